Background: an optimization exercise with open tools, aiming at small area, a short achievable clock period and few clock cycles. Do not read the settings as production practice.
RTL that was checked went through simulation tests only; none was proved equivalent to the original.
The runs stand in the order in which they began. Some may have run side by side, so a run need not build on the results above it, and the first need not be the original design.
Some runs may be left out. An edit can pass the tests and still lose a function that they never use.
The RTL of runs 5 to 8, 10, 11, 13 to 20, 25 and 31 was laid out without a check of its function.
Power and IR drop assume default switching activity.

==> flow/design.v <==
`timescale 1ns/1ns
`default_nettype none
package cache_pkg;
	typedef logic [32-1:0]  word_t;
	typedef logic [30-1:0] paddr_t;    
	typedef logic [28-1:0] laddr_t;    
	typedef logic [128-1:0]  line_t;     
	typedef logic [26-1:0]    tag_t;
	typedef logic [2-1:0]  index_t;
	typedef logic [2-1:0] offset_t;
	typedef logic way_t;
	typedef enum logic [1:0] {
		ST_READY     = 2'd0,    
		ST_WRITEBACK = 2'd1,    
		ST_REFILL    = 2'd2     
	} cache_state_e;
endpackage
`default_nettype wire
`timescale 1ns/1ns
`default_nettype none
module cache_top (
	input  wire         clk,
	input  wire         rst_n,
	input  wire         i_proc_read,
	input  wire         i_proc_write,
	input  wire [30-1:0] i_proc_addr,
	input  wire [32-1:0]  i_proc_wdata,
	output logic [32-1:0]       o_proc_rdata,
	output logic        o_proc_stall,
	output logic        o_mem_read,
	output logic        o_mem_write,
	output logic [28-1:0]      o_mem_addr,
	output logic [128-1:0]       o_mem_wdata,
	input  wire [128-1:0]  i_mem_rdata,
	input  wire         i_mem_ready
);
	logic        valid;
	logic        dirty;    
	logic [28-1:0] tag;
	logic [128-1:0]  line;
	logic [28-1:0] laddr;
	logic [2-1:0] off;
	logic        req;
	logic        hit;
	logic        fill;     
	logic        wr_done;  
	assign laddr = i_proc_addr[30-1:2];
	assign off   = i_proc_addr[2-1:0];
	assign req   = i_proc_read | i_proc_write;
	assign hit   = valid & (tag == laddr);
	assign o_mem_write = dirty;
	assign o_mem_read  = ~dirty & req & ~hit;
	assign o_mem_addr  = dirty ? tag : laddr;
	assign o_mem_wdata = line;
	assign fill    = i_mem_ready & ~dirty;
	assign wr_done = i_proc_write & (hit | fill);
	assign o_proc_stall = ~(hit | fill);
	always_comb begin
		o_proc_rdata = '1;
		if (i_proc_read)
			o_proc_rdata = fill ? i_mem_rdata[off*32 +: 32]
			                    : line[off*32 +: 32];
	end
	always_ff @(posedge clk or negedge rst_n) begin
		if (!rst_n) begin
			valid <= 1'b0;
			dirty <= 1'b0;
		end else begin
			if (fill & req)
				valid <= 1'b1;
			dirty <= wr_done | (dirty & ~i_mem_ready);
		end
	end
	always_ff @(posedge clk) begin
		if (fill & req) begin
			tag  <= laddr;
			line <= i_mem_rdata;
			if (i_proc_write)
				line[off*32 +: 32] <= i_proc_wdata;
		end else if (i_proc_write & hit) begin
			line[off*32 +: 32] <= i_proc_wdata;
		end
	end
endmodule
`default_nettype wire
==> flow/run.sh <==
#!/bin/bash
# synth_recipe.tcl (not shown) runs the flow's synth.tcl, then flattens the netlist and writes it again
# the make line also repeats each setting of config.mk as NAME=value (left out here)
make -C /OpenROAD-flow-scripts/flow DESIGN_CONFIG=/design/flow/config.mk WORK_HOME=/design/flow/orfs CLKGATE_MAP_FILE= SYNTH_SCRIPT=/design/flow/synth_recipe.tcl finish
==> flow/config.mk <==
export PLATFORM = sky130hd
export DESIGN_NAME = cache_top
export DESIGN_NICKNAME = cache_top
export VERILOG_FILES = /design/flow/design.v
export SDC_FILE = /design/flow/constraint.sdc
export NUM_CORES = 4
export LEC_CHECK = 0
export CAP_MARGIN = 20
export CORE_MARGIN = 2
export CORE_UTILIZATION = 40
export SLEW_MARGIN = 20
==> flow/constraint.sdc <==
create_clock -name core_clock -period 8.0 [get_ports {clk}]
set_input_delay 1.6000 -clock core_clock [delete_from_list [all_inputs] [get_ports {clk}]]
set_output_delay 1.6000 -clock core_clock [all_outputs]
set_load 0.01 [all_outputs]
==> results of run 1 <==
worst max-delay path by stage:
stage	start	to	slack (ps)	cells after the start
finish	i_mem_ready	o_proc_rdata[31]	2130	7
detailed placement	i_mem_ready	o_proc_rdata[31]	2100	7
CTS	i_mem_ready	o_proc_rdata[31]	2100	7
global placement	i_mem_ready	o_proc_rdata[5]	2130	7
global route	i_mem_ready	o_proc_rdata[21]	1970	7
floorplan	i_proc_addr[25]	line[0]	1780	4
critical path, cell delays in order:
cell	delay, ps
clkdlybuf4s50_1	520
nor2b_4	190
buf_4	570
mux4_2	600
nand2_1	80
nand3_1	70
clkdlybuf4s50_1	580
registers in the layout, indices dropped and copies added (netlist names):
register / count
valid: 1
line: 128
tag: 28
dirty: 1
logic make-up (layout without fill, tap and decap cells):
group	Yosys count	after routing	synth area share, %
adders and majority gates	4	4	0.453
other	0	3	0
DFF	158	158	42.8
buffers and inverters	150	441	6.69
AOI/OAI and AO/OA	262	262	22.3
muxes	92	92	15.9
xor gates and xnor gates	28	28	2.22
and+or+nand+nor	253	253	9.67
metal layers:
layer,vias up,global-route usage [%],wire length [µm]
li1,4496,-,-
met1,5379,40.7,17800
met2,728,49.3,21400
met3,81,8.14,5250
met4,4,9.22,1020
met5,-,0,22
through the flow:
stage / area, µm² / worst slack [ps] / utilization (%) / total power [mW] / cells
floorplan: 11100 / 1780 / - / 1.53 / 947
global placement: 14800 / 2130 / 54.8 / 1.93 / 1547
detailed placement: 14800 / 2100 / 54.9 / 1.94 / 1547
CTS: 15400 / 2100 / 57.1 / 2.79 / 1579
global route: 15400 / 1970 / 57.1 / 2.89 / 1580
finish: 15400 / 2130 / 57.1 / 2.79 / 1582
layout make-up:
cell class / instances / area (µm²)
antenna: 3 / 7.51
clock buffer: 17 / 425
clock inverter: 15 / 174
fill: 2317 / 11600
inverter: 7 / 31.3
multi-input combinational: 639 / 5650
sequential: 158 / 4730
tap: 341 / 427
timing repair buffer: 402 / 3980
where the power goes:
group          leakage, nW  total (mW)  internal (mW)  switching (mW)
Sequential            1.49        1.07           1.01          0.0598
Clock                0.296       0.866          0.472           0.393
Combinational         3.29       0.851          0.437           0.414
Total                 5.08        2.79           1.92           0.867
Yosys cell counts (all sizes together), types with 2 or more instances:
library cell / number
a221oi: 256
edfxtp: 156
nor2: 129
clkbuf: 77
nand2: 69
buf: 66
mux4: 64
nand3: 33
mux2: 28
xor2: 15
xnor2: 13
inv: 7
and2: 4
ha: 4
nand4: 4
nor4: 4
nor3b: 3
o21ai: 3
a21oi: 2
dfrtp: 2
nor2b: 2
==> impl_metrics.ini, run 1 <==
[status]
outcome = timing/DRC/antenna clean

[synthesis]
synth.distinct_cells = 33
netlist.area_leader.share_pct = 42.4
yosys_warnings = 1
synth_ff_type = edfxtp_1
synthTopCellsByArea = edfxtp_1 42%, a221oi_1 18%, mux4_2 13%, nor2_1 4.4%, a221oi_2 4.1%
syn-cell-area_um2 = 11100
yosysTopAreaCell = edfxtp_1
synthCells = 947
synth_enable_flop_cells = 156
synth-async-reset-ratio_pct = 1.27
syn_avg_cell_area_um2 = 11.7
synth_nets = 1146
synth_seq_cells = 158
ys_seq_area_share_pct = 42.8

[detailed_routing]
first_pass_iters = 7
vias = 10700
postRouteAntennaNets = 0
wl_per_cell_um = 28.8
drt_wl_total_mm = 45.6
drc = 0
first_iter_violations = 1163
via_per_inst = 6.76

[grt]
grt_usage_pct = 30.7
gr-total-overflow = 0
grt_max_degree = 129
grt_pass1_wl_mm = 67.1
grt_pass1_vias = 10500
antenna_found_initial = 4

[setup_path]
crit_fanout = 34
reg2reg_depth = 8
r2r-start = dirty
crit_required_ps = 6400
worstPathArrival_ps = 4270
crit_type = in2out
cp-start-kind = input pin
r2r-end = line[91]
r2r_setup_slack_ps = 4680
critPathCaptureType = output port

[clock_network]
clock_latency_ps = 440
cts_sinks = 158
cts_max_level = 4
cts.path.max_buffers = 2
postCtsResizedCells = 0
cts_buffers = 17
postCtsHoldBufs = 0
postCtsSetupBuffers = 0
clk_pin_slew_ps = 70
ctsRootBufferMaster = clkbuf_16
cts_tree = done

[floorplan]
ioPinCount = 386
fp.dieW_um = 170
die_area_um2 = 29000
coreArea_um2 = 27000
rows = 60
initial_utilization_pct = 40.9
die_h_um = 170

[placement]
dp_hpwl_mm = 28.1
port_buffers = 385
gp_congestion = 0.811

[timing]
worst_pin_slew_ps = 1100
period_minus_slack_ps = 5870
hold_violations = 0
fin_crit_sh_pct = 73.4
max_freq_mhz = 170
slew_viol_final = 0
final-setup-viol-count = 0
relSlewSlack_pct = 26.9
grt_setup_unrepaired = no
setup_tns_ps = 0
finClkSkew_ps = 15.1
timing.hold.ws_ps = 487

[finish]
synthToLayoutAreaGrowth_pct = 39.6
mostFrequentLayoutCells = 382 x clkdlybuf4s50_1, 226 x a221oi_1, 156 x edfxtp_1
mostFrequentLayoutCell = clkdlybuf4s50_1
final_nets = 1424
drive_above_1_share_pct = 15.3

[pwr]
p_per_area_nw_per_um2 = 181
irDropWorstVdd_mv = 0.0914
p_leak_nw = 5.08

[hold_path]
whs_endpoint = valid
worstHoldStart = valid
holdPathStages = 1
min_path_type = reg2reg

[job]
cap_violations = 0
Testbench counts, summed over its fixed seeds: cycles 85,285.
==> inputs of run 2 (changes only) <==
--- a/flow/design.v
+++ b/flow/design.v
@@ -36,50 +36,81 @@
 );
 	logic        valid;
 	logic        dirty;    
-	logic [28-1:0] tag;
+	logic [28-1:0] tag;    
 	logic [128-1:0]  line;
+	logic        done;     
+	logic        pend;     
+	logic        rd;       
+	logic        wb;       
+	logic [32-1:0] rdata;
 	logic [28-1:0] laddr;
 	logic [2-1:0] off;
 	logic        req;
+	logic        fresh;
 	logic        hit;
-	logic        fill;     
-	logic        wr_done;  
+	logic        lookup_hit;
+	logic        lookup_miss;
+	logic        rd_ready;
+	logic        dirty_eff;
+	logic        dirty_nxt;
+	logic        port_free;
+	logic        start_rd;
+	logic        start_wb;
+	logic        done_nxt;
 	assign laddr = i_proc_addr[30-1:2];
 	assign off   = i_proc_addr[2-1:0];
 	assign req   = i_proc_read | i_proc_write;
+	assign fresh = ~done & ~pend;
 	assign hit   = valid & (tag == laddr);
-	assign o_mem_write = dirty;
-	assign o_mem_read  = ~dirty & req & ~hit;
-	assign o_mem_addr  = dirty ? tag : laddr;
-	assign o_mem_wdata = line;
-	assign fill    = i_mem_ready & ~dirty;
-	assign wr_done = i_proc_write & (hit | fill);
-	assign o_proc_stall = ~(hit | fill);
-	always_comb begin
-		o_proc_rdata = '1;
-		if (i_proc_read)
-			o_proc_rdata = fill ? i_mem_rdata[off*32 +: 32]
-			                    : line[off*32 +: 32];
-	end
+	assign lookup_hit  = fresh & req & hit;
+	assign lookup_miss = fresh & req & ~hit;
+	assign rd_ready    = rd & i_mem_ready;
+	assign dirty_eff = dirty & ~(wb & i_mem_ready);
+	assign dirty_nxt = dirty_eff | (i_proc_write & (lookup_hit | rd_ready));
+	assign port_free = ~((wb | rd) & ~i_mem_ready);
+	assign start_rd  = (lookup_miss | (pend & ~rd)) & port_free & ~dirty_eff;
+	assign start_wb  = port_free & dirty_nxt & ~start_rd;
+	assign done_nxt  = lookup_hit | rd_ready;
+	assign o_proc_stall = ~done;
+	assign o_proc_rdata = rdata;
+	assign o_mem_read   = rd;
+	assign o_mem_write  = wb;
+	assign o_mem_addr   = tag;
+	assign o_mem_wdata  = line;
 	always_ff @(posedge clk or negedge rst_n) begin
 		if (!rst_n) begin
 			valid <= 1'b0;
 			dirty <= 1'b0;
+			done  <= 1'b0;
+			pend  <= 1'b0;
+			rd    <= 1'b0;
+			wb    <= 1'b0;
 		end else begin
-			if (fill & req)
+			dirty <= dirty_nxt;
+			done  <= done_nxt;
+			pend  <= (lookup_miss | pend) & ~rd_ready;
+			rd    <= (rd & ~i_mem_ready) | start_rd;
+			wb    <= (wb & ~i_mem_ready) | start_wb;
+			if (start_rd)
+				valid <= 1'b0;
+			else if (rd_ready)
 				valid <= 1'b1;
-			dirty <= wr_done | (dirty & ~i_mem_ready);
 		end
 	end
 	always_ff @(posedge clk) begin
-		if (fill & req) begin
-			tag  <= laddr;
+		if (start_rd)
+			tag <= laddr;
+		if (rd_ready) begin
 			line <= i_mem_rdata;
 			if (i_proc_write)
 				line[off*32 +: 32] <= i_proc_wdata;
-		end else if (i_proc_write & hit) begin
+		end else if (lookup_hit & i_proc_write) begin
 			line[off*32 +: 32] <= i_proc_wdata;
 		end
+		rdata <= '1;
+		if (done_nxt & i_proc_read)
+			rdata <= rd_ready ? i_mem_rdata[off*32 +: 32]
+			                  : line[off*32 +: 32];
 	end
 endmodule
 `default_nettype wire
==> run 2 against run 1 <==
Synthesized cell count shrank 16%. Synthesized area down 8.4%. Hold slack gained 84 ps. Clock skew grew 2.1 ps. Sequential share of layout area grew 6.0 points. Cell area fell by 3.4%. Highest routed layer unchanged.
==> impl_metrics.ini, run 2 <==
[synthesis]
yosysMostFrequentCell = edfxtp_1
synthTopCellsByArea = edfxtp_1 46%, mux4_2 12%, a222oi_1 8.3%, dfxtp_1 6.3%, mux2i_1 3.5%
syn-cell-area_um2 = 10100
syn_avg_cell_area_um2 = 12.7
synth-async-reset-ratio_pct = 3.09
synth_enable_flop_cells = 156
ys_seq_area_share_pct = 54.0
synthCells = 796
yosys_warnings = 1
synth_nets = 995
synth_seq_cells = 194
yosysTopAreaCell = edfxtp_1
netlist.area_leader.share_pct = 46.2
ys_top_cells_by_count = 156 x edfxtp_1, 93 x inv_1, 84 x a222oi_1, 70 x nand2_1, 55 x clkbuf_1
synth.distinct_cells = 43
synth_ff_type = edfxtp_1

[timing]
hold_violations = 0
final-setup-viol-count = 0
max_freq_mhz = 184
setup_tns_ps = 0
slew_viol_final = 0
grt_setup_unrepaired = no
fin_crit_sh_pct = 68.0
worst_pin_slew_ps = 1020
finClkSkew_ps = 17.2
relSlewSlack_pct = 31.9
period_minus_slack_ps = 5440

[floorplan]
die_h_um = 163
ioPinCount = 386
coreArea_um2 = 25000
die_area_um2 = 26600
initial_utilization_pct = 40.5
fp.dieW_um = 163
rows = 58

[setup_path]
r2r-start = tag[10]
path_cells = clkdlybuf4s50_1 > xnor2_1 > o211ai_1 > or4_4 > nor4_4 > a21o_2 > o21a_4 > buf_4
reg2reg_depth = 7
cp-start-kind = input pin
slowest_stage = o21a_4
r2r_setup_slack_ps = 3800
r2r-end = line[111]
critPathCaptureType = register
worstPathArrival_ps = 5510
crit_type = in2reg
crit_required_ps = 8070
crit_fanout = 57
slowest_delay_ps = 800

[grt]
grt.busiest_layer = met2
globalRouteMet2Util_pct = 45.6
antenna_found_initial = 6
grt_max_degree = 60
grtUsageMet1_pct = 37.2
gr-total-overflow = 0
grt_pass1_vias = 9000
met3_usage_pct = 7.19
grt_pass1_wl_mm = 56.0
grt_usage_pct = 28.3

[clock_network]
cts.path.max_buffers = 2
clock_latency_ps = 440
postCtsHoldBufs = 0
postCtsSetupBuffers = 0
postCtsResizedCells = 0
cts_tree = done
clk_pin_slew_ps = 80
cts_buffers = 17
ctsRootBufferMaster = clkbuf_16
cts_max_level = 4
cts_sinks = 194

[finish]
synthToLayoutAreaGrowth_pct = 47.1
reg_top3 = line x128, rdata x32, tag x28
mostFrequentLayoutCells = 383 x clkdlybuf4s50_1, 156 x edfxtp_1, 93 x inv_1
fillers = 2116
mostFrequentLayoutCell = clkdlybuf4s50_1
largest_register_ffs = 128
postLayoutCellArea_um2 = 14900
top_register = line
final_nets = 1351
final_cells = 1501
drive_above_1_share_pct = 10.9

[hold_path]
holdPathStages = 2
worstHoldStart = valid
min_path_type = reg2reg
whs_endpoint = valid

[detailed_routing]
drc = 0
first_iter_violations = 1295
vias = 9031
drt_wl_total_mm = 38.5
via_per_inst = 6.02
wl_per_cell_um = 25.7
postRouteAntennaNets = 0
first_pass_iters = 9

[status]
outcome = timing/DRC/antenna clean

[pwr]
power_frac_clock_pct = 22.1
swShare_pct = 34.0
internal_power_mw = 2.57
pwr-share-comb_pct = 38.8
irDropWorstVdd_mv = 0.115
p_leak_nw = 5.51
p_per_area_nw_per_um2 = 261
p_sw_mw = 1.32
totalPowerFinal_mw = 3.89
p_seq_share_pct = 39.1

[placement]
postPlaceCellArea_um2 = 14300
dp_hpwl_mm = 26.7
port_buffers = 385
gp_congestion = 0.819
placedCellCount = 1463

[job]
cap_violations = 0
-- run 2: cell count changes in the layout (fill, tap and decap cells not counted), sizes merged, moves of 32 or more --
| cell | before | now |
|---|---|---|
| nor2 | 129 | 31 |
| a221oi | 256 | 1 |
| mux2i | 0 | 35 |
| dfxtp | 0 | 32 |
| inv | 14 | 101 |
| a222oi | 0 | 84 |
-- run 2: worst max-delay path by stage --
stage,from,end,slack (ps),depth (start not counted)
3_3_place_gp,i_proc_addr[12],line[112],2130,8
2_1_floorplan,i_proc_addr[12],line[0],1610,7
3_5_place_dp,i_proc_addr[12],line[123],2080,8
4_1_cts,i_proc_addr[12],line[7],2540,8
5_1_grt,i_proc_addr[12],line[90],2420,8
6_report,i_proc_addr[12],line[111],2560,8
-- run 2: layout make-up --
cell class	count	area, µm²	area share [%]
Sequential cell	194	5480	36.7
Multi-Input combinational cell	437	4060	27.2
Timing Repair Buffer	408	4020	27.0
Clock buffer	17	425	2.85
Tap cell	330	413	2.77
Inverter	94	353	2.37
Clock inverter	15	145	0.973
Antenna cell	6	15.0	0.101
-- run 2: per-stage QoR --
step                worst slack [ps]  hold WS (ps)  util, %
floorplan                       1610           495        -
detailed placement              2080           572     57.2
global placement                2130           570     57.1
finish                          2560           572     59.6
global route                    2420           610     59.6
CTS                             2540           590     59.5
-- run 2: worst max-delay path: cells and delay by family --
kind,cells,cell delay [ps]
buf+inv,2,1090
compound gates,3,1680
xor+xnor,1,130
simple gates,2,970
-- run 2: per-layer routing --
layer | routed length (µm) | part of all wire (%) | up-vias
li1 | - | - | 3917
met1 | 14800 | 38 | 4451
met2 | 18700 | 48 | 597
met3 | 4000 | 10 | 64
met4 | 1020 | 2.6 | 2
met5 | 15 | 0.039 | -
-- run 2: logic make-up (layout without fill, tap and decap cells) --
logic type	count (synthesis)	count (layout)	share of synthesized area, %
multiplexers	87	87	15.0
other	0	6	0
AO/OA/AOI/OAI	173	173	15.0
XOR/XNOR	23	23	1.99
flip-flops	194	194	54.0
adder cells (fa/ha/maj)	4	4	0.494
AND/OR/NAND/NOR	150	150	6.88
buffers and inverters	165	534	6.57
-- run 2: power by group through the flow --
stage          clock, mW  sequential (mW)  combinational (mW)
3_3_place_gp           0             1.54                1.49
6_report           0.858             1.52                1.51
5_1_grt            0.906             1.54                1.62
3_5_place_dp           0             1.54                1.51
4_1_cts            0.871             1.52                1.51
2_1_floorplan          0             1.60               0.725
Testbench counts for the RTL of run 2, summed over its fixed seeds: cycles 107,107.
==> inputs of run 3 (changes only) <==
==> flow/design.v (replaced) <==
`timescale 1ns/1ns
`default_nettype none
package cache_pkg;
	typedef logic [32-1:0]  word_t;
	typedef logic [30-1:0] paddr_t;    
	typedef logic [28-1:0] laddr_t;    
	typedef logic [128-1:0]  line_t;     
	typedef logic [26-1:0]    tag_t;
	typedef logic [2-1:0]  index_t;
	typedef logic [2-1:0] offset_t;
	typedef logic way_t;
	typedef enum logic [1:0] {
		ST_READY     = 2'd0,    
		ST_WRITEBACK = 2'd1,    
		ST_REFILL    = 2'd2     
	} cache_state_e;
endpackage
`default_nettype wire
`timescale 1ns/1ns
`default_nettype none
module cache_top (
	input  wire         clk,
	input  wire         rst_n,
	input  wire         i_proc_read,
	input  wire         i_proc_write,
	input  wire [30-1:0] i_proc_addr,
	input  wire [32-1:0]  i_proc_wdata,
	output logic [32-1:0]       o_proc_rdata,
	output logic        o_proc_stall,
	output logic        o_mem_read,
	output logic        o_mem_write,
	output logic [28-1:0]      o_mem_addr,
	output logic [128-1:0]       o_mem_wdata,
	input  wire [128-1:0]  i_mem_rdata,
	input  wire         i_mem_ready
);
	logic        valid;
	logic        dirty;    
	logic [28-1:0] tag;
	logic [128-1:0]  line;
	logic [28-1:0] laddr;
	logic [2-1:0] off;
	logic        req;
	logic        hit;
	logic        fill;     
	logic        wr_done;  
	assign laddr = i_proc_addr[30-1:2];
	assign off   = i_proc_addr[2-1:0];
	assign req   = i_proc_read | i_proc_write;
	assign hit   = valid & (tag == laddr);
	assign o_mem_write = dirty;
	assign o_mem_read  = ~dirty & req & ~hit;
	assign o_mem_addr  = dirty ? tag : laddr;
	assign o_mem_wdata = line;
	assign fill    = i_mem_ready & ~dirty;
	assign wr_done = i_proc_write & (hit | fill);
	assign o_proc_stall = ~(hit | fill);
	always_comb begin
		o_proc_rdata = '1;
		if (i_proc_read)
			o_proc_rdata = fill ? i_mem_rdata[off*32 +: 32]
			                    : line[off*32 +: 32];
	end
	always_ff @(posedge clk or negedge rst_n) begin
		if (!rst_n) begin
			valid <= 1'b0;
			dirty <= 1'b0;
		end else begin
			if (fill & req)
				valid <= 1'b1;
			dirty <= wr_done | (dirty & ~i_mem_ready);
		end
	end
	always_ff @(posedge clk) begin
		if (fill & req) begin
			tag  <= laddr;
			line <= i_mem_rdata;
			if (i_proc_write)
				line[off*32 +: 32] <= i_proc_wdata;
		end else if (i_proc_write & hit) begin
			line[off*32 +: 32] <= i_proc_wdata;
		end
	end
endmodule
`default_nettype wire
--- a/flow/config.mk
+++ b/flow/config.mk
@@ -5,7 +5,9 @@
 export SDC_FILE = /design/flow/constraint.sdc
 export NUM_CORES = 4
 export LEC_CHECK = 0
+export ABC_CLOCK_PERIOD_IN_PS = 2500
 export CAP_MARGIN = 20
 export CORE_MARGIN = 2
 export CORE_UTILIZATION = 40
+export SETUP_SLACK_MARGIN = 5
 export SLEW_MARGIN = 20
==> run 3 against run 2 <==
Sequential share of layout area fell by 15 points. Sequential cell count fell by 36. Power fell by 11%. Hold slack got worse by 63 ps. Core utilization rose by 21 points. Die area rose by 8.9%. Global-route usage rose by 13 points. Cell count rose by 22%. Synthesized cell count rose by 19%. Clock skew fell by 5.2 ps. Wire length rose by 67%. Critical endpoint is now o_proc_rdata[5]. Clock power rose by 3.5%.
==> impl_metrics.ini, run 3 <==
[synthesis]
yosysTopAreaCell = edfxtp_1
synthTopCellsByArea = edfxtp_1 42%, a221oi_1 18%, mux4_2 13%, nor2_1 4.4%, a221oi_2 4.1%
syn_avg_cell_area_um2 = 11.7
synth_ff_type = edfxtp_1
synth_enable_flop_cells = 156
ys_top_cells_by_count = 226 x a221oi_1, 156 x edfxtp_1, 129 x nor2_1, 77 x clkbuf_1, 69 x nand2_1
synth_seq_cells = 158
netlist.area_leader.share_pct = 42.4
syn-cell-area_um2 = 11100
ys_seq_area_share_pct = 42.8
synthCells = 947
yosys_warnings = 1
synth.distinct_cells = 33
yosysMostFrequentCell = a221oi_1
synth-async-reset-ratio_pct = 1.27
synth_nets = 1146

[placement]
gp_congestion = 0.816
port_buffers = 385
place_ws_ps = 2070
dp_hpwl_mm = 29.5
postPlaceCellArea_um2 = 15800
placedCellCount = 1553

[timing]
final-setup-viol-count = 0
setup_tns_ps = 0
grt_setup_unrepaired = yes
finClkSkew_ps = 12.0
slew_viol_final = 0
max_freq_mhz = 207
worst_pin_slew_ps = 963
hold_violations = 0
period_minus_slack_ps = 4830
relSlewSlack_pct = 35.7
fin_crit_sh_pct = 60.3
timing.hold.ws_ps = 509
finalWorstSetupSlack_ps = 3170

[finish]
reg_top3 = line x128, tag x28
mostFrequentLayoutCell = a221oi_2
synthToLayoutAreaGrowth_pct = 98.0
postLayoutCellArea_um2 = 21900
largest_register_ffs = 128
drive_above_1_share_pct = 55.1
final_nets = 1673
finalCoreUtilization_pct = 81.0
top_register = line
final_cells = 1834
mostFrequentLayoutCells = 221 x a221oi_2, 167 x clkdlybuf4s50_1, 156 x edfxtp_1

[floorplan]
rows = 60
fp.dieW_um = 170
ioPinCount = 386
initial_utilization_pct = 40.9
die_area_um2 = 29000
die_h_um = 170
coreArea_um2 = 27000

[grt]
grt_pass1_wl_mm = 87.6
gr-total-overflow = 0
grt.busiest_layer = met2
met3_usage_pct = 13.1
globalRouteMet2Util_pct = 64.3
grt_pass1_vias = 13000
grt_usage_pct = 41.5
grtUsageMet1_pct = 51.8
antenna_found_initial = 3
grt_max_degree = 37

[hold_path]
min_path_type = reg2reg
holdPathStages = 1

[pwr]
p_per_area_nw_per_um2 = 157
power_frac_clock_pct = 25.8
p_leak_nw = 8.59
pwr-share-comb_pct = 42.9
totalPowerFinal_mw = 3.44
p_sw_mw = 1.17
swShare_pct = 33.9
internal_power_mw = 2.27
p_seq_share_pct = 31.3
irDropWorstVdd_mv = 0.145

[detailed_routing]
first_pass_iters = 5
drc = 0
drt_wl_total_mm = 64.2
vias = 13200
postRouteAntennaNets = 0
first_iter_violations = 1969
via_per_inst = 7.22
wl_per_cell_um = 35.0

[job]
cap_violations = 0

[clock_network]
clock_latency_ps = 440
cts_max_level = 4
cts_tree = done
cts.path.max_buffers = 2
cts_sinks = 158
postCtsHoldBufs = 0
clk_pin_slew_ps = 70
cts_buffers = 17
ctsRootBufferMaster = clkbuf_16

[setup_path]
cp-start-kind = input pin
crit_required_ps = 6400
critPathCaptureType = output port
reg2reg_depth = 23
worstPathArrival_ps = 3230
r2r_setup_slack_ps = 4450
crit_type = in2out
crit_fanout = 7

[status]
outcome = timing/DRC/antenna clean
==> run 3: area by class of cell <==
class	count	area [µm²]
timing repair buffer	642	8110
timing repair inverter	5	75.1
clock inverter	15	173
tap	341	427
inverter	7	72.6
clock buffer	17	425
sequential	158	4740
fill	1444	5130
antenna	6	15.0
multi-input combinational	643	7870
==> run 3: worst max-delay path, cell delays in order <==
cell	delay, ps
buf_8	80
nor2b_4	190
buf_12	160
buf_12	150
buf_6	130
mux4_2	520
nand2_1	110
nand3_2	100
buf_6	170
==> run 3: power groups by stage <==
stage / combinational, mW / sequential, mW / clock [mW]
3_3_place_gp: 0.905 / 1.09 / 0
6_report: 1.48 / 1.08 / 0.888
2_1_floorplan: 0.503 / 1.10 / 0
3_5_place_dp: 0.913 / 1.09 / 0
4_1_cts: 1.34 / 1.07 / 0.874
5_1_grt: 1.52 / 1.08 / 0.913
==> run 3: path summary, 6_finish.rpt <==
path                             start         endpoint
min in group asynchronous        rst_n            dirty
min reg2reg                      valid            valid
max reg2reg                     tag[2]         line[20]
max                        i_mem_ready  o_proc_rdata[5]
max in group asynchronous        rst_n            dirty
min                              valid            valid
==> run 3: kinds of logic after synthesis <==
group | after synthesis | synth area share, %
AO/OA/AOI/OAI | 262 | 22.3
adder cells (fa/ha/maj) | 4 | 0.453
AND/OR/NAND/NOR | 253 | 9.67
flip-flops | 158 | 42.8
multiplexers | 92 | 15.9
buffers and inverters | 150 | 6.69
XOR/XNOR | 28 | 2.22
==> run 3: layer usage <==
layer,wire (µm),part of all wire [%]
met2,28800,45
met3,9130,14
met1,21800,34
met4,4510,7.0
met5,0,0
==> run 3: timing repair <==
item	4_1_cts	5_1_grt
cloned	67	2
gates resized for setup	885	135
setup buffers	131	43
endpoints found under the setup margin	419	402
pin swaps	119	44
Testbench counts for the RTL of run 3, summed over its fixed seeds: cycles 85,285.
==> inputs of run 4 (changes only) <==
==> flow/design.v: back to that of run 2 <==
==> run 4 against run 3 <==
Global-route usage down 10 points. Count of clock-buffer cells in the layout up 2. Sequential cell count up 36. Synthesized area down 8.4%. Synthesized cell count down 16%.
==> impl_metrics.ini, run 4 <==
[status]
outcome = timing/DRC/antenna clean

[detailed_routing]
via_per_inst = 6.07
wl_per_cell_um = 26.7
postRouteAntennaNets = 0
drc = 0
first_iter_violations = 1306
drt_wl_total_mm = 42.7
vias = 9717
first_pass_iters = 7

[setup_path]
cp_top_family = simple AND/OR/NAND/NOR gates
slowest_stage = or4_4
crit_fanout = 10
r2r-start = tag[10]
cp-start-kind = input pin
r2r-end = line[13]
crit_type = in2reg
path_cells = dlygate4sd2_1 > o22ai_1 > or4_4 > nor4_4 > a21o_4 > o21a_4 > buf_6 > buf_8 > buf_12 > buf_16
worstPathArrival_ps = 3650
critPathCaptureType = register
slowest_delay_ps = 540
r2r_setup_slack_ps = 5270
path_buf_inv = 5
reg2reg_depth = 10
crit_required_ps = 8140

[pwr]
pwr-share-comb_pct = 44.6
swShare_pct = 34.9
internal_power_mw = 2.76
p_sw_mw = 1.48
power_frac_clock_pct = 19.8
p_leak_nw = 7.05
p_seq_share_pct = 35.6
totalPowerFinal_mw = 4.24
irDropWorstVdd_mv = 0.176
p_per_area_nw_per_um2 = 252

[clock_network]
ctsRootBufferMaster = clkbuf_16
cts_max_level = 4
postCtsHoldBufs = 0
cts.path.max_buffers = 2
cts_buffers = 17
cts_tree = done
clk_pin_slew_ps = 70
cts_sinks = 194
clock_latency_ps = 440

[timing]
relSlewSlack_pct = 31.0
slew_viol_final = 0
timing.hold.ws_ps = 560
setup_tns_ps = 0
fin_crit_sh_pct = 43.9
final-setup-viol-count = 0
max_freq_mhz = 285
period_minus_slack_ps = 3510
hold_violations = 0
worst_pin_slew_ps = 1030
finClkSkew_ps = 20.7
grt_setup_unrepaired = yes

[synthesis]
yosys_warnings = 1
syn_avg_cell_area_um2 = 12.7
synth_compound_area_share_pct = 15.0
yosysTopAreaCell = edfxtp_1
synth_seq_cells = 194
synth-async-reset-ratio_pct = 3.09
synthTopCellsByArea = edfxtp_1 46%, mux4_2 12%, a222oi_1 8.3%, dfxtp_1 6.3%, mux2i_1 3.5%
syn-cell-area_um2 = 10100
netlist.area_leader.share_pct = 46.2
synth_comb_area_leader = compound AO/OA/AOI/OAI gates
synth.distinct_cells = 43
synth_nets = 995
synthSimpleGateAreaFrac_pct = 6.88
synth_ff_type = edfxtp_1
synthCells = 796
yosysMostFrequentCell = edfxtp_1
synth_enable_flop_cells = 156
synth.area.mux_share_pct = 15.0
synth_xor_area_share_pct = 1.99
ys_seq_area_share_pct = 54.0
yosys.area_share.adder_pct = 0.494
ys_top_cells_by_count = 156 x edfxtp_1, 93 x inv_1, 84 x a222oi_1, 70 x nand2_1, 55 x clkbuf_1

[grt]
antenna_found_initial = 3
gr-total-overflow = 0
grt_max_degree = 58
grt_pass1_wl_mm = 61.5
grt_usage_pct = 31.4
grt_pass1_vias = 9573

[finish]
drive_above_1_share_pct = 21.6
largest_register_ffs = 128
multi_input_area_um2 = 4490
reg_top3 = line x128, rdata x32, tag x28
final_nets = 1452
mostFrequentLayoutCells = 247 x clkdlybuf4s50_1, 156 x edfxtp_1, 89 x inv_1
register_area_um2 = 5480
top_register = line
synthToLayoutAreaGrowth_pct = 65.7
mostFrequentLayoutCell = clkdlybuf4s50_1
final_cells = 1600
fillers = 1965

[placement]
placedCellCount = 1459
gp_congestion = 0.825
dp_hpwl_mm = 25.6
port_buffers = 385

[floorplan]
ioPinCount = 386
initial_utilization_pct = 40.5
die_h_um = 163
fp.dieW_um = 163
rows = 58
die_area_um2 = 26600
coreArea_um2 = 25000

[hold_path]
whs_endpoint = valid
holdPathStages = 2
worstHoldStart = valid
min_path_type = reg2reg

[job]
cap_violations = 0
-- run 4: metal layers --
layer  up-vias  routed length [µm]  track usage (%)
met1      4842               16600             42.1
met2       664               20200             48.9
met4         2                1300             12.3
met5         -                  13                0
met3        62                4640             8.28
li1       4147                   -                -
-- run 4: metrics by stage --
step	worst slack (ps)	cell area, µm²	util [%]
after global routing	4390	16800	67.1
after CTS	4510	16400	65.4
final	4490	16800	67.1
after detailed placement	2300	14500	57.7
after floorplan	3770	10500	-
after global placement	2300	14400	57.6
-- run 4: power by group through the flow --
stage	registers [mW]	logic [mW]	clock network, mW
6_report	1.51	1.89	0.841
5_1_grt	1.53	2.00	0.877
4_1_cts	1.51	1.85	0.842
3_5_place_dp	1.53	1.52	0
3_3_place_gp	1.54	1.52	0
2_1_floorplan	1.59	0.770	0
-- run 4: final cells by class --
| type | count | share of cell area (%) |
|---|---|---|
| clock buffer | 19 | 2.58 |
| timing repair inverter | 1 | 0.0968 |
| multi-input combinational | 450 | 26.7 |
| timing repair buffer | 495 | 32.5 |
| sequential | 194 | 32.6 |
| tap | 330 | 2.46 |
| antenna | 4 | 0.0596 |
| clock inverter | 13 | 0.708 |
| inverter | 94 | 2.28 |
-- run 4: cells by family (layout without fill, tap and decap cells) --
family | Yosys count | in the layout
buffers and inverters | 165 | 622
adders and majority gates | 4 | 4
DFF | 194 | 194
and+or+nand+nor | 150 | 156
AOI/OAI and AO/OA | 173 | 180
muxes | 87 | 87
xor gates and xnor gates | 23 | 23
other | 0 | 4
-- run 4: worst reg2reg max path, delay by kind of cell, from the launching register on --
family,cells,cell delay (ps)
xor+xnor,1,170
flops,1,440
simple gates,2,900
compound gates,3,430
buf+inv,4,500
-- run 4: how the worst max path moves through the flow --
| stage | start | end | slack [ps] | cells past startpoint |
|---|---|---|---|---|
| 2_1_floorplan | i_proc_addr[24] | line[0] | 3770 | 7 |
| 3_3_place_gp | i_proc_addr[5] | line[123] | 2300 | 8 |
| 3_5_place_dp | i_proc_addr[5] | line[112] | 2300 | 8 |
| 4_1_cts | i_proc_addr[12] | line[13] | 4510 | 11 |
| 5_1_grt | i_proc_addr[12] | line[63] | 4390 | 11 |
| 6_report | i_proc_addr[29] | line[13] | 4490 | 10 |
-- run 4: timing repair --
action | in CTS | in global routing
endpoints found under the setup margin | 368 | 325
gates resized for setup | 169 | 90
pin swaps | 25 | 12
setup buffers | 58 | 15
cloned | 30 | 2
Testbench counts for the RTL of run 4, summed over its fixed seeds: cycles 107,107.
==> inputs of run 5 (changes only) <==
--- a/flow/design.v
+++ b/flow/design.v
@@ -48,29 +48,25 @@
 	logic        req;
 	logic        fresh;
 	logic        hit;
-	logic        lookup_hit;
-	logic        lookup_miss;
 	logic        rd_ready;
 	logic        dirty_eff;
 	logic        dirty_nxt;
 	logic        port_free;
+	logic        load_tag;
 	logic        start_rd;
 	logic        start_wb;
-	logic        done_nxt;
 	assign laddr = i_proc_addr[30-1:2];
 	assign off   = i_proc_addr[2-1:0];
 	assign req   = i_proc_read | i_proc_write;
 	assign fresh = ~done & ~pend;
 	assign hit   = valid & (tag == laddr);
-	assign lookup_hit  = fresh & req & hit;
-	assign lookup_miss = fresh & req & ~hit;
-	assign rd_ready    = rd & i_mem_ready;
+	assign rd_ready = rd & i_mem_ready;
 	assign dirty_eff = dirty & ~(wb & i_mem_ready);
-	assign dirty_nxt = dirty_eff | (i_proc_write & (lookup_hit | rd_ready));
+	assign dirty_nxt = dirty_eff | (i_proc_write & (done | rd_ready | (fresh & hit)));
 	assign port_free = ~((wb | rd) & ~i_mem_ready);
-	assign start_rd  = (lookup_miss | (pend & ~rd)) & port_free & ~dirty_eff;
-	assign start_wb  = port_free & dirty_nxt & ~start_rd;
-	assign done_nxt  = lookup_hit | rd_ready;
+	assign load_tag  = ((fresh & req) | (pend & ~rd)) & port_free & ~dirty_eff;
+	assign start_rd  = load_tag & ~(fresh & hit);
+	assign start_wb  = port_free & dirty_nxt;
 	assign o_proc_stall = ~done;
 	assign o_proc_rdata = rdata;
 	assign o_mem_read   = rd;
@@ -87,28 +83,23 @@
 			wb    <= 1'b0;
 		end else begin
 			dirty <= dirty_nxt;
-			done  <= done_nxt;
-			pend  <= (lookup_miss | pend) & ~rd_ready;
+			done  <= (fresh & req & hit) | rd_ready;
+			pend  <= ((fresh & req & ~hit) | pend) & ~rd_ready;
 			rd    <= (rd & ~i_mem_ready) | start_rd;
 			wb    <= (wb & ~i_mem_ready) | start_wb;
-			if (start_rd)
-				valid <= 1'b0;
-			else if (rd_ready)
+			if (rd_ready)
 				valid <= 1'b1;
 		end
 	end
 	always_ff @(posedge clk) begin
-		if (start_rd)
+		if (load_tag)
 			tag <= laddr;
-		if (rd_ready) begin
+		if (rd_ready)
 			line <= i_mem_rdata;
-			if (i_proc_write)
-				line[off*32 +: 32] <= i_proc_wdata;
-		end else if (lookup_hit & i_proc_write) begin
+		else if (done & i_proc_write)
 			line[off*32 +: 32] <= i_proc_wdata;
-		end
 		rdata <= '1;
-		if (done_nxt & i_proc_read)
+		if (i_proc_read & ~done)
 			rdata <= rd_ready ? i_mem_rdata[off*32 +: 32]
 			                  : line[off*32 +: 32];
 	end
==> run 5 against run 4 <==
Still clean. Clock power up 4.3%. Core utilization shrank 5.7 points. Sequential share of layout area grew 1.7 points. Die area rose by 4.8%. Critical path type unchanged.
==> impl_metrics.ini, run 5 <==
[status]
outcome = timing/DRC/antenna clean

[synthesis]
ys_top_cells_by_count = 156 x edfxtp_1, 128 x a221o_1, 128 x nor3b_1, 70 x nand2_1, 64 x mux4_2
netlist.area_leader.share_pct = 44.1
ys_seq_area_share_pct = 51.5
synth_nets = 968
syn_avg_cell_area_um2 = 13.8
synth-async-reset-ratio_pct = 3.09
yosys_warnings = 1
synthCells = 769
synthTopCellsByArea = edfxtp_1 44%, mux4_2 14%, a221o_1 12%, nor3b_1 9.0%, dfxtp_1 6.0%
synth_ff_type = edfxtp_1
syn-cell-area_um2 = 10600
yosysMostFrequentCell = edfxtp_1
synth.distinct_cells = 35
yosysTopAreaCell = edfxtp_1
synth_seq_cells = 194
synth_enable_flop_cells = 156

[setup_path]
worstPathArrival_ps = 3060
reg2reg_depth = 6
path_buf_inv = 1
path_cells = clkdlybuf4s50_1 > nand2_1 > nand2_8
crit_type = in2reg
r2r-start = rd
cp-start-kind = input pin
slowest_delay_ps = 550
r2r_setup_slack_ps = 6000
crit_required_ps = 8080
r2r-end = rdata[19]
slowest_stage = clkdlybuf4s50_1
critPathCaptureType = register
crit_fanout = 64
cp_top_family = simple AND/OR/NAND/NOR gates

[clock_network]
cts_buffers = 17
ctsRootBufferMaster = clkbuf_16
clk_pin_slew_ps = 80
cts_sinks = 194
clock_latency_ps = 450
cts_max_level = 4
postCtsHoldBufs = 0
cts.path.max_buffers = 2
cts_tree = done

[finish]
synthToLayoutAreaGrowth_pct = 50.4
mostFrequentLayoutCells = 240 x clkdlybuf4s50_1, 156 x edfxtp_1, 128 x nor3b_1, 128 x a221o_1, 90 x dlygate4sd2_1
final_nets = 1355
top_register = line
mostFrequentLayoutCell = clkdlybuf4s50_1
largest_register_ffs = 128
fillers = 2093
reg_top3 = line x128, rdata x32, tag x28
multi_input_area_um2 = 4850
register_area_um2 = 5480
finalCoreUtilization_pct = 61.4
drive_above_1_share_pct = 15.1

[timing]
period_minus_slack_ps = 2980
final-setup-viol-count = 0
fin_crit_sh_pct = 37.3
setup_tns_ps = 0
worst_pin_slew_ps = 1080
max_freq_mhz = 336
finalWorstSetupSlack_ps = 5020
timing.hold.ws_ps = 476
relSlewSlack_pct = 27.9
slew_viol_final = 0
finClkSkew_ps = 11.7
hold_violations = 0
grt_setup_unrepaired = yes

[detailed_routing]
first_iter_violations = 996
drt_wl_total_mm = 42.0
drc = 0
first_pass_iters = 5
via_per_inst = 6.25
vias = 9410
postRouteAntennaNets = 0
wl_per_cell_um = 27.9

[hold_path]
holdPathStages = 1
whs_endpoint = valid
worstHoldStart = valid
min_path_type = reg2reg

[pwr]
p_leak_nw = 6.13
swShare_pct = 34.5
power_frac_clock_pct = 17.9
internal_power_mw = 3.22
pwr-share-comb_pct = 45.4
p_sw_mw = 1.70
p_per_area_nw_per_um2 = 307
p_seq_share_pct = 36.8
irDropWorstVdd_mv = 0.148
totalPowerFinal_mw = 4.91

[grt]
antenna_found_initial = 5
grt_max_degree = 79
grt_pass1_vias = 9341
gr-total-overflow = 0
grt_pass1_wl_mm = 61.5
grt_usage_pct = 29.3

[floorplan]
fp.dieW_um = 167
coreArea_um2 = 26100
die_area_um2 = 27900
rows = 59
initial_utilization_pct = 40.8
ioPinCount = 386
die_h_um = 167

[placement]
dp_hpwl_mm = 25.4
port_buffers = 385
gp_congestion = 0.824
place_ws_ps = 3310

[job]
cap_violations = 0
run 5: layout make-up:
| type | count | share of cell area, % |
|---|---|---|
| Antenna cell | 1 | 0.0157 |
| Clock buffer | 18 | 2.75 |
| Clock inverter | 14 | 0.876 |
| Inverter | 3 | 0.227 |
| Multi-Input combinational cell | 499 | 30.3 |
| Sequential cell | 194 | 34.3 |
| Tap cell | 335 | 2.62 |
| Timing Repair Buffer | 441 | 28.9 |
run 5: worst max-delay path by stage:
stage	slack [ps]	end	from	depth (start not counted)
after floorplan	4980	line[66]	i_proc_addr[0]	7
after global placement	3100	line[113]	i_proc_addr[0]	7
after detailed placement	3310	line[62]	i_proc_addr[0]	7
after CTS	5000	o_mem_wdata[117]	line[117]	1
after global routing	4980	line[57]	i_proc_write	3
final	5020	line[60]	i_proc_write	3
run 5: through the flow:
step,cells,area (µm²)
final,1505,16000
after floorplan,769,10800
after CTS,1494,15700
after detailed placement,1421,14600
after global placement,1420,14600
after global routing,1505,16000
run 5: cells by family (layout without fill, tap and decap cells):
family	Yosys count	in the layout	share of synthesized area [%]
other	0	1	0
xor gates and xnor gates	28	28	2.31
AOI/OAI and AO/OA	140	140	12.8
buffers and inverters	81	476	4.57
adders and majority gates	4	4	0.471
DFF	194	194	51.5
muxes	64	64	13.6
and+or+nand+nor	258	263	14.8
run 5: metal layers:
metal	up-vias	track usage, %	wire length, µm
met5	-	0	30
met4	4	8.36	931
met3	57	7.37	4220
met2	591	47.0	20000
met1	4773	39.5	16800
li1	3985	-	-
run 5: power groups by stage:
stage / Clock (mW) / Sequential, mW / Combinational, mW
floorplan: 0 / 1.91 / 1.07
global placement: 0 / 1.84 / 2.08
detailed placement: 0 / 1.84 / 2.10
CTS: 0.888 / 1.81 / 2.22
global route: 0.923 / 1.85 / 2.36
finish: 0.877 / 1.81 / 2.23
run 5: timing repair:
item                       4_1_cts  5_1_grt
cloned                          10        2
pin swaps                        7        2
gates resized for setup        114       65
setup buffers                   31        8
setup endpoints to repair      410      250
==> inputs of run 6 (changes only) <==
==> flow/flow/run.sh (new file) <==
#!/bin/bash
# The standard layout, with the port buffers made of the smallest buffer cell
set -euo pipefail
export BUFFER_PORTS_ARGS="-buffer_cell sky130_fd_sc_hd__buf_1"
bash standard.sh > standard_flow.log 2>&1
==> flow/standard.sh (new file) <==
#!/bin/bash
# synth_recipe.tcl (not shown) runs the flow's synth.tcl, then flattens the netlist and writes it again
# the make line also repeats each setting of config.mk as NAME=value (left out here)
make -C /OpenROAD-flow-scripts/flow DESIGN_CONFIG=/design/flow/config.mk WORK_HOME=/design/flow/orfs CLKGATE_MAP_FILE= SYNTH_SCRIPT=/design/flow/synth_recipe.tcl "${@:-finish}"
removed: flow/run.sh
==> run 6 against run 5 <==
Cell area shrank 16%. Die area unchanged. Core utilization down 10 points. Synthesized area unchanged. Sequential power is essentially flat. Count of clock-buffer cells in the layout decreased by 1. Non-clock buffer count shrank 18. Wire length fell by 8.0%. Maximum frequency grew 0.29%. Highest routed layer is now met4.
==> impl_metrics.ini, run 6 <==
[setup_path]
slowest_stage = a221o_1
crit_path_frequent_cell = buf_4
crit_cells = 8
path_buf_inv = 5
cp_top_family = buffers and inverters
worstPathArrival_ps = 3150
crit_required_ps = 8180
crit_fanout = 15
crit_type = in2reg
path_cells = clkbuf_4 > buf_16 > clkinv_16 > ha_4 > nor4b_4 > buf_4 > buf_4 > a221o_1
slowest_delay_ps = 320
critPathCaptureType = register
reg2reg_depth = 4
cp-start-kind = input pin

[finish]
drive_above_1_share_pct = 13.3
largest_register_ffs = 128
top_register = line
reg_top3 = line x128, rdata x32, tag x28
fillers = 2386
register_area_um2 = 5480
synthToLayoutAreaGrowth_pct = 25.7
finalCoreUtilization_pct = 51.3
final_nets = 1334
mostFrequentLayoutCells = 382 x buf_1, 156 x edfxtp_1, 128 x nor3b_1, 128 x a221o_1, 69 x nand2_1
multi_input_area_um2 = 4800
mostFrequentLayoutCell = buf_1

[floorplan]
initial_utilization_pct = 40.8
ioPinCount = 386
coreArea_um2 = 26100
die_h_um = 167
fp.dieW_um = 167
rows = 59
die_area_um2 = 27900

[clock_network]
cts_tree = done
clk_pin_slew_ps = 80
cts.path.max_buffers = 2
cts_sinks = 194
cts_buffers = 17
clock_latency_ps = 440
cts_max_level = 4
ctsRootBufferMaster = clkbuf_16

[placement]
port_buffers = 385
dp_hpwl_mm = 23.4
gp_congestion = 0.813

[synthesis]
yosysMostFrequentCell = edfxtp_1
synth_enable_flop_cells = 156
ys_seq_area_share_pct = 51.5
synth-async-reset-ratio_pct = 3.09
synth_seq_cells = 194
synthSimpleGateAreaFrac_pct = 14.8
synth_nets = 968
synth.distinct_cells = 35
synth_xor_area_share_pct = 2.31
synth_comb_area_leader = simple AND/OR/NAND/NOR gates
synth_compound_area_share_pct = 12.8
synthTopCellsByArea = edfxtp_1 44%, mux4_2 14%, a221o_1 12%, nor3b_1 9.0%, dfxtp_1 6.0%
yosysTopAreaCell = edfxtp_1
syn_avg_cell_area_um2 = 13.8
yosys.area_share.adder_pct = 0.471
synthCells = 769
synth.area.mux_share_pct = 13.6
yosys_warnings = 1
netlist.area_leader.share_pct = 44.1
syn-cell-area_um2 = 10600
synth_ff_type = edfxtp_1
ys_top_cells_by_count = 156 x edfxtp_1, 128 x a221o_1, 128 x nor3b_1, 70 x nand2_1, 64 x mux4_2

[grt]
grt_pass1_wl_mm = 56.0
grt_max_degree = 129
gr-total-overflow = 0
grt_usage_pct = 26.4
antenna_found_initial = 1
grt_pass1_vias = 8964

[timing]
final-setup-viol-count = 0
finClkSkew_ps = 13.9
grt_setup_unrepaired = no
setup_tns_ps = 0
fin_crit_sh_pct = 37.1
worst_pin_slew_ps = 1090
relSlewSlack_pct = 27.5
max_freq_mhz = 337
period_minus_slack_ps = 2970
hold_violations = 0
slew_viol_final = 0

[detailed_routing]
drt_wl_total_mm = 38.6
first_pass_iters = 7
wl_per_cell_um = 26.0
vias = 9170
first_iter_violations = 877
postRouteAntennaNets = 0
via_per_inst = 6.18
drc = 0

[pwr]
p_sw_mw = 1.64
p_seq_share_pct = 40.6
pwr-share-comb_pct = 39.5
totalPowerFinal_mw = 4.48
irDropWorstVdd_mv = 0.196
p_leak_nw = 4.35
swShare_pct = 36.6
p_per_area_nw_per_um2 = 335
power_frac_clock_pct = 19.9
internal_power_mw = 2.84

[hold_path]
min_path_type = reg2reg
holdPathStages = 1

[job]
cap_violations = 0

[status]
outcome = timing/DRC/antenna clean
run 6: cell types whose count changed in the layout (fill, tap and decap cells not counted), sizes merged:
cell / delta
nor2: -1
inv: -1
and2: -2
clkinv: +3
dlymetal6s2s: -52
buf: +360
bufbuf: +1
clkdlybuf4s50: -240
clkbuf: +2
dlygate4sd2: -90
nand2: -1
run 6: kinds of logic after synthesis:
kind of cell | Yosys count
xor+xnor | 28
flops | 194
compound gates | 140
fa+ha+maj | 4
simple gates | 258
mux | 64
buf+inv | 81
run 6: timing repair:
action	CTS	global route
hold buffers	0	0
endpoints found under the setup margin	159	120
pin swaps	3	1
resized for setup	18	5
gates cloned	8	2
setup buffers	13	7
run 6: cell type report:
class	count	area share (%)
Tap cell	335	3.14
Clock inverter	15	1.29
Timing Repair inverter	1	0.0843
Sequential cell	194	41.0
Antenna cell	1	0.0187
Multi-Input combinational cell	495	35.9
Timing Repair Buffer	423	15.0
Inverter	3	0.403
Clock buffer	17	3.18
run 6: power by group through the flow:
stage               clock [mW]  combinational, mW  sequential, mW
floorplan                    0               1.07            1.91
global placement             0               1.62            1.83
detailed placement           0               1.65            1.83
CTS                      0.899               1.76            1.82
global route             0.939               1.90            1.86
finish                   0.890               1.77            1.82
run 6: worst reg2reg max path, stage by stage (launching register included):
cell	delay [ps]
dfrtp_1	480
nor2_1	130
o21ai_0	160
a211o_1	340
nor2_4	650
run 6: stage by stage:
stage / setup slack (ps) / hold WS [ps] / instances / cell area (µm²)
6_report: 5030 / 476 / 1484 / 13400
3_5_place_dp: 3240 / 462 / 1421 / 12200
5_1_grt: 5000 / 498 / 1484 / 13400
4_1_cts: 4960 / 484 / 1474 / 13300
2_1_floorplan: 4980 / 435 / 769 / 10800
3_3_place_gp: 3390 / 453 / 1421 / 12200
run 6: final timing paths:
check                               start        to  slack [ps]
min reg2reg                         valid     valid         480
min                                 valid     valid         480
max reg2reg                          done   tag[17]        5880
max in group asynchronous           rst_n     dirty        6740
max                        i_proc_addr[0]  line[59]        5030
min in group asynchronous           rst_n        wb        1020
run 6: metal layers:
layer / wire, µm / vias up / GRT usage (%) / part of all wire [%]
met2: 18400 / 528 / 41.9 / 48
met3: 3340 / 62 / 5.92 / 8.6
met4: 1020 / 0 / 9.11 / 2.6
li1: - / 3931 / - / -
met1: 15900 / 4649 / 36.0 / 41
met5: 0 / - / 0 / 0
==> inputs of run 7 (changes only) <==
--- a/flow/design.v
+++ b/flow/design.v
@@ -55,6 +55,9 @@
 	logic        load_tag;
 	logic        start_rd;
 	logic        start_wb;
+	logic [4-1:0] wen;
+	logic [32-1:0] mem_word;
+	logic [32-1:0] line_word;
 	assign laddr = i_proc_addr[30-1:2];
 	assign off   = i_proc_addr[2-1:0];
 	assign req   = i_proc_read | i_proc_write;
@@ -67,6 +70,17 @@
 	assign load_tag  = ((fresh & req) | (pend & ~rd)) & port_free & ~dirty_eff;
 	assign start_rd  = load_tag & ~(fresh & hit);
 	assign start_wb  = port_free & dirty_nxt;
+	always_comb begin
+		mem_word  = '0;
+		line_word = '0;
+		for (int k = 0; k < 4; k++) begin
+			wen[k] = done & i_proc_write & (off == k);
+			if (off == k) begin
+				mem_word  = i_mem_rdata[k*32 +: 32];
+				line_word = line[k*32 +: 32];
+			end
+		end
+	end
 	assign o_proc_stall = ~done;
 	assign o_proc_rdata = rdata;
 	assign o_mem_read   = rd;
@@ -94,14 +108,13 @@
 	always_ff @(posedge clk) begin
 		if (load_tag)
 			tag <= laddr;
-		if (rd_ready)
-			line <= i_mem_rdata;
-		else if (done & i_proc_write)
-			line[off*32 +: 32] <= i_proc_wdata;
+		for (int k = 0; k < 4; k++)
+			if (rd_ready | wen[k])
+				line[k*32 +: 32] <= rd_ready ? i_mem_rdata[k*32 +: 32]
+				                                                    : i_proc_wdata;
 		rdata <= '1;
 		if (i_proc_read & ~done)
-			rdata <= rd_ready ? i_mem_rdata[off*32 +: 32]
-			                  : line[off*32 +: 32];
+			rdata <= rd_ready ? mem_word : line_word;
 	end
 endmodule
 `default_nettype wire
==> flow/flow/run.sh (replaced) <==
#!/bin/bash
# The standard layout, with the port buffers made of the smallest buffer cell and
# timing repair aiming for extra setup slack
set -euo pipefail
export BUFFER_PORTS_ARGS="-buffer_cell sky130_fd_sc_hd__buf_1"
export SETUP_SLACK_MARGIN=5.5
bash standard.sh > standard_flow.log 2>&1
--- a/flow/config.mk
+++ b/flow/config.mk
@@ -9,5 +9,4 @@
 export CAP_MARGIN = 20
 export CORE_MARGIN = 2
 export CORE_UTILIZATION = 40
-export SETUP_SLACK_MARGIN = 5
 export SLEW_MARGIN = 20
==> run 7 against run 6 <==
Still clean on timing, DRC and antenna. Cell count up 14%. Critical path depth decreased by 7. Combinational power hardly changed. First-iteration DRC count is 12% lower. Sequential power down 11%. Count of clock-buffer cells in the layout up 3. Global-route usage rose by 3.6 points. Hold slack improved by 12 ps. Setup slack better by 320 ps. Sequential cell count stayed put. Maximum frequency increased by 12%. Non-clock buffer count rose by 125. Critical endpoint is now o_mem_wdata[21]. Largest cell class unchanged.
==> impl_metrics.ini, run 7 <==
[status]
outcome = timing/DRC/antenna clean

[finish]
postLayoutCellArea_um2 = 14000
register_area_um2 = 5500
top_register = line
mostFrequentLayoutCell = nand2_1
diodes = 0
fillers = 1888
mostFrequentLayoutCells = 321 x nand2_1, 195 x buf_1, 156 x edfxtp_1
finalCoreUtilization_pct = 63.8
drive_above_1_share_pct = 33.4
final_nets = 1593
reg_top3 = line x128, rdata x32, tag x28
synthToLayoutAreaGrowth_pct = 55.7
multi_input_area_um2 = 3750
largest_register_ffs = 128

[clock_network]
cts_tree = done
cts.path.max_buffers = 2
cts_sinks = 194
cts_buffers = 17
clock_latency_ps = 430
ctsRootBufferMaster = clkbuf_16
cts_max_level = 4
postCtsHoldBufs = 0
clk_pin_slew_ps = 80

[detailed_routing]
via_per_inst = 5.46
postRouteAntennaNets = 0
wl_per_cell_um = 23.1
first_pass_iters = 5
drt_wl_total_mm = 39.0
first_iter_violations = 768
vias = 9225
drc = 0

[hold_path]
min_path_type = reg2reg

[grt]
grt_max_degree = 89
grt_pass1_wl_mm = 53.1
grt_usage_pct = 30.0
met3_usage_pct = 7.81
gr-total-overflow = 0
grtUsageMet1_pct = 35.8
grt_pass1_vias = 8926
grt.busiest_layer = met2
antenna_found_initial = 0
globalRouteMet2Util_pct = 53.7

[synthesis]
syn_avg_cell_area_um2 = 10.3
synth-async-reset-ratio_pct = 3.09
synthTopCellsByArea = edfxtp_1 52%, nand2_1 14%, dfxtp_1 7.1%, a211oi_1 5.3%, mux2i_1 3.6%
syn-cell-area_um2 = 9000
synth_ff_type = edfxtp_1
yosys_warnings = 1
synth_nets = 1070
synth_enable_flop_cells = 156
ys_seq_area_share_pct = 60.8
synthCells = 875
netlist.area_leader.share_pct = 52.0
yosysTopAreaCell = edfxtp_1
synth.distinct_cells = 36
yosysMostFrequentCell = nand2_1
ys_top_cells_by_count = 329 x nand2_1, 156 x edfxtp_1, 64 x a211oi_1, 35 x nor2_1
synth_seq_cells = 194

[floorplan]
fp.dieW_um = 154
die_area_um2 = 23700
rows = 54
initial_utilization_pct = 41.0
ioPinCount = 386
die_h_um = 154
coreArea_um2 = 22000

[pwr]
p_leak_nw = 5.98
p_per_area_nw_per_um2 = 305
irDropWorstVdd_mv = 0.158
totalPowerFinal_mw = 4.27

[setup_path]
cp-start-kind = register
path_cells = buf_6
critPathCaptureType = output port
cp_top_family = flip-flops
crit_fanout = 2
path_buf_inv = 1
crit_required_ps = 6400
crit_type = reg2out
slowest_stage = edfxtp_1
slowest_delay_ps = 460
worstPathArrival_ps = 1060

[timing]
worst_pin_slew_ps = 735
finClkSkew_ps = 12.4
fin_crit_sh_pct = 33.2
setup_tns_ps = 0
final-setup-viol-count = 0
relSlewSlack_pct = 50.5
finalWorstSetupSlack_ps = 5340
period_minus_slack_ps = 2660
slew_viol_final = 0
hold_violations = 0
grt_setup_unrepaired = yes
max_freq_mhz = 376

[job]
cap_violations = 0

[placement]
port_buffers = 385
dp_hpwl_mm = 21.5
postPlaceCellArea_um2 = 10800
gp_congestion = 0.885
place_ws_ps = 3640
-- run 7: cell count changes in the layout (fill, tap and decap cells not counted), sizes merged, moves of 17 or more --
cell,previous run,this run
o21ai,5,38
mux4,64,0
nand3,32,1
a21oi,2,33
buf,413,430
nor3b,128,1
a221oi,1,32
a211oi,1,64
a221o,128,0
nand2,70,335
nor2,6,36
clkbuf,21,133
mux2i,0,32
-- run 7: kinds of logic after synthesis --
kind of cell | count (synthesis) | synth area share (%)
AND/OR/NAND/NOR | 384 | 16.6
multiplexers | 32 | 3.56
AO/OA/AOI/OAI | 176 | 13.3
XOR/XNOR | 28 | 2.72
flip-flops | 194 | 60.8
buffers and inverters | 61 | 2.99
-- run 7: timing repair --
action	CTS	global route
setup buffers	84	53
setup endpoints to repair	512	317
pin swaps	13	21
resized for setup	168	221
cloned	21	7
-- run 7: layout make-up --
type	instances	share of cell area (%)
sequential	194	39.3
tap	280	2.50
multi-input combinational	632	26.8
inverter	5	0.179
timing repair buffer	548	27.2
clock buffer	20	3.26
clock inverter	12	0.839
-- run 7: worst paths after layout --
check	start	to	slack (ps)	cells after the start
setup / recovery	line[21]	o_mem_wdata[21]	5340	1
hold / removal	valid	valid	490	1
setup reg to reg	tag[20]	dirty	5980	9
hold reg to reg	valid	valid	490	1
max in group asynchronous	rst_n	done	6660	1
min in group asynchronous	rst_n	wb	1050	1
-- run 7: metrics by stage --
stage,hold WS [ps],instances
detailed placement,490,1494
floorplan,435,875
global placement,490,1494
CTS,504,1631
global route,507,1691
finish,488,1691
-- run 7: layer usage --
metal	wire, µm	up-vias	part of all wire [%]
met2	19800	584	51
li1	-	4208	-
met1	14500	4366	37
met4	847	0	2.2
met5	0	-	0
met3	3870	67	9.9
-- run 7: where the power goes --
| group | switching, mW | internal (mW) | leakage (nW) |
|---|---|---|---|
| Clock | 0.418 | 0.430 | 0.283 |
| Sequential | 0.159 | 1.46 | 1.80 |
| Combinational | 0.998 | 0.804 | 3.89 |
| Total | 1.58 | 2.70 | 5.98 |
==> inputs of run 8 (changes only) <==
==> flow/flow/run.sh (replaced) <==
#!/bin/bash
# The standard layout, with the port buffers made of the smallest buffer cell and
# timing repair aiming for extra setup slack
set -euo pipefail
export BUFFER_PORTS_ARGS="-buffer_cell sky130_fd_sc_hd__buf_1"
export SETUP_SLACK_MARGIN=5.0
bash standard.sh > standard_flow.log 2>&1
==> run 8 against run 7 <==
Cell area down 18%. Setup slack worse by 270 ps. Maximum frequency down 9.3%. Clock skew up 0.51 ps. Critical path depth up 3. Die area unchanged. Combinational power down 36%. Critical path type is now in2reg. First-iteration DRC count down 15%. Wire length down 19%. Hold slack better by 25 ps.
==> impl_metrics.ini, run 8 <==
[detailed_routing]
drt_wl_total_mm = 31.5
drc = 0
wl_per_cell_um = 20.5
vias = 8353
first_pass_iters = 5
postRouteAntennaNets = 0
via_per_inst = 5.44
first_iter_violations = 655

[synthesis]
synth_ff_type = edfxtp_1
synth_seq_cells = 194
netlist.area_leader.share_pct = 52.0
synth_enable_flop_cells = 156
syn-cell-area_um2 = 9000
synth.distinct_cells = 36
synth_nets = 1070
synth-async-reset-ratio_pct = 3.09
yosysTopAreaCell = edfxtp_1
synthTopCellsByArea = edfxtp_1 52%, nand2_1 14%, dfxtp_1 7.1%, a211oi_1 5.3%, mux2i_1 3.6%
synthCells = 875
syn_avg_cell_area_um2 = 10.3
ys_top_cells_by_count = 329 x nand2_1, 156 x edfxtp_1, 64 x a211oi_1, 35 x nor2_1
ys_seq_area_share_pct = 60.8
yosys_warnings = 1
yosysMostFrequentCell = nand2_1

[setup_path]
crit_type = in2reg
critPathCaptureType = register
crit_required_ps = 8100
worstPathArrival_ps = 3030
cp-start-kind = input pin
crit_fanout = 27

[pwr]
irDropWorstVdd_mv = 0.152
totalPowerFinal_mw = 3.65
p_per_area_nw_per_um2 = 318
p_leak_nw = 4.29

[placement]
placedCellCount = 1493
dp_hpwl_mm = 21.0
gp_congestion = 0.849
postPlaceCellArea_um2 = 10700
port_buffers = 385
place_ws_ps = 3760

[timing]
finalWorstSetupSlack_ps = 5070
final-setup-viol-count = 0
setup_tns_ps = 0
period_minus_slack_ps = 2930
relSlewSlack_pct = 33.6
finClkSkew_ps = 12.9
grt_setup_unrepaired = no
fin_crit_sh_pct = 36.6
slew_viol_final = 0
timing.hold.ws_ps = 513
worst_pin_slew_ps = 992
hold_violations = 0
max_freq_mhz = 341

[floorplan]
initial_utilization_pct = 41.0
coreArea_um2 = 22000
fp.dieW_um = 154
die_h_um = 154
rows = 54
ioPinCount = 386
die_area_um2 = 23700

[grt]
grt_pass1_wl_mm = 46.4
grt_usage_pct = 25.8
antenna_found_initial = 0
gr-total-overflow = 0
grt_pass1_vias = 8023
grt_max_degree = 93

[status]
outcome = timing/DRC/antenna clean

[clock_network]
cts_buffers = 17
postCtsHoldBufs = 0
ctsRootBufferMaster = clkbuf_16
cts_sinks = 194
clk_pin_slew_ps = 80
cts.path.max_buffers = 2
clock_latency_ps = 430
cts_tree = done
cts_max_level = 4

[finish]
mostFrequentLayoutCells = 382 x buf_1, 325 x nand2_1, 156 x edfxtp_1
finalCoreUtilization_pct = 52.3
final_cells = 1535
postLayoutCellArea_um2 = 11500
reg_top3 = line x128, rdata x32, tag x28
mostFrequentLayoutCell = buf_1
synthToLayoutAreaGrowth_pct = 27.6
drive_above_1_share_pct = 5.50
largest_register_ffs = 128
top_register = line
final_nets = 1436

[hold_path]
min_path_type = reg2reg

[job]
cap_violations = 0
==> run 8: cell type report <==
type | count | area [µm²]
Antenna cell | 1 | 2.50
Clock buffer | 17 | 425
Clock inverter | 15 | 165
Fill cell | 2098 | 10500
Inverter | 5 | 18.8
Multi-Input combinational cell | 624 | 3410
Sequential cell | 194 | 5480
Tap cell | 280 | 350
Timing Repair Buffer | 399 | 1640
==> run 8: power by group <==
| part | total [mW] | internal, mW | switching, mW |
|---|---|---|---|
| combinational | 1.15 | 0.370 | 0.782 |
| sequential | 1.63 | 1.46 | 0.173 |
| clock | 0.864 | 0.447 | 0.418 |
| total | 3.65 | 2.27 | 1.37 |
==> run 8: path summary, 6_finish.rpt <==
kind | startpoint | to | slack, ps | depth (start not counted)
max | i_proc_addr[0] | line[41] | 5070 | 4
min | valid | valid | 510 | 1
max reg2reg | rd | line[41] | 5790 | 4
min reg2reg | valid | valid | 510 | 1
max in group asynchronous | rst_n | done | 6690 | 1
min in group asynchronous | rst_n | rd | 1040 | 1
==> run 8: worst max-delay path, stage by stage <==
cell     delay, ps
buf_6          300
inv_1          260
o31ai_4        520
buf_8          330
==> run 8: metal layers <==
layer / track usage [%] / part of all wire, %
met5: 0 / 0
met4: 9.30 / 2.6
met1: 33.4 / 41
met2: 42.4 / 48
met3: 6.17 / 8.6
==> run 8: kinds of logic (layout without fill, tap and decap cells) <==
| logic type | after synthesis | count (layout) | share of synthesized area, % |
|---|---|---|---|
| AOI/OAI and AO/OA | 176 | 177 | 13.3 |
| xor gates and xnor gates | 28 | 28 | 2.72 |
| buffers and inverters | 61 | 436 | 2.99 |
| DFF | 194 | 194 | 60.8 |
| muxes | 32 | 32 | 3.56 |
| other | 0 | 1 | 0 |
| and+or+nand+nor | 384 | 387 | 16.6 |
==> run 8: what timing repair did <==
action / in CTS / in global routing
cloned: 4 / 0
setup buffers: 5 / 0
gates resized for setup: 16 / 10
setup endpoints to repair: 234 / 111
pin swaps: 5 / 0
==> inputs of run 9 (changes only) <==
--- a/flow/design.v
+++ b/flow/design.v
@@ -56,6 +56,8 @@
 	logic        start_rd;
 	logic        start_wb;
 	logic [4-1:0] wen;
+	logic [128-1:0]  line_nxt;
+	logic [28-1:0] tag_nxt;
 	logic [32-1:0] mem_word;
 	logic [32-1:0] line_word;
 	assign laddr = i_proc_addr[30-1:2];
@@ -105,13 +107,17 @@
 				valid <= 1'b1;
 		end
 	end
+	always_comb begin
+		for (int k = 0; k < 4; k++)
+			line_nxt[k*32 +: 32] =
+				({32{rd_ready}} & i_mem_rdata[k*32 +: 32]) |
+				({32{wen[k]}} & i_proc_wdata) |
+				({32{~rd_ready & ~wen[k]}} & line[k*32 +: 32]);
+		tag_nxt = tag ^ ({28{load_tag}} & (laddr ^ tag));
+	end
 	always_ff @(posedge clk) begin
-		if (load_tag)
-			tag <= laddr;
-		for (int k = 0; k < 4; k++)
-			if (rd_ready | wen[k])
-				line[k*32 +: 32] <= rd_ready ? i_mem_rdata[k*32 +: 32]
-				                                                    : i_proc_wdata;
+		tag  <= tag_nxt;
+		line <= line_nxt;
 		rdata <= '1;
 		if (i_proc_read & ~done)
 			rdata <= rd_ready ? mem_word : line_word;
==> run 9 against run 8 <==
Largest cell class is now multi-input gates. Combinational power increased by about 50%. Non-clock buffer count increased by 8. Global-route usage increased by 5.2 points. Sequential share of layout area decreased by 10 points. Sequential cell count unchanged.
==> impl_metrics.ini, run 9 <==
[status]
outcome = timing/DRC/antenna clean

[finish]
diodes = 0
synthToLayoutAreaGrowth_pct = 27.1
drive_above_1_share_pct = 8.21
register_area_um2 = 4190
mostFrequentLayoutCell = buf_1
mostFrequentLayoutCells = 383 x buf_1, 324 x nand2_1, 160 x dfxtp_1
postLayoutCellArea_um2 = 11200
fillers = 2174
multi_input_area_um2 = 4390
final_nets = 1559

[setup_path]
reg2reg_depth = 5
worstPathArrival_ps = 3300
path_cells = clkbuf_2 > buf_8 > or2_4 > nor2_8 > nor2_4 > buf_12 > nand2_1 > nand3_1
r2r-end = rdata[30]
r2r_setup_slack_ps = 5950
crit_fanout = 39
slowest_delay_ps = 480
slowest_stage = nor2_8
critPathCaptureType = register
crit_type = in2reg
cp-start-kind = input pin
r2r-start = rd
crit_required_ps = 8320

[pwr]
totalPowerFinal_mw = 4.40
p_per_area_nw_per_um2 = 391
power_frac_clock_pct = 19.5
pwr-share-comb_pct = 39.4
p_leak_nw = 4.36
p_sw_mw = 1.86
swShare_pct = 42.3
irDropWorstVdd_mv = 0.151
internal_power_mw = 2.54
p_seq_share_pct = 41.0

[grt]
grt_pass1_wl_mm = 55.6
grt_usage_pct = 31.0
grt_max_degree = 95
gr-total-overflow = 0
antenna_found_initial = 0
grt_pass1_vias = 9143

[clock_network]
cts.path.max_buffers = 2
clock_latency_ps = 440
clk_pin_slew_ps = 70
cts_buffers = 17
cts_max_level = 4
cts_tree = done
cts_sinks = 194
ctsRootBufferMaster = clkbuf_16

[timing]
period_minus_slack_ps = 2980
slew_viol_final = 0
grt_setup_unrepaired = no
setup_tns_ps = 0
final-setup-viol-count = 0
hold_violations = 0
worst_pin_slew_ps = 921
finalWorstSetupSlack_ps = 5020
relSlewSlack_pct = 38.4
fin_crit_sh_pct = 37.3
finClkSkew_ps = 12.5
max_freq_mhz = 335

[synthesis]
synth_seq_cells = 194
syn_avg_cell_area_um2 = 8.81
synth_enable_flop_cells = 28
yosysMostFrequentCell = nand2_1
synthCells = 1004
ys_top_cells_by_count = 326 x nand2_1, 160 x dfxtp_1, 96 x a22oi_1, 59 x a221oi_1, 45 x buf_2
ys_seq_area_share_pct = 47.4
synth_nets = 1199
synthTopCellsByArea = dfxtp_1 36%, nand2_1 14%, edfxtp_1 9.5%, a22oi_1 8.1%, a221oi_1 5.8%
yosys_warnings = 1
synth.distinct_cells = 38
netlist.area_leader.share_pct = 36.2
synth-async-reset-ratio_pct = 3.09
syn-cell-area_um2 = 8850
yosysTopAreaCell = dfxtp_1
synth_ff_type = dfxtp_1

[placement]
place_ws_ps = 3040
dp_hpwl_mm = 22.1
gp_congestion = 0.852
port_buffers = 385
postPlaceCellArea_um2 = 10300

[job]
cap_violations = 0

[floorplan]
coreArea_um2 = 21800
fp.dieW_um = 153
rows = 54
die_h_um = 153
ioPinCount = 386
initial_utilization_pct = 40.7
die_area_um2 = 23300

[detailed_routing]
drt_wl_total_mm = 37.4
drc = 0
postRouteAntennaNets = 0
wl_per_cell_um = 22.5
via_per_inst = 5.68
vias = 9420
first_iter_violations = 656
first_pass_iters = 5

[hold_path]
worstHoldStart = line[65]
min_path_type = reg2reg
whs_endpoint = line[65]
holdPathStages = 2
-- run 9: worst max-delay path by stage --
stage / from / endpoint / slack [ps] / cells past startpoint
final: i_proc_addr[0] / line[9] / 5020 / 8
after global routing: i_proc_addr[0] / line[16] / 5000 / 8
after global placement: i_proc_addr[1] / line[67] / 3180 / 7
after CTS: i_proc_addr[1] / line[113] / 5060 / 7
after detailed placement: i_proc_addr[1] / line[73] / 3040 / 7
after floorplan: i_proc_write / register / 4650 / 3
-- run 9: metal layers --
metal	track usage, %	vias up	wire [µm]
met3	6.57	80	3210
met1	39.3	4441	14900
met4	12.4	0	1260
li1	-	4362	-
met2	51.7	537	18000
met5	0	-	0
-- run 9: worst max-delay path, delay by kind of cell --
kind	cells	cell delay [ps]
and+or+nand+nor	5	1160
buffers and inverters	3	500
-- run 9: metrics by stage --
step | hold WS [ps] | instances | util (%)
2_1_floorplan | 435 | 1004 | -
3_3_place_gp | 444 | 1597 | 47.3
3_5_place_dp | 449 | 1597 | 47.3
4_1_cts | 460 | 1657 | 51.7
5_1_grt | 475 | 1657 | 51.7
6_report | 459 | 1657 | 51.7
-- run 9: cell families after synthesis --
family	share of synthesized area, %
flip-flops	47.4
buffers and inverters	5.43
AND/OR/NAND/NOR	18.6
AO/OA/AOI/OAI	21.8
multiplexers	3.99
XOR/XNOR	2.77
-- run 9: area by class of cell --
class | count | area share (%)
multi-input cells | 743 | 39.0
flip-flops and latches | 194 | 37.3
repair buffers | 407 | 15.5
clock buffers | 17 | 3.78
well taps | 280 | 3.12
clock inverters | 15 | 1.29
inverters | 1 | 0.0334
-- run 9: timing repair --
action                     CTS  global route
setup endpoints to repair  160            20
setup buffers               15             0
pin swaps                    8             0
gates cloned                13             0
hold buffers                 0             0
gates resized for setup     19             2
-- run 9: power by group through the flow --
stage,registers (mW),clock network [mW],logic [mW]
2_1_floorplan,1.95,0,0.849
3_3_place_gp,1.80,0,1.61
3_5_place_dp,1.81,0,1.64
4_1_cts,1.80,0.874,1.73
5_1_grt,1.86,0.906,1.90
6_report,1.80,0.859,1.73
Testbench counts for the RTL of run 9, summed over its fixed seeds: cycles 107,445.
==> inputs of run 10 (changes only) <==
--- a/flow/design.v
+++ b/flow/design.v
@@ -56,6 +56,7 @@
 	logic        start_rd;
 	logic        start_wb;
 	logic [4-1:0] wen;
+	logic [4-1:0] wsel;    
 	logic [128-1:0]  line_nxt;
 	logic [28-1:0] tag_nxt;
 	logic [32-1:0] mem_word;
@@ -76,7 +77,7 @@
 		mem_word  = '0;
 		line_word = '0;
 		for (int k = 0; k < 4; k++) begin
-			wen[k] = done & i_proc_write & (off == k);
+			wen[k] = done & wsel[k];
 			if (off == k) begin
 				mem_word  = i_mem_rdata[k*32 +: 32];
 				line_word = line[k*32 +: 32];
@@ -117,6 +118,8 @@
 	end
 	always_ff @(posedge clk) begin
 		tag  <= tag_nxt;
+		for (int k = 0; k < 4; k++)
+			wsel[k] <= i_proc_write & (off == k);
 		line <= line_nxt;
 		rdata <= '1;
 		if (i_proc_read & ~done)
==> flow/flow/run.sh (replaced) <==
#!/bin/bash
# The standard layout, with the port buffers made of the smallest buffer cell and
# timing repair aiming for extra setup slack
set -euo pipefail
export BUFFER_PORTS_ARGS="-buffer_cell sky130_fd_sc_hd__buf_1"
export SETUP_SLACK_MARGIN=5.3
bash standard.sh > standard_flow.log 2>&1
==> run 10 against run 9 <==
Clock power is 5.5% higher. Maximum frequency is 7.1% higher. Sequential cell count is 4 higher. Synthesized area is 1.0% lower. Critical path depth is 3 lower. Critical path type unchanged. Largest power group unchanged.
==> impl_metrics.ini, run 10 <==
[status]
outcome = timing/DRC/antenna clean

[clock_network]
clk_pin_slew_ps = 80
postCtsHoldBufs = 0
clock_latency_ps = 440
cts_max_level = 4
cts_sinks = 198
cts_tree = done
cts.path.max_buffers = 2
cts_buffers = 17
ctsRootBufferMaster = clkbuf_16

[timing]
grt_setup_unrepaired = yes
fin_crit_sh_pct = 34.8
setup_tns_ps = 0
worst_pin_slew_ps = 1060
max_freq_mhz = 359
finClkSkew_ps = 11.1
relSlewSlack_pct = 29.0
slew_viol_final = 0
hold_violations = 0
final-setup-viol-count = 0
period_minus_slack_ps = 2790

[setup_path]
startpoint = i_proc_addr[7]
cp_top_family = simple AND/OR/NAND/NOR gates
slowest_delay_ps = 540
crit_type = in2reg
worstPathArrival_ps = 3120
cp-start-kind = input pin
crit_required_ps = 8330
crit_fanout = 5
r2r-end = line[37]
r2r-start = done
path_cells = buf_6 > xor2_1 > or4_1 > or4_4 > a22o_2
reg2reg_depth = 5
critPathCaptureType = register
path_buf_inv = 1
slowest_stage = or4_4
r2r_setup_slack_ps = 5910

[synthesis]
ys_top_cells_by_count = 328 x nand2_1, 164 x dfxtp_1, 96 x a22oi_1, 69 x clkbuf_1, 64 x a211oi_1
yosysMostFrequentCell = nand2_1
syn_avg_cell_area_um2 = 8.42
netlist.area_leader.share_pct = 37.5
synthCells = 1040
yosysTopAreaCell = dfxtp_1
synth_nets = 1235
synthTopCellsByArea = dfxtp_1 38%, nand2_1 14%, edfxtp_1 9.6%, a22oi_1 8.2%, a211oi_1 5.5%
ys_seq_area_share_pct = 48.8
synth.distinct_cells = 37
synth-async-reset-ratio_pct = 3.03
yosys_warnings = 1
synth_ff_type = dfxtp_1
synth_seq_cells = 198
synth_enable_flop_cells = 28
syn-cell-area_um2 = 8750

[detailed_routing]
wl_per_cell_um = 20.8
first_iter_violations = 571
drt_wl_total_mm = 34.9
via_per_inst = 5.59
drc = 0
first_pass_iters = 6
postRouteAntennaNets = 0
vias = 9394

[placement]
dp_hpwl_mm = 21.5
placedCellCount = 1631
gp_congestion = 0.835
postPlaceCellArea_um2 = 10400
port_buffers = 385

[floorplan]
fp.dieW_um = 152
coreArea_um2 = 21600
die_h_um = 152
rows = 54
ioPinCount = 386
die_area_um2 = 23100
initial_utilization_pct = 40.5

[finish]
postLayoutCellArea_um2 = 11300
final_cells = 1680
drive_above_1_share_pct = 6.50
mostFrequentLayoutCell = buf_1
synthToLayoutAreaGrowth_pct = 29.4
mostFrequentLayoutCells = 377 x buf_1, 325 x nand2_1, 164 x dfxtp_1
final_nets = 1581
finalCoreUtilization_pct = 52.4
fillers = 2223

[grt]
grt_usage_pct = 28.6
gr-total-overflow = 0
antenna_found_initial = 1
grt_max_degree = 78
grt_pass1_vias = 8788
grt_pass1_wl_mm = 51.5

[hold_path]
holdPathStages = 2
whs_endpoint = line[48]
worstHoldStart = line[48]
min_path_type = reg2reg

[job]
cap_violations = 0

[pwr]
p_seq_share_pct = 41.3
p_sw_mw = 1.82
pwr-share-comb_pct = 37.8
p_leak_nw = 4.54
power_frac_clock_pct = 20.9
p_per_area_nw_per_um2 = 383
swShare_pct = 41.9
internal_power_mw = 2.52
irDropWorstVdd_mv = 0.153
-- run 10: changes by cell type in the layout (fill, tap and decap cells not counted), sizes merged, moves of 5 or more --
cell,before,now
a221oi,59,32
xor2,3,19
inv,9,14
nor2b,11,3
a211oi,39,64
buf,404,396
mux2i,6,32
mux2,26,0
nand4,8,3
nor2,26,45
xnor2,25,4
-- run 10: cells by family (layout without fill, tap and decap cells) --
group	count (synthesis)	count (layout)	synth area share (%)
AND/OR/NAND/NOR	424	430	19.4
AO/OA/AOI/OAI	274	275	22.0
flip-flops	198	198	48.8
buffers and inverters	89	441	3.87
multiplexers	32	32	3.66
XOR/XNOR	23	23	2.30
other	0	1	0
-- run 10: final cells by class --
type	count	area, µm²	share of cell area [%]
antenna	1	2.50	0.0221
clock buffer	17	425	3.75
clock inverter	15	188	1.66
inverter	7	26.3	0.232
multi-input combinational	760	4340	38.3
sequential	198	4280	37.7
tap	280	350	3.09
timing repair buffer	402	1720	15.2
-- run 10: what timing repair did --
action                     CTS  global route
gates cloned                 6             2
gates resized for setup     27            19
setup buffers                6             2
pin swaps                   10             4
setup endpoints to repair  196            81
-- run 10: worst reg2reg max path: stages, from the launching register on --
cell and delay (ps):
dfrtp_2 410, buf_4 150, and2_2 510, nor2_4 760
nand2_1 130, nand2_1 80
-- run 10: metrics by stage --
stage | setup slack (ps) | hold WS, ps | total power, mW
6_report | 5210 | 459 | 4.34
5_1_grt | 5190 | 485 | 4.62
3_3_place_gp | 4220 | 444 | 3.33
4_1_cts | 5170 | 461 | 4.31
2_1_floorplan | 4990 | 427 | 2.70
3_5_place_dp | 4190 | 449 | 3.36
-- run 10: power groups by stage --
stage / Sequential, mW / Clock, mW / Combinational (mW)
after floorplan: 1.95 / 0 / 0.746
after global placement: 1.81 / 0 / 1.52
after detailed placement: 1.81 / 0 / 1.54
after CTS: 1.79 / 0.917 / 1.61
after global routing: 1.84 / 0.960 / 1.81
final: 1.79 / 0.906 / 1.64
-- run 10: per-layer routing --
metal	vias to the layer above	part of all wire (%)	wire, µm	global-route usage, %
met5	-	0	0	0
met4	0	3.1	1080	11.5
met3	66	7.9	2750	5.25
met2	481	47	16600	47.1
met1	4441	42	14500	37.2
li1	4406	-	-	-
-- run 10: worst max-delay path by stage --
stage / cells after the start / endpoint
global placement: 6 / line[117]
finish: 5 / pend
CTS: 5 / pend
global route: 6 / pend
detailed placement: 6 / line[126]
floorplan: 4 / pend
==> inputs of run 11 (changes only) <==
--- a/flow/config.mk
+++ b/flow/config.mk
@@ -9,4 +9,6 @@
 export CAP_MARGIN = 20
 export CORE_MARGIN = 2
 export CORE_UTILIZATION = 40
+export CTS_CLUSTER_DIAMETER = 200
+export CTS_CLUSTER_SIZE = 50
 export SLEW_MARGIN = 20
==> run 11 against run 10 <==
Global-route usage unchanged. Highest routed layer unchanged. Core utilization unchanged. Sequential share of layout area unchanged. Still clean on timing, DRC and antenna. Non-clock buffer count unchanged. Wire length unchanged. Synthesized cell count unchanged. Maximum frequency is the same. Setup slack unchanged. First-iteration DRC count did not move. Cell count stayed put. Combinational power is essentially flat. Count of clock-buffer cells in the layout did not move.
==> impl_metrics.ini, run 11 <==
[status]
outcome = timing/DRC/antenna clean

[job]
cap_violations = 0

[setup_path]
slowest_delay_ps = 540
r2r-end = line[37]
path_buf_inv = 1
crit_required_ps = 8330
reg2reg_depth = 5
r2r_setup_slack_ps = 5910
slowest_stage = or4_4
endpoint = pend
crit_type = in2reg
r2r-start = done
cp_top_family = simple AND/OR/NAND/NOR gates
startpoint = i_proc_addr[7]
crit_cells = 5
cp-start-kind = input pin
worstPathArrival_ps = 3120
critPathCaptureType = register
crit_fanout = 5
path_cells = buf_6 > xor2_1 > or4_1 > or4_4 > a22o_2

[timing]
max_freq_mhz = 359
relSlewSlack_pct = 29.0
fin_crit_sh_pct = 34.8
setup_tns_ps = 0
final-setup-viol-count = 0
period_minus_slack_ps = 2790
worst_pin_slew_ps = 1060
grt_setup_unrepaired = yes
finClkSkew_ps = 11.1
slew_viol_final = 0
hold_violations = 0

[detailed_routing]
drc = 0
first_iter_violations = 571
postRouteAntennaNets = 0
via_per_inst = 5.59
drt_wl_total_mm = 34.9
vias = 9394
wl_per_cell_um = 20.8
first_pass_iters = 6

[grt]
grt_max_degree = 78
gr-total-overflow = 0
grt_usage_pct = 28.6
grt_pass1_vias = 8788
grt_pass1_wl_mm = 51.5
antenna_found_initial = 1

[floorplan]
fp.dieW_um = 152
initial_utilization_pct = 40.5
die_h_um = 152
rows = 54
coreArea_um2 = 21600
ioPinCount = 386
die_area_um2 = 23100

[hold_path]
min_path_type = reg2reg

[placement]
gp_congestion = 0.835
port_buffers = 385
dp_hpwl_mm = 21.5

[synthesis]
synth_nets = 1235
syn-cell-area_um2 = 8750
netlist.area_leader.share_pct = 37.5
yosys_warnings = 1
synth_ff_type = dfxtp_1
synth.distinct_cells = 37
synth-async-reset-ratio_pct = 3.03
synthCells = 1040
yosysMostFrequentCell = nand2_1
synth_enable_flop_cells = 28
ys_top_cells_by_count = 328 x nand2_1, 164 x dfxtp_1, 96 x a22oi_1, 69 x clkbuf_1, 64 x a211oi_1
synth_seq_cells = 198
yosysTopAreaCell = dfxtp_1
synthTopCellsByArea = dfxtp_1 38%, nand2_1 14%, edfxtp_1 9.6%, a22oi_1 8.2%, a211oi_1 5.5%
ys_seq_area_share_pct = 48.8
syn_avg_cell_area_um2 = 8.42

[finish]
mostFrequentLayoutCells = 377 x buf_1, 325 x nand2_1, 164 x dfxtp_1
final_nets = 1581
drive_above_1_share_pct = 6.50
fillers = 2223
synthToLayoutAreaGrowth_pct = 29.4
finalCoreUtilization_pct = 52.4
mostFrequentLayoutCell = buf_1

[clock_network]
cts_tree = done
clock_latency_ps = 440
clk_pin_slew_ps = 80
cts_max_level = 4
cts_sinks = 198
ctsRootBufferMaster = clkbuf_16
cts_buffers = 17
cts.path.max_buffers = 2

[pwr]
irDropWorstVdd_mv = 0.153
p_per_area_nw_per_um2 = 383
p_leak_nw = 4.54
==> run 11: cell counts after synthesis <==
Identical to the previous run, type by type.
==> run 11: metal layers <==
layer | track usage (%) | part of all wire [%] | routed length [µm] | vias up
met3 | 5.25 | 7.9 | 2750 | 66
met5 | 0 | 0 | 0 | -
met1 | 37.2 | 42 | 14500 | 4441
met4 | 11.5 | 3.1 | 1080 | 0
met2 | 47.1 | 47 | 16600 | 481
li1 | - | - | - | 4406
==> run 11: report_power, final <==
part | total, mW | internal (mW) | switching, mW
Combinational | 1.64 | 0.573 | 1.07
Clock | 0.906 | 0.476 | 0.430
Sequential | 1.79 | 1.47 | 0.322
==> run 11: worst min path at each step <==
| stage | start | to | cells past startpoint |
|---|---|---|---|
| 2_1_floorplan | valid | valid | 1 |
| 6_report | line[48] | line[48] | 2 |
| 3_5_place_dp | line[48] | line[48] | 2 |
| 3_3_place_gp | line[31] | line[31] | 2 |
| 4_1_cts | line[31] | line[31] | 2 |
| 5_1_grt | line[70] | line[70] | 2 |
==> run 11: logic make-up after synthesis <==
kind of cell,Yosys count,share of synthesized area (%)
DFF,198,48.8
buffers and inverters,89,3.87
muxes,32,3.66
xor gates and xnor gates,23,2.30
AOI/OAI and AO/OA,274,22.0
and+or+nand+nor,424,19.4
==> run 11: worst min-delay path, delay by kind of cell (launching register included) <==
family	cells	cell delay, ps
flip-flops	1	320
AND/OR/NAND/NOR	2	100
==> run 11: cell type report <==
class,instances,area [µm²],area share [%]
Clock inverter,15,188,1.66
Multi-Input combinational cell,760,4340,38.3
Timing Repair Buffer,402,1720,15.2
Inverter,7,26.3,0.232
Clock buffer,17,425,3.75
Sequential cell,198,4280,37.7
Tap cell,280,350,3.09
Antenna cell,1,2.50,0.0221
==> run 11: timing repair <==
item / 4_1_cts / 5_1_grt
gates cloned: 6 / 2
setup buffers: 6 / 2
hold buffers: 0 / 0
resized for setup: 27 / 19
pin swaps: 10 / 4
setup endpoints to repair: 196 / 81
==> run 11: stage by stage <==
step / cells / hold WS (ps) / worst slack (ps) / instance area [µm²] / power [mW]
floorplan: 1040 / 427 / 4990 / 8790 / 2.70
global placement: 1631 / 444 / 4220 / 10400 / 3.33
finish: 1680 / 459 / 5210 / 11300 / 4.34
detailed placement: 1631 / 449 / 4190 / 10400 / 3.36
CTS: 1675 / 461 / 5170 / 11200 / 4.31
global route: 1680 / 485 / 5190 / 11300 / 4.62
==> inputs of run 12 (changes only) <==
--- a/flow/design.v
+++ b/flow/design.v
@@ -56,7 +56,6 @@
 	logic        start_rd;
 	logic        start_wb;
 	logic [4-1:0] wen;
-	logic [4-1:0] wsel;    
 	logic [128-1:0]  line_nxt;
 	logic [28-1:0] tag_nxt;
 	logic [32-1:0] mem_word;
@@ -77,7 +76,7 @@
 		mem_word  = '0;
 		line_word = '0;
 		for (int k = 0; k < 4; k++) begin
-			wen[k] = done & wsel[k];
+			wen[k] = done & i_proc_write & (off == k);
 			if (off == k) begin
 				mem_word  = i_mem_rdata[k*32 +: 32];
 				line_word = line[k*32 +: 32];
@@ -118,8 +117,6 @@
 	end
 	always_ff @(posedge clk) begin
 		tag  <= tag_nxt;
-		for (int k = 0; k < 4; k++)
-			wsel[k] <= i_proc_write & (off == k);
 		line <= line_nxt;
 		rdata <= '1;
 		if (i_proc_read & ~done)
--- a/flow/config.mk
+++ b/flow/config.mk
@@ -9,6 +9,4 @@
 export CAP_MARGIN = 20
 export CORE_MARGIN = 2
 export CORE_UTILIZATION = 40
-export CTS_CLUSTER_DIAMETER = 200
-export CTS_CLUSTER_SIZE = 50
 export SLEW_MARGIN = 20
==> run 12 against run 11 <==
Via count up 1.2%. Setup slack better by 110 ps. Global-route usage up 1.5 points. Critical path depth up 2. Synthesized area up 1.0%. Synthesized cell count down 3.5%. Non-clock buffer count up 24. Wire length up 4.2%. Register-to-register slack better by 230 ps. Combinational power up 12%. Sequential power about the same. Critical path type unchanged. Critical endpoint is now rdata[0]. Largest cell class unchanged.
==> impl_metrics.ini, run 12 <==
[status]
outcome = timing/DRC/antenna clean

[floorplan]
coreArea_um2 = 21800
die_h_um = 153
fp.dieW_um = 153
ioPinCount = 386
die_area_um2 = 23300
initial_utilization_pct = 40.7
rows = 54

[synthesis]
synth_enable_flop_cells = 28
synth_ff_type = dfxtp_1
syn_avg_cell_area_um2 = 8.81
synth_seq_cells = 194
ys_top_cells_by_count = 326 x nand2_1, 160 x dfxtp_1, 96 x a22oi_1, 59 x a221oi_1, 45 x buf_2
netlist.area_leader.share_pct = 36.2
yosys_warnings = 1
yosysMostFrequentCell = nand2_1
synthTopCellsByArea = dfxtp_1 36%, nand2_1 14%, edfxtp_1 9.5%, a22oi_1 8.1%, a221oi_1 5.8%
ys_seq_area_share_pct = 47.4
synthCells = 1004
syn-cell-area_um2 = 8850
synth.distinct_cells = 38
synth-async-reset-ratio_pct = 3.09
yosysTopAreaCell = dfxtp_1
synth_nets = 1199

[grt]
antenna_found_initial = 2
gr-total-overflow = 0
grt_usage_pct = 30.1
grt_pass1_wl_mm = 54.3
grt_pass1_vias = 9159
grt_max_degree = 74

[timing]
grt_setup_unrepaired = yes
finClkSkew_ps = 13.9
worst_pin_slew_ps = 856
period_minus_slack_ps = 2680
setup_tns_ps = 0
max_freq_mhz = 373
relSlewSlack_pct = 42.7
hold_violations = 0
final-setup-viol-count = 0
slew_viol_final = 0
fin_crit_sh_pct = 33.5

[setup_path]
reg2reg_depth = 7
worstPathArrival_ps = 3040
r2r-end = rdata[0]
critPathCaptureType = register
crit_required_ps = 8360
cp-start-kind = input pin
crit_type = in2reg
r2r-start = rd
r2r_setup_slack_ps = 6140
crit_fanout = 73

[hold_path]
holdPathStages = 2
worstHoldStart = line[127]
whs_endpoint = line[127]
min_path_type = reg2reg

[finish]
mostFrequentLayoutCells = 380 x buf_1, 324 x nand2_1, 160 x dfxtp_1
mostFrequentLayoutCell = buf_1
postLayoutCellArea_um2 = 11600
drive_above_1_share_pct = 9.54
synthToLayoutAreaGrowth_pct = 30.9
final_nets = 1576
finalCoreUtilization_pct = 53.2

[clock_network]
cts_buffers = 17
cts_tree = done
clk_pin_slew_ps = 70
cts.path.max_buffers = 2
cts_sinks = 194
clock_latency_ps = 440
cts_max_level = 4
ctsRootBufferMaster = clkbuf_16

[detailed_routing]
via_per_inst = 5.67
drt_wl_total_mm = 36.4
vias = 9506
postRouteAntennaNets = 0
first_pass_iters = 7
wl_per_cell_um = 21.7
drc = 0
first_iter_violations = 771

[pwr]
p_per_area_nw_per_um2 = 387
p_seq_share_pct = 39.8
swShare_pct = 41.3
power_frac_clock_pct = 19.3
irDropWorstVdd_mv = 0.205
internal_power_mw = 2.63
pwr-share-comb_pct = 40.9
p_sw_mw = 1.85
p_leak_nw = 4.56

[placement]
postPlaceCellArea_um2 = 10300
port_buffers = 385
gp_congestion = 0.856
dp_hpwl_mm = 22.5

[job]
cap_violations = 0
-- run 12: cell count changes in the layout (fill, tap and decap cells not counted), moves of 5 or more --
cell      before  now
nor2_1        37   12
xnor2_1        4   25
buf_4          7   16
o21ai_1        2   20
mux2_2         0   26
nand4_1        3    8
inv_1          6    0
xor2_1        19    3
o21ai_0       35   17
mux2i_1       32    6
a221oi_1      32   59
a211oi_1      63   39
buf_12         7   16
-- run 12: routing by layer --
layer  track usage (%)  vias to the layer above  routed length [µm]
li1                  -                     4397                   -
met1              37.8                     4508               14800
met2              49.7                      524               17200
met3              6.97                       77                3140
met4              12.5                        0                1220
met5                 0                        -                   0
-- run 12: final cells by class --
type / instances / area [µm²]
Fill cell: 2201 / 10200
Multi-Input combinational cell: 741 / 4380
Sequential cell: 194 / 4200
Timing Repair Buffer: 426 / 2060
Clock buffer: 21 / 462
Tap cell: 280 / 350
Clock inverter: 11 / 119
Antenna cell: 2 / 5.00
Inverter: 1 / 3.75
-- run 12: through the flow --
| step | hold slack [ps] | power [mW] | setup WS (ps) | std cells |
|---|---|---|---|---|
| CTS | 459 | 4.45 | 5270 | 1668 |
| global placement | 444 | 3.42 | 3820 | 1600 |
| detailed placement | 449 | 3.44 | 3760 | 1600 |
| global route | 468 | 4.75 | 5250 | 1676 |
| finish | 458 | 4.48 | 5320 | 1676 |
| floorplan | 435 | 2.80 | 4650 | 1004 |
-- run 12: how the worst max path moves through the flow --
stage	from	endpoint	slack, ps	cells past startpoint
4_1_cts	i_proc_write	line[53]	5270	8
5_1_grt	i_mem_ready	rdata[0]	5250	7
3_3_place_gp	i_proc_addr[1]	line[75]	3820	7
2_1_floorplan	i_proc_write	register	4650	3
6_report	i_mem_ready	rdata[0]	5320	7
3_5_place_dp	i_proc_addr[1]	line[68]	3760	7
-- run 12: what timing repair did --
item | 4_1_cts | 5_1_grt
pin swaps | 13 | 2
endpoints found under the setup margin | 162 | 120
gates cloned | 12 | 0
hold buffers | 0 | 0
gates resized for setup | 32 | 13
setup buffers | 24 | 6
-- run 12: cell families (layout without fill, tap and decap cells) --
logic type	count (synthesis)	count (layout)	share of synthesized area (%)
XOR/XNOR	28	28	2.77
buffers and inverters	80	459	5.43
other	0	2	0
AND/OR/NAND/NOR	401	412	18.6
flip-flops	194	194	47.4
AO/OA/AOI/OAI	269	269	21.8
multiplexers	32	32	3.99
-- run 12: worst max-delay path, stage by stage --
cell and delay [ps]:
buf_2 230, and2_4 280, buf_16 310, nand2_1 160
a21oi_1 210, a211oi_1 90, o21ai_0 110
-- run 12: power by group through the flow --
stage	clock, mW	sequential [mW]	combinational (mW)
after global routing	0.920	1.83	2.00
after floorplan	0	1.95	0.849
after detailed placement	0	1.80	1.64
final	0.864	1.78	1.83
after CTS	0.882	1.78	1.79
after global placement	0	1.80	1.62
Testbench counts for the RTL of run 12, summed over its fixed seeds: cycles 107,445.
==> inputs of run 13 (changes only) <==
--- a/flow/design.v
+++ b/flow/design.v
@@ -56,6 +56,7 @@
 	logic        start_rd;
 	logic        start_wb;
 	logic [4-1:0] wen;
+	logic [4-1:0] wsel;    
 	logic [128-1:0]  line_nxt;
 	logic [28-1:0] tag_nxt;
 	logic [32-1:0] mem_word;
@@ -76,7 +77,7 @@
 		mem_word  = '0;
 		line_word = '0;
 		for (int k = 0; k < 4; k++) begin
-			wen[k] = done & i_proc_write & (off == k);
+			wen[k] = done & wsel[k];
 			if (off == k) begin
 				mem_word  = i_mem_rdata[k*32 +: 32];
 				line_word = line[k*32 +: 32];
@@ -117,6 +118,8 @@
 	end
 	always_ff @(posedge clk) begin
 		tag  <= tag_nxt;
+		for (int k = 0; k < 4; k++)
+			wsel[k] <= i_proc_write & (off == k);
 		line <= line_nxt;
 		rdata <= '1;
 		if (i_proc_read & ~done)
--- a/flow/config.mk
+++ b/flow/config.mk
@@ -8,5 +8,5 @@
 export ABC_CLOCK_PERIOD_IN_PS = 2500
 export CAP_MARGIN = 20
 export CORE_MARGIN = 2
-export CORE_UTILIZATION = 40
+export CORE_UTILIZATION = 60
 export SLEW_MARGIN = 20
==> run 13 against run 12 <==
Still clean on timing, DRC and antenna. Clock skew fell by 7.7 ps. Hold slack about the same. Power barely moved. Count of clock-buffer cells in the layout is 2 higher. Setup slack got worse by 230 ps. Sequential cell count up 4. Critical endpoint is now dirty.
==> impl_metrics.ini, run 13 <==
[status]
outcome = timing/DRC/antenna clean

[detailed_routing]
wl_per_cell_um = 22.7
first_iter_violations = 1376
wl_met3_mm = 4.56
drt_wl_total_mm = 36.3
dr_wl_met2_mm = 17.0
m1WireLength_mm = 12.7
vias = 10200
postRouteAntennaNets = 0
first_pass_iters = 9
via_per_inst = 6.41
top_layer = met4
drc = 0

[setup_path]
crit_fanout = 5
cp-start-kind = input pin
critPathCaptureType = register
crit_required_ps = 8330
worstPathArrival_ps = 3250
crit_type = in2reg

[pwr]
irDropWorstVdd_mv = 0.196
p_leak_nw = 4.63
totalPowerFinal_mw = 4.48
p_per_area_nw_per_um2 = 393

[timing]
hold_violations = 0
grt_setup_unrepaired = yes
max_freq_mhz = 343
worst_pin_slew_ps = 1120
relSlewSlack_pct = 25.4
final-setup-viol-count = 0
fin_crit_sh_pct = 36.4
slew_viol_final = 0
period_minus_slack_ps = 2910
setup_tns_ps = 0
finClkSkew_ps = 6.21
finalWorstSetupSlack_ps = 5090

[placement]
place_ws_ps = 3890
gp_congestion = 0.866
port_buffers = 385
dp_hpwl_mm = 21.3

[grt]
grt_pass1_vias = 9374
grt_max_degree = 93
gr-total-overflow = 0
grt_pass1_wl_mm = 53.0
grt_usage_pct = 43.5
antenna_found_initial = 1

[finish]
mostFrequentLayoutCell = buf_1
finalCoreUtilization_pct = 79.2
synthToLayoutAreaGrowth_pct = 30.0
drive_above_1_share_pct = 7.52
mostFrequentLayoutCells = 374 x buf_1, 325 x nand2_1, 163 x dfxtp_1
final_nets = 1592

[floorplan]
initial_utilization_pct = 60.9
die_area_um2 = 15600
fp.dieW_um = 125
ioPinCount = 386
die_h_um = 125
coreArea_um2 = 14400
rows = 44

[synthesis]
ys_seq_area_share_pct = 48.8
syn_avg_cell_area_um2 = 8.42
yosysMostFrequentCell = nand2_1
synth_enable_flop_cells = 28
ys_top_cells_by_count = 328 x nand2_1, 164 x dfxtp_1, 96 x a22oi_1, 69 x clkbuf_1, 64 x a211oi_1
yosysTopAreaCell = dfxtp_1
synth_ff_type = dfxtp_1
synth.distinct_cells = 37
netlist.area_leader.share_pct = 37.5
syn-cell-area_um2 = 8750
synthCells = 1040
synth_seq_cells = 198
synth_nets = 1235
synthTopCellsByArea = dfxtp_1 38%, nand2_1 14%, edfxtp_1 9.6%, a22oi_1 8.2%, a211oi_1 5.5%
synth-async-reset-ratio_pct = 3.03
yosys_warnings = 1

[clock_network]
cts_buffers = 17
cts_sinks = 198
postCtsHoldBufs = 0
cts.path.max_buffers = 2
clk_pin_slew_ps = 70
cts_tree = done
cts_max_level = 4
clock_latency_ps = 440
ctsRootBufferMaster = clkbuf_16

[hold_path]
min_path_type = reg2reg

[job]
cap_violations = 0
[run 13: cell types whose count changed after synthesis, moves of 21 or more]
cell | before | now
nor2_1 | 14 | 41
mux2_2 | 26 | 0
o21ai_0 | 17 | 38
a221oi_1 | 59 | 32
buf_2 | 45 | 4
a211oi_1 | 39 | 64
mux2i_1 | 6 | 32
xnor2_1 | 25 | 4
clkbuf_1 | 15 | 69
[run 13: metal layers]
metal	GRT usage [%]	vias up
met5	0	-
met1	54.4	4713
met4	22.3	0
met2	70.9	911
li1	-	4434
met3	9.66	173
[run 13: final timing paths]
kind,from,to,slack [ps],cells after the start
max in group asynchronous,rst_n,rd,6690,1
hold / removal,line[0],line[0],460,2
setup / recovery,i_proc_addr[20],dirty,5090,6
setup reg to reg,register,dirty,5830,5
hold reg to reg,line[0],line[0],460,2
min in group asynchronous,rst_n,wb,1030,1
[run 13: power by group]
group          internal (mW)  switching (mW)
clock                  0.532           0.382
combinational          0.603            1.15
sequential              1.47           0.339
total                   2.61            1.87
[run 13: through the flow]
step / std cells / hold slack (ps) / area, µm²
6_report: 1596 / 458 / 11400
3_3_place_gp: 1534 / 444 / 10200
2_1_floorplan: 1040 / 427 / 8790
4_1_cts: 1584 / 458 / 11200
5_1_grt: 1594 / 468 / 11400
3_5_place_dp: 1534 / 447 / 10200
[run 13: worst max-delay path, stage by stage]
cell and delay (ps):
buf_6 100, inv_2 70, o22ai_2 70, or4_4 540
or4_4 600, o211ai_1 270
[run 13: kinds of logic after synthesis]
kind of cell / synth area share, %
AOI/OAI and AO/OA: 22.0
xor gates and xnor gates: 2.30
buffers and inverters: 3.87
DFF: 48.8
muxes: 3.66
and+or+nand+nor: 19.4
[run 13: area by class of cell]
cell class,count,area (µm²)
sequential,198,4280
clock inverter,9,124
antenna,2,5.00
clock buffer,23,498
multi-input combinational,763,4410
timing repair buffer,410,1810
tap,184,230
inverter,7,26.3
fill,1052,2990
[run 13: timing repair]
action                     in CTS  in global routing
gates resized for setup        30                 27
gates cloned                    7                  4
setup buffers                  11                  6
pin swaps                      14                  9
setup endpoints to repair     196                 97
==> inputs of run 14 (changes only) <==
--- a/flow/design.v
+++ b/flow/design.v
@@ -39,6 +39,7 @@
 	logic [28-1:0] tag;    
 	logic [128-1:0]  line;
 	logic        done;     
+	logic        stall;    
 	logic        pend;     
 	logic        rd;       
 	logic        wb;       
@@ -84,7 +85,7 @@
 			end
 		end
 	end
-	assign o_proc_stall = ~done;
+	assign o_proc_stall = stall;
 	assign o_proc_rdata = rdata;
 	assign o_mem_read   = rd;
 	assign o_mem_write  = wb;
@@ -95,12 +96,14 @@
 			valid <= 1'b0;
 			dirty <= 1'b0;
 			done  <= 1'b0;
+			stall <= 1'b1;
 			pend  <= 1'b0;
 			rd    <= 1'b0;
 			wb    <= 1'b0;
 		end else begin
 			dirty <= dirty_nxt;
 			done  <= (fresh & req & hit) | rd_ready;
+			stall <= ~((fresh & req & hit) | rd_ready);
 			pend  <= ((fresh & req & ~hit) | pend) & ~rd_ready;
 			rd    <= (rd & ~i_mem_ready) | start_rd;
 			wb    <= (wb & ~i_mem_ready) | start_wb;
==> flow/flow/run.sh (replaced) <==
#!/bin/bash
# The standard layout, with the port buffers made of the smallest buffer cell and
# timing repair aiming for extra setup slack
set -euo pipefail
export BUFFER_PORTS_ARGS="-buffer_cell sky130_fd_sc_hd__buf_1"
export SETUP_SLACK_MARGIN=5.5
bash standard.sh > standard_flow.log 2>&1
--- a/flow/config.mk
+++ b/flow/config.mk
@@ -8,5 +8,5 @@
 export ABC_CLOCK_PERIOD_IN_PS = 2500
 export CAP_MARGIN = 20
 export CORE_MARGIN = 2
-export CORE_UTILIZATION = 60
+export CORE_UTILIZATION = 40
 export SLEW_MARGIN = 20
==> run 14 against run 13 <==
Via count up 3.3%. Cell count grew 18%. Hold slack better by 9.0 ps. Register-to-register slack about the same. Synthesized cell count is 0.29% higher. Core utilization down 8.4 points. Cell area rose by 35%. Power rose by 32%. Critical path depth stayed put. Sequential cell count is 1 higher. Non-clock buffer count rose by 191. Count of clock-buffer cells in the layout shrank 5.
==> impl_metrics.ini, run 14 <==
[clock_network]
ctsRootBufferMaster = clkbuf_16
cts_buffers = 17
clock_latency_ps = 440
cts.path.max_buffers = 2
clk_pin_slew_ps = 80
cts_max_level = 4
postCtsHoldBufs = 0
cts_sinks = 199
cts_tree = done

[grt]
met3_usage_pct = 6.54
grt.busiest_layer = met2
gr-total-overflow = 0
grt_max_degree = 44
grtUsageMet1_pct = 40.4
antenna_found_initial = 3
grt_usage_pct = 31.9
grt_pass1_wl_mm = 58.0
grt_pass1_vias = 10200
globalRouteMet2Util_pct = 52.9

[timing]
setup_tns_ps = 0
worst_pin_slew_ps = 1060
finClkSkew_ps = 13.9
max_freq_mhz = 361
period_minus_slack_ps = 2770
grt_setup_unrepaired = yes
slew_viol_final = 0
relSlewSlack_pct = 29.4
hold_violations = 0
fin_crit_sh_pct = 34.7
final-setup-viol-count = 0

[pwr]
p_sw_mw = 2.18
swShare_pct = 36.8
p_seq_share_pct = 31.7
power_frac_clock_pct = 15.4
internal_power_mw = 3.74
p_leak_nw = 6.61
irDropWorstVdd_mv = 0.189
p_per_area_nw_per_um2 = 386
pwr-share-comb_pct = 52.9

[floorplan]
die_area_um2 = 23200
initial_utilization_pct = 40.5
ioPinCount = 386
fp.dieW_um = 152
coreArea_um2 = 21700
die_h_um = 152
rows = 54

[setup_path]
crit_required_ps = 8340
crit_fanout = 6
crit_type = in2reg
cp-start-kind = input pin
critPathCaptureType = register
worstPathArrival_ps = 3110

[synthesis]
yosysMostFrequentCell = nand2_1
syn_avg_cell_area_um2 = 8.43
syn-cell-area_um2 = 8790
yosysTopAreaCell = dfxtp_1
yosys_warnings = 1
synth_seq_cells = 199
synth_ff_type = dfxtp_1
netlist.area_leader.share_pct = 37.4
synth_nets = 1238
ys_top_cells_by_count = 327 x nand2_1, 164 x dfxtp_1, 96 x a22oi_1, 73 x clkbuf_1, 64 x a211oi_1
synth.distinct_cells = 37
ys_seq_area_share_pct = 48.9
synthTopCellsByArea = dfxtp_1 37%, nand2_1 14%, edfxtp_1 9.6%, a22oi_1 8.2%, a211oi_1 5.5%
synth-async-reset-ratio_pct = 3.52
synth_enable_flop_cells = 28
synthCells = 1043

[finish]
mostFrequentLayoutCell = nand2_1
final_nets = 1785
drive_above_1_share_pct = 48.0
final_cells = 1884
mostFrequentLayoutCells = 308 x nand2_1, 195 x buf_1, 184 x buf_4
synthToLayoutAreaGrowth_pct = 74.6
fillers = 1682
postLayoutCellArea_um2 = 15300

[placement]
postPlaceCellArea_um2 = 11100
port_buffers = 385
placedCellCount = 1636
gp_congestion = 0.855
dp_hpwl_mm = 21.9

[detailed_routing]
vias = 10600
drc = 0
wl_per_cell_um = 21.2
postRouteAntennaNets = 0
first_iter_violations = 709
first_pass_iters = 8
drt_wl_total_mm = 39.9
via_per_inst = 5.61

[job]
cap_violations = 0

[hold_path]
min_path_type = reg2reg

[status]
outcome = timing/DRC/antenna clean
## run 14: cell type report
class | instances | area (µm²) | area share [%]
Timing Repair Buffer | 601 | 4730 | 30.8
Tap cell | 280 | 350 | 2.28
Clock inverter | 14 | 176 | 1.15
Sequential cell | 199 | 4490 | 29.3
Antenna cell | 1 | 2.50 | 0.0163
Multi-Input combinational cell | 765 | 5140 | 33.5
Inverter | 6 | 22.5 | 0.147
Clock buffer | 18 | 429 | 2.80
## run 14: through the flow
step	worst slack, ps	utilization (%)	power [mW]	hold slack (ps)
6_report	5230	70.8	5.92	467
5_1_grt	5210	70.8	6.21	493
2_1_floorplan	4930	-	2.97	427
3_5_place_dp	3760	51.3	3.50	447
4_1_cts	5190	67.5	5.65	461
3_3_place_gp	3800	51.3	3.48	441
## run 14: logic make-up after synthesis
logic type | share of synthesized area, %
muxes | 3.64
and+or+nand+nor | 19.4
xor gates and xnor gates | 2.29
buffers and inverters | 3.84
AOI/OAI and AO/OA | 21.9
DFF | 48.9
## run 14: worst paths after layout
kind	cells past startpoint	end	slack [ps]	startpoint
min	2	line[60]	470	line[60]
max	6	pend	5230	i_proc_addr[20]
min reg2reg	2	line[60]	470	line[60]
max reg2reg	7	pend	5840	register
min in group asynchronous	1	pend	1080	rst_n
max in group asynchronous	1	rd	6570	rst_n
## run 14: routing by layer
layer / share of wire (%) / wire length (µm) / up-vias
met5: 0.068 / 27 / -
met4: 3.4 / 1370 / 4
met3: 8.5 / 3400 / 101
met2: 47 / 18900 / 563
met1: 41 / 16200 / 5074
li1: - / - / 4831
## run 14: worst max-delay path, stage by stage
cell and delay, ps:
buf_6 100, inv_2 50, o22ai_1 60, or4_1 520, or4_4 560, a22o_4 230
## run 14: power by group through the flow
stage               registers (mW)  clock network (mW)  logic, mW
floorplan                     1.97                   0      0.994
global route                  1.92               0.957       3.33
detailed placement            1.83                   0       1.67
CTS                           1.86               0.921       2.87
global placement              1.83                   0       1.65
finish                        1.88               0.912       3.13
## run 14: what timing repair did
action / CTS / global route
gates cloned: 11 / 6
setup buffers: 159 / 39
endpoints found under the hold margin: 0 / 0
gates resized for setup: 505 / 75
pin swaps: 15 / 11
endpoints found under the setup margin: 385 / 235
==> inputs of run 15 (changes only) <==
==> flow/flow/run.sh (replaced) <==
#!/bin/bash
# The standard layout, with the port buffers made of the smallest buffer cell and
# timing repair aiming for extra setup slack
set -euo pipefail
export BUFFER_PORTS_ARGS="-buffer_cell sky130_fd_sc_hd__buf_1"
export SETUP_SLACK_MARGIN=5.3
bash standard.sh > standard_flow.log 2>&1
==> run 15 against run 14 <==
Synthesized cell count is the same. Sequential cell count unchanged. Synthesized area unchanged. Cell area fell by 25%. Still clean on timing, DRC and antenna. Critical endpoint unchanged. Highest routed layer is now met4. Die area is the same. Critical path depth is 1 lower. Clock power increased by 4.4%.
==> impl_metrics.ini, run 15 <==
[placement]
port_buffers = 385
placedCellCount = 1632
place_ws_ps = 4020
gp_congestion = 0.854
dp_hpwl_mm = 21.9

[grt]
grt_max_degree = 80
antenna_found_initial = 1
gr-total-overflow = 0
grt_pass1_vias = 8749
grt_usage_pct = 28.4
grt_pass1_wl_mm = 51.6

[pwr]
p_leak_nw = 4.64
irDropWorstVdd_mv = 0.178
totalPowerFinal_mw = 4.46
p_per_area_nw_per_um2 = 387

[synthesis]
netlist.area_leader.share_pct = 37.4
yosysMostFrequentCell = nand2_1
synthCells = 1043
synth-async-reset-ratio_pct = 3.52
yosys_warnings = 1
synth_seq_cells = 199
ys_top_cells_by_count = 327 x nand2_1, 164 x dfxtp_1, 96 x a22oi_1, 73 x clkbuf_1, 64 x a211oi_1
synthTopCellsByArea = dfxtp_1 37%, nand2_1 14%, edfxtp_1 9.6%, a22oi_1 8.2%, a211oi_1 5.5%
synth_enable_flop_cells = 28
synth_nets = 1238
syn_avg_cell_area_um2 = 8.43
syn-cell-area_um2 = 8790
synth_ff_type = dfxtp_1
synth.distinct_cells = 37
yosysTopAreaCell = dfxtp_1
ys_seq_area_share_pct = 48.9

[clock_network]
cts_sinks = 199
cts.path.max_buffers = 2
clock_latency_ps = 450
cts_max_level = 4
clk_pin_slew_ps = 80
postCtsHoldBufs = 0
ctsRootBufferMaster = clkbuf_16
cts_tree = done
cts_buffers = 17

[setup_path]
crit_type = in2reg
reg2reg_depth = 4
crit_fanout = 6
path_buf_inv = 1
crit_required_ps = 8330
worstPathArrival_ps = 3110
r2r-end = line[11]
cp_top_family = simple AND/OR/NAND/NOR gates
slowest_delay_ps = 550
r2r_setup_slack_ps = 5740
r2r-start = done
slowest_stage = or4_4
path_cells = buf_6 > xor2_1 > or4_1 > or4_4 > a22o_2
cp-start-kind = input pin
critPathCaptureType = register

[floorplan]
die_h_um = 152
die_area_um2 = 23200
coreArea_um2 = 21700
rows = 54
initial_utilization_pct = 40.5
fp.dieW_um = 152
ioPinCount = 386

[timing]
max_freq_mhz = 360
setup_tns_ps = 0
relSlewSlack_pct = 26.3
worst_pin_slew_ps = 1100
slew_viol_final = 0
grt_setup_unrepaired = yes
final-setup-viol-count = 0
fin_crit_sh_pct = 34.7
finalWorstSetupSlack_ps = 5220
period_minus_slack_ps = 2780
finClkSkew_ps = 13.6
hold_violations = 0

[detailed_routing]
drc = 0
first_iter_violations = 727
via_per_inst = 5.63
first_pass_iters = 5
drt_wl_total_mm = 35.1
vias = 9510
wl_per_cell_um = 20.8
postRouteAntennaNets = 0

[finish]
drive_above_1_share_pct = 6.82
mostFrequentLayoutCell = buf_1
final_nets = 1589
synthToLayoutAreaGrowth_pct = 31.2
final_cells = 1688
mostFrequentLayoutCells = 377 x buf_1, 324 x nand2_1, 164 x dfxtp_1
fillers = 2158

[hold_path]
min_path_type = reg2reg
worstHoldStart = line[32]
whs_endpoint = line[32]
holdPathStages = 2

[status]
outcome = timing/DRC/antenna clean

[job]
cap_violations = 0
run 15: how the worst max path moves through the flow:
stage,slack [ps],cells past startpoint,from,end
global placement,4100,7,i_mem_ready,rdata[15]
CTS,5180,5,i_proc_addr[7],wb
finish,5220,5,i_proc_addr[7],pend
floorplan,4930,6,i_proc_addr[24],pend
detailed placement,4020,7,i_mem_ready,rdata[20]
global route,5220,5,i_proc_addr[7],pend
run 15: layout make-up:
cell class                 instances  area [µm²]  area share (%)
tap                              280         350            3.04
clock inverter                    15         224            1.94
multi-input combinational        760        4330            37.5
clock buffer                      17         425            3.69
timing repair buffer             410        1880            16.3
inverter                           6        22.5           0.195
antenna                            1        2.50          0.0217
sequential                       199        4300            37.3
run 15: per-stage QoR:
step / utilization [%] / hold slack [ps] / area (µm²)
finish: 53.2 / 460 / 11500
global route: 53.2 / 479 / 11500
CTS: 51.9 / 462 / 11200
detailed placement: 48.0 / 449 / 10400
global placement: 48.0 / 447 / 10400
floorplan: - / 427 / 8830
run 15: tightest hold or removal path, delay by kind of cell, from the launching register on:
family / cells / cell delay [ps]
and+or+nand+nor: 2 / 100
DFF: 1 / 330
run 15: logic make-up after synthesis:
kind of cell | count (synthesis) | share of synthesized area (%)
compound gates | 274 | 21.9
xor+xnor | 23 | 2.29
buf+inv | 89 | 3.84
flops | 199 | 48.9
mux | 32 | 3.64
simple gates | 426 | 19.4
run 15: power by group:
part | internal (mW) | total, mW | switching, mW
combinational | 0.625 | 1.69 | 1.07
sequential | 1.48 | 1.81 | 0.332
clock | 0.513 | 0.952 | 0.440
total | 2.62 | 4.46 | 1.84
run 15: timing repair:
item | 4_1_cts | 5_1_grt
gates resized for setup | 27 | 23
setup buffers | 6 | 9
pin swaps | 7 | 8
gates cloned | 4 | 3
endpoints found under the setup margin | 194 | 102
run 15: per-layer routing:
metal  routed length [µm]  global-route usage [%]
met5                    0                       0
met4                  701                    9.57
met3                 3210                    6.80
met2                16900                    46.5
met1                14300                    37.1
==> inputs of run 16 (changes only) <==
--- a/flow/design.v
+++ b/flow/design.v
@@ -39,7 +39,6 @@
 	logic [28-1:0] tag;    
 	logic [128-1:0]  line;
 	logic        done;     
-	logic        stall;    
 	logic        pend;     
 	logic        rd;       
 	logic        wb;       
@@ -85,7 +84,7 @@
 			end
 		end
 	end
-	assign o_proc_stall = stall;
+	assign o_proc_stall = ~done;
 	assign o_proc_rdata = rdata;
 	assign o_mem_read   = rd;
 	assign o_mem_write  = wb;
@@ -96,14 +95,12 @@
 			valid <= 1'b0;
 			dirty <= 1'b0;
 			done  <= 1'b0;
-			stall <= 1'b1;
 			pend  <= 1'b0;
 			rd    <= 1'b0;
 			wb    <= 1'b0;
 		end else begin
 			dirty <= dirty_nxt;
 			done  <= (fresh & req & hit) | rd_ready;
-			stall <= ~((fresh & req & hit) | rd_ready);
 			pend  <= ((fresh & req & ~hit) | pend) & ~rd_ready;
 			rd    <= (rd & ~i_mem_ready) | start_rd;
 			wb    <= (wb & ~i_mem_ready) | start_wb;
==> flow/flow/run.sh (replaced) <==
#!/bin/bash
# The standard layout, with:
#  - the port buffers made of the smallest buffer cell,
#  - timing repair aiming for extra setup slack,
#  - the slow many-input OR/NOR cells (or4*, nor4*, nor3*) added to the platform's
#    don't-use list (flow/dont_use.txt holds the platform's list and these), so that
#    the tag compare maps to faster gates.
set -euo pipefail
here=$(cd "$(dirname "$0")" && pwd)
export BUFFER_PORTS_ARGS="-buffer_cell sky130_fd_sc_hd__buf_1"
export SETUP_SLACK_MARGIN=5.3
bash standard.sh "DONT_USE_CELLS=$(cat "$here/dont_use.txt")" finish > standard_flow.log 2>&1
==> flow/flow/dont_use.txt (new file) <==
sky130_fd_sc_hd__probe_p_8 sky130_fd_sc_hd__probec_p_8 sky130_fd_sc_hd__lpflow_bleeder_1 sky130_fd_sc_hd__lpflow_clkbufkapwr_1 sky130_fd_sc_hd__lpflow_clkbufkapwr_16 sky130_fd_sc_hd__lpflow_clkbufkapwr_2 sky130_fd_sc_hd__lpflow_clkbufkapwr_4 sky130_fd_sc_hd__lpflow_clkbufkapwr_8 sky130_fd_sc_hd__lpflow_clkinvkapwr_1 sky130_fd_sc_hd__lpflow_clkinvkapwr_16 sky130_fd_sc_hd__lpflow_clkinvkapwr_2 sky130_fd_sc_hd__lpflow_clkinvkapwr_4 sky130_fd_sc_hd__lpflow_clkinvkapwr_8 sky130_fd_sc_hd__lpflow_decapkapwr_12 sky130_fd_sc_hd__lpflow_decapkapwr_3 sky130_fd_sc_hd__lpflow_decapkapwr_4 sky130_fd_sc_hd__lpflow_decapkapwr_6 sky130_fd_sc_hd__lpflow_decapkapwr_8 sky130_fd_sc_hd__lpflow_inputiso0n_1 sky130_fd_sc_hd__lpflow_inputiso0p_1 sky130_fd_sc_hd__lpflow_inputiso1n_1 sky130_fd_sc_hd__lpflow_inputiso1p_1 sky130_fd_sc_hd__lpflow_inputisolatch_1 sky130_fd_sc_hd__lpflow_isobufsrc_1 sky130_fd_sc_hd__lpflow_isobufsrc_16 sky130_fd_sc_hd__lpflow_isobufsrc_2 sky130_fd_sc_hd__lpflow_isobufsrc_4 sky130_fd_sc_hd__lpflow_isobufsrc_8 sky130_fd_sc_hd__lpflow_isobufsrckapwr_16 sky130_fd_sc_hd__lpflow_lsbuf_lh_hl_isowell_tap_1 sky130_fd_sc_hd__lpflow_lsbuf_lh_hl_isowell_tap_2 sky130_fd_sc_hd__lpflow_lsbuf_lh_hl_isowell_tap_4 sky130_fd_sc_hd__lpflow_lsbuf_lh_isowell_4 sky130_fd_sc_hd__lpflow_lsbuf_lh_isowell_tap_1 sky130_fd_sc_hd__lpflow_lsbuf_lh_isowell_tap_2 sky130_fd_sc_hd__lpflow_lsbuf_lh_isowell_tap_4 sky130_fd_sc_hd__or4_1 sky130_fd_sc_hd__or4_2 sky130_fd_sc_hd__or4_4 sky130_fd_sc_hd__or4b_1 sky130_fd_sc_hd__or4b_2 sky130_fd_sc_hd__or4b_4 sky130_fd_sc_hd__or4bb_1 sky130_fd_sc_hd__or4bb_2 sky130_fd_sc_hd__or4bb_4 sky130_fd_sc_hd__nor4_1 sky130_fd_sc_hd__nor4_2 sky130_fd_sc_hd__nor4_4 sky130_fd_sc_hd__nor4b_1 sky130_fd_sc_hd__nor4b_2 sky130_fd_sc_hd__nor4b_4 sky130_fd_sc_hd__nor4bb_1 sky130_fd_sc_hd__nor4bb_2 sky130_fd_sc_hd__nor4bb_4 sky130_fd_sc_hd__nor3_1 sky130_fd_sc_hd__nor3_2 sky130_fd_sc_hd__nor3_4 sky130_fd_sc_hd__nor3b_1 sky130_fd_sc_hd__nor3b_2 sky130_fd_sc_hd__nor3b_4
==> run 16 against run 15 <==
Still clean. Sequential power about the same. Clock skew is 1.1 ps lower. Core utilization fell by 0.80 points. Non-clock buffer count up 2. Critical endpoint is now line[25]. Largest power group unchanged.
==> impl_metrics.ini, run 16 <==
[status]
outcome = timing/DRC/antenna clean

[timing]
grt_setup_unrepaired = yes
hold_violations = 0
slew_viol_final = 0
period_minus_slack_ps = 2760
max_freq_mhz = 363
final-setup-viol-count = 0
finClkSkew_ps = 12.5
setup_tns_ps = 0
fin_crit_sh_pct = 34.5
worst_pin_slew_ps = 1130
timing.hold.ws_ps = 458
relSlewSlack_pct = 24.6

[pwr]
swShare_pct = 41.2
p_sw_mw = 1.78
irDropWorstVdd_mv = 0.150
p_leak_nw = 4.42
p_seq_share_pct = 41.7
pwr-share-comb_pct = 38.8
p_per_area_nw_per_um2 = 381
power_frac_clock_pct = 19.6
internal_power_mw = 2.55

[floorplan]
ioPinCount = 386
coreArea_um2 = 21700
die_area_um2 = 23200
fp.dieW_um = 152
die_h_um = 152
initial_utilization_pct = 40.6
rows = 54

[synthesis]
yosys_warnings = 1
ys_seq_area_share_pct = 48.6
synth_ff_type = dfxtp_1
yosysTopAreaCell = dfxtp_1
synth_seq_cells = 198
synth_enable_flop_cells = 28
synth.distinct_cells = 38
syn_avg_cell_area_um2 = 8.69
synth-async-reset-ratio_pct = 3.03
synthTopCellsByArea = dfxtp_1 37%, nand2_1 14%, edfxtp_1 9.6%, a22oi_1 8.2%, a221oi_1 6.4%
ys_top_cells_by_count = 330 x nand2_1, 164 x dfxtp_1, 96 x a22oi_1, 64 x a221oi_1, 52 x clkbuf_1
syn-cell-area_um2 = 8800
synthCells = 1012
synth_nets = 1207
yosysMostFrequentCell = nand2_1
netlist.area_leader.share_pct = 37.3

[detailed_routing]
vias = 9384
drc = 0
postRouteAntennaNets = 0
first_pass_iters = 5
wl_per_cell_um = 20.8
drt_wl_total_mm = 34.7
via_per_inst = 5.63
first_iter_violations = 695

[clock_network]
cts_sinks = 198
postCtsHoldBufs = 0
clock_latency_ps = 440
cts.path.max_buffers = 2
cts_tree = done
ctsRootBufferMaster = clkbuf_16
cts_buffers = 17
clk_pin_slew_ps = 80
cts_max_level = 4

[grt]
gr-total-overflow = 0
grt_usage_pct = 28.5
grt_pass1_wl_mm = 52.3
grt_pass1_vias = 9078
grt_max_degree = 80
antenna_found_initial = 1

[setup_path]
critPathCaptureType = register
slowest_stage = nor2_2
reg2reg_depth = 5
crit_required_ps = 8380
cp_top_family = simple AND/OR/NAND/NOR gates
r2r_setup_slack_ps = 5670
cp-start-kind = input pin
worstPathArrival_ps = 3140
crit_fanout = 16
crit_type = in2reg
path_buf_inv = 1
r2r-end = line[25]
r2r-start = done
crit_path_frequent_cell = nand2_1
slowest_delay_ps = 870
path_cells = buf_2 > and2_4 > nor2_2 > nand2_1 > nand2_1

[placement]
dp_hpwl_mm = 21.4
postPlaceCellArea_um2 = 10400
gp_congestion = 0.807
port_buffers = 385

[hold_path]
whs_endpoint = line[27]
min_path_type = reg2reg
holdPathStages = 2
worstHoldStart = line[27]

[finish]
mostFrequentLayoutCells = 381 x buf_1, 328 x nand2_1, 164 x dfxtp_1
drive_above_1_share_pct = 9.17
mostFrequentLayoutCell = buf_1
final_nets = 1567
postLayoutCellArea_um2 = 11400
finalCoreUtilization_pct = 52.4
synthToLayoutAreaGrowth_pct = 29.1

[job]
cap_violations = 0
## run 16: changes by cell type after synthesis, moves of 17 or more
cell      previous run  this run
a221oi_1            32        64
mux2i_1             32         0
xnor2_1              4        21
xor2_1              19         1
clkbuf_1            73        52
nor2_1              43        13
mux2_2               0        32
a211oi_1            64        32
buf_2                3        22
## run 16: worst min-delay path, cell delays in order (launching register included)
cell     delay, ps
dfxtp_1        320
nand2_1         50
nand2_1         40
## run 16: cells by family after synthesis
group | count (synthesis) | share of synthesized area, %
simple gates | 401 | 18.4
buf+inv | 85 | 3.94
flops | 198 | 48.6
mux | 32 | 4.10
xor+xnor | 22 | 2.19
compound gates | 274 | 22.8
## run 16: area by class of cell
type / count / area (µm²)
antenna: 1 / 2.50
tap: 280 / 350
multi-input combinational: 738 / 4350
fill: 2154 / 10300
timing repair buffer: 412 / 1800
sequential: 198 / 4280
clock inverter: 12 / 116
inverter: 5 / 18.8
clock buffer: 20 / 447
## run 16: power groups by stage
stage	registers [mW]	clock network (mW)	logic (mW)
after floorplan	1.95	0	0.785
after global placement	1.82	0	1.54
after detailed placement	1.82	0	1.56
after CTS	1.80	0.860	1.63
after global routing	1.85	0.904	1.85
final	1.80	0.848	1.68
## run 16: metrics by stage
step / setup slack [ps] / cells / power (mW)
3_5_place_dp: 4040 / 1605 / 3.38
2_1_floorplan: 5170 / 1012 / 2.73
4_1_cts: 5300 / 1658 / 4.29
5_1_grt: 5210 / 1666 / 4.61
6_report: 5240 / 1666 / 4.33
3_3_place_gp: 4100 / 1605 / 3.36
## run 16: worst max path at each step
stage,endpoint,from,depth (start not counted)
5_1_grt,line[3],i_mem_ready,5
2_1_floorplan,pend,i_proc_addr[18],5
4_1_cts,line[1],i_mem_ready,5
6_report,line[25],i_mem_ready,5
3_3_place_gp,line[78],i_mem_ready,6
3_5_place_dp,line[87],i_mem_ready,6
## run 16: layer usage
metal  global-route usage, %  vias up  part of all wire (%)
li1                        -     4372                     -
met3                    5.57       75                   7.7
met5                       0        -                     0
met4                    10.1        0                   3.0
met1                    36.6     4426                    42
met2                    47.7      511                    48
## run 16: repair_timing
| item | 4_1_cts | 5_1_grt |
|---|---|---|
| pin swaps | 5 | 7 |
| setup buffers | 14 | 5 |
| cloned | 7 | 2 |
| resized for setup | 16 | 9 |
| endpoints found under the setup margin | 192 | 134 |
==> inputs of run 17 (changes only) <==
--- a/flow/design.v
+++ b/flow/design.v
@@ -111,10 +111,10 @@
 	always_comb begin
 		for (int k = 0; k < 4; k++)
 			line_nxt[k*32 +: 32] =
-				({32{rd_ready}} & i_mem_rdata[k*32 +: 32]) |
+				({32{rd}} & i_mem_rdata[k*32 +: 32]) |
 				({32{wen[k]}} & i_proc_wdata) |
-				({32{~rd_ready & ~wen[k]}} & line[k*32 +: 32]);
-		tag_nxt = tag ^ ({28{load_tag}} & (laddr ^ tag));
+				({32{~rd & ~wen[k]}} & line[k*32 +: 32]);
+		tag_nxt = ({28{load_tag}} & laddr) | ({28{~load_tag}} & tag);
 	end
 	always_ff @(posedge clk) begin
 		tag  <= tag_nxt;
@@ -123,7 +123,7 @@
 		line <= line_nxt;
 		rdata <= '1;
 		if (i_proc_read & ~done)
-			rdata <= rd_ready ? mem_word : line_word;
+			rdata <= rd ? mem_word : line_word;    
 	end
 endmodule
 `default_nettype wire
==> flow/flow/run.sh (replaced) <==
#!/bin/bash
# The standard layout, with the port buffers made of the smallest buffer cell and
# timing repair aiming for extra setup slack
set -euo pipefail
export BUFFER_PORTS_ARGS="-buffer_cell sky130_fd_sc_hd__buf_1"
export SETUP_SLACK_MARGIN=5.3
bash standard.sh > standard_flow.log 2>&1
removed: flow/flow/dont_use.txt
==> run 17 against run 16 <==
Hold slack got worse by 1.2 ps. Setup slack improved by 69 ps. Sequential power increased by 3%. Cell area increased by 1.6%. Clock power increased by 1%. Synthesized area increased by 2.7%. Sequential share of layout area decreased by 0.56 points. Via count decreased by 7.1%. Count of clock-buffer cells in the layout decreased by 3. Cell count decreased by 4.6%. Sequential cell count unchanged.
==> impl_metrics.ini, run 17 <==
[detailed_routing]
first_pass_iters = 7
via_per_inst = 5.48
postRouteAntennaNets = 0
drc = 0
vias = 8714
first_iter_violations = 574
wl_per_cell_um = 20.6
drt_wl_total_mm = 32.8

[timing]
setup_tns_ps = 0
relSlewSlack_pct = 26.4
hold_violations = 0
slew_viol_final = 0
fin_crit_sh_pct = 33.6
finClkSkew_ps = 15.5
max_freq_mhz = 372
worst_pin_slew_ps = 1100
grt_setup_unrepaired = yes
period_minus_slack_ps = 2690
final-setup-viol-count = 0

[finish]
diodes = 0
mostFrequentLayoutCell = buf_1
synthToLayoutAreaGrowth_pct = 27.7
mostFrequentLayoutCells = 379 x buf_1, 276 x nand2_1, 164 x dfxtp_1
register_area_um2 = 4280
multi_input_area_um2 = 4550
final_nets = 1487
drive_above_1_share_pct = 10.1
fillers = 2172

[synthesis]
yosysTopAreaCell = dfxtp_1
ys_top_cells_by_count = 278 x nand2_1, 164 x dfxtp_1, 145 x a22oi_1, 49 x clkbuf_1, 48 x mux2i_1
synth_seq_cells = 198
synth_nets = 1132
synth-async-reset-ratio_pct = 3.03
yosysMostFrequentCell = nand2_1
synth_ff_type = dfxtp_1
syn-cell-area_um2 = 9040
ys_seq_area_share_pct = 47.3
syn_avg_cell_area_um2 = 9.65
netlist.area_leader.share_pct = 36.3
synthCells = 937
synthTopCellsByArea = dfxtp_1 36%, a22oi_1 12%, nand2_1 12%, edfxtp_1 9.3%, mux4_2 8.0%
synth_enable_flop_cells = 28
synth.distinct_cells = 37
yosys_warnings = 1

[floorplan]
initial_utilization_pct = 40.3
coreArea_um2 = 22400
ioPinCount = 386
fp.dieW_um = 154
die_h_um = 154
rows = 55
die_area_um2 = 23800

[clock_network]
clock_latency_ps = 440
clk_pin_slew_ps = 80
postCtsHoldBufs = 0
cts_max_level = 4
cts.path.max_buffers = 2
cts_buffers = 17
cts_tree = done
ctsRootBufferMaster = clkbuf_16
cts_sinks = 198

[hold_path]
min_path_type = reg2reg

[pwr]
p_sw_mw = 2.03
p_seq_share_pct = 39.2
power_frac_clock_pct = 18.2
totalPowerFinal_mw = 4.72
p_per_area_nw_per_um2 = 409
irDropWorstVdd_mv = 0.167
pwr-share-comb_pct = 42.6
p_leak_nw = 4.55
internal_power_mw = 2.69
swShare_pct = 42.9

[placement]
gp_congestion = 0.802
dp_hpwl_mm = 21.1
port_buffers = 385

[setup_path]
crit_type = in2reg
worstPathArrival_ps = 2770
cp-start-kind = input pin
slowest_delay_ps = 490
crit_required_ps = 8090
path_buf_inv = 1
cp_top_family = compound AO/OA/AOI/OAI gates
path_cells = buf_1 > o21a_1 > nand2_1 > a21oi_4
crit_fanout = 14
critPathCaptureType = register
slowest_stage = a21oi_4

[grt]
gr-total-overflow = 0
antenna_found_initial = 0
grt_pass1_vias = 8219
grt_max_degree = 94
grt_pass1_wl_mm = 48.5
grt_usage_pct = 26.5

[job]
cap_violations = 0

[status]
outcome = timing/DRC/antenna clean
run 17: changes by cell type in the layout (fill, tap and decap cells not counted), moves of 31 or more:
cell | before | now
mux4_2 | 0 | 32
mux2_2 | 32 | 0
nand3_1 | 33 | 2
nand2_1 | 328 | 276
a221oi_1 | 64 | 2
a211oi_1 | 32 | 0
a22oi_1 | 96 | 142
mux2i_1 | 0 | 48
run 17: cell families (layout without fill, tap and decap cells):
logic type	Yosys count	in the layout	synth area share (%)
flops	198	198	47.3
buf+inv	83	446	4.17
compound gates	213	214	17.7
mux	80	80	13.3
xor+xnor	23	23	2.23
simple gates	340	344	15.3
run 17: path summary, 6_finish.rpt:
kind,from,endpoint,slack (ps),cells after the start
max in group asynchronous,rst_n,rd,6660,1
setup reg to reg,rd,rdata[6],5430,5
hold / removal,line[119],line[119],460,2
hold reg to reg,line[119],line[119],460,2
min in group asynchronous,rst_n,pend,1040,1
setup / recovery,i_proc_read,register,5310,4
run 17: power by group through the flow:
stage / combinational, mW / clock (mW) / sequential [mW]
2_1_floorplan: 1.04 / 0 / 2.00
3_3_place_gp: 1.85 / 0 / 1.91
3_5_place_dp: 1.87 / 0 / 1.91
4_1_cts: 1.99 / 0.877 / 1.84
5_1_grt: 2.20 / 0.915 / 1.91
6_report: 2.01 / 0.858 / 1.85
run 17: layout make-up:
| class | instances | area share [%] |
|---|---|---|
| Inverter | 9 | 0.293 |
| Multi-Input combinational cell | 661 | 39.4 |
| Tap cell | 285 | 3.09 |
| Timing Repair Buffer | 405 | 15.1 |
| Clock buffer | 17 | 3.68 |
| Clock inverter | 15 | 1.34 |
| Sequential cell | 198 | 37.1 |
run 17: tightest hold or removal path, stage by stage, from the launching register on:
cell and delay, ps:
dfxtp_1 320, nand2_1 50, nand2_1 40
run 17: stage by stage:
stage	worst slack [ps]	utilization, %	hold slack, ps	std cells	cell area [µm²]
after floorplan	5190	-	427	937	9130
after global placement	4200	47.3	437	1536	10600
after detailed placement	4130	47.3	444	1536	10600
after CTS	5250	51.0	454	1586	11400
after global routing	5220	51.5	472	1590	11500
final	5310	51.5	457	1590	11500
run 17: repair_timing:
action	CTS	global route
cloned	4	3
setup buffers	14	1
pin swaps	1	1
setup endpoints to repair	67	19
hold endpoints to repair	0	0
resized for setup	12	6
run 17: layer usage:
| layer | vias to the layer above | global-route usage, % | part of all wire (%) |
|---|---|---|---|
| li1 | 4092 | - | - |
| met1 | 4185 | 34.2 | 42 |
| met2 | 403 | 45.4 | 49 |
| met3 | 34 | 6.08 | 7.9 |
| met4 | 0 | 6.00 | 1.6 |
| met5 | - | 0 | 0 |
==> inputs of run 18 (changes only) <==
==> flow/flow/run.sh (replaced) <==
#!/bin/bash
# The standard layout, with:
#  - the port buffers made of the smallest buffer cell,
#  - timing repair aiming for extra setup slack,
#  - the slow many-input OR/NOR cells (or4*, nor4*, nor3*) added to the platform's
#    don't-use list (flow/dont_use.txt holds the platform's list and these), so that
#    the tag compare maps to faster gates.
set -euo pipefail
here=$(cd "$(dirname "$0")" && pwd)
export BUFFER_PORTS_ARGS="-buffer_cell sky130_fd_sc_hd__buf_1"
export SETUP_SLACK_MARGIN=5.3
bash standard.sh "DONT_USE_CELLS=$(cat "$here/dont_use.txt")" finish > standard_flow.log 2>&1
==> flow/flow/dont_use.txt (new file) <==
sky130_fd_sc_hd__probe_p_8 sky130_fd_sc_hd__probec_p_8 sky130_fd_sc_hd__lpflow_bleeder_1 sky130_fd_sc_hd__lpflow_clkbufkapwr_1 sky130_fd_sc_hd__lpflow_clkbufkapwr_16 sky130_fd_sc_hd__lpflow_clkbufkapwr_2 sky130_fd_sc_hd__lpflow_clkbufkapwr_4 sky130_fd_sc_hd__lpflow_clkbufkapwr_8 sky130_fd_sc_hd__lpflow_clkinvkapwr_1 sky130_fd_sc_hd__lpflow_clkinvkapwr_16 sky130_fd_sc_hd__lpflow_clkinvkapwr_2 sky130_fd_sc_hd__lpflow_clkinvkapwr_4 sky130_fd_sc_hd__lpflow_clkinvkapwr_8 sky130_fd_sc_hd__lpflow_decapkapwr_12 sky130_fd_sc_hd__lpflow_decapkapwr_3 sky130_fd_sc_hd__lpflow_decapkapwr_4 sky130_fd_sc_hd__lpflow_decapkapwr_6 sky130_fd_sc_hd__lpflow_decapkapwr_8 sky130_fd_sc_hd__lpflow_inputiso0n_1 sky130_fd_sc_hd__lpflow_inputiso0p_1 sky130_fd_sc_hd__lpflow_inputiso1n_1 sky130_fd_sc_hd__lpflow_inputiso1p_1 sky130_fd_sc_hd__lpflow_inputisolatch_1 sky130_fd_sc_hd__lpflow_isobufsrc_1 sky130_fd_sc_hd__lpflow_isobufsrc_16 sky130_fd_sc_hd__lpflow_isobufsrc_2 sky130_fd_sc_hd__lpflow_isobufsrc_4 sky130_fd_sc_hd__lpflow_isobufsrc_8 sky130_fd_sc_hd__lpflow_isobufsrckapwr_16 sky130_fd_sc_hd__lpflow_lsbuf_lh_hl_isowell_tap_1 sky130_fd_sc_hd__lpflow_lsbuf_lh_hl_isowell_tap_2 sky130_fd_sc_hd__lpflow_lsbuf_lh_hl_isowell_tap_4 sky130_fd_sc_hd__lpflow_lsbuf_lh_isowell_4 sky130_fd_sc_hd__lpflow_lsbuf_lh_isowell_tap_1 sky130_fd_sc_hd__lpflow_lsbuf_lh_isowell_tap_2 sky130_fd_sc_hd__lpflow_lsbuf_lh_isowell_tap_4 sky130_fd_sc_hd__or4_1 sky130_fd_sc_hd__or4_2 sky130_fd_sc_hd__or4_4 sky130_fd_sc_hd__or4b_1 sky130_fd_sc_hd__or4b_2 sky130_fd_sc_hd__or4b_4 sky130_fd_sc_hd__or4bb_1 sky130_fd_sc_hd__or4bb_2 sky130_fd_sc_hd__or4bb_4 sky130_fd_sc_hd__nor4_1 sky130_fd_sc_hd__nor4_2 sky130_fd_sc_hd__nor4_4 sky130_fd_sc_hd__nor4b_1 sky130_fd_sc_hd__nor4b_2 sky130_fd_sc_hd__nor4b_4 sky130_fd_sc_hd__nor4bb_1 sky130_fd_sc_hd__nor4bb_2 sky130_fd_sc_hd__nor4bb_4 sky130_fd_sc_hd__nor3_1 sky130_fd_sc_hd__nor3_2 sky130_fd_sc_hd__nor3_4 sky130_fd_sc_hd__nor3b_1 sky130_fd_sc_hd__nor3b_2 sky130_fd_sc_hd__nor3b_4
==> run 18 against run 17 <==
Sequential power hardly changed. Synthesized area is 0.25% higher. Synthesized cell count is the same. Clock power decreased by 0.5%. Clock skew grew 1.4 ps. Cell count is the same. Maximum frequency is 1.0% higher. Largest cell class unchanged.
==> impl_metrics.ini, run 18 <==
[detailed_routing]
drt_wl_total_mm = 33.8
drc = 0
first_iter_violations = 706
postRouteAntennaNets = 0
first_pass_iters = 8
wl_per_cell_um = 21.2
vias = 8891
via_per_inst = 5.59

[timing]
grt_setup_unrepaired = yes
relSlewSlack_pct = 24.7
slew_viol_final = 0
max_freq_mhz = 376
hold_violations = 0
worst_pin_slew_ps = 1130
setup_tns_ps = 0
finClkSkew_ps = 17.0
period_minus_slack_ps = 2660
fin_crit_sh_pct = 33.3
final-setup-viol-count = 0

[floorplan]
ioPinCount = 386
rows = 55
die_area_um2 = 23900
die_h_um = 155
fp.dieW_um = 155
coreArea_um2 = 22400
initial_utilization_pct = 40.4

[synthesis]
synth-async-reset-ratio_pct = 3.03
synth_nets = 1132
synthTopCellsByArea = dfxtp_1 36%, a22oi_1 12%, nand2_1 12%, edfxtp_1 9.3%, mux4_2 8.0%
yosysMostFrequentCell = nand2_1
netlist.area_leader.share_pct = 36.2
synth_enable_flop_cells = 28
synth_ff_type = dfxtp_1
synth.distinct_cells = 41
yosys_warnings = 1
synthCells = 937
syn-cell-area_um2 = 9060
synth_seq_cells = 198
yosysTopAreaCell = dfxtp_1
ys_top_cells_by_count = 278 x nand2_1, 164 x dfxtp_1, 145 x a22oi_1, 49 x clkbuf_1, 48 x mux2i_1
syn_avg_cell_area_um2 = 9.67
ys_seq_area_share_pct = 47.2

[pwr]
p_per_area_nw_per_um2 = 409
p_leak_nw = 4.58
p_seq_share_pct = 38.9
swShare_pct = 42.5
power_frac_clock_pct = 18.0
pwr-share-comb_pct = 43.1
internal_power_mw = 2.73
p_sw_mw = 2.02
irDropWorstVdd_mv = 0.163

[finish]
register_area_um2 = 4280
synthToLayoutAreaGrowth_pct = 28.3
fillers = 2185
diodes = 0
multi_input_area_um2 = 4610
mostFrequentLayoutCell = buf_1
finalCoreUtilization_pct = 51.8
final_nets = 1487
mostFrequentLayoutCells = 380 x buf_1, 276 x nand2_1, 164 x dfxtp_1
drive_above_1_share_pct = 10.5

[placement]
dp_hpwl_mm = 21.7
gp_congestion = 0.842
port_buffers = 385

[clock_network]
cts_tree = done
cts_sinks = 198
cts.path.max_buffers = 2
ctsRootBufferMaster = clkbuf_16
postCtsHoldBufs = 0
clk_pin_slew_ps = 80
cts_max_level = 4
clock_latency_ps = 440
cts_buffers = 17

[setup_path]
reg2reg_depth = 5
path_cells = buf_1
crit_fanout = 3
crit_type = reg2out
cp-start-kind = register
path_buf_inv = 1
crit_cells = 1
critPathCaptureType = output port
slowest_delay_ps = 370
slowest_stage = dfxtp_1
cp_top_family = flip-flops
worstPathArrival_ps = 1060
crit_required_ps = 6400

[grt]
grt_usage_pct = 27.1
gr-total-overflow = 0
grt_pass1_wl_mm = 49.6
grt_pass1_vias = 8682
grt_max_degree = 89
antenna_found_initial = 1

[status]
outcome = timing/DRC/antenna clean

[hold_path]
min_path_type = reg2reg
holdPathStages = 2

[job]
cap_violations = 0
## run 18: cell count changes in the layout (fill, tap and decap cells not counted), sizes merged, moves of 2 or more
cell / previous run / this run
clkinv: 6 / 3
clkinvlp: 1 / 5
nor4: 3 / 0
and4: 0 / 2
inv: 17 / 13
nand4: 5 / 3
## run 18: power groups by stage
stage	Sequential, mW	Clock, mW	Combinational [mW]
global route	1.90	0.908	2.25
finish	1.85	0.854	2.05
floorplan	2.00	0	1.04
CTS	1.84	0.871	2.00
global placement	1.92	0	1.84
detailed placement	1.92	0	1.86
## run 18: area by class of cell
type	instances	area share [%]
well taps	285	3.07
flip-flops and latches	198	36.8
repair buffers	405	15.3
inverters	8	0.258
clock inverters	14	1.23
multi-input cells	662	39.6
clock buffers	18	3.69
## run 18: path summary, 6_finish.rpt
path,startpoint,to,slack (ps)
max reg2reg,done,line[18],5560
min reg2reg,line[8],line[8],450
max,line[69],o_mem_wdata[69],5340
min in group asynchronous,rst_n,done,1040
max in group asynchronous,rst_n,rd,6660
min,line[8],line[8],450
## run 18: cells by family (layout without fill, tap and decap cells)
group | count (synthesis) | count (layout) | share of synthesized area, %
AOI/OAI and AO/OA | 214 | 215 | 17.8
DFF | 198 | 198 | 47.2
and+or+nand+nor | 341 | 345 | 15.5
xor gates and xnor gates | 22 | 22 | 2.13
muxes | 80 | 80 | 13.3
buffers and inverters | 82 | 445 | 4.11
## run 18: per-stage QoR
stage | worst slack (ps) | power [mW] | hold slack (ps) | area (µm²) | std cells
finish | 5340 | 4.75 | 453 | 11600 | 1590
global route | 5280 | 5.06 | 470 | 11600 | 1590
CTS | 5230 | 4.71 | 453 | 11500 | 1583
detailed placement | 4090 | 3.79 | 444 | 10700 | 1537
global placement | 4190 | 3.77 | 437 | 10700 | 1537
floorplan | 5190 | 3.05 | 435 | 9170 | 937
## run 18: repair_timing
item / in CTS / in global routing
setup buffers: 10 / 4
gates cloned: 4 / 3
pin swaps: 0 / 2
setup endpoints to repair: 66 / 34
gates resized for setup: 10 / 9
## run 18: metal layers
layer  up-vias  global-route usage [%]  part of all wire (%)
met1      4295                    32.9                    40
met5         -                       0                 0.039
met4         2                    8.55                   2.3
met3        56                    7.68                   8.6
met2       435                    46.6                    49
li1       4103                       -                     -
==> inputs of run 19 (changes only) <==
--- a/flow/design.v
+++ b/flow/design.v
@@ -43,6 +43,12 @@
 	logic        rd;       
 	logic        wb;       
 	logic [32-1:0] rdata;
+	logic        stall_q;
+	logic        rd_q;
+	logic        wb_q;
+	logic        done_nxt;
+	logic        rd_nxt;
+	logic        wb_nxt;
 	logic [28-1:0] laddr;
 	logic [2-1:0] off;
 	logic        req;
@@ -59,8 +65,7 @@
 	logic [4-1:0] wsel;    
 	logic [128-1:0]  line_nxt;
 	logic [28-1:0] tag_nxt;
-	logic [32-1:0] mem_word;
-	logic [32-1:0] line_word;
+	logic [32-1:0] nxt_word;
 	assign laddr = i_proc_addr[30-1:2];
 	assign off   = i_proc_addr[2-1:0];
 	assign req   = i_proc_read | i_proc_write;
@@ -73,21 +78,22 @@
 	assign load_tag  = ((fresh & req) | (pend & ~rd)) & port_free & ~dirty_eff;
 	assign start_rd  = load_tag & ~(fresh & hit);
 	assign start_wb  = port_free & dirty_nxt;
+	assign done_nxt  = (fresh & req & hit) | rd_ready;
+	assign rd_nxt    = (rd & ~i_mem_ready) | start_rd;
+	assign wb_nxt    = (wb & ~i_mem_ready) | start_wb;
 	always_comb begin
-		mem_word  = '0;
-		line_word = '0;
+		nxt_word  = '0;
 		for (int k = 0; k < 4; k++) begin
 			wen[k] = done & wsel[k];
 			if (off == k) begin
-				mem_word  = i_mem_rdata[k*32 +: 32];
-				line_word = line[k*32 +: 32];
+				nxt_word  = line_nxt[k*32 +: 32];
 			end
 		end
 	end
-	assign o_proc_stall = ~done;
+	assign o_proc_stall = stall_q;
 	assign o_proc_rdata = rdata;
-	assign o_mem_read   = rd;
-	assign o_mem_write  = wb;
+	assign o_mem_read   = rd_q;
+	assign o_mem_write  = wb_q;
 	assign o_mem_addr   = tag;
 	assign o_mem_wdata  = line;
 	always_ff @(posedge clk or negedge rst_n) begin
@@ -100,10 +106,10 @@
 			wb    <= 1'b0;
 		end else begin
 			dirty <= dirty_nxt;
-			done  <= (fresh & req & hit) | rd_ready;
+			done  <= done_nxt;
 			pend  <= ((fresh & req & ~hit) | pend) & ~rd_ready;
-			rd    <= (rd & ~i_mem_ready) | start_rd;
-			wb    <= (wb & ~i_mem_ready) | start_wb;
+			rd    <= rd_nxt;
+			wb    <= wb_nxt;
 			if (rd_ready)
 				valid <= 1'b1;
 		end
@@ -118,12 +124,15 @@
 	end
 	always_ff @(posedge clk) begin
 		tag  <= tag_nxt;
+		stall_q <= ~done_nxt;
+		rd_q    <= rd_nxt;
+		wb_q    <= wb_nxt;
 		for (int k = 0; k < 4; k++)
 			wsel[k] <= i_proc_write & (off == k);
 		line <= line_nxt;
 		rdata <= '1;
 		if (i_proc_read & ~done)
-			rdata <= rd ? mem_word : line_word;    
+			rdata <= nxt_word;    
 	end
 endmodule
 `default_nettype wire
==> run 19 against run 18 <==
Clock skew shrank 8.6 ps. Cell count down 8.7%. Die area fell by 5.1%. Still clean on timing, DRC and antenna. Setup slack worse by 5.1 ps.
==> impl_metrics.ini, run 19 <==
[status]
outcome = timing/DRC/antenna clean

[clock_network]
postCtsHoldBufs = 0
clk_pin_slew_ps = 60
cts.path.max_buffers = 3
cts_max_level = 1
cts_tree = done
ctsRootBufferMaster = clkbuf_16
cts_buffers = 23
cts_sinks = 201
clock_latency_ps = 490

[synthesis]
synth_nets = 981
synthCells = 786
yosysTopAreaCell = dfxtp_1
synthTopCellsByArea = dfxtp_1 39%, a22oi_1 11%, edfxtp_1 9.8%, a21boi_1 9.0%, mux4_2 8.4%
syn_avg_cell_area_um2 = 10.9
ys_seq_area_share_pct = 50.5
synth_enable_flop_cells = 28
syn-cell-area_um2 = 8580
synth_seq_cells = 201
synth_ff_type = dfxtp_1
ys_top_cells_by_count = 167 x dfxtp_1, 130 x inv_1, 129 x a22oi_1, 103 x a21boi_1, 38 x nand2_1
yosysMostFrequentCell = dfxtp_1
synth.distinct_cells = 29
netlist.area_leader.share_pct = 39.0
yosys_warnings = 1
synth-async-reset-ratio_pct = 2.99

[floorplan]
rows = 53
ioPinCount = 386
coreArea_um2 = 21000
die_area_um2 = 22600
fp.dieW_um = 150
initial_utilization_pct = 40.8
die_h_um = 150

[setup_path]
critPathCaptureType = output port
crit_type = reg2out
crit_fanout = 2
path_buf_inv = 1
slowest_delay_ps = 420
r2r_setup_slack_ps = 5400
slowest_stage = edfxtp_1
crit_required_ps = 6400
path_cells = buf_1
cp-start-kind = register
cp_top_family = flip-flops
worstPathArrival_ps = 1070

[timing]
finalWorstSetupSlack_ps = 5330
finClkSkew_ps = 8.37
grt_setup_unrepaired = yes
slew_viol_final = 0
worst_pin_slew_ps = 1120
relSlewSlack_pct = 25.2
hold_violations = 0
fin_crit_sh_pct = 33.3
period_minus_slack_ps = 2670
final-setup-viol-count = 0
setup_tns_ps = 0
max_freq_mhz = 375

[finish]
synthToLayoutAreaGrowth_pct = 27.1
multi_input_area_um2 = 3420
fillers = 2058
final_nets = 1354
register_area_um2 = 4340
mostFrequentLayoutCells = 378 x buf_1, 166 x dfxtp_1, 130 x inv_1
mostFrequentLayoutCell = buf_1
final_cells = 1451
postLayoutCellArea_um2 = 10900
drive_above_1_share_pct = 9.02

[detailed_routing]
first_pass_iters = 5
via_per_inst = 5.19
vias = 7527
drc = 0
wl_per_cell_um = 20.0
postRouteAntennaNets = 0
drt_wl_total_mm = 29.1
first_iter_violations = 331

[hold_path]
min_path_type = reg2reg

[placement]
place_ws_ps = 4750
port_buffers = 385
gp_congestion = 0.793
placedCellCount = 1395
postPlaceCellArea_um2 = 10000
dp_hpwl_mm = 19.0

[grt]
grt_pass1_vias = 7397
grt_usage_pct = 24.3
gr-total-overflow = 0
grt_max_degree = 76
antenna_found_initial = 1
grt_pass1_wl_mm = 41.6

[pwr]
totalPowerFinal_mw = 4.78
irDropWorstVdd_mv = 0.170
p_leak_nw = 4.51
p_per_area_nw_per_um2 = 439

[job]
cap_violations = 0
run 19: cell count changes after synthesis, moves of 13 or more:
cell / change
a21boi_0: +25
inv_1: +122
clkbuf_1: -43
nand2_1: -240
buf_6: +20
mux2i_1: -48
a221oi_2: -13
or3_1: -16
o21ai_0: -14
a21oi_1: -18
a22oi_1: -16
a21boi_1: +103
nor2_1: -15
run 19: kinds of logic after synthesis:
kind of cell / Yosys count / synth area share (%)
xor gates and xnor gates: 28 / 2.86
buffers and inverters: 184 / 10.7
AOI/OAI and AO/OA: 271 / 23.5
and+or+nand+nor: 70 / 4.05
DFF: 201 / 50.5
muxes: 32 / 8.40
run 19: what timing repair did:
item / 4_1_cts / 5_1_grt
pin swaps: 4 / 1
resized for setup: 5 / 6
endpoints found under the setup margin: 61 / 45
cloned: 4 / 1
setup buffers: 0 / 9
run 19: area by class of cell:
| cell class | count | share of cell area [%] |
|---|---|---|
| well taps | 275 | 3.15 |
| clock inverters | 6 | 0.298 |
| inverters | 130 | 4.47 |
| repair buffers | 397 | 14.5 |
| flip-flops and latches | 201 | 39.8 |
| diodes | 1 | 0.0229 |
| clock buffers | 35 | 6.38 |
| multi-input cells | 406 | 31.4 |
run 19: path summary, 6_finish.rpt:
check	to	startpoint	cells past startpoint
worst min-delay path	line[73]	line[73]	2
worst max-delay path	o_mem_addr[14]	register	1
worst min register to register	line[73]	line[73]	2
min in group asynchronous	wb	rst_n	1
max in group asynchronous	rd	rst_n	1
worst max register to register	rdata[5]	done	5
run 19: per-stage QoR:
step / hold slack [ps] / util [%]
after CTS: 464 / 51.3
after global routing: 487 / 51.9
final: 460 / 51.9
after detailed placement: 451 / 47.6
after floorplan: 434 / -
after global placement: 448 / 47.6
run 19: report_power, final:
group,leakage [nW],switching [mW],internal (mW)
logic,2.41,1.18,0.775
clock network,0.366,0.404,0.597
registers,1.73,0.301,1.52
total,4.51,1.89,2.90
run 19: metal layers:
metal,global-route usage (%),wire [µm],share of wire [%]
met3,5.70,2520,8.7
met2,42.8,14300,49
met5,0,0,0
met1,29.7,11600,40
met4,6.79,673,2.3
==> inputs of run 20 (changes only) <==
--- a/flow/design.v
+++ b/flow/design.v
@@ -64,7 +64,6 @@
 	logic [4-1:0] wen;
 	logic [4-1:0] wsel;    
 	logic [128-1:0]  line_nxt;
-	logic [28-1:0] tag_nxt;
 	logic [32-1:0] nxt_word;
 	assign laddr = i_proc_addr[30-1:2];
 	assign off   = i_proc_addr[2-1:0];
@@ -120,10 +119,10 @@
 				({32{rd}} & i_mem_rdata[k*32 +: 32]) |
 				({32{wen[k]}} & i_proc_wdata) |
 				({32{~rd & ~wen[k]}} & line[k*32 +: 32]);
-		tag_nxt = ({28{load_tag}} & laddr) | ({28{~load_tag}} & tag);
 	end
 	always_ff @(posedge clk) begin
-		tag  <= tag_nxt;
+		if (load_tag)
+			tag <= laddr;
 		stall_q <= ~done_nxt;
 		rd_q    <= rd_nxt;
 		wb_q    <= wb_nxt;
==> run 20 against run 19 <==
Clock skew rose by 6.3 ps. Hold slack improved by 2.0 ps. Via count rose by 1.7%. Still clean on timing, DRC and antenna. Setup slack got worse by 7.9 ps. Combinational power fell by 3%. Cell count rose by 0.55%. Global-route usage fell by 0.34 points. Maximum frequency fell by 0.30%. Highest routed layer unchanged. Sequential power fell by 2%. Critical endpoint is now o_mem_addr[15]. Count of clock-buffer cells in the layout fell by 5.
==> impl_metrics.ini, run 20 <==
[floorplan]
ioPinCount = 386
die_area_um2 = 22300
rows = 53
initial_utilization_pct = 40.5
coreArea_um2 = 20900
fp.dieW_um = 149
die_h_um = 149

[finish]
fillers = 1983
postLayoutCellArea_um2 = 11000
drive_above_1_share_pct = 9.38
largest_register_ffs = 128
final_nets = 1363
synthToLayoutAreaGrowth_pct = 29.6
diodes = 0
mostFrequentLayoutCells = 377 x buf_1, 167 x dfxtp_1, 131 x inv_1
mostFrequentLayoutCell = buf_1
reg_top3 = line x128, rdata x32, tag x28
finalCoreUtilization_pct = 52.5
top_register = line

[setup_path]
crit_required_ps = 6400
cp-start-kind = register
slowest_delay_ps = 420
critPathCaptureType = output port
r2r-start = rd
worstPathArrival_ps = 1070
path_cells = buf_1
crit_fanout = 2
slowest_stage = edfxtp_1
startpoint = tag[15]
path_buf_inv = 1
cp_top_family = flip-flops
crit_type = reg2out

[synthesis]
synth_ff_type = dfxtp_1
syn-cell-area_um2 = 8450
yosysMostFrequentCell = dfxtp_1
netlist.area_leader.share_pct = 39.5
synth.distinct_cells = 32
synth-async-reset-ratio_pct = 2.99
synth_compound_area_share_pct = 24.0
syn_avg_cell_area_um2 = 10.7
yosys.area_share.adder_pct = 0
synth.area.mux_share_pct = 8.52
yosysTopAreaCell = dfxtp_1
yosys_warnings = 1
synth_enable_flop_cells = 28
ys_top_cells_by_count = 167 x dfxtp_1, 131 x inv_1, 129 x a22oi_1, 83 x a21boi_1, 45 x a21boi_0
synth_comb_area_leader = compound AO/OA/AOI/OAI gates
synthSimpleGateAreaFrac_pct = 4.08
synth_seq_cells = 201
synthTopCellsByArea = dfxtp_1 40%, a22oi_1 11%, edfxtp_1 9.9%, mux4_2 8.5%, a21boi_1 7.4%
synth_nets = 988
synthCells = 793
synth_xor_area_share_pct = 2.90
ys_seq_area_share_pct = 51.3

[placement]
postPlaceCellArea_um2 = 10100
port_buffers = 385
gp_congestion = 0.783
place_ws_ps = 4650
dp_hpwl_mm = 18.3

[pwr]
p_per_area_nw_per_um2 = 433
p_leak_nw = 4.55
irDropWorstVdd_mv = 0.259

[grt]
grt.busiest_layer = met2
grtUsageMet1_pct = 28.0
globalRouteMet2Util_pct = 42.7
antenna_found_initial = 0
grt_max_degree = 61
gr-total-overflow = 0
grt_pass1_vias = 7440
grt_pass1_wl_mm = 41.0
met3_usage_pct = 5.93
grt_usage_pct = 24.0

[timing]
finalWorstSetupSlack_ps = 5330
setup_tns_ps = 0
finClkSkew_ps = 14.6
hold_violations = 0
period_minus_slack_ps = 2670
fin_crit_sh_pct = 33.4
final-setup-viol-count = 0
timing.hold.ws_ps = 462
relSlewSlack_pct = 20.1
grt_setup_unrepaired = yes
slew_viol_final = 0
worst_pin_slew_ps = 1200
max_freq_mhz = 374

[detailed_routing]
postRouteAntennaNets = 0
drc = 0
wl_per_cell_um = 19.5
first_pass_iters = 5
first_iter_violations = 306
via_per_inst = 5.25
drt_wl_total_mm = 28.4
vias = 7653

[clock_network]
clk_pin_slew_ps = 60
cts_max_level = 1
cts.path.max_buffers = 3
clock_latency_ps = 500
postCtsHoldBufs = 0
cts_tree = done
ctsRootBufferMaster = clkbuf_16
cts_buffers = 23
cts_sinks = 201

[status]
outcome = timing/DRC/antenna clean

[job]
cap_violations = 0

[hold_path]
worstHoldStart = line[7]
min_path_type = reg2reg
==> run 20: layout make-up <==
cell class              instances  area, µm²  share of cell area (%)
multi-input cells             408       3430                    31.3
flip-flops and latches        201       4340                    39.6
clock buffers                  30        643                    5.87
inverters                     131        492                    4.49
clock inverters                11        106                   0.971
well taps                     275        344                    3.14
repair buffers                403       1610                    14.7
==> run 20: per-layer routing <==
metal	wire length (µm)	up-vias	part of all wire (%)
li1	-	3580	-
met1	11100	3639	39
met5	0	-	0
met4	732	0	2.6
met2	14100	376	50
met3	2490	58	8.8
==> run 20: report_power, final <==
group | switching, mW | leakage (nW) | total [mW] | internal (mW)
Clock | 0.413 | 0.379 | 1.04 | 0.630
Sequential | 0.273 | 1.73 | 1.79 | 1.52
Combinational | 1.16 | 2.44 | 1.91 | 0.754
Total | 1.85 | 4.55 | 4.75 | 2.90
==> run 20: cell families (layout without fill, tap and decap cells) <==
logic type                after synthesis  in the layout
and+or+nand+nor                        71             73
muxes                                  32             32
AOI/OAI and AO/OA                     274            275
DFF                                   201            201
buffers and inverters                 187            575
xor gates and xnor gates               28             28
==> run 20: per-stage QoR <==
| stage | cells | power (mW) |
|---|---|---|
| 3_3_place_gp | 1403 | 3.62 |
| 3_5_place_dp | 1403 | 3.65 |
| 6_report | 1459 | 4.75 |
| 4_1_cts | 1447 | 4.75 |
| 2_1_floorplan | 793 | 2.96 |
| 5_1_grt | 1459 | 5.06 |
==> run 20: worst reg2reg max path: stages (launching register included) <==
cell	delay, ps
dfrtp_4	720
nor2_2	1030
a21boi_1	230
mux4_2	490
nand2_1	70
==> run 20: final timing paths <==
path	endpoint	slack, ps	depth (start not counted)
setup / recovery	o_mem_addr[15]	5330	1
hold / removal	line[7]	460	2
setup reg to reg	rdata[13]	5380	4
hold reg to reg	line[7]	460	2
max in group asynchronous	rd	6750	1
min in group asynchronous	rd	970	1
==> run 20: what timing repair did <==
action / CTS / global route
resized for setup: 4 / 6
pin swaps: 2 / 1
gates cloned: 2 / 1
setup buffers: 1 / 11
endpoints found under the setup margin: 62 / 34
==> inputs of run 21 (changes only) <==
--- a/flow/design.v
+++ b/flow/design.v
@@ -43,12 +43,6 @@
 	logic        rd;       
 	logic        wb;       
 	logic [32-1:0] rdata;
-	logic        stall_q;
-	logic        rd_q;
-	logic        wb_q;
-	logic        done_nxt;
-	logic        rd_nxt;
-	logic        wb_nxt;
 	logic [28-1:0] laddr;
 	logic [2-1:0] off;
 	logic        req;
@@ -77,9 +71,6 @@
 	assign load_tag  = ((fresh & req) | (pend & ~rd)) & port_free & ~dirty_eff;
 	assign start_rd  = load_tag & ~(fresh & hit);
 	assign start_wb  = port_free & dirty_nxt;
-	assign done_nxt  = (fresh & req & hit) | rd_ready;
-	assign rd_nxt    = (rd & ~i_mem_ready) | start_rd;
-	assign wb_nxt    = (wb & ~i_mem_ready) | start_wb;
 	always_comb begin
 		nxt_word  = '0;
 		for (int k = 0; k < 4; k++) begin
@@ -89,10 +80,10 @@
 			end
 		end
 	end
-	assign o_proc_stall = stall_q;
+	assign o_proc_stall = ~done;
 	assign o_proc_rdata = rdata;
-	assign o_mem_read   = rd_q;
-	assign o_mem_write  = wb_q;
+	assign o_mem_read   = rd;
+	assign o_mem_write  = wb;
 	assign o_mem_addr   = tag;
 	assign o_mem_wdata  = line;
 	always_ff @(posedge clk or negedge rst_n) begin
@@ -105,10 +96,10 @@
 			wb    <= 1'b0;
 		end else begin
 			dirty <= dirty_nxt;
-			done  <= done_nxt;
+			done  <= (fresh & req & hit) | rd_ready;
 			pend  <= ((fresh & req & ~hit) | pend) & ~rd_ready;
-			rd    <= rd_nxt;
-			wb    <= wb_nxt;
+			rd    <= (rd & ~i_mem_ready) | start_rd;
+			wb    <= (wb & ~i_mem_ready) | start_wb;
 			if (rd_ready)
 				valid <= 1'b1;
 		end
@@ -123,9 +114,6 @@
 	always_ff @(posedge clk) begin
 		if (load_tag)
 			tag <= laddr;
-		stall_q <= ~done_nxt;
-		rd_q    <= rd_nxt;
-		wb_q    <= wb_nxt;
 		for (int k = 0; k < 4; k++)
 			wsel[k] <= i_proc_write & (off == k);
 		line <= line_nxt;
==> run 21 against run 20 <==
Cell count shrank 1.3%. Sequential cell count shrank 3. Synthesized cell count shrank 0.50%. Global-route usage increased by 1.0 points. Count of clock-buffer cells in the layout fell by 12. Critical path depth grew 1. Maximum frequency grew 0.21%. Hold slack lost 12 ps. Die area decreased by 0.96%. Non-clock buffer count shrank 5. Sequential share of layout area rose by 0.37 points. Highest routed layer unchanged.
==> impl_metrics.ini, run 21 <==
[timing]
finClkSkew_ps = 12.7
fin_crit_sh_pct = 33.3
grt_setup_unrepaired = yes
hold_violations = 0
relSlewSlack_pct = 25.3
final-setup-viol-count = 0
slew_viol_final = 0
finalWorstSetupSlack_ps = 5330
setup_tns_ps = 0
timing.hold.ws_ps = 450
worst_pin_slew_ps = 1120
max_freq_mhz = 375
period_minus_slack_ps = 2670

[clock_network]
cts_max_level = 4
clk_pin_slew_ps = 70
cts_tree = done
clock_latency_ps = 430
cts_sinks = 198
postCtsHoldBufs = 0
cts_buffers = 17
ctsRootBufferMaster = clkbuf_16
cts.path.max_buffers = 2

[finish]
top_register = line
multi_input_area_um2 = 3410
reg_top3 = line x128, rdata x32, tag x28
mostFrequentLayoutCell = buf_1
synthToLayoutAreaGrowth_pct = 28.0
fillers = 2000
final_cells = 1440
register_area_um2 = 4280
final_nets = 1351
postLayoutCellArea_um2 = 10700
drive_above_1_share_pct = 8.47
mostFrequentLayoutCells = 381 x buf_1, 164 x dfxtp_1, 137 x inv_1
largest_register_ffs = 128

[detailed_routing]
wl_per_cell_um = 20.1
postRouteAntennaNets = 0
drt_wl_total_mm = 28.9
drc = 0
vias = 7490
first_iter_violations = 317
via_per_inst = 5.20
first_pass_iters = 5

[pwr]
p_seq_share_pct = 38.6
power_frac_clock_pct = 18.4
internal_power_mw = 2.70
p_leak_nw = 4.43
swShare_pct = 40.8
irDropWorstVdd_mv = 0.164
p_per_area_nw_per_um2 = 426
p_sw_mw = 1.86
pwr-share-comb_pct = 43.0

[grt]
grt_usage_pct = 25.0
grt_pass1_vias = 7300
grt_max_degree = 97
grt_pass1_wl_mm = 41.2
gr-total-overflow = 0
antenna_found_initial = 1

[floorplan]
fp.dieW_um = 149
coreArea_um2 = 20400
die_area_um2 = 22100
initial_utilization_pct = 41.1
rows = 52
ioPinCount = 386
die_h_um = 149

[synthesis]
syn-cell-area_um2 = 8370
synth_xor_area_share_pct = 2.72
synth-async-reset-ratio_pct = 3.03
ys_seq_area_share_pct = 51.1
netlist.area_leader.share_pct = 39.2
yosys_warnings = 1
yosysMostFrequentCell = dfxtp_1
synth_compound_area_share_pct = 24.5
synth_ff_type = dfxtp_1
yosysTopAreaCell = dfxtp_1
synth_comb_area_leader = compound AO/OA/AOI/OAI gates
synth_nets = 984
synth_seq_cells = 198
synth_enable_flop_cells = 28
synth.area.mux_share_pct = 8.61
ys_top_cells_by_count = 164 x dfxtp_1, 137 x inv_1, 129 x a22oi_1, 70 x a21boi_0, 58 x a21boi_1
yosys.area_share.adder_pct = 0
synthTopCellsByArea = dfxtp_1 39%, a22oi_1 12%, edfxtp_1 10%, mux4_2 8.6%, a21boi_0 6.3%
synthSimpleGateAreaFrac_pct = 3.68
synthCells = 789
synth.distinct_cells = 34
syn_avg_cell_area_um2 = 10.6

[setup_path]
path_buf_inv = 2
critPathCaptureType = output port
cp_top_family = flip-flops
cp-start-kind = register
worstPathArrival_ps = 1070
slowest_stage = dfrtp_2
r2r_setup_slack_ps = 5400
slowest_delay_ps = 440
crit_fanout = 5
crit_type = reg2out
crit_required_ps = 6400
path_cells = inv_1 > buf_6

[placement]
port_buffers = 385
placedCellCount = 1391
postPlaceCellArea_um2 = 9940
dp_hpwl_mm = 18.8
place_ws_ps = 4860
gp_congestion = 0.839

[hold_path]
min_path_type = reg2reg

[job]
cap_violations = 0

[status]
outcome = timing/DRC/antenna clean
[run 21: cell count changes after synthesis, moves of 4 or more]
cell	before	now
inv_1	131	137
xnor2_1	28	23
buf_2	39	43
a21boi_1	83	58
a21boi_0	45	70
buf_4	6	2
[run 21: power groups by stage]
stage / Clock [mW] / Combinational [mW] / Sequential (mW)
6_report: 0.838 / 1.96 / 1.76
5_1_grt: 0.897 / 2.15 / 1.81
3_5_place_dp: 0 / 1.81 / 1.81
4_1_cts: 0.857 / 1.93 / 1.76
2_1_floorplan: 0 / 0.983 / 1.94
3_3_place_gp: 0 / 1.78 / 1.82
[run 21: area by class of cell]
cell class,count,share of cell area (%)
diodes,1,0.0234
clock buffers,18,4.10
clock inverters,14,1.25
inverters,137,4.80
multi-input cells,404,31.8
flip-flops and latches,198,40.0
well taps,270,3.15
repair buffers,398,14.9
[run 21: cell families (layout without fill, tap and decap cells)]
kind of cell / count (synthesis) / after routing
DFF: 198 / 198
AOI/OAI and AO/OA: 276 / 277
and+or+nand+nor: 65 / 69
other: 0 / 1
muxes: 32 / 32
buffers and inverters: 192 / 567
xor gates and xnor gates: 26 / 26
[run 21: per-layer routing]
layer  vias to the layer above  track usage, %  routed length [µm]
met4                         0            6.95                 380
li1                       3525               -                   -
met5                         -               0                   0
met3                        18            5.40                2170
met1                      3625            31.0               11700
met2                       322            43.9               14600
[run 21: stage by stage]
step                utilization, %  power (mW)
floorplan                        -        2.92
global placement              48.8        3.60
detailed placement            48.8        3.62
CTS                           52.1        4.54
global route                  52.6        4.86
finish                        52.6        4.56
[run 21: path summary, 6_finish.rpt]
path                             from            to  depth (start not counted)
max in group asynchronous       rst_n            rd                          1
worst min register to register  valid         valid                          2
min in group asynchronous       rst_n         dirty                          1
worst max-delay path             done  o_proc_stall                          2
worst max register to register   done     rdata[30]                          6
worst min-delay path            valid         valid                          2
[run 21: repair_timing]
action,in CTS,in global routing
gates resized for setup,6,3
hold endpoints to repair,0,0
setup endpoints to repair,34,51
cloned,4,1
pin swaps,4,3
setup buffers,4,7
[run 21: worst register-to-register path, cell delays in order (launching register included)]
cell and delay [ps]:
dfrtp_2 440, buf_4 150, and2_2 530, nor2_4 670, a21boi_1 190, mux4_2 460, nand2_1 80
Testbench counts for the RTL of run 21, summed over its fixed seeds: cycles 107,445.
==> inputs of run 22 (changes only) <==
==> flow/flow/run.sh (replaced) <==
#!/bin/bash
# The standard layout, with:
#  - the port buffers made of the smallest buffer cell,
#  - timing repair aiming for extra setup slack,
#  - the slow many-input OR/NOR cells (or4*, nor4*, nor3*) added to the platform's
#    don't-use list (flow/dont_use.txt holds the platform's list and these), so that
#    the tag compare maps to faster gates,
#  - clock tree synthesis without dummy loads, with small buffers at the leaves.
set -euo pipefail
here=$(cd "$(dirname "$0")" && pwd)
export BUFFER_PORTS_ARGS="-buffer_cell sky130_fd_sc_hd__buf_1"
export SETUP_SLACK_MARGIN=5.3
export CTS_ARGS="-sink_clustering_enable -repair_clock_nets -dont_use_dummy_load -sink_clustering_buffer sky130_fd_sc_hd__clkbuf_4 -buf_list {sky130_fd_sc_hd__clkbuf_4 sky130_fd_sc_hd__clkbuf_8 sky130_fd_sc_hd__clkbuf_16}"
bash standard.sh "DONT_USE_CELLS=$(cat "$here/dont_use.txt")" finish > standard_flow.log 2>&1
==> run 22 against run 21 <==
Still clean. Hold slack got worse by 2.1 ps. Global-route usage fell by 0.051 points. Clock skew rose by 14 ps. Register-to-register slack better by 50 ps. Combinational power about the same. Critical path depth is 1 lower. Cell count shrank 1.3%. Synthesized cell count unchanged. Sequential cell count unchanged. Sequential power hardly changed. Count of clock-buffer cells in the layout down 1.
==> impl_metrics.ini, run 22 <==
[status]
outcome = timing/DRC/antenna clean

[clock_network]
clk_pin_slew_ps = 70
cts_max_level = 4
clock_latency_ps = 430
cts.path.max_buffers = 2
ctsRootBufferMaster = clkbuf_16
cts_sinks = 198
cts_buffers = 17
cts_tree = done

[timing]
max_freq_mhz = 377
worst_pin_slew_ps = 1100
finalWorstSetupSlack_ps = 5350
grt_setup_unrepaired = yes
final-setup-viol-count = 0
finClkSkew_ps = 26.9
relSlewSlack_pct = 26.4
hold_violations = 0
slew_viol_final = 0
setup_tns_ps = 0
timing.hold.ws_ps = 448
period_minus_slack_ps = 2650
fin_crit_sh_pct = 33.1

[synthesis]
yosysMostFrequentCell = dfxtp_1
synth_enable_flop_cells = 28
synth_seq_cells = 198
synthTopCellsByArea = dfxtp_1 39%, a22oi_1 12%, edfxtp_1 10%, mux4_2 8.6%, a21boi_0 6.3%
yosysTopAreaCell = dfxtp_1
synthSimpleGateAreaFrac_pct = 3.68
yosys.area_share.adder_pct = 0
yosys_warnings = 1
syn-cell-area_um2 = 8370
ys_seq_area_share_pct = 51.1
synth.area.mux_share_pct = 8.61
synth_compound_area_share_pct = 24.5
synth_nets = 984
synth.distinct_cells = 34
ys_top_cells_by_count = 164 x dfxtp_1, 137 x inv_1, 129 x a22oi_1, 70 x a21boi_0, 58 x a21boi_1
synth-async-reset-ratio_pct = 3.03
synth_xor_area_share_pct = 2.72
synth_comb_area_leader = compound AO/OA/AOI/OAI gates
synthCells = 789
syn_avg_cell_area_um2 = 10.6
netlist.area_leader.share_pct = 39.2
synth_ff_type = dfxtp_1

[setup_path]
crit_type = reg2out
r2r-end = rdata[12]
cp_top_family = flip-flops
cp-start-kind = register
path_buf_inv = 1
r2r_setup_slack_ps = 5450
slowest_delay_ps = 500
crit_required_ps = 6400
path_cells = buf_1
slowest_stage = dfrtp_4
crit_fanout = 3
reg2reg_depth = 5
worstPathArrival_ps = 1050
r2r-start = done
critPathCaptureType = output port

[floorplan]
initial_utilization_pct = 41.1
coreArea_um2 = 20400
rows = 52
fp.dieW_um = 149
ioPinCount = 386
die_area_um2 = 22100
die_h_um = 149

[detailed_routing]
wl_per_cell_um = 20.3
via_per_inst = 5.27
first_pass_iters = 5
drt_wl_total_mm = 28.8
vias = 7483
first_iter_violations = 289
drc = 0
postRouteAntennaNets = 0

[hold_path]
holdPathStages = 2
worstHoldStart = valid
whs_endpoint = valid
min_path_type = reg2reg

[grt]
grt_usage_pct = 24.9
grt_pass1_vias = 7255
gr-total-overflow = 0
antenna_found_initial = 1
grt_pass1_wl_mm = 41.0
grt_max_degree = 97

[placement]
place_ws_ps = 4860
port_buffers = 385
postPlaceCellArea_um2 = 9940
placedCellCount = 1391
dp_hpwl_mm = 18.8
gp_congestion = 0.839

[finish]
reg_top3 = line x128, rdata x32, tag x28
final_nets = 1347
fillers = 2014
multi_input_area_um2 = 3410
mostFrequentLayoutCell = buf_1
register_area_um2 = 4280
largest_register_ffs = 128
final_cells = 1421
synthToLayoutAreaGrowth_pct = 25.8
top_register = line
mostFrequentLayoutCells = 382 x buf_1, 164 x dfxtp_1, 136 x inv_1
drive_above_1_share_pct = 6.96
postLayoutCellArea_um2 = 10500
finalCoreUtilization_pct = 51.7

[pwr]
totalPowerFinal_mw = 4.42
irDropWorstVdd_mv = 0.174
p_per_area_nw_per_um2 = 419
p_leak_nw = 4.34

[job]
cap_violations = 0
## run 22: cell counts after synthesis
No cell type changed its count.
## run 22: worst max-delay path by stage
stage / startpoint / to / slack, ps / depth (start not counted)
floorplan: i_proc_addr[0] / rdata[10] / 5320 / 4
global placement: rd / rdata[31] / 4910 / 5
detailed placement: rd / rdata[1] / 4860 / 5
CTS: done / o_proc_stall / 5300 / 2
global route: done / rdata[1] / 5300 / 5
finish: rd / o_mem_read / 5350 / 1
## run 22: report_power, final
group          switching (mW)  internal [mW]  total [mW]
clock                   0.333          0.371       0.704
combinational            1.19          0.754        1.95
sequential              0.265           1.50        1.76
## run 22: final cells by class
class	count	share of cell area (%)
diodes	1	0.0238
clock buffers	17	4.04
inverters	137	4.88
multi-input cells	404	32.4
flip-flops and latches	198	40.6
well taps	270	3.21
repair buffers	394	14.8
## run 22: layer usage
metal	track usage (%)	up-vias	share of wire (%)	wire length [µm]
met5	0	-	0	0
met3	5.49	25	8.3	2400
met1	30.8	3617	40	11600
met4	6.90	0	1.6	468
met2	43.9	341	50	14400
li1	-	3500	-	-
## run 22: logic make-up (layout without fill, tap and decap cells)
| kind of cell | Yosys count | in the layout |
|---|---|---|
| buf+inv | 192 | 548 |
| xor+xnor | 26 | 26 |
| compound gates | 276 | 277 |
| flops | 198 | 198 |
| simple gates | 65 | 69 |
| other cells | 0 | 1 |
| mux | 32 | 32 |
## run 22: repair_timing
item                       in CTS  in global routing
setup endpoints to repair      34                 33
setup buffers                   4                  3
cloned                          4                  1
gates resized for setup         6                  4
pin swaps                       4                  1
hold buffers                    0                  0
==> inputs of run 23 (changes only) <==
==> flow/flow/run.sh (replaced) <==
#!/bin/bash
# The standard layout, with:
#  - the port buffers made of the smallest buffer cell,
#  - timing repair aiming for extra setup slack,
#  - the slow many-input OR/NOR cells (or4*, nor4*, nor3*) added to the platform's
#    don't-use list (flow/dont_use.txt holds the platform's list and these), so that
#    the tag compare maps to faster gates,
#  - clock tree synthesis without dummy loads and free to use smaller clock buffers.
set -euo pipefail
here=$(cd "$(dirname "$0")" && pwd)
export BUFFER_PORTS_ARGS="-buffer_cell sky130_fd_sc_hd__buf_1"
export SETUP_SLACK_MARGIN=5.3
export CTS_ARGS="-sink_clustering_enable -repair_clock_nets -dont_use_dummy_load -buf_list {sky130_fd_sc_hd__clkbuf_4 sky130_fd_sc_hd__clkbuf_8 sky130_fd_sc_hd__clkbuf_16}"
bash standard.sh "DONT_USE_CELLS=$(cat "$here/dont_use.txt")" finish > standard_flow.log 2>&1
==> run 23 against run 22 <==
Core utilization unchanged. Sequential share of layout area unchanged. Still clean. Count of clock-buffer cells in the layout unchanged. Via count did not move. Non-clock buffer count unchanged. Wire length is the same. Critical path type unchanged. Largest cell class unchanged. Sequential power is essentially flat. Die area stayed put. Cell count unchanged. Maximum frequency unchanged. Hold slack stayed put. Register-to-register slack hardly changed.
==> impl_metrics.ini, run 23 <==
[timing]
slew_viol_final = 0
worst_pin_slew_ps = 1100
fin_crit_sh_pct = 33.1
hold_violations = 0
relSlewSlack_pct = 26.4
final-setup-viol-count = 0
grt_setup_unrepaired = yes
setup_tns_ps = 0
finClkSkew_ps = 26.9
period_minus_slack_ps = 2650
max_freq_mhz = 377

[clock_network]
cts_buffers = 17
clock_latency_ps = 430
cts_sinks = 198
cts.path.max_buffers = 2
cts_max_level = 4
cts_tree = done
clk_pin_slew_ps = 70
ctsRootBufferMaster = clkbuf_16

[synthesis]
synth-async-reset-ratio_pct = 3.03
synth_seq_cells = 198
ys_seq_area_share_pct = 51.1
synth_enable_flop_cells = 28
syn_avg_cell_area_um2 = 10.6
synthTopCellsByArea = dfxtp_1 39%, a22oi_1 12%, edfxtp_1 10%, mux4_2 8.6%, a21boi_0 6.3%
netlist.area_leader.share_pct = 39.2
synth.distinct_cells = 34
synth_comb_area_leader = compound AO/OA/AOI/OAI gates
yosys_warnings = 1
synthSimpleGateAreaFrac_pct = 3.68
ys_top_cells_by_count = 164 x dfxtp_1, 137 x inv_1, 129 x a22oi_1, 70 x a21boi_0, 58 x a21boi_1
yosysMostFrequentCell = dfxtp_1
synth_ff_type = dfxtp_1
synth_nets = 984
yosys.area_share.adder_pct = 0
synth_compound_area_share_pct = 24.5
synthCells = 789
synth.area.mux_share_pct = 8.61
synth_xor_area_share_pct = 2.72
syn-cell-area_um2 = 8370
yosysTopAreaCell = dfxtp_1

[setup_path]
crit_type = reg2out
cp_top_family = flip-flops
crit_fanout = 3
crit_required_ps = 6400
path_cells = buf_1
path_buf_inv = 1
slowest_stage = dfrtp_4
critPathCaptureType = output port
slowest_delay_ps = 500
cp-start-kind = register
worstPathArrival_ps = 1050

[grt]
gr-total-overflow = 0
grt_pass1_wl_mm = 41.0
grt_usage_pct = 24.9
antenna_found_initial = 1
grt_pass1_vias = 7255
grt_max_degree = 97

[detailed_routing]
drt_wl_total_mm = 28.8
dr_wl_met2_mm = 14.4
via_per_inst = 5.27
vias = 7483
postRouteAntennaNets = 0
m1WireLength_mm = 11.6
top_layer = met4
wl_per_cell_um = 20.3
drc = 0
first_pass_iters = 5
first_iter_violations = 289
wl_met3_mm = 2.40

[finish]
final_cells = 1421
top_register = line
mostFrequentLayoutCell = buf_1
synthToLayoutAreaGrowth_pct = 25.8
drive_above_1_share_pct = 6.96
mostFrequentLayoutCells = 382 x buf_1, 164 x dfxtp_1, 136 x inv_1
final_nets = 1347
finalCoreUtilization_pct = 51.7
largest_register_ffs = 128
reg_top3 = line x128, rdata x32, tag x28

[floorplan]
rows = 52
coreArea_um2 = 20400
fp.dieW_um = 149
die_h_um = 149
initial_utilization_pct = 41.1
ioPinCount = 386
die_area_um2 = 22100

[pwr]
irDropWorstVdd_mv = 0.174
p_per_area_nw_per_um2 = 419
p_leak_nw = 4.34

[placement]
placedCellCount = 1391
gp_congestion = 0.839
dp_hpwl_mm = 18.8
port_buffers = 385

[status]
outcome = timing/DRC/antenna clean

[job]
cap_violations = 0

[hold_path]
min_path_type = reg2reg
==> run 23: cell counts in the layout (fill, tap and decap cells not counted) <==
No cell type changed its count.
==> run 23: cell type report <==
cell class              instances  area (µm²)
well taps                     270         338
flip-flops and latches        198        4280
multi-input cells             404        3410
diodes                          1        2.50
clock buffers                  17         425
repair buffers                394        1560
fillers                      2014        9830
inverters                     137         514
==> run 23: what timing repair did <==
action | 4_1_cts | 5_1_grt
pin swaps | 4 | 1
gates resized for setup | 6 | 4
endpoints found under the setup margin | 34 | 33
setup buffers | 4 | 3
gates cloned | 4 | 1
hold buffers | 0 | 0
==> run 23: worst paths after layout <==
kind | from | to | slack, ps | cells after the start
max | rd | o_mem_read | 5350 | 1
max in group asynchronous | rst_n | rd | 6610 | 1
max reg2reg | done | rdata[12] | 5450 | 5
min reg2reg | valid | valid | 450 | 2
min in group asynchronous | rst_n | wb | 1070 | 1
min | valid | valid | 450 | 2
==> run 23: layer usage <==
| metal | global-route usage, % | vias to the layer above |
|---|---|---|
| li1 | - | 3500 |
| met2 | 43.9 | 341 |
| met3 | 5.49 | 25 |
| met4 | 6.90 | 0 |
| met5 | 0 | - |
| met1 | 30.8 | 3617 |
==> run 23: stage by stage <==
step	hold WS, ps	worst slack (ps)	cell area [µm²]	power (mW)
final	448	5350	10500	4.42
after global routing	498	5300	10500	4.70
after CTS	457	5300	10500	4.41
after detailed placement	440	4860	9940	3.62
after global placement	431	4910	9940	3.60
after floorplan	414	5320	8390	2.92
==> run 23: power by group <==
group	internal, mW	leakage [nW]	switching [mW]
combinational	0.754	2.42	1.19
sequential	1.50	1.71	0.265
clock	0.371	0.209	0.333
==> run 23: kinds of logic (layout without fill, tap and decap cells) <==
kind of cell / Yosys count / in the layout
xor+xnor: 26 / 26
flops: 198 / 198
simple gates: 65 / 69
buf+inv: 192 / 548
other cells: 0 / 1
mux: 32 / 32
compound gates: 276 / 277
==> inputs of run 24 (changes only) <==
--- a/flow/flow/run.sh
+++ b/flow/flow/run.sh
@@ -9,6 +9,6 @@
 set -euo pipefail
 here=$(cd "$(dirname "$0")" && pwd)
 export BUFFER_PORTS_ARGS="-buffer_cell sky130_fd_sc_hd__buf_1"
-export SETUP_SLACK_MARGIN=5.3
+export SETUP_SLACK_MARGIN=5.4
 export CTS_ARGS="-sink_clustering_enable -repair_clock_nets -dont_use_dummy_load -buf_list {sky130_fd_sc_hd__clkbuf_4 sky130_fd_sc_hd__clkbuf_8 sky130_fd_sc_hd__clkbuf_16}"
 bash standard.sh "DONT_USE_CELLS=$(cat "$here/dont_use.txt")" finish > standard_flow.log 2>&1
==> run 24 against run 23 <==
Critical path depth up 1. Core utilization up 3.2 points. Still clean on timing, DRC and antenna. Highest routed layer unchanged. Sequential share of layout area down 2.3 points. Critical path type unchanged.
==> impl_metrics.ini, run 24 <==
[status]
outcome = timing/DRC/antenna clean

[finish]
synthToLayoutAreaGrowth_pct = 33.5
mostFrequentLayoutCell = buf_1
postLayoutCellArea_um2 = 11200
final_nets = 1402
largest_register_ffs = 128
mostFrequentLayoutCells = 352 x buf_1, 164 x dfxtp_1, 134 x inv_1
top_register = line
reg_top3 = line x128, rdata x32, tag x28
drive_above_1_share_pct = 14.1

[pwr]
irDropWorstVdd_mv = 0.165
p_leak_nw = 4.77
totalPowerFinal_mw = 4.71
p_per_area_nw_per_um2 = 422

[synthesis]
ys_seq_area_share_pct = 51.1
ys_top_cells_by_count = 164 x dfxtp_1, 137 x inv_1, 129 x a22oi_1, 70 x a21boi_0, 58 x a21boi_1
synth.distinct_cells = 34
synthTopCellsByArea = dfxtp_1 39%, a22oi_1 12%, edfxtp_1 10%, mux4_2 8.6%, a21boi_0 6.3%
synth_ff_type = dfxtp_1
synth_nets = 984
syn_avg_cell_area_um2 = 10.6
syn-cell-area_um2 = 8370
synth-async-reset-ratio_pct = 3.03
yosys_warnings = 1
yosysMostFrequentCell = dfxtp_1
synth_seq_cells = 198
synth_enable_flop_cells = 28
netlist.area_leader.share_pct = 39.2
yosysTopAreaCell = dfxtp_1
synthCells = 789

[clock_network]
ctsRootBufferMaster = clkbuf_16
cts_sinks = 198
cts.path.max_buffers = 2
cts_buffers = 17
cts_tree = done
clock_latency_ps = 420
clk_pin_slew_ps = 70
cts_max_level = 4

[setup_path]
reg2reg_depth = 7
crit_type = reg2out
path_cells = buf_16 > buf_6
cp-start-kind = register
worstPathArrival_ps = 1160
crit_required_ps = 6400
slowest_stage = dfrtp_4
critPathCaptureType = output port
crit_fanout = 2
slowest_delay_ps = 500

[hold_path]
min_path_type = reg2reg
holdPathStages = 2

[detailed_routing]
drc = 0
first_pass_iters = 6
via_per_inst = 5.22
first_iter_violations = 410
vias = 7709
postRouteAntennaNets = 0
wl_per_cell_um = 20.2
drt_wl_total_mm = 29.8

[timing]
fin_crit_sh_pct = 34.5
finClkSkew_ps = 24.8
setup_tns_ps = 0
grt_setup_unrepaired = yes
worst_pin_slew_ps = 1090
final-setup-viol-count = 0
hold_violations = 0
relSlewSlack_pct = 27.3
slew_viol_final = 0
max_freq_mhz = 362
period_minus_slack_ps = 2760

[floorplan]
die_h_um = 149
die_area_um2 = 22100
coreArea_um2 = 20400
initial_utilization_pct = 41.1
rows = 52
fp.dieW_um = 149
ioPinCount = 386

[grt]
grt_pass1_vias = 7427
grt_usage_pct = 26.1
grt_pass1_wl_mm = 42.9
gr-total-overflow = 0
antenna_found_initial = 1
grt_max_degree = 38

[job]
cap_violations = 0

[placement]
gp_congestion = 0.818
dp_hpwl_mm = 18.6
postPlaceCellArea_um2 = 9960
port_buffers = 385
[run 24: final timing paths]
path | startpoint | to | slack (ps)
worst max-delay path | rd | o_mem_read | 5240
worst min-delay path | valid | valid | 460
worst max register to register | done | rdata[7] | 5560
worst min register to register | valid | valid | 460
max in group asynchronous | rst_n | rd | 6660
min in group asynchronous | rst_n | dirty | 1050
[run 24: metrics by stage]
| stage | worst slack [ps] | utilization [%] | instances | hold WS [ps] |
|---|---|---|---|---|
| after floorplan | 5390 | - | 789 | 414 |
| after global placement | 4540 | 48.9 | 1391 | 432 |
| after detailed placement | 4530 | 48.9 | 1391 | 440 |
| after CTS | 5210 | 53.4 | 1450 | 457 |
| after global routing | 5200 | 54.9 | 1476 | 484 |
| final | 5240 | 54.9 | 1476 | 456 |
[run 24: repair_timing]
item | in CTS | in global routing
gates cloned | 8 | 0
setup endpoints to repair | 71 | 97
pin swaps | 4 | 6
hold buffers | 0 | 0
endpoints found under the hold margin | 0 | 0
setup buffers | 34 | 25
gates resized for setup | 20 | 28
[run 24: area by class of cell]
type | instances | area [µm²]
inverters | 137 | 522
well taps | 270 | 338
fillers | 1978 | 9190
diodes | 1 | 2.50
repair buffers | 449 | 2190
clock buffers | 17 | 425
multi-input cells | 404 | 3420
flip-flops and latches | 198 | 4280
[run 24: layer usage]
metal  up-vias  GRT usage (%)  part of all wire (%)
li1       3624              -                     -
met2       360           46.5                    52
met5         -              0                     0
met3        20           5.49                   7.7
met4         0           6.71                   1.1
met1      3705           32.3                    40
[run 24: kinds of logic (layout without fill, tap and decap cells)]
kind of cell              after synthesis  count (layout)  share of synthesized area, %
other                                   0               1                             0
xor gates and xnor gates               26              26                          2.72
buffers and inverters                 192             603                          9.43
AOI/OAI and AO/OA                     276             277                          24.5
muxes                                  32              32                          8.61
and+or+nand+nor                        65              69                          3.68
DFF                                   198             198                          51.1
[run 24: worst max-delay path: cells and delay by family, from the launching register on]
| kind | cells | cell delay, ps |
|---|---|---|
| buffers and inverters | 2 | 250 |
| flip-flops | 1 | 500 |
[run 24: power breakdown]
part	leakage, nW	internal, mW	switching, mW
Sequential	1.71	1.50	0.255
Combinational	2.85	0.991	1.28
Clock	0.209	0.371	0.323
==> inputs of run 25 (changes only) <==
--- a/flow/design.v
+++ b/flow/design.v
@@ -43,6 +43,12 @@
 	logic        rd;       
 	logic        wb;       
 	logic [32-1:0] rdata;
+	logic        stall_q;
+	logic        rd_q;
+	logic        wb_q;
+	logic        done_nxt;
+	logic        rd_nxt;
+	logic        wb_nxt;
 	logic [28-1:0] laddr;
 	logic [2-1:0] off;
 	logic        req;
@@ -71,6 +77,9 @@
 	assign load_tag  = ((fresh & req) | (pend & ~rd)) & port_free & ~dirty_eff;
 	assign start_rd  = load_tag & ~(fresh & hit);
 	assign start_wb  = port_free & dirty_nxt;
+	assign done_nxt  = (fresh & req & hit) | rd_ready;
+	assign rd_nxt    = (rd & ~i_mem_ready) | start_rd;
+	assign wb_nxt    = (wb & ~i_mem_ready) | start_wb;
 	always_comb begin
 		nxt_word  = '0;
 		for (int k = 0; k < 4; k++) begin
@@ -80,10 +89,10 @@
 			end
 		end
 	end
-	assign o_proc_stall = ~done;
+	assign o_proc_stall = stall_q;
 	assign o_proc_rdata = rdata;
-	assign o_mem_read   = rd;
-	assign o_mem_write  = wb;
+	assign o_mem_read   = rd_q;
+	assign o_mem_write  = wb_q;
 	assign o_mem_addr   = tag;
 	assign o_mem_wdata  = line;
 	always_ff @(posedge clk or negedge rst_n) begin
@@ -96,10 +105,10 @@
 			wb    <= 1'b0;
 		end else begin
 			dirty <= dirty_nxt;
-			done  <= (fresh & req & hit) | rd_ready;
+			done  <= done_nxt;
 			pend  <= ((fresh & req & ~hit) | pend) & ~rd_ready;
-			rd    <= (rd & ~i_mem_ready) | start_rd;
-			wb    <= (wb & ~i_mem_ready) | start_wb;
+			rd    <= rd_nxt;
+			wb    <= wb_nxt;
 			if (rd_ready)
 				valid <= 1'b1;
 		end
@@ -114,6 +123,9 @@
 	always_ff @(posedge clk) begin
 		if (load_tag)
 			tag <= laddr;
+		stall_q <= ~done_nxt;
+		rd_q    <= rd_nxt;
+		wb_q    <= wb_nxt;
 		for (int k = 0; k < 4; k++)
 			wsel[k] <= i_proc_write & (off == k);
 		line <= line_nxt;
==> run 25 against run 24 <==
Largest power group unchanged. Combinational power about the same. Maximum frequency increased by 4.8%. Global-route usage decreased by 1.1 points. Clock skew decreased by 6.0 ps. Critical path type unchanged. Synthesized area increased by 1.0%. Still clean.
==> impl_metrics.ini, run 25 <==
[synthesis]
syn_avg_cell_area_um2 = 10.7
synth_nets = 988
syn-cell-area_um2 = 8450
netlist.area_leader.share_pct = 39.5
synthCells = 793
ys_top_cells_by_count = 167 x dfxtp_1, 131 x inv_1, 129 x a22oi_1, 83 x a21boi_1, 45 x a21boi_0
synth-async-reset-ratio_pct = 2.99
yosysTopAreaCell = dfxtp_1
synth.distinct_cells = 32
yosysMostFrequentCell = dfxtp_1
synth_ff_type = dfxtp_1
synth_seq_cells = 201
ys_seq_area_share_pct = 51.3
synthTopCellsByArea = dfxtp_1 40%, a22oi_1 11%, edfxtp_1 9.9%, mux4_2 8.5%, a21boi_1 7.4%
synth_enable_flop_cells = 28
yosys_warnings = 1

[finish]
top_register = line
largest_register_ffs = 128
drive_above_1_share_pct = 27.2
diodes = 0
final_nets = 1406
mostFrequentLayoutCell = buf_1
mostFrequentLayoutCells = 222 x buf_1, 133 x dfxtp_1, 131 x inv_1
reg_top3 = line x128, rdata x32, tag x28
synthToLayoutAreaGrowth_pct = 36.4

[detailed_routing]
postRouteAntennaNets = 0
first_pass_iters = 5
drc = 0
vias = 7745
drt_wl_total_mm = 29.3
via_per_inst = 5.22
wl_per_cell_um = 19.7
first_iter_violations = 289

[setup_path]
critPathCaptureType = output port
startpoint = tag[5]
crit_type = reg2out
slowest_delay_ps = 410
cp-start-kind = register
cp_top_family = flip-flops
path_buf_inv = 1
r2r-end = rdata[0]
crit_fanout = 2
crit_required_ps = 6400
path_cells = clkbuf_2
r2r_setup_slack_ps = 5500
slowest_stage = edfxtp_1
worstPathArrival_ps = 1040
reg2reg_depth = 6
r2r-start = rd

[pwr]
totalPowerFinal_mw = 4.92
p_per_area_nw_per_um2 = 427
p_leak_nw = 5.19
irDropWorstVdd_mv = 0.196

[hold_path]
holdPathStages = 2
min_path_type = reg2reg
worstHoldStart = line[30]
whs_endpoint = line[30]

[timing]
finalWorstSetupSlack_ps = 5360
setup_tns_ps = 0
grt_setup_unrepaired = yes
max_freq_mhz = 379
worst_pin_slew_ps = 1090
fin_crit_sh_pct = 33.0
final-setup-viol-count = 0
relSlewSlack_pct = 27.4
slew_viol_final = 0
period_minus_slack_ps = 2640
finClkSkew_ps = 18.8
hold_violations = 0

[grt]
grt_usage_pct = 25.0
gr-total-overflow = 0
antenna_found_initial = 0
grt_pass1_wl_mm = 42.3
grt_pass1_vias = 7524
grt_max_degree = 61

[clock_network]
ctsRootBufferMaster = clkbuf_16
clock_latency_ps = 490
cts_sinks = 201
cts_buffers = 22
cts.path.max_buffers = 3
cts_tree = done
cts_max_level = 1
clk_pin_slew_ps = 50

[floorplan]
coreArea_um2 = 20900
fp.dieW_um = 149
die_area_um2 = 22300
die_h_um = 149
initial_utilization_pct = 40.5
rows = 53
ioPinCount = 386

[placement]
place_ws_ps = 4630
dp_hpwl_mm = 18.3
gp_congestion = 0.859
port_buffers = 385

[job]
cap_violations = 0

[status]
outcome = timing/DRC/antenna clean
-- run 25: area by class of cell --
cell class / instances / area (µm²)
fillers: 1979 / 9360
flip-flops and latches: 201 / 4380
multi-input cells: 410 / 3460
repair buffers: 445 / 2310
clock buffers: 22 / 551
inverters: 131 / 492
well taps: 275 / 344
-- run 25: logic make-up (layout without fill, tap and decap cells) --
logic type	after synthesis	after routing	share of synthesized area [%]
XOR/XNOR	28	28	2.90
AO/OA/AOI/OAI	274	275	24.0
flip-flops	201	201	51.3
AND/OR/NAND/NOR	71	75	4.08
buffers and inverters	187	598	9.19
multiplexers	32	32	8.52
-- run 25: layer usage --
| layer | vias to the layer above | global-route usage [%] | wire, µm |
|---|---|---|---|
| li1 | 3631 | - | - |
| met1 | 3719 | 29.9 | 11300 |
| met2 | 338 | 45.1 | 14900 |
| met3 | 57 | 4.65 | 2190 |
| met4 | 0 | 8.52 | 874 |
| met5 | - | 0 | 0 |
-- run 25: worst max-delay path by stage --
| stage | cells after the start | endpoint |
|---|---|---|
| detailed placement | 4 | tag[25] |
| global placement | 4 | tag[15] |
| floorplan | 4 | tag[0] |
| CTS | 1 | o_mem_addr[2] |
| global route | 1 | o_mem_addr[9] |
| finish | 1 | o_mem_addr[5] |
-- run 25: where the power goes --
part           leakage, nW  switching, mW  internal (mW)  total [mW]
registers             1.74          0.279           1.54        1.81
logic                 3.19           1.22           1.04        2.26
clock network        0.271          0.365          0.481       0.847
-- run 25: per-stage QoR --
step	hold WS, ps	utilization [%]	instance area, µm²	instances
4_1_cts	461	53.3	11100	1463
5_1_grt	481	55.2	11500	1484
3_3_place_gp	445	48.1	10000	1401
6_report	460	55.2	11500	1484
2_1_floorplan	435	-	8520	793
3_5_place_dp	450	48.2	10100	1402
-- run 25: what timing repair did --
action | in CTS | in global routing
pin swaps | 5 | 4
setup buffers | 34 | 21
gates cloned | 5 | 0
setup endpoints to repair | 188 | 165
hold buffers | 0 | 0
gates resized for setup | 110 | 119
==> inputs of run 26 (changes only) <==
--- a/flow/design.v
+++ b/flow/design.v
@@ -43,12 +43,6 @@
 	logic        rd;       
 	logic        wb;       
 	logic [32-1:0] rdata;
-	logic        stall_q;
-	logic        rd_q;
-	logic        wb_q;
-	logic        done_nxt;
-	logic        rd_nxt;
-	logic        wb_nxt;
 	logic [28-1:0] laddr;
 	logic [2-1:0] off;
 	logic        req;
@@ -77,9 +71,6 @@
 	assign load_tag  = ((fresh & req) | (pend & ~rd)) & port_free & ~dirty_eff;
 	assign start_rd  = load_tag & ~(fresh & hit);
 	assign start_wb  = port_free & dirty_nxt;
-	assign done_nxt  = (fresh & req & hit) | rd_ready;
-	assign rd_nxt    = (rd & ~i_mem_ready) | start_rd;
-	assign wb_nxt    = (wb & ~i_mem_ready) | start_wb;
 	always_comb begin
 		nxt_word  = '0;
 		for (int k = 0; k < 4; k++) begin
@@ -89,10 +80,10 @@
 			end
 		end
 	end
-	assign o_proc_stall = stall_q;
+	assign o_proc_stall = ~done;
 	assign o_proc_rdata = rdata;
-	assign o_mem_read   = rd_q;
-	assign o_mem_write  = wb_q;
+	assign o_mem_read   = rd;
+	assign o_mem_write  = wb;
 	assign o_mem_addr   = tag;
 	assign o_mem_wdata  = line;
 	always_ff @(posedge clk or negedge rst_n) begin
@@ -105,10 +96,10 @@
 			wb    <= 1'b0;
 		end else begin
 			dirty <= dirty_nxt;
-			done  <= done_nxt;
+			done  <= (fresh & req & hit) | rd_ready;
 			pend  <= ((fresh & req & ~hit) | pend) & ~rd_ready;
-			rd    <= rd_nxt;
-			wb    <= wb_nxt;
+			rd    <= (rd & ~i_mem_ready) | start_rd;
+			wb    <= (wb & ~i_mem_ready) | start_wb;
 			if (rd_ready)
 				valid <= 1'b1;
 		end
@@ -123,9 +114,6 @@
 	always_ff @(posedge clk) begin
 		if (load_tag)
 			tag <= laddr;
-		stall_q <= ~done_nxt;
-		rd_q    <= rd_nxt;
-		wb_q    <= wb_nxt;
 		for (int k = 0; k < 4; k++)
 			wsel[k] <= i_proc_write & (off == k);
 		line <= line_nxt;
==> flow/flow/run.sh (replaced) <==
#!/bin/bash
# The standard layout, with:
#  - the port buffers made of the smallest buffer cell,
#  - timing repair aiming for extra setup slack,
#  - the slow many-input OR/NOR cells (or4*, nor4*, nor3*) added to the platform's
#    don't-use list (flow/dont_use.txt holds the platform's list and these), so that
#    the tag compare maps to faster gates,
#  - clock tree synthesis without dummy loads and built of clkbuf_8 cells.
set -euo pipefail
here=$(cd "$(dirname "$0")" && pwd)
export BUFFER_PORTS_ARGS="-buffer_cell sky130_fd_sc_hd__buf_1"
export SETUP_SLACK_MARGIN=5.3
export CTS_ARGS="-sink_clustering_enable -repair_clock_nets -dont_use_dummy_load -buf_list {sky130_fd_sc_hd__clkbuf_8}"
bash standard.sh "DONT_USE_CELLS=$(cat "$here/dont_use.txt")" finish > standard_flow.log 2>&1
==> run 26 against run 25 <==
Count of clock-buffer cells in the layout decreased by 5. Critical path depth stayed put. Die area fell by 0.96%. Combinational power fell by 11%. Clock skew rose by 18 ps. Sequential share of layout area grew 2.7 points. Global-route usage decreased by 0.15 points. Non-clock buffer count is 30 lower. Maximum frequency fell by 1.3%. Wire length fell by 1.5%. Via count fell by 3.1%. Power decreased by 13%. Largest cell class unchanged. Largest power group unchanged.
==> impl_metrics.ini, run 26 <==
[clock_network]
postCtsHoldBufs = 0
cts_buffers = 17
cts_sinks = 198
clock_latency_ps = 460
clk_pin_slew_ps = 100
cts.path.max_buffers = 2
cts_tree = done
cts_max_level = 4
ctsRootBufferMaster = clkbuf_8

[placement]
gp_congestion = 0.839
place_ws_ps = 4860
port_buffers = 385
dp_hpwl_mm = 18.8
placedCellCount = 1391

[finish]
largest_register_ffs = 128
mostFrequentLayoutCells = 378 x buf_1, 164 x dfxtp_1, 136 x inv_1
fillers = 2020
final_cells = 1442
drive_above_1_share_pct = 8.89
top_register = line
mostFrequentLayoutCell = buf_1
reg_top3 = line x128, rdata x32, tag x28
synthToLayoutAreaGrowth_pct = 25.5
final_nets = 1367

[detailed_routing]
wl_per_cell_um = 20.0
vias = 7508
postRouteAntennaNets = 0
first_pass_iters = 5
drc = 0
via_per_inst = 5.21
first_iter_violations = 334
drt_wl_total_mm = 28.8

[synthesis]
synth_ff_type = dfxtp_1
synth-async-reset-ratio_pct = 3.03
syn-cell-area_um2 = 8370
netlist.area_leader.share_pct = 39.2
synth.distinct_cells = 34
ys_top_cells_by_count = 164 x dfxtp_1, 137 x inv_1, 129 x a22oi_1, 70 x a21boi_0, 58 x a21boi_1
synthCells = 789
yosysMostFrequentCell = dfxtp_1
syn_avg_cell_area_um2 = 10.6
synth_enable_flop_cells = 28
yosys_warnings = 1
synth_seq_cells = 198
synthTopCellsByArea = dfxtp_1 39%, a22oi_1 12%, edfxtp_1 10%, mux4_2 8.6%, a21boi_0 6.3%
ys_seq_area_share_pct = 51.1
synth_nets = 984
yosysTopAreaCell = dfxtp_1

[timing]
finClkSkew_ps = 36.5
finalWorstSetupSlack_ps = 5330
setup_tns_ps = 0
hold_violations = 0
worst_pin_slew_ps = 1120
slew_viol_final = 0
fin_crit_sh_pct = 33.4
relSlewSlack_pct = 25.3
grt_setup_unrepaired = yes
final-setup-viol-count = 0
timing.hold.ws_ps = 455
max_freq_mhz = 374
period_minus_slack_ps = 2670

[setup_path]
crit_type = reg2out
worstPathArrival_ps = 1070
crit_fanout = 3
slowest_stage = dfrtp_4
path_cells = buf_6
critPathCaptureType = output port
cp_top_family = flip-flops
slowest_delay_ps = 500
path_buf_inv = 1
cp-start-kind = register
crit_required_ps = 6400

[grt]
antenna_found_initial = 2
grt_pass1_wl_mm = 40.9
grt_usage_pct = 24.9
grt_max_degree = 97
gr-total-overflow = 0
grt_pass1_vias = 7214

[pwr]
swShare_pct = 41.4
internal_power_mw = 2.51
power_frac_clock_pct = 11.7
p_per_area_nw_per_um2 = 407
p_sw_mw = 1.77
p_leak_nw = 4.36
irDropWorstVdd_mv = 0.172
pwr-share-comb_pct = 47.2
p_seq_share_pct = 41.1
totalPowerFinal_mw = 4.28

[floorplan]
die_h_um = 149
rows = 52
fp.dieW_um = 149
die_area_um2 = 22100
ioPinCount = 386
coreArea_um2 = 20400
initial_utilization_pct = 41.1

[status]
outcome = timing/DRC/antenna clean

[job]
cap_violations = 0

[hold_path]
min_path_type = reg2reg
-- run 26: final timing paths --
check,from,endpoint,slack [ps],cells after the start
setup / recovery,rd,o_mem_read,5330,1
hold / removal,valid,valid,460,2
setup reg to reg,done,rdata[12],5390,6
hold reg to reg,valid,valid,460,2
max in group asynchronous,rst_n,rd,6640,1
min in group asynchronous,rst_n,dirty,1030,1
-- run 26: cell type report --
class / count / area (µm²) / area share [%]
diodes: 2 / 5.00 / 0.0476
clock buffers: 17 / 234 / 2.23
flip-flops and latches: 198 / 4280 / 40.7
inverters: 137 / 514 / 4.89
multi-input cells: 403 / 3390 / 32.3
repair buffers: 415 / 1740 / 16.6
well taps: 270 / 338 / 3.21
-- run 26: what timing repair did --
item,4_1_cts,5_1_grt
cloned,4,0
setup buffers,6,21
endpoints found under the hold margin,0,0
resized for setup,8,5
setup endpoints to repair,35,31
pin swaps,4,5
-- run 26: cell families after synthesis --
kind of cell	after synthesis	share of synthesized area [%]
muxes	32	8.61
and+or+nand+nor	65	3.68
DFF	198	51.1
xor gates and xnor gates	26	2.72
buffers and inverters	192	9.43
AOI/OAI and AO/OA	276	24.5
-- run 26: power by group through the flow --
stage	logic (mW)	registers (mW)	clock network, mW
after floorplan	0.983	1.94	0
after global routing	2.21	1.80	0.549
after detailed placement	1.81	1.81	0
after global placement	1.78	1.82	0
final	2.02	1.76	0.500
after CTS	1.93	1.76	0.514
-- run 26: layer usage --
metal | wire, µm | global-route usage, %
met1 | 11400 | 30.5
met2 | 14600 | 43.9
met3 | 2430 | 6.35
met4 | 366 | 6.05
met5 | 0 | 0
-- run 26: through the flow --
stage | area [µm²] | util [%]
finish | 10500 | 51.6
detailed placement | 9940 | 48.8
global placement | 9940 | 48.8
floorplan | 8390 | -
CTS | 10300 | 50.5
global route | 10500 | 51.6
Testbench counts for the RTL of run 26, summed over its fixed seeds: cycles 107,445.
==> inputs of run 27 (changes only) <==
==> flow/flow/run.sh (replaced) <==
#!/bin/bash
# The standard layout, with:
#  - the port buffers made of the smallest buffer cell,
#  - timing repair aiming for extra setup slack,
#  - clock tree synthesis without dummy loads and free to use smaller clock buffers.
set -euo pipefail
export BUFFER_PORTS_ARGS="-buffer_cell sky130_fd_sc_hd__buf_1"
export SETUP_SLACK_MARGIN=5.3
export CTS_ARGS="-sink_clustering_enable -repair_clock_nets -dont_use_dummy_load -buf_list {sky130_fd_sc_hd__clkbuf_4 sky130_fd_sc_hd__clkbuf_8 sky130_fd_sc_hd__clkbuf_16}"
bash standard.sh finish > standard_flow.log 2>&1
removed: flow/flow/dont_use.txt
==> run 27 against run 26 <==
Sequential cell count unchanged. First-iteration DRC count up 27%. Non-clock buffer count is 11 lower. Global-route usage rose by 0.58 points. Largest power group unchanged.
==> impl_metrics.ini, run 27 <==
[timing]
fin_crit_sh_pct = 34.8
grt_setup_unrepaired = yes
relSlewSlack_pct = 29.0
hold_violations = 0
finClkSkew_ps = 22.7
period_minus_slack_ps = 2780
final-setup-viol-count = 0
worst_pin_slew_ps = 1070
setup_tns_ps = 0
max_freq_mhz = 359
slew_viol_final = 0

[floorplan]
fp.dieW_um = 149
initial_utilization_pct = 41.1
coreArea_um2 = 20400
die_h_um = 149
rows = 52
ioPinCount = 386
die_area_um2 = 22100

[synthesis]
synth_ff_type = dfxtp_1
synthTopCellsByArea = dfxtp_1 39%, a22oi_1 12%, a21boi_1 10%, edfxtp_1 10%, mux4_2 8.6%
synth_nets = 983
ys_seq_area_share_pct = 51.1
synth_seq_cells = 198
yosysTopAreaCell = dfxtp_1
synthCells = 788
synth-async-reset-ratio_pct = 3.03
syn_avg_cell_area_um2 = 10.6
synth.distinct_cells = 36
netlist.area_leader.share_pct = 39.2
yosys_warnings = 1
synth_enable_flop_cells = 28
syn-cell-area_um2 = 8370
ys_top_cells_by_count = 164 x dfxtp_1, 135 x inv_1, 129 x a22oi_1, 114 x a21boi_1, 41 x nand2_1
yosysMostFrequentCell = dfxtp_1

[setup_path]
r2r-start = done
crit_fanout = 2
r2r_setup_slack_ps = 5480
critPathCaptureType = register
worstPathArrival_ps = 3120
crit_required_ps = 8340
cp-start-kind = input pin
reg2reg_depth = 7
r2r-end = rdata[0]
crit_type = in2reg

[finish]
largest_register_ffs = 128
mostFrequentLayoutCell = buf_1
reg_top3 = line x128, rdata x32, tag x28
synthToLayoutAreaGrowth_pct = 27.6
mostFrequentLayoutCells = 378 x buf_1, 164 x dfxtp_1, 135 x inv_1
top_register = line
final_nets = 1356
drive_above_1_share_pct = 8.71

[placement]
gp_congestion = 0.845
dp_hpwl_mm = 18.4
port_buffers = 385

[grt]
grt_pass1_vias = 7343
antenna_found_initial = 0
grt_usage_pct = 25.4
grt_max_degree = 96
gr-total-overflow = 0
grt_pass1_wl_mm = 42.2

[detailed_routing]
drt_wl_total_mm = 28.8
drc = 0
first_iter_violations = 423
first_pass_iters = 6
wl_per_cell_um = 20.2
postRouteAntennaNets = 0
vias = 7458
via_per_inst = 5.22

[clock_network]
cts_tree = done
ctsRootBufferMaster = clkbuf_16
cts_max_level = 4
postCtsHoldBufs = 0
cts.path.max_buffers = 2
clk_pin_slew_ps = 60
cts_sinks = 198
clock_latency_ps = 430
cts_buffers = 17

[pwr]
p_per_area_nw_per_um2 = 419
p_leak_nw = 4.45
totalPowerFinal_mw = 4.47
irDropWorstVdd_mv = 0.237

[status]
outcome = timing/DRC/antenna clean

[hold_path]
min_path_type = reg2reg
whs_endpoint = line[84]
holdPathStages = 2
worstHoldStart = line[84]

[job]
cap_violations = 0
## run 27: critical path, cell delays in order
cell      delay [ps]
clkbuf_2         100
xnor2_2          140
o211ai_1         130
or3_1            330
or4_4            540
buf_4            160
o21ai_2          120
## run 27: cell type report
| type | count | area, µm² |
|---|---|---|
| Sequential cell | 198 | 4280 |
| Multi-Input combinational cell | 405 | 3470 |
| Clock buffer | 17 | 425 |
| Tap cell | 270 | 338 |
| Fill cell | 2015 | 9680 |
| Timing Repair Buffer | 404 | 1660 |
| Antenna cell | 1 | 2.50 |
| Inverter | 135 | 507 |
## run 27: report_power, final
| group | switching [mW] | internal [mW] | total (mW) |
|---|---|---|---|
| combinational | 1.25 | 0.789 | 2.04 |
| clock | 0.329 | 0.371 | 0.700 |
| sequential | 0.242 | 1.50 | 1.74 |
| total | 1.82 | 2.66 | 4.47 |
## run 27: routing by layer
metal | wire length [µm] | GRT usage [%] | up-vias
met1 | 12100 | 32.0 | 3613
met5 | 0 | 0 | -
li1 | - | - | 3530
met2 | 14600 | 44.7 | 284
met4 | 405 | 6.57 | 0
met3 | 1770 | 5.34 | 31
## run 27: timing repair
| item | in CTS | in global routing |
|---|---|---|
| pin swaps | 12 | 7 |
| endpoints found under the setup margin | 63 | 30 |
| resized for setup | 12 | 13 |
| gates cloned | 5 | 0 |
| setup buffers | 13 | 3 |
## run 27: worst max-delay path by stage
stage	start	end	slack, ps
finish	i_proc_addr[25]	dirty	5220
global route	i_proc_addr[25]	rd	5160
CTS	i_proc_addr[20]	rd	5190
detailed placement	i_proc_write	tag[5]	4560
global placement	i_proc_write	tag[12]	4600
floorplan	i_proc_addr[25]	rd	4970
## run 27: metrics by stage
step	hold slack, ps	area [µm²]	util [%]	cells	worst slack [ps]
after floorplan	435	8430	-	788	4970
after global placement	445	9970	49.0	1391	4600
after detailed placement	451	9970	49.0	1391	4560
after CTS	465	10600	52.1	1426	5190
after global routing	484	10700	52.4	1429	5160
final	462	10700	52.4	1430	5220
## run 27: logic make-up (layout without fill, tap and decap cells)
kind of cell / count (synthesis) / after routing / synth area share, %
AOI/OAI and AO/OA: 274 / 275 / 24.5
DFF: 198 / 198 / 51.1
buffers and inverters: 190 / 556 / 9.39
and+or+nand+nor: 68 / 72 / 3.77
muxes: 32 / 32 / 8.61
xor gates and xnor gates: 26 / 26 / 2.72
other: 0 / 1 / 0
==> inputs of run 28 (changes only) <==
==> flow/flow/run.sh (replaced) <==
#!/bin/bash
# The standard layout, with:
#  - the port buffers made of the smallest buffer cell,
#  - timing repair aiming for extra setup slack,
#  - the slow many-input OR/NOR cells (or4*, nor4*, nor3*) added to the platform's
#    don't-use list (flow/dont_use.txt holds the platform's list and these), so that
#    the tag compare maps to faster gates,
#  - clock tree synthesis without dummy loads and free to use smaller clock buffers.
set -euo pipefail
here=$(cd "$(dirname "$0")" && pwd)
export BUFFER_PORTS_ARGS="-buffer_cell sky130_fd_sc_hd__buf_1"
export SETUP_SLACK_MARGIN=5.3
export CTS_ARGS="-sink_clustering_enable -repair_clock_nets -dont_use_dummy_load -buf_list {sky130_fd_sc_hd__clkbuf_4 sky130_fd_sc_hd__clkbuf_8 sky130_fd_sc_hd__clkbuf_16}"
bash standard.sh "DONT_USE_CELLS=$(cat "$here/dont_use.txt")" finish > standard_flow.log 2>&1
==> flow/flow/dont_use.txt (new file) <==
sky130_fd_sc_hd__probe_p_8 sky130_fd_sc_hd__probec_p_8 sky130_fd_sc_hd__lpflow_bleeder_1 sky130_fd_sc_hd__lpflow_clkbufkapwr_1 sky130_fd_sc_hd__lpflow_clkbufkapwr_16 sky130_fd_sc_hd__lpflow_clkbufkapwr_2 sky130_fd_sc_hd__lpflow_clkbufkapwr_4 sky130_fd_sc_hd__lpflow_clkbufkapwr_8 sky130_fd_sc_hd__lpflow_clkinvkapwr_1 sky130_fd_sc_hd__lpflow_clkinvkapwr_16 sky130_fd_sc_hd__lpflow_clkinvkapwr_2 sky130_fd_sc_hd__lpflow_clkinvkapwr_4 sky130_fd_sc_hd__lpflow_clkinvkapwr_8 sky130_fd_sc_hd__lpflow_decapkapwr_12 sky130_fd_sc_hd__lpflow_decapkapwr_3 sky130_fd_sc_hd__lpflow_decapkapwr_4 sky130_fd_sc_hd__lpflow_decapkapwr_6 sky130_fd_sc_hd__lpflow_decapkapwr_8 sky130_fd_sc_hd__lpflow_inputiso0n_1 sky130_fd_sc_hd__lpflow_inputiso0p_1 sky130_fd_sc_hd__lpflow_inputiso1n_1 sky130_fd_sc_hd__lpflow_inputiso1p_1 sky130_fd_sc_hd__lpflow_inputisolatch_1 sky130_fd_sc_hd__lpflow_isobufsrc_1 sky130_fd_sc_hd__lpflow_isobufsrc_16 sky130_fd_sc_hd__lpflow_isobufsrc_2 sky130_fd_sc_hd__lpflow_isobufsrc_4 sky130_fd_sc_hd__lpflow_isobufsrc_8 sky130_fd_sc_hd__lpflow_isobufsrckapwr_16 sky130_fd_sc_hd__lpflow_lsbuf_lh_hl_isowell_tap_1 sky130_fd_sc_hd__lpflow_lsbuf_lh_hl_isowell_tap_2 sky130_fd_sc_hd__lpflow_lsbuf_lh_hl_isowell_tap_4 sky130_fd_sc_hd__lpflow_lsbuf_lh_isowell_4 sky130_fd_sc_hd__lpflow_lsbuf_lh_isowell_tap_1 sky130_fd_sc_hd__lpflow_lsbuf_lh_isowell_tap_2 sky130_fd_sc_hd__lpflow_lsbuf_lh_isowell_tap_4 sky130_fd_sc_hd__or4_1 sky130_fd_sc_hd__or4_2 sky130_fd_sc_hd__or4_4 sky130_fd_sc_hd__or4b_1 sky130_fd_sc_hd__or4b_2 sky130_fd_sc_hd__or4b_4 sky130_fd_sc_hd__or4bb_1 sky130_fd_sc_hd__or4bb_2 sky130_fd_sc_hd__or4bb_4 sky130_fd_sc_hd__nor4_1 sky130_fd_sc_hd__nor4_2 sky130_fd_sc_hd__nor4_4 sky130_fd_sc_hd__nor4b_1 sky130_fd_sc_hd__nor4b_2 sky130_fd_sc_hd__nor4b_4 sky130_fd_sc_hd__nor4bb_1 sky130_fd_sc_hd__nor4bb_2 sky130_fd_sc_hd__nor4bb_4 sky130_fd_sc_hd__nor3_1 sky130_fd_sc_hd__nor3_2 sky130_fd_sc_hd__nor3_4 sky130_fd_sc_hd__nor3b_1 sky130_fd_sc_hd__nor3b_2 sky130_fd_sc_hd__nor3b_4
--- a/flow/config.mk
+++ b/flow/config.mk
@@ -5,6 +5,7 @@
 export SDC_FILE = /design/flow/constraint.sdc
 export NUM_CORES = 4
 export LEC_CHECK = 0
+export ABC_AREA = 1
 export ABC_CLOCK_PERIOD_IN_PS = 2500
 export CAP_MARGIN = 20
 export CORE_MARGIN = 2
==> run 28 against run 27 <==
Sequential share of layout area up 0.28 points. Count of clock-buffer cells in the layout unchanged. Clock power up 2%. Hold slack better by 17 ps. Wire length up 12%. Critical path depth down 6. Largest cell class unchanged. Largest power group unchanged.
==> impl_metrics.ini, run 28 <==
[status]
outcome = timing/DRC/antenna clean

[floorplan]
ioPinCount = 386
die_h_um = 148
die_area_um2 = 21900
coreArea_um2 = 20300
rows = 52
fp.dieW_um = 148
initial_utilization_pct = 40.9

[synthesis]
syn_avg_cell_area_um2 = 7.83
yosysTopAreaCell = dfxtp_1
syn-cell-area_um2 = 8300
synthCells = 1060
synth_enable_flop_cells = 28
yosysMostFrequentCell = nand2_1
synthTopCellsByArea = dfxtp_1 40%, nand2_1 20%, o211ai_1 11%, edfxtp_1 10%, inv_1 5.2%
synth-async-reset-ratio_pct = 3.03
netlist.area_leader.share_pct = 39.6
synth_ff_type = dfxtp_1
yosys_warnings = 1
synth.distinct_cells = 30
synth_nets = 1255
ys_seq_area_share_pct = 51.5
ys_top_cells_by_count = 440 x nand2_1, 164 x dfxtp_1, 117 x o211ai_1, 116 x inv_1, 41 x a21oi_1
synth_seq_cells = 198

[setup_path]
slowest_delay_ps = 510
crit_fanout = 3
crit_required_ps = 6400
worstPathArrival_ps = 1060
crit_type = reg2out
slowest_stage = dfrtp_4
cp_top_family = flip-flops
path_buf_inv = 1
critPathCaptureType = output port
path_cells = buf_6
cp-start-kind = register

[placement]
placedCellCount = 1664
dp_hpwl_mm = 21.1
postPlaceCellArea_um2 = 9890
place_ws_ps = 4270
gp_congestion = 0.838
port_buffers = 385

[finish]
diodes = 0
top_register = line
finalCoreUtilization_pct = 52.2
postLayoutCellArea_um2 = 10600
mostFrequentLayoutCell = nand2_1
final_nets = 1631
reg_top3 = line x128, rdata x32, tag x28
final_cells = 1704
mostFrequentLayoutCells = 438 x nand2_1, 381 x buf_1, 164 x dfxtp_1
drive_above_1_share_pct = 5.65
synthToLayoutAreaGrowth_pct = 27.8
largest_register_ffs = 128

[grt]
grt_max_degree = 74
grt_pass1_vias = 8230
grt_pass1_wl_mm = 46.0
met3_usage_pct = 6.48
grtUsageMet1_pct = 33.1
grt.busiest_layer = met2
grt_usage_pct = 27.5
gr-total-overflow = 0
antenna_found_initial = 0
globalRouteMet2Util_pct = 47.7

[job]
cap_violations = 0

[clock_network]
cts_buffers = 17
cts_tree = done
postCtsHoldBufs = 0
cts.path.max_buffers = 2
clock_latency_ps = 440
cts_sinks = 198
cts_max_level = 4
ctsRootBufferMaster = clkbuf_16
clk_pin_slew_ps = 60

[hold_path]
min_path_type = reg2reg

[timing]
finClkSkew_ps = 25.6
slew_viol_final = 0
max_freq_mhz = 375
final-setup-viol-count = 0
fin_crit_sh_pct = 33.3
worst_pin_slew_ps = 1050
grt_setup_unrepaired = no
relSlewSlack_pct = 29.6
period_minus_slack_ps = 2660
finalWorstSetupSlack_ps = 5340
setup_tns_ps = 0
hold_violations = 0

[detailed_routing]
drt_wl_total_mm = 32.4
vias = 8684
postRouteAntennaNets = 0
wl_per_cell_um = 19.0
first_iter_violations = 570
first_pass_iters = 6
drc = 0
via_per_inst = 5.10

[pwr]
irDropWorstVdd_mv = 0.191
p_per_area_nw_per_um2 = 414
p_leak_nw = 4.53
run 28: changes by cell type after synthesis, sizes merged, moves of 9 or more:
cell | before | now
a21boi | 128 | 0
a21oi | 4 | 41
a22oi | 129 | 0
buf | 47 | 31
clkbuf | 8 | 22
inv | 135 | 121
mux4 | 32 | 0
nand2 | 41 | 444
nand3 | 0 | 9
nand4 | 2 | 14
nor2 | 8 | 33
o211ai | 2 | 120
xor2 | 21 | 1
run 28: path summary, 6_finish.rpt:
path	depth (start not counted)	from	to	slack, ps
setup / recovery	1	rd	o_mem_read	5340
hold / removal	2	valid	valid	480
setup reg to reg	7	rd	rdata[26]	5430
hold reg to reg	2	valid	valid	480
max in group asynchronous	1	rst_n	done	6660
min in group asynchronous	1	rst_n	rd	1050
run 28: area by class of cell:
class / count / area (µm²)
Multi-Input combinational cell: 694 / 3410
Timing Repair Buffer: 402 / 1650
Clock buffer: 17 / 425
Inverter: 122 / 488
Sequential cell: 198 / 4280
Tap cell: 270 / 338
Timing Repair inverter: 1 / 7.51
Fill cell: 2070 / 9690
run 28: repair_timing:
item / 4_1_cts / 5_1_grt
resized for setup: 11 / 9
setup endpoints to repair: 90 / 29
setup buffers: 12 / 3
cloned: 3 / 5
pin swaps: 3 / 6
run 28: report_power, final:
part / switching, mW / internal, mW / total, mW
clock network: 0.344 / 0.371 / 0.715
registers: 0.263 / 1.49 / 1.75
logic: 1.29 / 0.625 / 1.92
total: 1.90 / 2.49 / 4.39
run 28: logic make-up after synthesis:
logic type      share of synthesized area (%)
buf+inv                                  8.76
compound gates                           15.7
simple gates                             23.7
xor+xnor                                0.317
flops                                    51.5
run 28: per-layer routing:
metal	up-vias	part of all wire, %	wire (µm)
met3	58	8.2	2650
li1	4200	-	-
met5	-	0	0
met4	0	2.8	918
met1	4023	41	13300
met2	403	48	15500
run 28: metrics by stage:
stage	total power, mW	hold WS (ps)
CTS	4.36	486
global route	4.66	509
global placement	3.53	474
finish	4.39	479
detailed placement	3.54	471
floorplan	2.84	421
run 28: worst reg2reg max path, delay by kind of cell (launching register included):
| family | cells | cell delay (ps) |
|---|---|---|
| AOI/OAI and AO/OA | 1 | 170 |
| buffers and inverters | 2 | 550 |
| DFF | 1 | 510 |
| and+or+nand+nor | 4 | 1280 |
==> inputs of run 29 (changes only) <==
--- a/flow/config.mk
+++ b/flow/config.mk
@@ -5,9 +5,8 @@
 export SDC_FILE = /design/flow/constraint.sdc
 export NUM_CORES = 4
 export LEC_CHECK = 0
-export ABC_AREA = 1
 export ABC_CLOCK_PERIOD_IN_PS = 2500
 export CAP_MARGIN = 20
 export CORE_MARGIN = 2
-export CORE_UTILIZATION = 40
+export CORE_UTILIZATION = 30
 export SLEW_MARGIN = 20
==> run 29 against run 28 <==
Still clean. Non-clock buffer count down 1. Sequential power about the same. Wire length down 3.6%. Power up 2.5%. Sequential cell count unchanged. Maximum frequency up 0.36%. Die area up 33%. Setup slack better by 9.5 ps. Synthesized cell count down 26%.
==> impl_metrics.ini, run 29 <==
[status]
outcome = timing/DRC/antenna clean

[synthesis]
synth_seq_cells = 198
synth-async-reset-ratio_pct = 3.03
ys_seq_area_share_pct = 51.1
yosys_warnings = 1
synthCells = 789
synth.distinct_cells = 34
netlist.area_leader.share_pct = 39.2
yosysTopAreaCell = dfxtp_1
synth_nets = 984
synth_enable_flop_cells = 28
syn_avg_cell_area_um2 = 10.6
syn-cell-area_um2 = 8370
yosysMostFrequentCell = dfxtp_1
ys_top_cells_by_count = 164 x dfxtp_1, 137 x inv_1, 129 x a22oi_1, 70 x a21boi_0, 58 x a21boi_1
synthTopCellsByArea = dfxtp_1 39%, a22oi_1 12%, edfxtp_1 10%, mux4_2 8.6%, a21boi_0 6.3%
synth_ff_type = dfxtp_1

[clock_network]
ctsRootBufferMaster = clkbuf_16
cts_sinks = 198
postCtsHoldBufs = 0
cts_max_level = 4
clk_pin_slew_ps = 60
cts.path.max_buffers = 2
cts_buffers = 17
clock_latency_ps = 430
cts_tree = done

[placement]
placedCellCount = 1502
port_buffers = 385
place_ws_ps = 4810
gp_congestion = 0.801
dp_hpwl_mm = 19.4

[setup_path]
startpoint = rd
slowest_stage = dfrtp_4
slowest_delay_ps = 510
path_cells = buf_1
cp-start-kind = register
cp_top_family = flip-flops
r2r_setup_slack_ps = 5380
reg2reg_depth = 5
crit_cells = 1
critPathCaptureType = output port
crit_required_ps = 6400
r2r-end = rdata[0]
crit_type = reg2out
r2r-start = done
crit_fanout = 4
endpoint = o_mem_read
worstPathArrival_ps = 1050
path_buf_inv = 1

[hold_path]
min_path_type = reg2reg

[pwr]
irDropWorstVdd_mv = 0.161
totalPowerFinal_mw = 4.50
p_per_area_nw_per_um2 = 419
p_leak_nw = 4.38

[detailed_routing]
via_per_inst = 4.91
drt_wl_total_mm = 31.2
first_iter_violations = 427
wl_per_cell_um = 20.3
drc = 0
postRouteAntennaNets = 0
vias = 7545
first_pass_iters = 4

[timing]
setup_tns_ps = 0
fin_crit_sh_pct = 33.2
finalWorstSetupSlack_ps = 5350
period_minus_slack_ps = 2650
hold_violations = 0
final-setup-viol-count = 0
finClkSkew_ps = 27.8
max_freq_mhz = 377
grt_setup_unrepaired = yes
relSlewSlack_pct = 23.3
timing.hold.ws_ps = 443
slew_viol_final = 0
worst_pin_slew_ps = 1150

[grt]
grt_max_degree = 61
grt_pass1_wl_mm = 44.2
antenna_found_initial = 1
grt_usage_pct = 20.4
gr-total-overflow = 0
grt_pass1_vias = 7523

[finish]
top_register = line
largest_register_ffs = 128
synthToLayoutAreaGrowth_pct = 28.3
drive_above_1_share_pct = 7.69
final_nets = 1354
reg_top3 = line x128, rdata x32, tag x28
mostFrequentLayoutCells = 382 x buf_1, 164 x dfxtp_1, 136 x inv_1
final_cells = 1536
mostFrequentLayoutCell = buf_1

[floorplan]
rows = 61
initial_utilization_pct = 30.3
ioPinCount = 386
die_area_um2 = 29300
coreArea_um2 = 27600
fp.dieW_um = 171
die_h_um = 171

[job]
cap_violations = 0
## run 29: area by class of cell
class                           count  area, µm²
Fill cell                        2873      16900
Sequential cell                   198       4280
Multi-Input combinational cell    404       3420
Timing Repair Buffer              401       1630
Inverter                          137        514
Tap cell                          378        473
Clock buffer                       17        425
Antenna cell                        1       2.50
## run 29: worst min-delay path by stage
stage,startpoint,end,slack (ps),depth (start not counted)
after global placement,valid,valid,430,2
after floorplan,valid,valid,410,2
after global routing,valid,valid,460,2
final,valid,valid,440,2
after detailed placement,valid,valid,440,2
after CTS,valid,valid,450,2
## run 29: repair_timing
item                                    CTS  global route
setup buffers                             7             4
cloned                                    3             2
endpoints found under the setup margin   43            61
gates resized for setup                   6             7
endpoints found under the hold margin     0             0
pin swaps                                 4             3
## run 29: layer usage
layer	track usage [%]	vias up	share of wire, %
met5	0	-	0
li1	-	3520	-
met1	25.1	3658	42
met2	35.1	327	50
met4	5.93	0	1.8
met3	5.11	40	6.5
## run 29: metrics by stage
stage          util [%]  area, µm²
3_5_place_dp       36.6      10100
6_report           38.9      10700
2_1_floorplan         -       8390
5_1_grt            38.9      10700
4_1_cts            38.6      10700
3_3_place_gp       36.6      10100
## run 29: power breakdown
part / switching [mW] / internal [mW] / leakage, nW
sequential: 0.249 / 1.50 / 1.71
clock: 0.348 / 0.372 / 0.209
combinational: 1.25 / 0.778 / 2.46
total: 1.85 / 2.65 / 4.38
## run 29: cells by family (layout without fill, tap and decap cells)
group                     after synthesis  in the layout  synth area share (%)
xor gates and xnor gates               26             26                  2.72
muxes                                  32             32                  8.61
AOI/OAI and AO/OA                     276            277                  24.5
DFF                                   198            198                  51.1
and+or+nand+nor                        65             69                  3.68
buffers and inverters                 192            555                  9.43
other                                   0              1                     0
==> inputs of run 30 (changes only) <==
--- a/flow/config.mk
+++ b/flow/config.mk
@@ -8,5 +8,5 @@
 export ABC_CLOCK_PERIOD_IN_PS = 2500
 export CAP_MARGIN = 20
 export CORE_MARGIN = 2
-export CORE_UTILIZATION = 30
+export CORE_UTILIZATION = 50
 export SLEW_MARGIN = 20
==> run 30 against run 29 <==
Power decreased by 0.71%. Still clean. Largest power group unchanged. Via count is 0.70% higher. Cell count shrank 10%. Cell area fell by 1.9%. Highest routed layer unchanged. Global-route usage rose by 11 points. Critical endpoint is now o_mem_wdata[63].
==> impl_metrics.ini, run 30 <==
[status]
outcome = timing/DRC/antenna clean

[timing]
hold_violations = 0
worst_pin_slew_ps = 1150
fin_crit_sh_pct = 33.2
final-setup-viol-count = 0
finClkSkew_ps = 15.4
setup_tns_ps = 0
slew_viol_final = 0
period_minus_slack_ps = 2650
grt_setup_unrepaired = no
relSlewSlack_pct = 23.5
max_freq_mhz = 377
finalWorstSetupSlack_ps = 5350

[setup_path]
critPathCaptureType = output port
slowest_delay_ps = 330
path_buf_inv = 1
cp_top_family = flip-flops
startpoint = line[63]
r2r-start = done
worstPathArrival_ps = 1050
slowest_stage = dfxtp_1
crit_fanout = 2
crit_required_ps = 6400
crit_type = reg2out
cp-start-kind = register
path_cells = buf_1

[floorplan]
rows = 47
die_h_um = 133
fp.dieW_um = 133
coreArea_um2 = 16500
die_area_um2 = 17800
initial_utilization_pct = 50.8
ioPinCount = 386

[detailed_routing]
first_pass_iters = 5
wl_per_cell_um = 20.7
vias = 7598
first_iter_violations = 341
via_per_inst = 5.52
postRouteAntennaNets = 0
drc = 0
drt_wl_total_mm = 28.5

[grt]
grt_usage_pct = 31.7
gr-total-overflow = 0
grt_pass1_wl_mm = 42.0
grt_pass1_vias = 7397
grt_max_degree = 62
antenna_found_initial = 0

[synthesis]
synthCells = 789
synth_seq_cells = 198
ys_top_cells_by_count = 164 x dfxtp_1, 137 x inv_1, 129 x a22oi_1, 70 x a21boi_0, 58 x a21boi_1
yosys_warnings = 1
yosysTopAreaCell = dfxtp_1
synth.distinct_cells = 34
synth.area.mux_share_pct = 8.61
synthTopCellsByArea = dfxtp_1 39%, a22oi_1 12%, edfxtp_1 10%, mux4_2 8.6%, a21boi_0 6.3%
yosysMostFrequentCell = dfxtp_1
synth_compound_area_share_pct = 24.5
synth-async-reset-ratio_pct = 3.03
syn-cell-area_um2 = 8370
synth_xor_area_share_pct = 2.72
synthSimpleGateAreaFrac_pct = 3.68
yosys.area_share.adder_pct = 0
synth_enable_flop_cells = 28
ys_seq_area_share_pct = 51.1
syn_avg_cell_area_um2 = 10.6
synth_comb_area_leader = compound AO/OA/AOI/OAI gates
netlist.area_leader.share_pct = 39.2
synth_nets = 984
synth_ff_type = dfxtp_1

[finish]
reg_top3 = line x128, rdata x32, tag x28
top_register = line
synthToLayoutAreaGrowth_pct = 25.9
final_cells = 1377
largest_register_ffs = 128
diodes = 0
mostFrequentLayoutCells = 382 x buf_1, 164 x dfxtp_1, 136 x inv_1
mostFrequentLayoutCell = buf_1
drive_above_1_share_pct = 7.61
finalCoreUtilization_pct = 64.0
final_nets = 1354

[pwr]
p_sw_mw = 1.81
p_seq_share_pct = 38.7
internal_power_mw = 2.66
swShare_pct = 40.5
pwr-share-comb_pct = 45.7
p_leak_nw = 4.38
totalPowerFinal_mw = 4.46
power_frac_clock_pct = 15.6
p_per_area_nw_per_um2 = 423
irDropWorstVdd_mv = 0.193

[clock_network]
cts_buffers = 17
cts.path.max_buffers = 2
cts_max_level = 4
cts_tree = done
clk_pin_slew_ps = 60
postCtsHoldBufs = 0
ctsRootBufferMaster = clkbuf_16
cts_sinks = 198
clock_latency_ps = 420

[placement]
dp_hpwl_mm = 18.3
placedCellCount = 1342
place_ws_ps = 4930
gp_congestion = 0.840
port_buffers = 385

[hold_path]
worstHoldStart = valid
min_path_type = reg2reg

[job]
cap_violations = 0
[run 30: logic make-up after synthesis]
| kind of cell | count (synthesis) |
|---|---|
| xor gates and xnor gates | 26 |
| AOI/OAI and AO/OA | 276 |
| muxes | 32 |
| DFF | 198 |
| and+or+nand+nor | 65 |
| buffers and inverters | 192 |
[run 30: per-stage QoR]
stage               instance area [µm²]  hold WS, ps
detailed placement                 9890          439
global route                      10500          482
CTS                               10400          455
global placement                   9890          432
floorplan                          8390          414
finish                            10500          452
[run 30: cell type report]
class                           count  area (µm²)
Multi-Input combinational cell    404        3410
Timing Repair Buffer              401        1630
Fill cell                        1463        5920
Tap cell                          220         275
Clock buffer                       17         425
Sequential cell                   198        4280
Inverter                          137         514
[run 30: per-layer routing]
layer  up-vias  wire length (µm)  global-route usage (%)
met5         -                 0                       0
met4         0               961                    14.4
met3        57              2270                    7.08
met2       364             14000                    53.6
met1      3666             11300                    38.9
li1       3511                 -                       -
[run 30: final timing paths]
path | to | slack, ps | cells after the start
worst max-delay path | o_mem_wdata[63] | 5350 | 1
worst max register to register | rdata[13] | 5400 | 6
worst min register to register | valid | 450 | 2
max in group asynchronous | rd | 6650 | 1
min in group asynchronous | dirty | 1060 | 1
worst min-delay path | valid | 450 | 2
[run 30: power groups by stage]
| stage | Clock (mW) | Combinational, mW | Sequential [mW] |
|---|---|---|---|
| detailed placement | 0 | 1.82 | 1.80 |
| finish | 0.696 | 2.04 | 1.73 |
| global route | 0.747 | 2.21 | 1.78 |
| floorplan | 0 | 0.983 | 1.94 |
| CTS | 0.708 | 1.98 | 1.72 |
| global placement | 0 | 1.79 | 1.80 |
[run 30: what timing repair did]
action                     CTS  global route
resized for setup            6             6
setup endpoints to repair   34            33
pin swaps                    1             2
setup buffers                6             7
gates cloned                 4             1
==> inputs of run 31 (changes only) <==
--- a/flow/design.v
+++ b/flow/design.v
@@ -43,6 +43,12 @@
 	logic        rd;       
 	logic        wb;       
 	logic [32-1:0] rdata;
+	logic        stall_q;
+	logic        rd_q;
+	logic        wb_q;
+	logic        done_nxt;
+	logic        rd_nxt;
+	logic        wb_nxt;
 	logic [28-1:0] laddr;
 	logic [2-1:0] off;
 	logic        req;
@@ -71,6 +77,9 @@
 	assign load_tag  = ((fresh & req) | (pend & ~rd)) & port_free & ~dirty_eff;
 	assign start_rd  = load_tag & ~(fresh & hit);
 	assign start_wb  = port_free & dirty_nxt;
+	assign done_nxt  = (fresh & req & hit) | rd_ready;
+	assign rd_nxt    = (rd & ~i_mem_ready) | start_rd;
+	assign wb_nxt    = (wb & ~i_mem_ready) | start_wb;
 	always_comb begin
 		nxt_word  = '0;
 		for (int k = 0; k < 4; k++) begin
@@ -80,10 +89,10 @@
 			end
 		end
 	end
-	assign o_proc_stall = ~done;
+	assign o_proc_stall = stall_q;
 	assign o_proc_rdata = rdata;
-	assign o_mem_read   = rd;
-	assign o_mem_write  = wb;
+	assign o_mem_read   = rd_q;
+	assign o_mem_write  = wb_q;
 	assign o_mem_addr   = tag;
 	assign o_mem_wdata  = line;
 	always_ff @(posedge clk or negedge rst_n) begin
@@ -96,10 +105,10 @@
 			wb    <= 1'b0;
 		end else begin
 			dirty <= dirty_nxt;
-			done  <= (fresh & req & hit) | rd_ready;
+			done  <= done_nxt;
 			pend  <= ((fresh & req & ~hit) | pend) & ~rd_ready;
-			rd    <= (rd & ~i_mem_ready) | start_rd;
-			wb    <= (wb & ~i_mem_ready) | start_wb;
+			rd    <= rd_nxt;
+			wb    <= wb_nxt;
 			if (rd_ready)
 				valid <= 1'b1;
 		end
@@ -114,6 +123,9 @@
 	always_ff @(posedge clk) begin
 		if (load_tag)
 			tag <= laddr;
+		stall_q <= ~done_nxt;
+		rd_q    <= rd_nxt;
+		wb_q    <= wb_nxt;
 		for (int k = 0; k < 4; k++)
 			wsel[k] <= i_proc_write & (off == k);
 		line <= line_nxt;
--- a/flow/config.mk
+++ b/flow/config.mk
@@ -8,5 +8,5 @@
 export ABC_CLOCK_PERIOD_IN_PS = 2500
 export CAP_MARGIN = 20
 export CORE_MARGIN = 2
-export CORE_UTILIZATION = 50
+export CORE_UTILIZATION = 40
 export SLEW_MARGIN = 20
==> run 31 against run 30 <==
Critical endpoint is now o_mem_addr[15]. Sequential share of layout area fell by 0.17 points. Sequential power is 3% higher. Largest power group unchanged. Critical path type unchanged. Global-route usage fell by 7.9 points. First-iteration DRC count decreased by 15%. Synthesized area increased by 1.0%. Hold slack improved by 11 ps. Count of clock-buffer cells in the layout rose by 6.
==> impl_metrics.ini, run 31 <==
[status]
outcome = timing/DRC/antenna clean

[placement]
gp_congestion = 0.783
port_buffers = 385
postPlaceCellArea_um2 = 10100
dp_hpwl_mm = 18.3
place_ws_ps = 4650
placedCellCount = 1403

[job]
cap_violations = 0

[floorplan]
fp.dieW_um = 149
initial_utilization_pct = 40.5
ioPinCount = 386
die_h_um = 149
coreArea_um2 = 20900
die_area_um2 = 22300
rows = 53

[setup_path]
path_cells = buf_1
crit_type = reg2out
slowest_stage = edfxtp_1
worstPathArrival_ps = 1060
path_buf_inv = 1
slowest_delay_ps = 410
crit_required_ps = 6400
critPathCaptureType = output port
cp_top_family = flip-flops
cp-start-kind = register
r2r_setup_slack_ps = 5380
crit_fanout = 2

[grt]
antenna_found_initial = 0
grt_pass1_vias = 7397
grt_pass1_wl_mm = 40.8
grt_usage_pct = 23.8
grt_max_degree = 61
gr-total-overflow = 0

[clock_network]
cts_sinks = 201
clk_pin_slew_ps = 60
cts_tree = done
ctsRootBufferMaster = clkbuf_16
clock_latency_ps = 500
cts.path.max_buffers = 3
cts_buffers = 23
cts_max_level = 1

[finish]
finalCoreUtilization_pct = 51.4
mostFrequentLayoutCells = 380 x buf_1, 167 x dfxtp_1, 131 x inv_1
mostFrequentLayoutCell = buf_1
fillers = 2004
diodes = 0
final_nets = 1357
largest_register_ffs = 128
final_cells = 1435
postLayoutCellArea_um2 = 10700
synthToLayoutAreaGrowth_pct = 26.9
drive_above_1_share_pct = 7.59
top_register = line
multi_input_area_um2 = 3430
reg_top3 = line x128, rdata x32, tag x28
register_area_um2 = 4340

[synthesis]
synth_seq_cells = 201
synthCells = 793
synth_comb_area_leader = compound AO/OA/AOI/OAI gates
yosys.area_share.adder_pct = 0
netlist.area_leader.share_pct = 39.5
syn-cell-area_um2 = 8450
synth_nets = 988
synth_ff_type = dfxtp_1
synth_enable_flop_cells = 28
yosysTopAreaCell = dfxtp_1
yosys_warnings = 1
syn_avg_cell_area_um2 = 10.7
ys_seq_area_share_pct = 51.3
yosysMostFrequentCell = dfxtp_1
synth-async-reset-ratio_pct = 2.99
synth_xor_area_share_pct = 2.90
synth.area.mux_share_pct = 8.52
synthTopCellsByArea = dfxtp_1 40%, a22oi_1 11%, edfxtp_1 9.9%, mux4_2 8.5%, a21boi_1 7.4%
synth.distinct_cells = 32
ys_top_cells_by_count = 167 x dfxtp_1, 131 x inv_1, 129 x a22oi_1, 83 x a21boi_1, 45 x a21boi_0
synthSimpleGateAreaFrac_pct = 4.08
synth_compound_area_share_pct = 24.0

[detailed_routing]
drc = 0
wl_per_cell_um = 19.6
vias = 7563
first_iter_violations = 291
postRouteAntennaNets = 0
first_pass_iters = 5
via_per_inst = 5.27
drt_wl_total_mm = 28.2

[timing]
setup_tns_ps = 0
finClkSkew_ps = 12.1
period_minus_slack_ps = 2660
timing.hold.ws_ps = 462
slew_viol_final = 0
final-setup-viol-count = 0
fin_crit_sh_pct = 33.3
hold_violations = 0
worst_pin_slew_ps = 1200
finalWorstSetupSlack_ps = 5340
relSlewSlack_pct = 19.8
max_freq_mhz = 376
grt_setup_unrepaired = yes

[hold_path]
min_path_type = reg2reg

[pwr]
totalPowerFinal_mw = 4.56
p_leak_nw = 4.42
p_per_area_nw_per_um2 = 425
irDropWorstVdd_mv = 0.231
[run 31: metal layers]
layer / share of wire (%) / GRT usage, % / wire (µm) / up-vias
li1: - / - / - / 3550
met1: 39 / 28.1 / 10900 / 3589
met2: 50 / 42.1 / 14000 / 354
met3: 8.4 / 5.75 / 2380 / 70
met4: 3.0 / 8.48 / 846 / 0
met5: 0 / 0 / 0 / -
[run 31: final cells by class]
type	count	share of cell area [%]
Clock buffer	23	5.36
Inverter	131	4.58
Multi-Input combinational cell	408	31.9
Sequential cell	201	40.4
Tap cell	275	3.21
Timing Repair Buffer	397	14.5
[run 31: cells by family after synthesis]
kind of cell           after synthesis
AO/OA/AOI/OAI                      274
XOR/XNOR                            28
buffers and inverters              187
flip-flops                         201
multiplexers                        32
AND/OR/NAND/NOR                     71
[run 31: worst paths after layout]
kind	endpoint	cells past startpoint	startpoint
hold reg to reg	line[45]	2	line[45]
min in group asynchronous	wb	1	rst_n
hold / removal	line[45]	2	line[45]
max in group asynchronous	rd	1	rst_n
setup / recovery	o_mem_addr[15]	1	tag[15]
setup reg to reg	rdata[9]	5	rd
[run 31: timing repair]
item                                    4_1_cts  5_1_grt
endpoints found under the setup margin       62       16
setup buffers                                 1        5
pin swaps                                     2        1
hold buffers                                  0        0
resized for setup                             4        2
gates cloned                                  2        1
[run 31: where the power goes]
group | leakage [nW] | internal [mW] | switching (mW)
clock network | 0.283 | 0.502 | 0.371
registers | 1.73 | 1.52 | 0.275
logic | 2.40 | 0.740 | 1.16
total | 4.42 | 2.76 | 1.80
==> inputs of run 32 (changes only) <==
--- a/flow/design.v
+++ b/flow/design.v
@@ -43,12 +43,6 @@
 	logic        rd;       
 	logic        wb;       
 	logic [32-1:0] rdata;
-	logic        stall_q;
-	logic        rd_q;
-	logic        wb_q;
-	logic        done_nxt;
-	logic        rd_nxt;
-	logic        wb_nxt;
 	logic [28-1:0] laddr;
 	logic [2-1:0] off;
 	logic        req;
@@ -77,9 +71,6 @@
 	assign load_tag  = ((fresh & req) | (pend & ~rd)) & port_free & ~dirty_eff;
 	assign start_rd  = load_tag & ~(fresh & hit);
 	assign start_wb  = port_free & dirty_nxt;
-	assign done_nxt  = (fresh & req & hit) | rd_ready;
-	assign rd_nxt    = (rd & ~i_mem_ready) | start_rd;
-	assign wb_nxt    = (wb & ~i_mem_ready) | start_wb;
 	always_comb begin
 		nxt_word  = '0;
 		for (int k = 0; k < 4; k++) begin
@@ -89,10 +80,10 @@
 			end
 		end
 	end
-	assign o_proc_stall = stall_q;
+	assign o_proc_stall = ~done;
 	assign o_proc_rdata = rdata;
-	assign o_mem_read   = rd_q;
-	assign o_mem_write  = wb_q;
+	assign o_mem_read   = rd;
+	assign o_mem_write  = wb;
 	assign o_mem_addr   = tag;
 	assign o_mem_wdata  = line;
 	always_ff @(posedge clk or negedge rst_n) begin
@@ -105,10 +96,10 @@
 			wb    <= 1'b0;
 		end else begin
 			dirty <= dirty_nxt;
-			done  <= done_nxt;
+			done  <= (fresh & req & hit) | rd_ready;
 			pend  <= ((fresh & req & ~hit) | pend) & ~rd_ready;
-			rd    <= rd_nxt;
-			wb    <= wb_nxt;
+			rd    <= (rd & ~i_mem_ready) | start_rd;
+			wb    <= (wb & ~i_mem_ready) | start_wb;
 			if (rd_ready)
 				valid <= 1'b1;
 		end
@@ -123,9 +114,6 @@
 	always_ff @(posedge clk) begin
 		if (load_tag)
 			tag <= laddr;
-		stall_q <= ~done_nxt;
-		rd_q    <= rd_nxt;
-		wb_q    <= wb_nxt;
 		for (int k = 0; k < 4; k++)
 			wsel[k] <= i_proc_write & (off == k);
 		line <= line_nxt;
--- a/flow/flow/run.sh
+++ b/flow/flow/run.sh
@@ -9,6 +9,6 @@
 set -euo pipefail
 here=$(cd "$(dirname "$0")" && pwd)
 export BUFFER_PORTS_ARGS="-buffer_cell sky130_fd_sc_hd__buf_1"
-export SETUP_SLACK_MARGIN=5.3
+export SETUP_SLACK_MARGIN=5.2
 export CTS_ARGS="-sink_clustering_enable -repair_clock_nets -dont_use_dummy_load -buf_list {sky130_fd_sc_hd__clkbuf_4 sky130_fd_sc_hd__clkbuf_8 sky130_fd_sc_hd__clkbuf_16}"
 bash standard.sh "DONT_USE_CELLS=$(cat "$here/dont_use.txt")" finish > standard_flow.log 2>&1
==> run 32 against run 31 <==
Still clean on timing, DRC and antenna. Setup slack got worse by 77 ps. Register-to-register slack better by 50 ps. Synthesized area fell by 0.99%. Sequential cell count down 3. Die area shrank 0.96%. Largest power group unchanged. Highest routed layer is now met5.
==> impl_metrics.ini, run 32 <==
[pwr]
p_leak_nw = 4.32
totalPowerFinal_mw = 4.38
irDropWorstVdd_mv = 0.159
p_per_area_nw_per_um2 = 418

[synthesis]
yosys_warnings = 1
yosysTopAreaCell = dfxtp_1
synth-async-reset-ratio_pct = 3.03
syn_avg_cell_area_um2 = 10.6
ys_top_cells_by_count = 164 x dfxtp_1, 137 x inv_1, 129 x a22oi_1, 70 x a21boi_0, 58 x a21boi_1
synth_enable_flop_cells = 28
synth_nets = 984
synth_seq_cells = 198
synthTopCellsByArea = dfxtp_1 39%, a22oi_1 12%, edfxtp_1 10%, mux4_2 8.6%, a21boi_0 6.3%
synth.distinct_cells = 34
ys_seq_area_share_pct = 51.1
syn-cell-area_um2 = 8370
synthCells = 789
yosysMostFrequentCell = dfxtp_1
netlist.area_leader.share_pct = 39.2
synth_ff_type = dfxtp_1

[finish]
multi_input_area_um2 = 3390
mostFrequentLayoutCell = buf_1
postLayoutCellArea_um2 = 10500
mostFrequentLayoutCells = 383 x buf_1, 164 x dfxtp_1, 137 x inv_1
register_area_um2 = 4280
drive_above_1_share_pct = 6.28
largest_register_ffs = 128
reg_top3 = line x128, rdata x32, tag x28
fillers = 1989
synthToLayoutAreaGrowth_pct = 25.1
final_nets = 1344
top_register = line

[timing]
final-setup-viol-count = 0
worst_pin_slew_ps = 1090
period_minus_slack_ps = 2740
grt_setup_unrepaired = no
finalWorstSetupSlack_ps = 5260
finClkSkew_ps = 22.3
setup_tns_ps = 0
timing.hold.ws_ps = 452
max_freq_mhz = 365
hold_violations = 0
fin_crit_sh_pct = 34.2
relSlewSlack_pct = 27.0
slew_viol_final = 0

[setup_path]
slowest_stage = dfrtp_1
cp_top_family = flip-flops
slowest_delay_ps = 450
path_cells = inv_1 > buf_1
critPathCaptureType = output port
crit_type = reg2out
crit_required_ps = 6400
path_buf_inv = 2
crit_fanout = 8
worstPathArrival_ps = 1140
cp-start-kind = register

[clock_network]
cts.path.max_buffers = 2
clk_pin_slew_ps = 50
postCtsHoldBufs = 0
cts_tree = done
cts_sinks = 198
clock_latency_ps = 420
ctsRootBufferMaster = clkbuf_16
cts_buffers = 17
cts_max_level = 4

[grt]
grt_pass1_vias = 7287
antenna_found_initial = 2
grt_max_degree = 97
grt_usage_pct = 25.2
grt_pass1_wl_mm = 41.5
gr-total-overflow = 0

[detailed_routing]
first_iter_violations = 431
drc = 0
wl_per_cell_um = 20.1
vias = 7344
via_per_inst = 5.18
drt_wl_total_mm = 28.5
first_pass_iters = 5
postRouteAntennaNets = 0

[floorplan]
rows = 52
ioPinCount = 386
initial_utilization_pct = 41.1
fp.dieW_um = 149
die_h_um = 149
coreArea_um2 = 20400
die_area_um2 = 22100

[placement]
gp_congestion = 0.835
port_buffers = 385
place_ws_ps = 4770
postPlaceCellArea_um2 = 9940
dp_hpwl_mm = 18.8

[job]
cap_violations = 0

[status]
outcome = timing/DRC/antenna clean

[hold_path]
min_path_type = reg2reg
==> run 32: through the flow <==
stage | utilization (%) | instances
6_report | 51.4 | 1418
3_5_place_dp | 48.8 | 1392
5_1_grt | 51.4 | 1417
2_1_floorplan | - | 789
3_3_place_gp | 48.8 | 1392
4_1_cts | 51.3 | 1415
==> run 32: power breakdown <==
part	internal, mW	leakage [nW]	switching, mW	total [mW]
logic	0.734	2.40	1.19	1.92
registers	1.50	1.71	0.262	1.76
clock network	0.371	0.209	0.323	0.693
==> run 32: layout make-up <==
class | count | share of cell area (%)
sequential | 198 | 40.8
multi-input combinational | 403 | 32.3
timing repair buffer | 392 | 14.6
inverter | 137 | 4.91
clock buffer | 17 | 4.06
tap | 270 | 3.23
antenna | 1 | 0.0239
==> run 32: path summary, 6_finish.rpt <==
check	endpoint	cells past startpoint	startpoint	slack (ps)
worst max register to register	rdata[31]	5	done	5430
min in group asynchronous	dirty	1	rst_n	1060
worst min register to register	valid	2	valid	450
max in group asynchronous	rd	1	rst_n	6660
worst min-delay path	valid	2	valid	450
worst max-delay path	o_proc_stall	2	done	5260
==> run 32: repair_timing <==
item / in CTS / in global routing
gates cloned: 4 / 0
setup buffers: 2 / 2
endpoints found under the setup margin: 33 / 35
pin swaps: 4 / 0
gates resized for setup: 4 / 2
==> run 32: per-layer routing <==
layer	up-vias	global-route usage, %	routed length, µm
met3	28	5.77	2050
met4	2	7.81	484
met5	-	0	13
met1	3509	31.7	11900
li1	3498	-	-
met2	307	43.2	14000
==> run 32: cell families after synthesis <==
kind of cell | after synthesis | share of synthesized area, %
AO/OA/AOI/OAI | 276 | 24.5
XOR/XNOR | 26 | 2.72
buffers and inverters | 192 | 9.43
flip-flops | 198 | 51.1
multiplexers | 32 | 8.61
AND/OR/NAND/NOR | 65 | 3.68
==> run 32: worst register-to-register path: stages (launching register included) <==
cell      delay (ps)
dfrtp_1          450
and2_2           560
nor2_4           670
a21boi_0         260
mux4_2           500
nand2_1           70
Testbench counts for the RTL of run 32, summed over its fixed seeds: cycles 107,445.

-- separate check: timing with driven ports --
The results above use ideal ports. As a check the final layouts listed here were re-extracted and re-timed, cells and wires unchanged.
Step 1 (the two cells are an assumption about what drives the block):
set clk [get_ports {clk}]
set_driving_cell -lib_cell sky130_fd_sc_hd__clkbuf_16 $clk
set_driving_cell -lib_cell sky130_fd_sc_hd__buf_2 [delete_from_list [all_inputs] $clk]
Step 2, shift: input delay + t, output delay - t, t = (earliest + latest rising clock arrival at the registers) / 2. This alone moves slack from input paths to output paths.
Three values: ideal, step 1, step 2; two values: the first two.
run | t, ns | setup WS [ns] | worst register clock-pin slew, ns | worst slew at a driven data input, ns | pins driven straight from the clock port
run 1 | 0.481 | 2.131 / 2.093 / 2.093 | 0.08 / 0.08 | 0.10 | 1
run 2 | 0.476 | 2.558 / 2.572 / 2.096 | 0.08 / 0.08 | 0.08 | 1
run 3 | 0.489 | 3.173 / 3.118 / 3.118 | 0.08 / 0.08 | 0.24 | 1
run 4 | 0.485 | 4.488 / 4.498 / 4.013 | 0.09 / 0.09 | 0.10 | 1
run 5 | 0.489 | 5.020 / 4.971 / 4.543 | 0.08 / 0.08 | 0.09 | 1
run 6 | 0.480 | 5.028 / 5.054 / 4.574 | 0.08 / 0.08 | 0.09 | 1
run 7 | 0.475 | 5.344 / 5.296 / 4.919 | 0.08 / 0.08 | 0.09 | 1
run 8 | 0.472 | 5.070 / 5.060 / 4.602 | 0.08 / 0.08 | 0.08 | 1
run 9 | 0.478 | 5.015 / 5.029 / 4.551 | 0.08 / 0.08 | 0.08 | 1
run 10 | 0.483 | 5.212 / 5.226 / 4.743 | 0.08 / 0.08 | 0.08 | 1
run 11 | 0.483 | 5.212 / 5.226 / 4.743 | 0.08 / 0.08 | 0.08 | 1
run 12 | 0.477 | 5.318 / 5.305 / 4.861 | 0.08 / 0.08 | 0.10 | 1
run 13 | 0.480 | 5.087 / 5.099 / 4.619 | 0.07 / 0.07 | 0.10 | 1
run 14 | 0.486 | 5.227 / 5.244 / 4.758 | 0.08 / 0.08 | 0.08 | 1
run 15 | 0.488 | 5.224 / 5.231 / 4.743 | 0.08 / 0.08 | 0.08 | 1
run 16 | 0.478 | 5.244 / 5.258 / 4.780 | 0.08 / 0.08 | 0.09 | 1
run 17 | 0.484 | 5.313 / 5.282 / 4.826 | 0.09 / 0.09 | 0.08 | 1
run 18 | 0.477 | 5.340 / 5.293 / 4.868 | 0.08 / 0.08 | 0.09 | 1
run 19 | 0.535 | 5.335 / 5.289 / 4.929 | 0.06 / 0.06 | 0.07 | 1
run 20 | 0.543 | 5.327 / 5.279 / 4.885 | 0.06 / 0.06 | 0.07 | 1
run 21 | 0.469 | 5.332 / 5.286 / 4.917 | 0.08 / 0.08 | 0.09 | 1
run 22 | 0.463 | 5.349 / 5.301 / 4.934 | 0.08 / 0.08 | 0.09 | 1
run 23 | 0.463 | 5.349 / 5.301 / 4.934 | 0.08 / 0.08 | 0.09 | 1
run 24 | 0.454 | 5.238 / 5.191 / 5.059 | 0.08 / 0.08 | 0.08 | 1
run 25 | 0.532 | 5.364 / 5.317 / 5.020 | 0.06 / 0.06 | 0.07 | 1
run 26 | 0.485 | 5.328 / 5.284 / 4.933 | 0.11 / 0.11 | 0.09 | 1
run 27 | 0.465 | 5.217 / 5.240 / 4.775 | 0.08 / 0.08 | 0.07 | 1
run 28 | 0.467 | 5.336 / 5.293 / 4.895 | 0.08 / 0.08 | 0.06 | 1
run 29 | 0.459 | 5.345 / 5.298 / 4.965 | 0.08 / 0.08 | 0.07 | 1
run 30 | 0.462 | 5.345 / 5.298 / 4.937 | 0.07 / 0.07 | 0.07 | 1
run 31 | 0.538 | 5.339 / 5.292 / 4.893 | 0.06 / 0.06 | 0.07 | 1
run 32 | 0.458 | 5.262 / 5.216 / 4.848 | 0.08 / 0.08 | 0.07 | 1
After both steps every run listed still meets setup and hold. For run 17, which loses most, drivers alone change the setup slack by -0.031 ns; drivers and shift together by -0.487 ns.
